This is an optimization exercise on Yosys and OpenROAD, whose aim is small area, a short achievable clock period and few clock cycles, not a production implementation.
In this exercise RTL edits were held to simulation tests only and were not proved equivalent to the original.
Order is by start time. A run may have started before the one above it ended, and the first run may already hold edits.
Some runs may be left out. An edit can pass the tests and still lose a function that they never use.
Power and IR drop assume default switching activity.

## run.sh

```bash
#!/bin/bash
# synth_recipe.tcl (not shown) runs the flow's synth.tcl, then flattens the netlist and writes it again
# the make line also repeats each setting of config.mk as NAME=value (left out here)
make -C /OpenROAD-flow-scripts/flow DESIGN_CONFIG=/design/flow/config.mk WORK_HOME=/design/flow/orfs CLKGATE_MAP_FILE= SYNTH_SCRIPT=/design/flow/synth_recipe.tcl finish
```

## design.v

```verilog
`default_nettype none
package rv_isa_pkg;
    localparam logic [6:0] opcode_op     = 7'b0110011;
    localparam logic [6:0] opcode_op_imm = 7'b0010011;
    localparam logic [6:0] opcode_load   = 7'b0000011;
    localparam logic [6:0] opcode_store  = 7'b0100011;
    localparam logic [2:0] f3_add  = 3'b000;   
    localparam logic [2:0] f3_sll  = 3'b001;
    localparam logic [2:0] f3_slt  = 3'b010;
    localparam logic [2:0] f3_xor  = 3'b100;
    localparam logic [2:0] f3_sr   = 3'b101;   
    localparam logic [2:0] f3_or   = 3'b110;
    localparam logic [2:0] f3_and  = 3'b111;
    localparam logic [2:0] f3_word = 3'b010;   
    typedef enum logic [3:0] {
        alu_none = 4'd0,
        alu_sub  = 4'd1,
        alu_and  = 4'd2,
        alu_or   = 4'd3,
        alu_xor  = 4'd4,
        alu_sll  = 4'd5,
        alu_sra  = 4'd6,
        alu_srl  = 4'd7,
        alu_slt  = 4'd8,
        alu_add  = 4'd9
    } alu_op_t;
    localparam logic [31:0] nop_instr = 32'h0000_0013;   
endpackage
`default_nettype wire
`default_nettype none
package pipe_pkg;
    localparam int xlen = 32;
    typedef logic [xlen-1:0] word_t;
    typedef logic [4:0]      reg_addr_t;
    typedef logic [xlen-3:0] mem_addr_t;
    typedef enum logic [1:0] {
        fwd_reg = 2'b00,   
        fwd_mem = 2'b01,   
        fwd_wb  = 2'b10    
    } fwd_sel_t;
endpackage
`default_nettype wire
`timescale 1ns/1ps
`default_nettype none
module reg_file (
    input  logic        clk,
    input  logic        rst_n,
    input  logic [31:1] sel1,      
    input  logic [31:1] sel2,
    output logic [31:0] rs1_data,
    output logic [31:0] rs2_data,
    output logic        rs1_valid,
    output logic        rs2_valid,
    input  logic        we,        
    input  logic [4:0]  rd,
    input  logic [31:0] wdata
);
    logic [31:0] regs [1:31];
    logic [31:1] valid;
    logic [31:1] wsel;
    always_comb begin
        for (int j = 1; j < 32; j++)
            wsel[j] = we && (rd == 5'(j));
    end
    always_comb begin
        rs1_data = '0;
        rs2_data = '0;
        for (int j = 1; j < 32; j++) begin
            rs1_data = rs1_data | ({32{sel1[j]}} & regs[j]);
            rs2_data = rs2_data | ({32{sel2[j]}} & regs[j]);
        end
    end
    assign rs1_valid = |(sel1 & valid);
    assign rs2_valid = |(sel2 & valid);
    always_ff @(posedge clk) begin
        if (!rst_n)
            valid <= '0;
        else
            valid <= valid | wsel;
    end
    always_ff @(posedge clk) begin
        for (int j = 1; j < 32; j++)
            if (wsel[j]) regs[j] <= wdata;
    end
endmodule
`default_nettype wire
`timescale 1ns/1ps
`default_nettype none
module rv_pipeline (
    input  logic               clk,
    input  logic               rst_n,
    output pipe_pkg::mem_addr_t imem_addr,
    input  pipe_pkg::word_t     imem_rdata,
    output logic               dmem_ren,
    output logic               dmem_wen,
    output pipe_pkg::mem_addr_t dmem_addr,
    output pipe_pkg::word_t     dmem_wdata,
    input  pipe_pkg::word_t     dmem_rdata
);
    logic [29:0] pc;
    logic [31:0] id_instr;
    logic        id_v;
    logic        stall;
    assign imem_addr = pc;
    always_ff @(posedge clk) begin
        if (!rst_n) begin
            pc   <= '0;
            id_v <= 1'b0;
        end else if (!stall) begin
            pc   <= pc + 30'd1;
            id_v <= 1'b1;
        end
    end
    logic [31:1] id_sel1, id_sel2;
    always_ff @(posedge clk) begin
        if (!stall) begin
            id_instr <= imem_rdata;
            for (int j = 1; j < 32; j++) begin
                id_sel1[j] <= imem_rdata[19:15] == 5'(j);
                id_sel2[j] <= imem_rdata[24:20] == 5'(j);
            end
        end
    end
    logic [6:0]  opcode;
    logic [2:0]  f3;
    logic [4:0]  rd, rs1, rs2;
    logic        is_op, is_imm, is_ld, is_st, alu_ins;
    logic        wr_rd, use_b;
    logic [11:0] imm12;
    logic [31:0] rf1, rf2, rd1, rd2;
    logic        rv1, rv2;
    logic [31:0] ex_a, ex_b, ex_sd;
    logic        ex_fld;
    logic        ex_sra, ex_neg;
    logic        s_add, s_sub, s_slt, s_xor, s_or, s_and, s_sll, s_sr;
    logic [4:0]  ex_rd;
    logic        ex_we, ex_ld, ex_st;
    logic [31:0] alu;
    logic [31:0] mem_res, mem_sd;
    logic [4:0]  mem_rd;
    logic        mem_we, mem_ld, mem_st;
    logic [31:0] mem_val;
    assign opcode = id_instr[6:0];
    assign f3     = id_instr[14:12];
    assign rd     = id_instr[11:7];
    assign rs1    = id_instr[19:15];
    assign rs2    = id_instr[24:20];
    assign is_op  = id_v && opcode == rv_isa_pkg::opcode_op;
    assign is_imm = id_v && opcode == rv_isa_pkg::opcode_op_imm;
    assign is_ld  = id_v && opcode == rv_isa_pkg::opcode_load;
    assign is_st  = id_v && opcode == rv_isa_pkg::opcode_store;
    assign alu_ins = is_op || is_imm;
    assign wr_rd  = (alu_ins || is_ld) && rd != 5'd0;
    assign imm12  = is_st ? {id_instr[31:25], id_instr[11:7]} : id_instr[31:20];
    reg_file i_reg_file (
        .clk, .rst_n, .sel1(id_sel1), .sel2(id_sel2), .rs1_data(rf1), .rs2_data(rf2),
        .rs1_valid(rv1), .rs2_valid(rv2),
        .we(mem_we), .rd(mem_rd), .wdata(mem_val)
    );
    assign mem_val = mem_ld ? dmem_rdata : mem_res;
    assign rd1 = (mem_we && mem_rd == rs1) ? mem_val : rv1 ? rf1 : '0;
    assign rd2 = (mem_we && mem_rd == rs2) ? mem_val : rv2 ? rf2 : '0;
    logic hit1, hit2, fwd1, fwd2;
    assign hit1 = ex_we && ex_rd == rs1;
    assign hit2 = ex_we && ex_rd == rs2;
    assign fwd1 = hit1 && !ex_ld;
    assign fwd2 = hit2 && !ex_ld;
    assign use_b = is_op;
    assign stall = ex_ld && ((hit1 && (alu_ins || is_ld || is_st)) || (hit2 && use_b));
    always_ff @(posedge clk) begin
        if (!rst_n) begin
            ex_we <= 1'b0;
            ex_ld <= 1'b0;
            ex_st <= 1'b0;
        end else begin
            ex_we <= wr_rd && !stall;
            ex_ld <= is_ld && !stall;
            ex_st <= is_st && !stall;
        end
    end
    always_ff @(posedge clk) begin
        ex_a    <= fwd1 ? alu : rd1;
        ex_b    <= !is_op ? {{20{imm12[11]}}, imm12} : fwd2 ? alu : rd2;
        ex_sd   <= fwd2 ? alu : rd2;
        ex_rd   <= rd;
        ex_fld  <= hit2 && ex_ld;
        ex_sra  <= id_instr[30];
        ex_neg  <= (is_op && f3 == 3'b000 && id_instr[30]) || (alu_ins && f3 == 3'b010);
        s_add   <= (alu_ins && f3 == 3'b000 && !(is_op && id_instr[30])) || is_ld || is_st;
        s_sub   <= is_op && f3 == 3'b000 && id_instr[30];
        s_slt   <= alu_ins && f3 == 3'b010;
        s_xor   <= alu_ins && f3 == 3'b100;
        s_or    <= alu_ins && f3 == 3'b110;
        s_and   <= alu_ins && f3 == 3'b111;
        s_sll   <= alu_ins && f3 == 3'b001;
        s_sr    <= alu_ins && f3 == 3'b101;
    end
    logic [31:0] sum, diff, shr, shl;
    logic        lt;
    logic [32:0] sum33;
    assign sum33 = {ex_a, 1'b1} + {ex_b ^ {32{ex_neg}}, ex_neg};
    assign sum  = sum33[32:1];
    assign diff = sum;
    assign lt   = (ex_a[31] ^ ex_b[31]) ? ex_a[31] : diff[31];
    assign shr  = 32'($signed({ex_sra & ex_a[31], ex_a}) >>> ex_b[4:0]);
    assign shl  = ex_a << ex_b[4:0];
    assign alu = ({32{s_add}} & sum)
               | ({32{s_sub}} & diff)
               | ({32{s_slt}} & {31'b0, lt})
               | ({32{s_xor}} & (ex_a ^ ex_b))
               | ({32{s_or}}  & (ex_a | ex_b))
               | ({32{s_and}} & (ex_a & ex_b))
               | ({32{s_sll}} & shl)
               | ({32{s_sr}}  & shr);
    always_ff @(posedge clk) begin
        if (!rst_n) begin
            mem_we <= 1'b0;
            mem_ld <= 1'b0;
            mem_st <= 1'b0;
        end else begin
            mem_we <= ex_we;
            mem_ld <= ex_ld;
            mem_st <= ex_st;
        end
    end
    always_ff @(posedge clk) begin
        mem_res <= alu;
        mem_sd  <= ex_fld ? dmem_rdata : ex_sd;
        mem_rd  <= ex_rd;
    end
    assign dmem_ren   = mem_ld;
    assign dmem_wen   = mem_st;
    assign dmem_addr  = mem_res[31:2];
    assign dmem_wdata = mem_sd;
endmodule
`default_nettype wire
```

## config.mk

```make
export PLATFORM = sky130hd
export DESIGN_NAME = rv_pipeline
export DESIGN_NICKNAME = rv_pipeline
export VERILOG_FILES = /design/flow/design.v
export SDC_FILE = /design/flow/constraint.sdc
export NUM_CORES = 4
export LEC_CHECK = 0
export CAP_MARGIN = 20
export CORE_MARGIN = 2
export CORE_UTILIZATION = 40
export SETUP_SLACK_MARGIN = 3.0
export SLEW_MARGIN = 20
```

## constraint.sdc

```tcl
create_clock -name core_clock -period 6.3 [get_ports {clk}]
set_input_delay 1.2600 -clock core_clock [delete_from_list [all_inputs] [get_ports {clk}]]
set_output_delay 1.2600 -clock core_clock [all_outputs]
set_load 0.01 [all_outputs]
```

==> out/summary.md, run 1 <==
The flow ran to the end and the layout has no timing, DRC or antenna violations. The logs give 298000 microns for the final wirelength and 1.03 for the routability congestion estimate. The tools report the CTS buffer count as 140. The sum of overflow across all layers after global routing was 0; the largest fanout on the critical path was 22.

For the clock sink count, the log shows 1335. The total count of max-transition violations in the final report came out at 0. The worst path meets setup with 2.79 ns of slack.

The number of maximum-capacitance constraint violations is 0, and the number of rows created at floorplan is 142. The area growth from synthesis to layout is 16.8%, and the worst endpoint required time is 7.04 ns. The number of buffers on the longest clock path was 3. Sequential cells were found to cover 61.9% of the synthesized design area.

The most numerous cell type found on the critical path is sky130_fd_sc_hd__buf_4. The post-detailed-route DRC marker count was 0. Setup repair after global routing could not meet its margin everywhere. For the worst-skew pair, the clock arrives at the later sink with an insertion delay of 0.80 ns.

The slowest stage of the critical path is the sky130_fd_sc_hd__buf_4 cell. The worst hold path belongs to the class flop to flop. For this run, the detailed router's first-pass iteration total came to 16.

Prior to clock tree synthesis, the placed netlist has a worst setup slack of 2.01 ns. Entering global routing, the biggest net connects 68 pins. In the routed layout, each cell is associated on average with a via count of 7.47. The Yosys step of the flow raised 3 warnings. For this run, the leading register cell type out of synthesis is sky130_fd_sc_hd__edfxtp_1. The proportion of power drawn by combinational gates was 3.5%. The logs give 45.5% for the share of power burned in the clock network and 51.0% for the part of the power in registers.

The leakage power was 26.6 nW. From bottom edge to top edge, the die measures 394 microns. The tools report the starting density of the core as 40.4%. For this design the ratio of total power to cell area is 263 nW/um^2. The signal on the critical path passes through buf_4, buf_4, a221oi_1, nand4_1, o21ba_4, buf_4, a221oi_1, buf_4, a21oi_1, a21o_1. The portion of the clock cycle consumed by the worst path in the final layout is 55.7%. The critical path capture point type was a flop. Cells with a size suffix above 1 make up 15.4% of the layout.

Across the VDD grid, the largest voltage drop is 0.218 mV. The tools report the number of buffers added to fix hold violations after cts as 0. The synthesized design spends more area on one cell type than any other, namely sky130_fd_sc_hd__edfxtp_1. The mean area per synthesized cell works out to 13.1 sq um.

The number of enable-type register cells in the synthesized netlist was 1086. The tree is rooted in a sky130_fd_sc_hd__clkbuf_16. In the synthesized netlist, the number of instances is 4619. Counting flops with an async set or reset pin after synthesis yields a share of 0%. Clock-pin slew was measured on the worst setup and hold paths at 0.06 ns. Setup violations remaining at the end of the flow were counted as 0. The run gives 10900 as the number of design-rule violations left by the first detailed-router iteration.

Die footprint: 155000 sq um. The worst setup path is launched from a flop. Timing would allow up to 285 MHz. TritonCTS built the clock tree. The actual transition at the worst max-transition pin came out at 1.23 ns. The run gives 6932 as the number of standard cells in the layout, taps in and fillers out.

The total via count after detailed routing is 51700. The number of cells in the design after placement was 6594. Sorting the synthesized cells by area gives the leading types as sky130_fd_sc_hd__edfxtp_1 54%, sky130_fd_sc_hd__dfxtp_1 8.2%, sky130_fd_sc_hd__a22oi_1 6.0%.

Synthesis produced a netlist with a net count of 4782. The arrival time at the worst endpoint was 4.25 ns. The wire-length estimate of the detail-placed layout is 168000 microns. Yosys mapped the design onto 75 distinct sky130hd cell types. Final hold slack: 0.391 ns. The detail route stage leaves a number of antenna-violating nets equal to 0.

The setup path with the least slack is of type flop to flop. The internal power component is 0.0145 W, and the worst clock skew is 0.0229 ns. The run gives 0 as the final number of hold-violating endpoints. The logs give 150000 sq um for the floorplan core area and 0 ns for the sum of negative setup slack. The switching power was 0.00419 W; the post-synthesis cell area was 60700 sq um. In the post-synthesis netlist, the cell with the most instances is sky130_fd_sc_hd__edfxtp_1. The run gives 4 as the number of H-tree levels. The tools report the via count of the first global-routing pass as 48700. Subtracting the final worst setup slack from the clock period gives 3.51 ns. The logs give 160 for the I/O pin total and 13300 for the layout filler cell count. At the end of the flow, the number of nets in the layout was 4959.

Fraction of power spent switching nets: 22.4%. The top-area cell type share of the netlist area was 53.7%. The first-pass GRT wire length came out at 401000 microns. For this run, the slowest stage of the critical path takes 0.59 ns. Port buffering added 159 buffers. The worst-case headroom to the max-slew limit was 17.8%; the die boundary width was 394 microns.

In the global route stage, overall resource usage came out at 37.1%. The commonest cells after synthesis are 1086 x sky130_fd_sc_hd__edfxtp_1, 488 x sky130_fd_sc_hd__a22oi_1, 278 x sky130_fd_sc_hd__a221oi_1, 275 x sky130_fd_sc_hd__clkbuf_1, 249 x sky130_fd_sc_hd__dfxtp_1. Dividing the detail-routed wire length by the instance count gives 43.0 microns. After synthesis the netlist holds a flip-flop and latch count of 1335. The number of antenna violations at the first check in global routing came out at 15.
## final cells by class
type | instances | area, sq um | share of cell area, %
Timing Repair inverter | 1 | 5.00 | 0.00706
Inverter | 114 | 432 | 0.609
Antenna cell | 8 | 20.0 | 0.0282
Clock inverter | 81 | 888 | 1.25
Tap cell | 2016 | 2520 | 3.56
Sequential cell | 1335 | 37600 | 53.1
Clock buffer | 173 | 3740 | 5.28
Timing Repair Buffer | 406 | 3750 | 5.28
Multi-Input combinational cell | 2798 | 21900 | 30.9
## layout by cell type (no fill, tap or decap), types with 25 or more instances in the layout
cell type / netlist / final
sky130_fd_sc_hd__a21o_1: 29 / 29
sky130_fd_sc_hd__a21oi_1: 131 / 119
sky130_fd_sc_hd__a221oi_1: 278 / 273
sky130_fd_sc_hd__a222oi_1: 70 / 70
sky130_fd_sc_hd__a22o_1: 229 / 229
sky130_fd_sc_hd__a22oi_1: 488 / 487
sky130_fd_sc_hd__and2_1: 28 / 28
sky130_fd_sc_hd__buf_4: 39 / 214
sky130_fd_sc_hd__clkbuf_1: 275 / 25
sky130_fd_sc_hd__clkbuf_16: 0 / 143
sky130_fd_sc_hd__clkdlybuf4s50_1: 0 / 158
sky130_fd_sc_hd__clkinv_1: 0 / 28
sky130_fd_sc_hd__dfxtp_1: 249 / 233
sky130_fd_sc_hd__edfxtp_1: 1086 / 1086
sky130_fd_sc_hd__ha_1: 97 / 83
sky130_fd_sc_hd__inv_1: 114 / 111
sky130_fd_sc_hd__mux2_2: 82 / 81
sky130_fd_sc_hd__mux2i_1: 45 / 42
sky130_fd_sc_hd__mux4_2: 65 / 65
sky130_fd_sc_hd__nand2_1: 167 / 162
sky130_fd_sc_hd__nand3_1: 213 / 213
sky130_fd_sc_hd__nand4_1: 65 / 65
sky130_fd_sc_hd__nor2_1: 195 / 159
sky130_fd_sc_hd__nor2_4: 0 / 34
sky130_fd_sc_hd__nor3_1: 54 / 49
sky130_fd_sc_hd__o21a_1: 51 / 51
sky130_fd_sc_hd__o21ai_0: 104 / 89
sky130_fd_sc_hd__or4_1: 52 / 52
sky130_fd_sc_hd__xnor2_1: 27 / 27
sky130_fd_sc_hd__xor2_1: 64 / 64
## path summary, 6_finish.rpt
kind | startpoint | to | slack [ns] | cells past startpoint
min reg2reg | ex_rd[4]$_DFF_P_ | mem_rd[4]$_DFF_P_ | 0.39 | 0
max reg2reg | id_sel2[14]$_DFFE_PN_ | ex_b[29]$_DFF_P_ | 2.79 | 10
min | ex_rd[4]$_DFF_P_ | mem_rd[4]$_DFF_P_ | 0.39 | 0
max | id_sel2[14]$_DFFE_PN_ | ex_b[29]$_DFF_P_ | 2.79 | 10
## power groups by stage
stage | registers, W | logic, W | clock network (W)
3_5_place_dp | 0.00972 | 0.000544 | 0
4_1_cts | 0.00952 | 0.000580 | 0.00851
5_1_grt | 0.00951 | 0.000649 | 0.00885
6_report | 0.00951 | 0.000654 | 0.00850
3_3_place_gp | 0.00972 | 0.000543 | 0
2_1_floorplan | 0.00967 | 0.000297 | 0
## critical path: cells and delay by family, from the launching register on
kind	cells	cell delay, ns
AO/OA/AOI/OAI	5	1.26
buffers and inverters	4	1.64
flip-flops	1	0.32
AND/OR/NAND/NOR	1	0.16
## state kept, by name, indices dropped and copies added, names as in the netlist, 5 cells and up
name	cells
mem_rd	5
mem_sd	32
ex_a	32
id_sel1	31
ex_rd	5
id_sel2	31
id_instr	32
mem_res	32
pc	30
ex_sd	32
i_reg_file.regs	992
i_reg_file.valid	31
ex_b	32
## kinds of logic (layout without fill, tap and decap cells)
group	Yosys count	count (layout)	synth area share, %
AO/OA/AOI/OAI	1544	1544	19.6
XOR/XNOR	91	91	1.31
adder cells (fa/ha/maj)	97	97	2.00
buffers and inverters	486	775	3.31
flip-flops	1335	1335	61.9
multiplexers	193	193	4.70
other	0	8	0
AND/OR/NAND/NOR	873	873	7.19
## stage by stage
step	total power, W	utilization [%]	cell area [sq um]
CTS	0.0186	46.6	70100
global placement	0.0103	43.2	64900
floorplan	0.00997	-	60800
detailed placement	0.0103	43.2	64900
finish	0.0187	47.2	70900
global route	0.0190	47.2	70900
## routing by layer
metal	vias up	routed length (microns)	global-route usage [%]
met3	1840	49600	15.4
met5	-	262	0.216
met1	25100	95300	43.6
li1	19200	-	-
met4	22	30000	27.7
met2	5574	123000	54.1
## what timing repair did
item | CTS | global route
setup buffers | 26 | 44
endpoints found under the setup margin | 167 | 73
resized for setup | 70 | 82
pin swaps | 13 | 28
hold endpoints to repair | 0 | 0
cloned | 2 | 0
Testbench counts, summed over its fixed seeds: cycles 10,922.
==> run 2, diff against run 1 <==
--- a/config.mk
+++ b/config.mk
@@ -7,6 +7,6 @@
 export LEC_CHECK = 0
 export CAP_MARGIN = 20
 export CORE_MARGIN = 2
-export CORE_UTILIZATION = 40
-export SETUP_SLACK_MARGIN = 3.0
+export CORE_UTILIZATION = 60
+export SETUP_SLACK_MARGIN = 3.5
 export SLEW_MARGIN = 20
==> run 2 against run 1 <==
  * Still clean
  * Final cell count fell by 8.3%
  * Routed wire length fell by 2.9%
  * Power fell by 1.4%
  * Sequential power barely moved
  * Global-route usage rose by 18 points
  * Synthesized cell count did not move
  * Clock power fell by 4.4%
  * Worst hold slack improved by 0.0045 ns
  * Via count rose by 4.0%
  * Critical path type unchanged
  * Largest cell class unchanged
  * Largest power group unchanged
==> out/summary.md, run 2 <==
The routability congestion estimate was 1.03 (about the same); the die outline height was 322 microns (-18%). The most used flip-flop cell after synthesis is sky130_fd_sc_hd__edfxtp_1. The total via count after detailed routing was 53800 (+4.0%). The die boundary width was 322 microns (-18%); the clock-pin slew of the registers on the worst-case setup and hold paths was 0.06 ns (about the same).

Setup repair after global routing could not meet its margin everywhere. The run gives 104000 sq um (-33%) as the die footprint. Synthesized net count: 4782 (unchanged). The number of cells on the worst reg-to-reg path is 13 (+3), and the clock sink count is 1335 (unchanged).

The tools report the end of the worst hold path as mem_rd[0]$_DFF_P_. The worst clock skew is 0.0343 ns (+0.0114 ns), and the worst slack at placement is 2.26 ns (+0.242 ns). Number of enable-type register cells in the synthesized netlist: 1086 (unchanged).

Flip-flop count of the largest register after layout: 992 (unchanged). Maximum resistive drop on vdd: 0.280 mV (+28%). The number of buffers added on ports came out at 159 (unchanged). The synthesized instance count is 4619 (unchanged). The total power consumption of the routed design is 0.0184 W (-1.4%). In the layout the commonest cells are 1086 x sky130_fd_sc_hd__edfxtp_1, 480 x sky130_fd_sc_hd__a22oi_1, 257 x sky130_fd_sc_hd__buf_4. The run gives 0 (unchanged) as the post-detailed-route DRC marker count. Start-to-end type of the worst setup path: flop to flop.

Clock tree synthesis selected as its root buffer the cell sky130_fd_sc_hd__clkbuf_16. The kind of cell adding the most delay to the critical path is compound AO/OA/AOI/OAI gates. The tools report the starting density of the core as 60.6% (+20 points). The tools report the worst endpoint required time as 6.95 ns (-0.09 ns).

The worst setup slack after layout was 3.09 ns (+0.297 ns); the floorplan core area was 100000 sq um (-33%). The largest fanout on the critical path works out to 7 (-68%). The overall track demand over capacity in global routing was 54.8% (+18 points); the number of cells in the design after placement was 5869 (-11%).

The final-report setup violation count is 0 (unchanged), and the insertion delay of the later-clocked pin in the worst-skew pair is 0.79 ns (about the same). The arrival time at the worst endpoint was 3.87 ns (-0.38 ns); the number of cells on the worst hold path was 0 (unchanged). The number of H-tree levels was 4 (unchanged). The actual transition at the worst max-transition pin is 1.21 ns (-0.0190 ns), and the final number of hold-violating endpoints is 0 (unchanged). The portion of the clock cycle consumed by the worst path in the final layout came out at 51.0% (-4.7 points). Number of maximum-capacitance constraint violations: 0 (unchanged). For the half-perimeter wire length after detailed placement, the log shows 157000 microns (-6.7%). The number of buffers added to fix hold violations after cts is 0 (unchanged), and the sum of negative setup slack is 0 ns (unchanged).

For the largest net degree at the start of global routing, the log shows 82 (+21%). The slowest stage cell on the critical path is sky130_fd_sc_hd__dfxtp_4. Ranked by flip-flop count, first place goes to i_reg_file.regs. The critical path capture point type is a flop. The cell seen most often among critical-path stages was sky130_fd_sc_hd__buf_12.

For the number of buffers on the longest clock path, the log shows 3 (unchanged). For the layout filler cell count, the log shows 6699 (-50%). The number of standard cells in the layout, taps in and fillers out was 6360 (-8.3%); the number of flip-flops and latches in the synthesized netlist was 1335 (unchanged). The sequential-to-total area share from yosys stat came out at 61.9% (unchanged).

The tightest min-delay check is of the flop to flop type. The net total in the final layout is 5095 (+2.7%), and the final wirelength is 289000 microns (-2.9%). The tools report the first-pass GRT wire length as 390000 microns (-2.8%). Summed over all instances, the cell type with the most area after synthesis is sky130_fd_sc_hd__edfxtp_1. Count of buffering cells on the critical path with inverters included: 3 (-1). The most common cell in the synthesized netlist is sky130_fd_sc_hd__edfxtp_1.

Traced cell by cell, the critical path runs through buf_12, xor2_1, ha_1, a21oi_2, o211ai_1, buf_4, a21oi_4, buf_12, xnor2_4, a221oi_2, o21ai_2, o21a_1, mux2_4. For the setup slack of the most critical reg-to-reg path, the log shows 3.09 ns (+0.30 ns). The detailed-routing iteration count for the pre-antenna-repair pass was 12 (-4); the top-area cell type share of the netlist area was 53.7% (unchanged). In the post-synthesis netlist, the biggest area contributors are sky130_fd_sc_hd__edfxtp_1 54%, sky130_fd_sc_hd__dfxtp_1 8.2%, sky130_fd_sc_hd__a22oi_1 6.0%. The average wire per standard cell came out at 45.5 microns (+5.9%). The number of antenna violations at the first check in global routing is 16 (+1), and the mean area per synthesized cell is 13.1 sq um (unchanged).

The number of rows created at floorplan is 116 (-18%). The count of different cell masters after synthesis was 75 (unchanged). The share of flip-flops with an asynchronous set or reset came out at 0% (unchanged).

The tools report the count of warnings emitted by yosys as 3 (unchanged). Most common library cell in the layout ignoring fill and taps: sky130_fd_sc_hd__edfxtp_1. The tools report the total count of max-transition violations in the final report as 0 (unchanged). In this run the critical register-to-register path is captured at ex_b[9]$_DFF_P_. The post-synthesis cell area was 60700 sq um (unchanged).

The power per unit of standard cell area was 252 nW/um^2 (-4.2%). The sum of overflow across all layers after global routing came out at 0 (unchanged). Sorting the synthesized cells by how often they occur yields 1086 x sky130_fd_sc_hd__edfxtp_1, 488 x sky130_fd_sc_hd__a22oi_1, 278 x sky130_fd_sc_hd__a221oi_1, 275 x sky130_fd_sc_hd__clkbuf_1, 249 x sky130_fd_sc_hd__dfxtp_1. The maximum single-stage delay on the critical path was 0.41 ns (-0.18 ns).

TritonCTS built the clock tree. The hold path startpoint is ex_rd[0]$_DFF_P_. The logs give 135 (-3.6%) for the CTS buffer count and 12200 (+13%) for the number of design-rule violations left by the first detailed-router iteration. The tools report the fmax as 311 MHz (+9.3%).

The ratio of cells with drive above 1 in the final layout is 22.3% (+6.9 points). The worst setup path is launched from a flop. The via count of the first global-routing pass came out at 49800 (+2.2%). The leakage power came out at 28.1 nW (+5.8%).

The tools report the I/O pin total as 160 (unchanged). The number of vias per cell after detailed routing came out at 8.46 (+13%). Number of nets still failing antenna checks after routing: 0 (unchanged).

Relative to the synthesized area, the layout overhead comes to 20.3%. The flow ran to the end and the layout has no timing, DRC or antenna violations. The startpoint of the lowest-slack register-to-register path is ex_neg$_DFF_P_. The clock period minus final worst setup slack works out to 3.21 ns (-0.297 ns).

The tools report the worst-case headroom to the max-slew limit as 19.1% (+1.3 points).
[run 2: cell counts after synthesis]
Identical to the previous run, type by type.
[run 2: per-layer routing]
metal	global-route usage, %	wire length [microns]	vias to the layer above
li1	-	-	19600
met1	65.3	87900	25400
met2	74.0	113000	6584
met3	28.9	56600	2217
met4	42.2	31200	28
met5	4.81	1060	-
[run 2: cell families (layout without fill, tap and decap cells)]
| family | after synthesis | count (layout) | share of synthesized area [%] |
|---|---|---|---|
| multiplexers | 193 | 193 | 4.70 |
| AO/OA/AOI/OAI | 1544 | 1545 | 19.6 |
| AND/OR/NAND/NOR | 873 | 875 | 7.19 |
| XOR/XNOR | 91 | 91 | 1.31 |
| adder cells (fa/ha/maj) | 97 | 97 | 2.00 |
| other | 0 | 21 | 0 |
| buffers and inverters | 486 | 905 | 3.31 |
| flip-flops | 1335 | 1335 | 61.9 |
[run 2: cell type report]
cell class / count / area, sq um / area share [%]
sequential: 1335 / 37700 / 51.6
multi-input combinational: 2801 / 23500 / 32.1
timing repair buffer: 544 / 5380 / 7.37
clock buffer: 171 / 3640 / 4.98
tap: 1298 / 1620 / 2.22
clock inverter: 75 / 757 / 1.04
inverter: 114 / 440 / 0.603
antenna: 21 / 52.6 / 0.0720
timing repair inverter: 1 / 7.51 / 0.0103
[run 2: metrics by stage]
step	hold WS [ns]	utilization [%]	cell area, sq um
finish	0.395	72.9	73000
CTS	0.397	71.5	71600
global route	0.408	72.9	73000
detailed placement	0.383	63.9	64000
global placement	0.380	63.9	64000
floorplan	0.370	-	60900
[run 2: worst max-delay path by stage]
| stage | from | to | slack, ns | cells after the start |
|---|---|---|---|---|
| final | ex_neg$_DFF_P_ | ex_b[9]$_DFF_P_ | 3.09 | 13 |
| after global routing | ex_neg$_DFF_P_ | ex_b[27]$_DFF_P_ | 3.01 | 14 |
| after CTS | ex_neg$_DFF_P_ | ex_b[25]$_DFF_P_ | 3.17 | 11 |
| after detailed placement | ex_neg$_DFF_P_ | ex_b[25]$_DFF_P_ | 2.26 | 10 |
| after global placement | ex_neg$_DFF_P_ | ex_b[25]$_DFF_P_ | 2.27 | 10 |
| after floorplan | ex_b[1]$_DFF_P_ | ex_b[25]$_DFF_P_ | 3.00 | 15 |
[run 2: timing repair]
action / in CTS / in global routing
resized for setup: 514 / 178
hold endpoints to repair: 0 / 0
setup buffers: 148 / 59
pin swaps: 125 / 89
endpoints found under the setup margin: 424 / 143
gates cloned: 10 / 5
[run 2: power breakdown]
group / internal, W / switching (W) / total [W] / leakage [nW]
Sequential: 0.00946 / 0.0000551 / 0.00951 / 14.6
Clock: 0.00454 / 0.00358 / 0.00813 / 2.13
Combinational: 0.000261 / 0.000513 / 0.000774 / 11.4
==> run 3, diff against run 2 <==
--- a/design.v
+++ b/design.v
@@ -49,8 +49,7 @@
     input  logic [31:1] sel2,
     output logic [31:0] rs1_data,
     output logic [31:0] rs2_data,
-    output logic        rs1_valid,
-    output logic        rs2_valid,
+    output logic [31:1] valid_nx,
     input  logic        we,        
     input  logic [4:0]  rd,
     input  logic [31:0] wdata
@@ -70,8 +69,7 @@
             rs2_data = rs2_data | ({32{sel2[j]}} & regs[j]);
         end
     end
-    assign rs1_valid = |(sel1 & valid);
-    assign rs2_valid = |(sel2 & valid);
+    assign valid_nx = valid | wsel;
     always_ff @(posedge clk) begin
         if (!rst_n)
             valid <= '0;
@@ -112,6 +110,14 @@
         end
     end
     logic [31:1] id_sel1, id_sel2;
+    logic [31:1] valid_nx;
+    logic [31:0] valid_nx0;
+    logic        id_rv1, id_rv2;
+    assign valid_nx0 = {valid_nx, 1'b0};
+    always_ff @(posedge clk) begin
+        id_rv1 <= rst_n && valid_nx0[stall ? id_instr[19:15] : imem_rdata[19:15]];
+        id_rv2 <= rst_n && valid_nx0[stall ? id_instr[24:20] : imem_rdata[24:20]];
+    end
     always_ff @(posedge clk) begin
         if (!stall) begin
             id_instr <= imem_rdata;
@@ -127,8 +133,7 @@
     logic        is_op, is_imm, is_ld, is_st, alu_ins;
     logic        wr_rd, use_b;
     logic [11:0] imm12;
-    logic [31:0] rf1, rf2, rd1, rd2;
-    logic        rv1, rv2;
+    logic [31:0] rf1, rf2;
     logic [31:0] ex_a, ex_b, ex_sd;
     logic        ex_fld;
     logic        ex_sra, ex_neg;
@@ -154,18 +159,29 @@
     assign imm12  = is_st ? {id_instr[31:25], id_instr[11:7]} : id_instr[31:20];
     reg_file i_reg_file (
         .clk, .rst_n, .sel1(id_sel1), .sel2(id_sel2), .rs1_data(rf1), .rs2_data(rf2),
-        .rs1_valid(rv1), .rs2_valid(rv2),
+        .valid_nx,
         .we(mem_we), .rd(mem_rd), .wdata(mem_val)
     );
     assign mem_val = mem_ld ? dmem_rdata : mem_res;
-    assign rd1 = (mem_we && mem_rd == rs1) ? mem_val : rv1 ? rf1 : '0;
-    assign rd2 = (mem_we && mem_rd == rs2) ? mem_val : rv2 ? rf2 : '0;
-    logic hit1, hit2, fwd1, fwd2;
+    logic hit1, hit2, fwd1, fwd2, wt1, wt2;
     assign hit1 = ex_we && ex_rd == rs1;
     assign hit2 = ex_we && ex_rd == rs2;
     assign fwd1 = hit1 && !ex_ld;
     assign fwd2 = hit2 && !ex_ld;
     assign use_b = is_op;
+    assign wt1 = mem_we && mem_rd == rs1;
+    assign wt2 = mem_we && mem_rd == rs2;
+    logic a_ex, a_mem, a_rf, b_imm, b_ex, b_mem, b_rf, d_ex, d_mem, d_rf;
+    assign a_ex  = fwd1;
+    assign a_mem = !fwd1 && wt1;
+    assign a_rf  = !fwd1 && !wt1 && id_rv1;
+    assign d_ex  = fwd2;
+    assign d_mem = !fwd2 && wt2;
+    assign d_rf  = !fwd2 && !wt2 && id_rv2;
+    assign b_imm = !is_op;
+    assign b_ex  = is_op && d_ex;
+    assign b_mem = is_op && d_mem;
+    assign b_rf  = is_op && d_rf;
     assign stall = ex_ld && ((hit1 && (alu_ins || is_ld || is_st)) || (hit2 && use_b));
     always_ff @(posedge clk) begin
         if (!rst_n) begin
@@ -179,9 +195,10 @@
         end
     end
     always_ff @(posedge clk) begin
-        ex_a    <= fwd1 ? alu : rd1;
-        ex_b    <= !is_op ? {{20{imm12[11]}}, imm12} : fwd2 ? alu : rd2;
-        ex_sd   <= fwd2 ? alu : rd2;
+        ex_a    <= ({32{a_ex}} & alu) | ({32{a_mem}} & mem_val) | ({32{a_rf}} & rf1);
+        ex_b    <= ({32{b_ex}} & alu) | ({32{b_mem}} & mem_val) | ({32{b_rf}} & rf2)
+                 | ({32{b_imm}} & {{20{imm12[11]}}, imm12});
+        ex_sd   <= ({32{d_ex}} & alu) | ({32{d_mem}} & mem_val) | ({32{d_rf}} & rf2);
         ex_rd   <= rd;
         ex_fld  <= hit2 && ex_ld;
         ex_sra  <= id_instr[30];
==> run 3 against run 2 <==
  * Largest cell class unchanged
  * Flip-flop and latch count rose by 2
  * Worst hold slack improved by 0.025 ns
  * Critical path type unchanged
  * Sequential share of layout area grew 0.58 points
  * Sequential power grew 1%
  * Non-clock buffer count shrank 25
  * Still clean on timing, DRC and antenna
  * Global-route usage down 0.64 points
  * First-iteration DRC count fell by 0.75%
  * Count of clock-buffer cells in the layout grew 1
  * Power increased by 5.0%
==> out/summary.md, run 3 <==
The flow ran to the end and the layout has no timing, DRC or antenna violations. The tools report the I/O pin total as 160 (unchanged). The synthesized net count came out at 4792 (+0.21%). The commonest cells after synthesis are 1086 x sky130_fd_sc_hd__edfxtp_1, 318 x sky130_fd_sc_hd__nor2_1, 311 x sky130_fd_sc_hd__a221oi_1, 309 x sky130_fd_sc_hd__a22oi_1, 301 x sky130_fd_sc_hd__a22o_1.

The final wirelength was 288000 microns (-0.43%); the detailed-routing iteration count for the pre-antenna-repair pass was 14 (+2). The run gives 0 (unchanged) as the post-detailed-route DRC marker count. The proportion of power drawn by combinational gates was 6.8% (+2.6 points); the clock-pin slew of the registers on the worst-case setup and hold paths was 0.06 ns (about the same). The internal power component is 0.0148 W (+3.5%), and the part of the power in registers is 49.8% (-1.9 points). The CTS buffer count was 137 (+1.5%). The tools report the total via count after detailed routing as 53200 (-1.0%). The die boundary width came out at 322 microns (about the same). The tools report the clock sink count as 1337 (+0.15%). TritonCTS built the clock tree.

Share of flip-flops with an asynchronous set or reset: 0% (unchanged). Half-perimeter wire length after detailed placement: 160000 microns (+2.3%). The largest fanout on the critical path was 25 (+18); the number of nets still failing antenna checks after routing was 0 (unchanged). For the largest net degree at the start of global routing, the log shows 73 (-11%). The ratio of cells with drive above 1 in the final layout was 20.2% (-2.1 points). The leakage power is 27.0 nW (-3.8%).

The die footprint was 104000 sq um (about the same); the sum of negative setup slack was 0 ns (unchanged). For the final number of hold-violating endpoints, the log shows 0 (unchanged). The number of buffers added on ports was 159 (unchanged); the flip-flop count of the largest register after layout was 992 (unchanged). The total non-filler cell area in the finished layout is 72200 sq um (-1.1%), and the sequential-to-total area share from yosys stat is 61.9% (about the same). For the setup slack of the most critical reg-to-reg path, the log shows 2.77 ns (-0.32 ns). The fraction of power spent switching nets came out at 23.7% (+1.1 points).

The via count of the first global-routing pass is 49100 (-1.4%), and the total count of max-transition violations in the final report is 0 (unchanged). The number of H-tree levels came out at 4 (unchanged). The clock period minus final worst setup slack was 3.53 ns (+0.317 ns); the worst-case headroom to the max-slew limit was 16.0% (-3.0 points). Sum of overflow across all layers after global routing: 0 (unchanged).

The logs give 116 (unchanged) for the number of rows created at floorplan and 0 (unchanged) for the number of buffers added to fix hold violations after cts. The area growth from synthesis to layout is 18.9%. The number of buffers on the longest clock path was 3 (unchanged); the final-report setup violation count was 0 (unchanged). For the synthesized instance count, the log shows 4629 (+0.22%). Die outline height: 322 microns (about the same).

For the number of maximum-capacitance constraint violations, the log shows 0 (unchanged). The run gives 64300 sq um (+0.40%) as the post-detailed-placement cell area. The share of power burned in the clock network was 43.5% (-0.6 points). More flip-flops sit in one register than any other, and that register is i_reg_file.regs.

The actual transition at the worst max-transition pin is 1.26 ns (+0.0426 ns). Leaving out fill and tap cells, the most frequent cells in the layout are 1086 x sky130_fd_sc_hd__edfxtp_1, 308 x sky130_fd_sc_hd__a22oi_1, 308 x sky130_fd_sc_hd__a221oi_1. The kind of path behind the tightest hold check was flop to flop. The number of vias per cell after detailed routing was 8.29 (-2.0%). Summed over all instances, the cell type with the most area after synthesis is sky130_fd_sc_hd__edfxtp_1.

The critical path is of the flop to flop type. The starting density of the core came out at 60.6% (about the same). The power per unit of standard cell area is 268 nW/um^2 (+6.2%). The run gives 0.79 ns (about the same) as the insertion delay of the later-clocked pin in the worst-skew pair. The count of different cell masters after synthesis was 86 (+15%); the worst clock skew was 0.0364 ns (+0.00207 ns). CTS placed an instance of sky130_fd_sc_hd__clkbuf_16 at the clock tree root. The number of enable-type register cells in the synthesized netlist is 1086 (unchanged).

The number of flip-flops and latches in the synthesized netlist was 1337 (+0.15%). The critical path capture point type is a flop. The average wire per standard cell is 44.9 microns (-1.4%), and the worst endpoint required time is 6.85 ns (-0.10 ns). The mean area per synthesized cell was 13.1 sq um (-0.16%); the number of design-rule violations left by the first detailed-router iteration was 12100 (-0.75%).

The overall track demand over capacity in global routing came out at 54.2% (-0.64 points). For this run, the leading register cell type out of synthesis is sky130_fd_sc_hd__edfxtp_1. The logs give 1.02 (-1.0%) for the routability congestion estimate and 0.305 mV (+9.2%) for the maximum resistive drop on vdd. Type of element launching the critical path: a flop.

The tools report the floorplan core area as 100000 sq um (+0.14%). The most numerous cell in the Yosys netlist is sky130_fd_sc_hd__edfxtp_1. The portion of the clock cycle consumed by the worst path in the final layout is 56.0% (+5.0 points), and the count of warnings emitted by yosys is 3 (unchanged).

The arrival time at the worst endpoint is 4.08 ns (+0.21 ns), and the fmax is 283 MHz (-9.0%). Setup repair after global routing could not meet its margin everywhere. Leaving out fill and tap cells, the most frequent cell in the layout is sky130_fd_sc_hd__edfxtp_1. The top-area cell type share of the netlist area is 53.7% (about the same). The switching power is 0.00458 W (+10%). After synthesis, the cell types taking the most area are sky130_fd_sc_hd__edfxtp_1 54%, sky130_fd_sc_hd__dfxtp_1 8.3%, sky130_fd_sc_hd__a221oi_1 4.5%. The logs give 384000 microns (-1.4%) for the first-pass GRT wire length and 60800 sq um (about the same) for the post-synthesis cell area.

The number of antenna violations at the first check in global routing is 23 (+7), and the net total in the final layout is 5097 (+0.039%).
==> run 3: through the flow <==
step | hold slack, ns | setup slack (ns) | total power (W) | instances | util [%]
floorplan | 0.367 | 2.86 | 0.0103 | 4629 | -
global placement | 0.394 | 2.09 | 0.0108 | 5963 | 64.0
detailed placement | 0.396 | 2.10 | 0.0108 | 5964 | 64.1
CTS | 0.406 | 2.94 | 0.0191 | 6337 | 70.7
global route | 0.433 | 2.81 | 0.0196 | 6405 | 72.0
finish | 0.420 | 2.77 | 0.0193 | 6420 | 72.0
==> run 3: final timing paths <==
check                                            from                end  cells after the start
worst max register to register  id_sel1[16]$_DFFE_PN_   ex_a[30]$_DFF_P_                      5
worst min register to register       ex_rd[1]$_DFF_P_  mem_rd[1]$_DFF_P_                      0
worst max-delay path            id_sel1[16]$_DFFE_PN_   ex_a[30]$_DFF_P_                      5
worst min-delay path                 ex_rd[1]$_DFF_P_  mem_rd[1]$_DFF_P_                      0
==> run 3: power groups by stage <==
stage | Combinational (W) | Clock [W] | Sequential, W
after floorplan | 0.000608 | 0 | 0.00974
after global placement | 0.000989 | 0 | 0.00982
after detailed placement | 0.000991 | 0 | 0.00982
after CTS | 0.00113 | 0.00834 | 0.00961
after global routing | 0.00132 | 0.00868 | 0.00962
final | 0.00131 | 0.00840 | 0.00962
==> run 3: final cells by class <==
type / instances / area, sq um
Clock buffer: 172 / 3700
Timing Repair Buffer: 519 / 4760
Tap cell: 1357 / 1700
Antenna cell: 18 / 45.0
Fill cell: 6799 / 28100
Clock inverter: 78 / 881
Timing Repair inverter: 1 / 5.00
Multi-Input combinational cell: 2834 / 23100
Sequential cell: 1337 / 37700
Inverter: 104 / 403
==> run 3: kinds of logic after synthesis <==
group | after synthesis | synth area share (%)
AOI/OAI and AO/OA | 1440 | 18.8
DFF | 1337 | 61.9
and+or+nand+nor | 967 | 7.55
buffers and inverters | 464 | 3.19
muxes | 226 | 5.09
xor gates and xnor gates | 98 | 1.41
adders and majority gates | 97 | 2.00
==> run 3: per-layer routing <==
layer  vias to the layer above  global-route usage [%]  share of wire (%)
li1                      19500                       -                  -
met1                     25100                    66.2                 31
met2                      6499                    71.9                 39
met3                      2091                    29.6                 20
met4                        25                    39.6                 11
met5                         -                   0.324               0.11
==> run 3: critical path: stages, from the launching register on <==
cell and delay [ns]:
sky130_fd_sc_hd__edfxtp_1 0.80, sky130_fd_sc_hd__buf_4 0.54, sky130_fd_sc_hd__a221oi_1 0.44, sky130_fd_sc_hd__nand4_1 0.12
sky130_fd_sc_hd__o21bai_1 1.00, sky130_fd_sc_hd__o221ai_1 0.36
==> run 3: what timing repair did <==
item                       in CTS  in global routing
pin swaps                      49                 57
hold endpoints to repair        0                  0
setup endpoints to repair     346                210
setup buffers                 118                 57
gates resized for setup       329                150
gates cloned                    5                  6
Testbench counts for the RTL of run 3, summed over its fixed seeds: cycles 10,922.
==> run 4, diff against run 3 <==
--- a/design.v
+++ b/design.v
@@ -137,7 +137,10 @@
     logic [31:0] ex_a, ex_b, ex_sd;
     logic        ex_fld;
     logic        ex_sra, ex_neg;
-    logic        s_add, s_sub, s_slt, s_xor, s_or, s_and, s_sll, s_sr;
+    logic        s_ar, s_slt, s_xor, s_or, s_and, s_sll, s_sr;
+    logic [3:0]  ex_sh0, ex_sh1;   
+    logic [1:0]  ex_sh2;           
+    logic [31:0] b_nx;
     logic [4:0]  ex_rd;
     logic        ex_we, ex_ld, ex_st;
     logic [31:0] alu;
@@ -182,7 +185,18 @@
     assign b_ex  = is_op && d_ex;
     assign b_mem = is_op && d_mem;
     assign b_rf  = is_op && d_rf;
-    assign stall = ex_ld && ((hit1 && (alu_ins || is_ld || is_st)) || (hit2 && use_b));
+    logic [6:0] if_opc;
+    logic       if_use1, if_use2, stall_nx;
+    assign if_opc  = imem_rdata[6:0];
+    assign if_use1 = if_opc == rv_isa_pkg::opcode_op || if_opc == rv_isa_pkg::opcode_op_imm
+                  || if_opc == rv_isa_pkg::opcode_load || if_opc == rv_isa_pkg::opcode_store;
+    assign if_use2 = if_opc == rv_isa_pkg::opcode_op;
+    assign stall_nx = !stall && is_ld && rd != 5'd0
+                   && ((if_use1 && imem_rdata[19:15] == rd) || (if_use2 && imem_rdata[24:20] == rd));
+    always_ff @(posedge clk) begin
+        if (!rst_n) stall <= 1'b0;
+        else        stall <= stall_nx;
+    end
     always_ff @(posedge clk) begin
         if (!rst_n) begin
             ex_we <= 1'b0;
@@ -194,17 +208,24 @@
             ex_st <= is_st && !stall;
         end
     end
+    assign b_nx = ({32{b_ex}} & alu) | ({32{b_mem}} & mem_val) | ({32{b_rf}} & rf2)
+                | ({32{b_imm}} & {{20{imm12[11]}}, imm12});
+    logic neg;
+    assign neg = (is_op && f3 == 3'b000 && id_instr[30]) || (alu_ins && f3 == 3'b010);
     always_ff @(posedge clk) begin
         ex_a    <= ({32{a_ex}} & alu) | ({32{a_mem}} & mem_val) | ({32{a_rf}} & rf1);
-        ex_b    <= ({32{b_ex}} & alu) | ({32{b_mem}} & mem_val) | ({32{b_rf}} & rf2)
-                 | ({32{b_imm}} & {{20{imm12[11]}}, imm12});
+        ex_b    <= b_nx ^ {32{neg}};
+        for (int k = 0; k < 4; k++) begin
+            ex_sh0[k] <= b_nx[1:0] == 2'(k);
+            ex_sh1[k] <= b_nx[3:2] == 2'(k);
+        end
+        ex_sh2  <= {b_nx[4], !b_nx[4]};
         ex_sd   <= ({32{d_ex}} & alu) | ({32{d_mem}} & mem_val) | ({32{d_rf}} & rf2);
         ex_rd   <= rd;
         ex_fld  <= hit2 && ex_ld;
         ex_sra  <= id_instr[30];
-        ex_neg  <= (is_op && f3 == 3'b000 && id_instr[30]) || (alu_ins && f3 == 3'b010);
-        s_add   <= (alu_ins && f3 == 3'b000 && !(is_op && id_instr[30])) || is_ld || is_st;
-        s_sub   <= is_op && f3 == 3'b000 && id_instr[30];
+        ex_neg  <= neg;
+        s_ar    <= (alu_ins && f3 == 3'b000) || is_ld || is_st;
         s_slt   <= alu_ins && f3 == 3'b010;
         s_xor   <= alu_ins && f3 == 3'b100;
         s_or    <= alu_ins && f3 == 3'b110;
@@ -212,17 +233,46 @@
         s_sll   <= alu_ins && f3 == 3'b001;
         s_sr    <= alu_ins && f3 == 3'b101;
     end
-    logic [31:0] sum, diff, shr, shl;
+    logic [31:0] sum, shr, shl;
     logic        lt;
-    logic [32:0] sum33;
-    assign sum33 = {ex_a, 1'b1} + {ex_b ^ {32{ex_neg}}, ex_neg};
-    assign sum  = sum33[32:1];
-    assign diff = sum;
-    assign lt   = (ex_a[31] ^ ex_b[31]) ? ex_a[31] : diff[31];
-    assign shr  = 32'($signed({ex_sra & ex_a[31], ex_a}) >>> ex_b[4:0]);
-    assign shl  = ex_a << ex_b[4:0];
-    assign alu = ({32{s_add}} & sum)
-               | ({32{s_sub}} & diff)
+    function automatic logic [31:0] ks_add(input logic [31:0] a, input logic [31:0] b, input logic cin);
+        logic [31:0] g, p, gg, pp;
+        g  = a & b;
+        p  = a ^ b;
+        gg = g;
+        pp = p;
+        gg[0] = g[0] | (p[0] & cin);
+        for (int d = 1; d < 32; d = d * 2) begin
+            for (int i = 31; i >= d; i--) begin
+                gg[i] = gg[i] | (pp[i] & gg[i-d]);
+                pp[i] = pp[i] & pp[i-d];
+            end
+        end
+        ks_add = p ^ {gg[30:0], cin};
+    endfunction
+    assign sum = ks_add(ex_a, ex_b, ex_neg);
+    assign lt   = (ex_a[31] ^ ex_b[31]) ? sum[31] : ex_a[31];   
+    logic [63:0] r0, r1;
+    logic [31:0] l0, l1;
+    logic        fill;
+    assign fill = ex_sra & ex_a[31];
+    always_comb begin
+        r0 = '0;
+        r1 = '0;
+        l0 = '0;
+        l1 = '0;
+        for (int k = 0; k < 4; k++) begin
+            r0 = r0 | ({64{ex_sh0[k]}} & ({{32{fill}}, ex_a} >> k));
+            l0 = l0 | ({32{ex_sh0[k]}} & (ex_a << k));
+        end
+        for (int k = 0; k < 4; k++) begin
+            r1 = r1 | ({64{ex_sh1[k]}} & (r0 >> (4 * k)));
+            l1 = l1 | ({32{ex_sh1[k]}} & (l0 << (4 * k)));
+        end
+        shr = ({32{ex_sh2[0]}} & r1[31:0]) | ({32{ex_sh2[1]}} & r1[47:16]);
+        shl = ({32{ex_sh2[0]}} & l1) | ({32{ex_sh2[1]}} & (l1 << 16));
+    end
+    assign alu = ({32{s_ar}}  & sum)
                | ({32{s_slt}} & {31'b0, lt})
                | ({32{s_xor}} & (ex_a ^ ex_b))
                | ({32{s_or}}  & (ex_a | ex_b))
==> run 4 against run 3 <==
  * Non-clock buffer count is 10 higher
  * Area after synthesis shrank 0.72%
  * Worst hold slack worse by 0.040 ns
  * Routed wire length shrank 1.4%
  * Utilization is 0.54 points higher
  * Setup slack improved by 0.44 ns
  * Critical endpoint is now ex_sh0[1]$_DFF_P_
  * Largest power group unchanged
==> out/summary.md, run 4 <==
The final-report setup violation count is 0 (unchanged). Sorting the synthesized cells by area gives the leading types as sky130_fd_sc_hd__edfxtp_1 54%, sky130_fd_sc_hd__dfxtp_1 8.7%, sky130_fd_sc_hd__a22oi_1 5.2%. The count of different cell masters after synthesis was 81 (-5.8%); the routability congestion estimate was 1.09 (+7.2%). For the switching power, the log shows 0.00468 W (+2.2%). The clock period minus final worst setup slack was 3.09 ns (-0.437 ns). The post-detailed-route DRC marker count is 0 (unchanged).

Top-area cell type share of the netlist area: 54.1% (+0.39 points). The run gives 6773 (-0.38%) as the layout filler cell count. The share of power burned in the clock network is 42.6% (-0.9 points), and the number of enable-type register cells in the synthesized netlist is 1086 (unchanged). Walking the worst path, the cells encountered are buf_4, a222oi_1, nand4_1, nor3_1, buf_4, o21ai_0, or2_4, a32o_1. The tools report the final number of hold-violating endpoints as 0 (unchanged).

Buffer type at the clock tree root: sky130_fd_sc_hd__clkbuf_16. The starting density of the core was 60.4% (-0.17 points); the die footprint was 103000 sq um (-0.71%). The logs give 3.21 ns (+0.44 ns) for the setup slack of the most critical reg-to-reg path and 381000 microns (-0.89%) for the first-pass GRT wire length. TritonCTS built the clock tree. The tools report the via count of the first global-routing pass as 49500 (+0.71%). The slowest stage of the critical path belongs to the cell sky130_fd_sc_hd__a222oi_1. Among cell families on the critical path, the largest total delay comes from compound AO/OA/AOI/OAI gates. The area growth from synthesis to layout is 20.1%, and the number of antenna violations at the first check in global routing is 12 (-48%). The synthesized net count is 4880 (+1.8%). The number of rows created at floorplan came out at 116 (unchanged). The fmax is 323 MHz (+14%), and the overall track demand over capacity in global routing is 53.5% (-0.70 points). The net total in the final layout was 5177 (+1.6%). By instance count, the cell type seen most on the critical path is sky130_fd_sc_hd__buf_4. The tightest min-delay check is of the flop to flop type. The number of buffers added on ports works out to 159 (unchanged).

The average wire per standard cell works out to 43.9 microns (-2.2%). The sum of negative setup slack came out at 0 ns (unchanged). The top cell type by total area after synthesis is sky130_fd_sc_hd__edfxtp_1. For the CTS buffer count, the log shows 137 (unchanged). Critical path capture point type: a flop. STA classifies the critical path startpoint as a flop.

The leakage power came out at 26.6 nW (-1.6%). The run gives 0 (unchanged) as the sum of overflow across all layers after global routing. Worst-case headroom to the max-slew limit: 23.3% (+7.2 points). The top cell types in the final layout, fill and taps aside, are 1086 x sky130_fd_sc_hd__edfxtp_1, 402 x sky130_fd_sc_hd__a22oi_1, 319 x sky130_fd_sc_hd__a22o_1.

Setup repair after global routing could not meet its margin everywhere. The largest fanout on the critical path was 32 (+28%). The tools report the part of the power in registers as 49.9% (about the same). The count of buffering cells on the critical path with inverters included came out at 2 (+1).

The flip-flop count of the largest register after layout is 992 (unchanged). The worst setup slack after layout was 3.21 ns (+0.437 ns); the number of vias per cell after detailed routing was 8.36 (+0.80%). The run gives 72500 sq um (+0.32%) as the total non-filler cell area in the finished layout.

Fraction of power spent switching nets: 24.1% (+0.36 points). For the maximum resistive drop on vdd, the log shows 0.261 mV (-14%). The post-layout utilization of the core came out at 72.6% (+0.54 points). The flow ran to the end and the layout has no timing, DRC or antenna violations. The power per unit of standard cell area is 268 nW/um^2 (+0.29%). The detailed-routing iteration count for the pre-antenna-repair pass was 11 (-3); the ratio of cells with drive above 1 in the final layout was 20.7% (+0.51 points).

The maximum single-stage delay on the critical path is 0.66 ns (-0.34 ns), and the I/O pin total is 160 (unchanged). Final hold slack: 0.381 ns (-0.0397 ns). The clock sink count is 1347 (+0.75%). The logs give 0.0148 W (+0.13%) for the internal power component and 3.74 ns (-0.34 ns) for the arrival time at the worst endpoint. The share of flip-flops with an asynchronous set or reset is 0% (unchanged), and the die boundary width is 321 microns (-0.36%). The actual transition at the worst max-transition pin came out at 1.15 ns (-0.106 ns). Most common library cell in the layout ignoring fill and taps: sky130_fd_sc_hd__edfxtp_1. The logs give 63400 sq um (-1.3%) for the post-detailed-placement cell area and 3 (unchanged) for the count of warnings emitted by yosys. The clock-pin slew of the registers on the worst-case setup and hold paths works out to 0.07 ns (about the same).

In the synthesized netlist the dominant register cell turns out to be sky130_fd_sc_hd__edfxtp_1. The synthesized instance count is 4747 (+2.5%). The run gives 150000 microns (-6.3%) as the half-perimeter wire length after detailed placement.

The number of flip-flops and latches in the synthesized netlist came out at 1347 (+0.75%). For the number of nets still failing antenna checks after routing, the log shows 0 (unchanged). The number of buffers on the longest clock path is 3 (unchanged). Most numerous cell in the Yosys netlist: sky130_fd_sc_hd__edfxtp_1. The portion of the clock cycle consumed by the worst path in the final layout is 49.1% (-6.9 points), and the worst slack at placement is 2.31 ns (+0.208 ns). The total count of max-transition violations in the final report was 0 (unchanged); the worst clock skew was 0.0315 ns (-0.00489 ns).

After synthesis, the most frequently instantiated cells are 1086 x sky130_fd_sc_hd__edfxtp_1, 416 x sky130_fd_sc_hd__a22oi_1, 320 x sky130_fd_sc_hd__a22o_1, 290 x sky130_fd_sc_hd__a221oi_1, 269 x sky130_fd_sc_hd__clkbuf_1. The start-to-end type of the worst setup path is flop to flop. The post-synthesis cell area was 60300 sq um (-0.72%); the number of design-rule violations left by the first detailed-router iteration was 12300 (+1.1%). The die outline height was 321 microns (-0.36%). The logs give 0 (unchanged) for the number of maximum-capacitance constraint violations and 62.7% (+0.78 points) for the sequential-to-total area share from yosys stat. Register with the highest flop count: i_reg_file.regs. The total via count after detailed routing is 54100 (+1.7%).

The final wirelength came out at 284000 microns (-1.4%). The insertion delay of the later-clocked pin in the worst-skew pair was 0.78 ns (about the same); the worst endpoint required time was 6.95 ns (+0.10 ns). The floorplan core area is 99900 sq um (-0.43%). The largest net degree at the start of global routing was 83 (+14%); the proportion of power drawn by combinational gates was 7.5% (+0.7 points). The number of H-tree levels was 4 (unchanged); the mean area per synthesized cell was 12.7 sq um (-3.2%).
run 4: changes by cell type after synthesis, sizes merged, moves of 20 or more:
| cell | change |
|---|---|
| ha | -32 |
| nor2 | -122 |
| nor2b | +20 |
| mux2i | -64 |
| nand2 | +82 |
| a22oi | +107 |
| nand4 | +38 |
| xor2 | -47 |
| mux4 | -50 |
| o21ai | +67 |
| a221oi | -21 |
| xnor2 | +45 |
run 4: kinds of logic (layout without fill, tap and decap cells):
logic type                 after synthesis  after routing  share of synthesized area (%)
and+or+nand+nor                       1033           1033                           8.46
muxes                                   93             95                           1.74
xor gates and xnor gates                96             96                           1.39
buffers and inverters                  476            884                           3.24
AOI/OAI and AO/OA                     1635           1635                           21.0
other                                    0             19                              0
DFF                                   1347           1347                           62.7
adders and majority gates               67             67                           1.41
run 4: cell type report:
class / instances / area, sq um / share of cell area [%]
flip-flops and latches: 1347 / 38000 / 52.4
repair buffers: 529 / 5000 / 6.90
inverters: 103 / 412 / 0.568
well taps: 1298 / 1620 / 2.24
clock buffers: 175 / 3700 / 5.11
clock inverters: 77 / 793 / 1.09
diodes: 19 / 47.5 / 0.0656
multi-input cells: 2926 / 22900 / 31.6
run 4: worst paths after layout:
check | cells past startpoint | to | startpoint
setup / recovery | 8 | ex_sh0[1]$_DFF_P_ | id_sel2[2]$_DFFE_PN_
hold / removal | 0 | mem_rd[3]$_DFF_P_ | ex_rd[3]$_DFF_P_
setup reg to reg | 8 | ex_sh0[1]$_DFF_P_ | id_sel2[2]$_DFFE_PN_
hold reg to reg | 0 | mem_rd[3]$_DFF_P_ | ex_rd[3]$_DFF_P_
run 4: layer usage:
| metal | GRT usage [%] | share of wire, % |
|---|---|---|
| met1 | 66.0 | 31 |
| met2 | 71.5 | 39 |
| met3 | 27.6 | 20 |
| met4 | 39.1 | 10 |
| met5 | 0 | 0.014 |
run 4: what timing repair did:
| item | in CTS | in global routing |
|---|---|---|
| setup buffers | 119 | 97 |
| hold buffers | 0 | 0 |
| endpoints found under the setup margin | 229 | 195 |
| gates resized for setup | 521 | 235 |
| pin swaps | 111 | 114 |
| cloned | 5 | 4 |
run 4: per-stage QoR:
stage,total power [W],std cells
floorplan,0.0104,4747
global placement,0.0109,5977
detailed placement,0.0109,5977
CTS,0.0192,6353
global route,0.0197,6456
finish,0.0194,6474
run 4: power by group through the flow:
stage	clock network [W]	registers, W	logic [W]
floorplan	0	0.00984	0.000606
global placement	0	0.00991	0.00104
detailed placement	0	0.00991	0.00104
CTS	0.00821	0.00970	0.00125
global route	0.00857	0.00971	0.00147
finish	0.00828	0.00971	0.00146
run 4: worst reg2reg max path: cells and delay by family (launching register included):
family	cells	cell delay, ns
compound gates	3	1.16
buf+inv	2	0.69
flops	1	0.36
simple gates	3	0.78
Testbench counts for the RTL of run 4, summed over its fixed seeds: cycles 10,922.
==> run 5, diff against run 4 <==
--- a/config.mk
+++ b/config.mk
@@ -7,6 +7,6 @@
 export LEC_CHECK = 0
 export CAP_MARGIN = 20
 export CORE_MARGIN = 2
-export CORE_UTILIZATION = 60
+export CORE_UTILIZATION = 50
 export SETUP_SLACK_MARGIN = 3.5
 export SLEW_MARGIN = 20
==> run 5 against run 4 <==
  * Still clean on timing, DRC and antenna
  * Via count decreased by 0.67%
  * Clock skew increased by 0.0049 ns
  * Sequential share of layout area decreased by 0.32 points
  * Maximum frequency increased by 0.28%
  * Sequential power about the same
  * Die area increased by 20%
  * Area after synthesis unchanged
  * Critical endpoint is now ex_b[9]$_DFF_P_
==> out/summary.md, run 5 <==
The portion of the clock cycle consumed by the worst path in the final layout works out to 48.9% (-0.14 points). The tools report the I/O pin total as 160 (unchanged). The number of cells on the worst hold path was 0 (unchanged); the post-detailed-route DRC marker count was 0 (unchanged). The number of cells on the worst reg-to-reg path works out to 12 (+4).

The tools report the sum of overflow across all layers after global routing as 0 (unchanged). The clock period minus final worst setup slack came out at 3.08 ns (-0.00851 ns). Sum of negative setup slack: 0 ns (unchanged). The commonest cells after synthesis are 1086 x sky130_fd_sc_hd__edfxtp_1, 416 x sky130_fd_sc_hd__a22oi_1, 320 x sky130_fd_sc_hd__a22o_1, 290 x sky130_fd_sc_hd__a221oi_1, 269 x sky130_fd_sc_hd__clkbuf_1. The die outline height is 351 microns (+9.4%). Number of design-rule violations left by the first detailed-router iteration: 11700 (-5.1%).

The setup slack of the most critical reg-to-reg path is 3.22 ns (about the same). The startpoint of the lowest-slack register-to-register path is ex_neg$_DFF_P_. For the count of different cell masters after synthesis, the log shows 81 (unchanged). In this run the most critical hold path is launched from ex_rd[3]$_DFF_P_.

The starting density of the core was 50.3% (-10 points); the net total in the final layout was 5176 (-0.019%). The post-synthesis cell area came out at 60300 sq um (unchanged). Worst endpoint required time: 6.99 ns (+0.04 ns). In the post-synthesis netlist, the cell with the most instances is sky130_fd_sc_hd__edfxtp_1. The run gives 4747 (unchanged) as the synthesized instance count. The fmax was 324 MHz (+0.28%); the arrival time at the worst endpoint was 3.78 ns (+0.04 ns). Summed over all instances, the cell type with the most area after synthesis is sky130_fd_sc_hd__edfxtp_1. For the post-layout utilization of the core, the log shows 60.8% (-12 points).

Sequential-to-total area share from yosys stat: 62.7% (unchanged). The tools report the number of rows created at floorplan as 127 (+9.5%). The via count of the first global-routing pass was 49100 (-0.67%); the flip-flop count of the largest register after layout was 992 (unchanged). The die boundary width came out at 351 microns (+9.4%). The maximum single-stage delay on the critical path was 0.42 ns (-0.24 ns). The largest fanout on the critical path works out to 3 (-91%). The share of flip-flops with an asynchronous set or reset is 0% (unchanged), and the number of enable-type register cells in the synthesized netlist is 1086 (unchanged). For the overall track demand over capacity in global routing, the log shows 47.7% (-5.8 points).

The tree is rooted in a sky130_fd_sc_hd__clkbuf_16. The power per unit of standard cell area came out at 268 nW/um^2 (-0.25%). The routability congestion estimate is 1.03 (-5.0%). The tools report the largest net degree at the start of global routing as 70 (-16%). The flow ran to the end and the layout has no timing, DRC or antenna violations. For the final-report setup violation count, the log shows 0 (unchanged). The signal on the critical path passes through fa_2, buf_6, a211oi_4, o21ai_1, buf_4, a211o_1, a41oi_2, xor2_2, o21ai_2, a211o_1, mux2i_2, xnor2_2. The actual transition at the worst max-transition pin was 1.29 ns (+0.139 ns); the clock-pin slew of the registers on the worst-case setup and hold paths was 0.06 ns (about the same). For the number of antenna violations at the first check in global routing, the log shows 18 (+6). The register with the highest flop count is i_reg_file.regs. In the post-synthesis netlist, the biggest area contributors are sky130_fd_sc_hd__edfxtp_1 54%, sky130_fd_sc_hd__dfxtp_1 8.7%, sky130_fd_sc_hd__a22oi_1 5.2%. TritonCTS built the clock tree. Slowest stage cell on the critical path: sky130_fd_sc_hd__fa_2. The count of warnings emitted by yosys was 3 (unchanged); the number of H-tree levels was 4 (unchanged).

STA classifies the critical path endpoint as a flop. The kind of path behind the tightest hold check is flop to flop. CTS buffer count: 142 (+3.6%).

The leakage power was 26.5 nW (-0.32%). The tools report the end of the worst hold path as mem_rd[3]$_DFF_P_. The number of nets still failing antenna checks after routing was 0 (unchanged). Total via count after detailed routing: 53800 (-0.67%).

For the worst-case headroom to the max-slew limit, the log shows 13.7% (-9.6 points). In the layout the commonest cells are 1086 x sky130_fd_sc_hd__edfxtp_1, 400 x sky130_fd_sc_hd__a22oi_1, 318 x sky130_fd_sc_hd__a22o_1. For this run, the leading register cell type out of synthesis is sky130_fd_sc_hd__edfxtp_1.

The layout filler cell count is 9496 (+40%). The half-perimeter wire length after detailed placement is 168000 microns (+12%), and the total count of max-transition violations in the final report is 0 (unchanged). The number of maximum-capacitance constraint violations is 0 (unchanged).

For the area used by sequential logic in the layout, the log shows 38000 sq um (about the same). Start-to-end type of the worst setup path: flop to flop. For the synthesized net count, the log shows 4880 (unchanged).

The average wire per standard cell was 45.1 microns (+2.7%). In this run the critical register-to-register path is captured at ex_b[9]$_DFF_P_. The top-area cell type share of the netlist area was 54.1% (unchanged); the area growth from synthesis to layout was 20.8%. For the maximum resistive drop on vdd, the log shows 0.304 mV (+16%). By instance count, the cell type seen most on the critical path is sky130_fd_sc_hd__a211o_1.

Setup repair after global routing could not meet its margin everywhere. The die footprint is 123000 sq um (+20%), and the mean area per synthesized cell is 12.7 sq um (unchanged). The ratio of cells with drive above 1 in the final layout is 20.5% (-0.19 points), and the number of flip-flops and latches in the synthesized netlist is 1347 (unchanged). The area used by multi-input combinational logic was 22900 sq um (+0.16%); the floorplan core area was 120000 sq um (+20%). Clock sink count: 1347 (unchanged).

For the final number of hold-violating endpoints, the log shows 0 (unchanged). The detailed-routing iteration count for the pre-antenna-repair pass was 11 (unchanged). The final wirelength was 306000 microns (+7.7%). Most common library cell in the layout ignoring fill and taps: sky130_fd_sc_hd__edfxtp_1.

The worst setup path is launched from a flop. The run gives 0.80 ns (+0.02 ns) as the insertion delay of the later-clocked pin in the worst-skew pair. The number of vias per cell after detailed routing was 7.92 (-5.2%).

For the first-pass GRT wire length, the log shows 401000 microns (+5.3%). The run gives 3 (unchanged) as the number of buffers on the longest clock path. The number of buffers added on ports is 159 (unchanged), and the worst clock skew is 0.0364 ns (+0.00487 ns).
[run 5: cell count changes in the layout (fill, tap and decap cells not counted), moves of 5 or more]
| cell | delta |
|---|---|
| sky130_fd_sc_hd__diode_2 | -6 |
| sky130_fd_sc_hd__clkinvlp_4 | +6 |
| sky130_fd_sc_hd__clkinv_2 | -7 |
| sky130_fd_sc_hd__clkbuf_16 | +15 |
| sky130_fd_sc_hd__a21oi_1 | +5 |
| sky130_fd_sc_hd__clkbuf_1 | +7 |
| sky130_fd_sc_hd__inv_6 | -5 |
| sky130_fd_sc_hd__dlygate4sd2_1 | -15 |
| sky130_fd_sc_hd__a21oi_2 | -5 |
| sky130_fd_sc_hd__buf_6 | -5 |
| sky130_fd_sc_hd__clkdlybuf4s15_1 | +10 |
| sky130_fd_sc_hd__buf_4 | -8 |
| sky130_fd_sc_hd__clkinv_1 | +8 |
[run 5: layout make-up]
type	instances	share of cell area, %
antenna	13	0.0446
clock buffer	187	5.29
clock inverter	75	0.942
inverter	103	0.549
multi-input combinational	2926	31.5
sequential	1347	52.1
tap	1612	2.77
timing repair buffer	521	6.82
timing repair inverter	2	0.0137
[run 5: logic make-up (layout without fill, tap and decap cells)]
family / after synthesis / count (layout) / share of synthesized area, %
muxes: 93 / 94 / 1.74
and+or+nand+nor: 1033 / 1034 / 8.46
other: 0 / 13 / 0
AOI/OAI and AO/OA: 1635 / 1635 / 21.0
buffers and inverters: 476 / 888 / 3.24
xor gates and xnor gates: 96 / 96 / 1.39
adders and majority gates: 67 / 67 / 1.41
DFF: 1347 / 1347 / 62.7
[run 5: worst max path at each step]
stage,from,end,slack (ns),cells after the start
after floorplan,stall$_SDFF_PN0_,pc[25]$_SDFFE_PN0N_,3.36,9
final,ex_neg$_DFF_P_,ex_b[9]$_DFF_P_,3.22,12
after detailed placement,imem_rdata[21],id_rv2$_DFF_P_,2.41,5
after global placement,imem_rdata[21],id_rv2$_DFF_P_,2.43,5
after CTS,ex_neg$_DFF_P_,ex_b[9]$_DFF_P_,3.26,12
after global routing,ex_neg$_DFF_P_,ex_b[9]$_DFF_P_,3.17,12
[run 5: report_power, final]
part           internal [W]  leakage [nW]  switching (W)
clock               0.00467          2.19        0.00366
sequential          0.00959          13.9       0.000115
combinational      0.000501          10.4       0.000977
[run 5: worst max-delay path, delay by kind of cell, from the launching register on]
family | cells | cell delay, ns
AOI/OAI and AO/OA | 6 | 1.31
xor gates and xnor gates | 2 | 0.43
adders and majority gates | 1 | 0.42
DFF | 1 | 0.32
buffers and inverters | 2 | 0.31
muxes | 1 | 0.23
[run 5: repair_timing]
item	CTS	global route
gates cloned	2	16
setup buffers	76	93
pin swaps	78	139
gates resized for setup	500	281
hold buffers	0	0
endpoints found under the setup margin	255	182
[run 5: per-stage QoR]
step                cells  cell area [sq um]  power [W]  hold slack (ns)  setup slack, ns
global route         6773              72900     0.0198            0.403             3.17
global placement     6324              64000     0.0110            0.383             2.43
finish               6786              72900     0.0195            0.390             3.22
floorplan            4747              60600     0.0104            0.370             3.36
detailed placement   6324              64000     0.0110            0.388             2.41
CTS                  6664              70700     0.0192            0.396             3.26
[run 5: layer usage]
metal  vias to the layer above  global-route usage [%]  routed length (microns)
li1                      20000                       -                        -
met1                     26100                    61.8                   103000
met2                      6036                    64.6                   119000
met3                      1652                    19.4                    53900
met4                        14                    33.2                    29600
met5                         -                       0                      245
==> run 6, diff against run 5 <==
--- a/design.v
+++ b/design.v
@@ -97,27 +97,35 @@
 );
     logic [29:0] pc;
     logic [31:0] id_instr;
-    logic        id_v;
     logic        stall;
     assign imem_addr = pc;
+    logic        is_op, is_imm, is_ld, is_st;
+    logic [6:0]  if_opc;
+    assign if_opc = imem_rdata[6:0];
     always_ff @(posedge clk) begin
         if (!rst_n) begin
-            pc   <= '0;
-            id_v <= 1'b0;
+            pc     <= '0;
+            is_op  <= 1'b0;
+            is_imm <= 1'b0;
+            is_ld  <= 1'b0;
+            is_st  <= 1'b0;
         end else if (!stall) begin
-            pc   <= pc + 30'd1;
-            id_v <= 1'b1;
+            pc     <= pc + 30'd1;
+            is_op  <= if_opc == rv_isa_pkg::opcode_op;
+            is_imm <= if_opc == rv_isa_pkg::opcode_op_imm;
+            is_ld  <= if_opc == rv_isa_pkg::opcode_load;
+            is_st  <= if_opc == rv_isa_pkg::opcode_store;
         end
     end
     logic [31:1] id_sel1, id_sel2;
     logic [31:1] valid_nx;
     logic [31:0] valid_nx0;
-    logic        id_rv1, id_rv2;
     assign valid_nx0 = {valid_nx, 1'b0};
-    always_ff @(posedge clk) begin
-        id_rv1 <= rst_n && valid_nx0[stall ? id_instr[19:15] : imem_rdata[19:15]];
-        id_rv2 <= rst_n && valid_nx0[stall ? id_instr[24:20] : imem_rdata[24:20]];
-    end
+    logic [31:0] x_instr;
+    logic [4:0]  xs1, xs2;
+    assign x_instr = stall ? id_instr : imem_rdata;
+    assign xs1 = x_instr[19:15];
+    assign xs2 = x_instr[24:20];
     always_ff @(posedge clk) begin
         if (!stall) begin
             id_instr <= imem_rdata;
@@ -127,11 +135,10 @@
             end
         end
     end
-    logic [6:0]  opcode;
     logic [2:0]  f3;
-    logic [4:0]  rd, rs1, rs2;
-    logic        is_op, is_imm, is_ld, is_st, alu_ins;
-    logic        wr_rd, use_b;
+    logic [4:0]  rd;
+    logic        alu_ins;
+    logic        wr_rd;
     logic [11:0] imm12;
     logic [31:0] rf1, rf2;
     logic [31:0] ex_a, ex_b, ex_sd;
@@ -143,20 +150,13 @@
     logic [31:0] b_nx;
     logic [4:0]  ex_rd;
     logic        ex_we, ex_ld, ex_st;
-    logic [31:0] alu;
+    logic [31:0] alu, alu_o, sum;
     logic [31:0] mem_res, mem_sd;
     logic [4:0]  mem_rd;
     logic        mem_we, mem_ld, mem_st;
     logic [31:0] mem_val;
-    assign opcode = id_instr[6:0];
     assign f3     = id_instr[14:12];
     assign rd     = id_instr[11:7];
-    assign rs1    = id_instr[19:15];
-    assign rs2    = id_instr[24:20];
-    assign is_op  = id_v && opcode == rv_isa_pkg::opcode_op;
-    assign is_imm = id_v && opcode == rv_isa_pkg::opcode_op_imm;
-    assign is_ld  = id_v && opcode == rv_isa_pkg::opcode_load;
-    assign is_st  = id_v && opcode == rv_isa_pkg::opcode_store;
     assign alu_ins = is_op || is_imm;
     assign wr_rd  = (alu_ins || is_ld) && rd != 5'd0;
     assign imm12  = is_st ? {id_instr[31:25], id_instr[11:7]} : id_instr[31:20];
@@ -166,26 +166,36 @@
         .we(mem_we), .rd(mem_rd), .wdata(mem_val)
     );
     assign mem_val = mem_ld ? dmem_rdata : mem_res;
-    logic hit1, hit2, fwd1, fwd2, wt1, wt2;
-    assign hit1 = ex_we && ex_rd == rs1;
-    assign hit2 = ex_we && ex_rd == rs2;
-    assign fwd1 = hit1 && !ex_ld;
-    assign fwd2 = hit2 && !ex_ld;
-    assign use_b = is_op;
-    assign wt1 = mem_we && mem_rd == rs1;
-    assign wt2 = mem_we && mem_rd == rs2;
-    logic a_ex, a_mem, a_rf, b_imm, b_ex, b_mem, b_rf, d_ex, d_mem, d_rf;
-    assign a_ex  = fwd1;
-    assign a_mem = !fwd1 && wt1;
-    assign a_rf  = !fwd1 && !wt1 && id_rv1;
-    assign d_ex  = fwd2;
-    assign d_mem = !fwd2 && wt2;
-    assign d_rf  = !fwd2 && !wt2 && id_rv2;
-    assign b_imm = !is_op;
-    assign b_ex  = is_op && d_ex;
-    assign b_mem = is_op && d_mem;
-    assign b_rf  = is_op && d_rf;
-    logic [6:0] if_opc;
+    logic       x_op, x_imm, x_fwd1, x_fwd2, x_ld2, x_wt1, x_wt2;
+    logic [2:0] x_f3;
+    assign x_op   = stall ? is_op  : if_opc == rv_isa_pkg::opcode_op;
+    assign x_imm  = stall ? is_imm : if_opc == rv_isa_pkg::opcode_op_imm;
+    assign x_f3   = x_instr[14:12];
+    assign x_fwd1 = !stall && wr_rd && !is_ld && xs1 == rd;
+    assign x_fwd2 = !stall && wr_rd && !is_ld && xs2 == rd;
+    assign x_ld2  = !stall && wr_rd && is_ld && xs2 == rd;
+    assign x_wt1  = ex_we && xs1 == ex_rd;
+    assign x_wt2  = ex_we && xs2 == ex_rd;
+    logic ar;
+    assign ar = alu_ins && f3 == 3'b000;
+    logic a_exar, a_exo, a_mem, a_rf, b_imm, b_exar, b_exo, b_mem, b_rf, d_exar, d_exo, d_mem, d_rf, ld2, neg;
+    always_ff @(posedge clk) begin
+        a_exar <= x_fwd1 && ar;
+        a_exo  <= x_fwd1 && !ar;
+        a_mem  <= !x_fwd1 && x_wt1;
+        a_rf   <= !x_fwd1 && !x_wt1 && rst_n && valid_nx0[xs1];
+        d_exar <= x_fwd2 && ar;
+        d_exo  <= x_fwd2 && !ar;
+        d_mem  <= !x_fwd2 && x_wt2;
+        d_rf   <= !x_fwd2 && !x_wt2 && rst_n && valid_nx0[xs2];
+        b_imm  <= !x_op;
+        b_exar <= x_op && x_fwd2 && ar;
+        b_exo  <= x_op && x_fwd2 && !ar;
+        b_mem  <= x_op && !x_fwd2 && x_wt2;
+        b_rf  <= x_op && !x_fwd2 && !x_wt2 && rst_n && valid_nx0[xs2];
+        ld2   <= x_ld2;
+        neg   <= (x_op && x_f3 == 3'b000 && x_instr[30]) || ((x_op || x_imm) && x_f3 == 3'b010);
+    end
     logic       if_use1, if_use2, stall_nx;
     assign if_opc  = imem_rdata[6:0];
     assign if_use1 = if_opc == rv_isa_pkg::opcode_op || if_opc == rv_isa_pkg::opcode_op_imm
@@ -208,21 +218,19 @@
             ex_st <= is_st && !stall;
         end
     end
-    assign b_nx = ({32{b_ex}} & alu) | ({32{b_mem}} & mem_val) | ({32{b_rf}} & rf2)
+    assign b_nx = ({32{b_exar}} & sum) | ({32{b_exo}} & alu_o) | ({32{b_mem}} & mem_val) | ({32{b_rf}} & rf2)
                 | ({32{b_imm}} & {{20{imm12[11]}}, imm12});
-    logic neg;
-    assign neg = (is_op && f3 == 3'b000 && id_instr[30]) || (alu_ins && f3 == 3'b010);
     always_ff @(posedge clk) begin
-        ex_a    <= ({32{a_ex}} & alu) | ({32{a_mem}} & mem_val) | ({32{a_rf}} & rf1);
+        ex_a    <= ({32{a_exar}} & sum) | ({32{a_exo}} & alu_o) | ({32{a_mem}} & mem_val) | ({32{a_rf}} & rf1);
         ex_b    <= b_nx ^ {32{neg}};
         for (int k = 0; k < 4; k++) begin
             ex_sh0[k] <= b_nx[1:0] == 2'(k);
             ex_sh1[k] <= b_nx[3:2] == 2'(k);
         end
         ex_sh2  <= {b_nx[4], !b_nx[4]};
-        ex_sd   <= ({32{d_ex}} & alu) | ({32{d_mem}} & mem_val) | ({32{d_rf}} & rf2);
+        ex_sd   <= ({32{d_exar}} & sum) | ({32{d_exo}} & alu_o) | ({32{d_mem}} & mem_val) | ({32{d_rf}} & rf2);
         ex_rd   <= rd;
-        ex_fld  <= hit2 && ex_ld;
+        ex_fld  <= ld2;
         ex_sra  <= id_instr[30];
         ex_neg  <= neg;
         s_ar    <= (alu_ins && f3 == 3'b000) || is_ld || is_st;
@@ -233,7 +241,7 @@
         s_sll   <= alu_ins && f3 == 3'b001;
         s_sr    <= alu_ins && f3 == 3'b101;
     end
-    logic [31:0] sum, shr, shl;
+    logic [31:0] shr, shl;
     logic        lt;
     function automatic logic [31:0] ks_add(input logic [31:0] a, input logic [31:0] b, input logic cin);
         logic [31:0] g, p, gg, pp;
@@ -272,13 +280,13 @@
         shr = ({32{ex_sh2[0]}} & r1[31:0]) | ({32{ex_sh2[1]}} & r1[47:16]);
         shl = ({32{ex_sh2[0]}} & l1) | ({32{ex_sh2[1]}} & (l1 << 16));
     end
-    assign alu = ({32{s_ar}}  & sum)
-               | ({32{s_slt}} & {31'b0, lt})
+    assign alu_o = ({32{s_slt}} & {31'b0, lt})
                | ({32{s_xor}} & (ex_a ^ ex_b))
                | ({32{s_or}}  & (ex_a | ex_b))
                | ({32{s_and}} & (ex_a & ex_b))
                | ({32{s_sll}} & shl)
                | ({32{s_sr}}  & shr);
+    assign alu = ({32{s_ar}} & sum) | alu_o;
     always_ff @(posedge clk) begin
         if (!rst_n) begin
             mem_we <= 1'b0;
==> run 6 against run 5 <==
  * Register-to-register slack improved by 0.09 ns
  * Flip-flop and latch count increased by 9
  * Routed wire length increased by 0.57%
  * Non-clock buffer count unchanged
  * Via count increased by 1.8%
  * Count of clock-buffer cells in the layout increased by 1
  * Clock skew increased by 0.013 ns
  * Largest cell class unchanged
  * Final area increased by 1.5%
==> out/summary.md, run 6 <==
The top-area cell type share of the netlist area is 52.3% (-1.7 points), and the number of H-tree levels is 4 (unchanged). Average wire per standard cell: 44.6 microns (-1.1%). The layout filler cell count was 9514 (+0.19%); the routability congestion estimate was 1.00 (-3.0%).

The run gives 87 (+7.4%) as the count of different cell masters after synthesis. Die boundary width: 354 microns (+0.65%). Half-perimeter wire length after detailed placement: 161000 microns (-4.1%). The run finished with no timing, DRC or antenna violations. The tools report the first-pass GRT wire length as 408000 microns (+1.8%). The mean area per synthesized cell works out to 12.6 sq um (-1.2%). For the largest net degree at the start of global routing, the log shows 75 (+7.1%). The I/O pin total was 160 (unchanged).

The number of buffers added on ports works out to 159 (unchanged). The tools report the critical path capture point type as a flop. By area the synthesized netlist is led by sky130_fd_sc_hd__edfxtp_1 52%, sky130_fd_sc_hd__dfxtp_1 9.5%, sky130_fd_sc_hd__a22oi_1 7.8%. The tools report the number of antenna violations at the first check in global routing as 17 (-1).

i_reg_file.regs holds more flip-flops than any other register. The clock period minus final worst setup slack is 3.00 ns (-0.0867 ns), and the die footprint is 125000 sq um (+1.3%). The tools report the overall track demand over capacity in global routing as 47.4% (-0.24 points). For the arrival time at the worst endpoint, the log shows 3.67 ns (-0.11 ns).

The leakage power is 27.8 nW (+4.7%), and the largest fanout on the critical path is 4 (+1). The logs give 17.6% (+3.9 points) for the worst-case headroom to the max-slew limit and 146 (+2.8%) for the CTS buffer count. The fraction of power spent switching nets works out to 24.4% (+0.063 points). The commonest cells after synthesis are 1065 x sky130_fd_sc_hd__edfxtp_1, 631 x sky130_fd_sc_hd__a22oi_1, 326 x sky130_fd_sc_hd__nand2_1, 291 x sky130_fd_sc_hd__dfxtp_1, 281 x sky130_fd_sc_hd__clkbuf_1.

Of all cell types, the one taking the most synthesized area is sky130_fd_sc_hd__edfxtp_1. The final-report setup violation count is 0 (unchanged). Post-detailed-route DRC marker count: 0 (unchanged). Number of enable-type register cells in the synthesized netlist: 1065 (-1.9%). The count of warnings emitted by yosys was 3 (unchanged). The share of power burned in the clock network was 43.6% (+0.9 points); the sequential-to-total area share from yosys stat was 61.9% (-0.87 points).

The number of vias per cell after detailed routing was 7.93 (about the same). The total count of max-transition violations in the final report is 0 (unchanged), and the actual transition at the worst max-transition pin is 1.24 ns (-0.0531 ns). For the internal power component, the log shows 0.0149 W (+1.1%). The sum of negative setup slack is 0 ns (unchanged).

The post-synthesis cell area is 61100 sq um (+1.3%), and the total non-filler cell area in the finished layout is 73900 sq um (+1.5%). For the total via count after detailed routing, the log shows 54700 (+1.8%). Clock sink count: 1356 (+0.67%).

The insertion delay of the later-clocked pin in the worst-skew pair is 0.84 ns (+0.04 ns), and the detailed-routing iteration count for the pre-antenna-repair pass is 14 (+3). Flip-flop count of the largest register after layout: 992 (unchanged). The portion of the clock cycle consumed by the worst path in the final layout was 47.6% (-1.4 points).

The most used flip-flop cell after synthesis is sky130_fd_sc_hd__edfxtp_1. The sum of overflow across all layers after global routing came out at 0 (unchanged). The buffer type at the clock tree root is sky130_fd_sc_hd__clkbuf_16.

The number of rows created at floorplan was 128 (+0.79%). The run gives 0.252 mV (-17%) as the maximum resistive drop on vdd. The starting density of the core came out at 50.3% (-0.068 points). In the layout the commonest cells are 1065 x sky130_fd_sc_hd__edfxtp_1, 615 x sky130_fd_sc_hd__a22oi_1, 315 x sky130_fd_sc_hd__nand2_1.

The number of buffers added to fix hold violations after cts came out at 0 (unchanged). The worst setup path is launched from a flop. The synthesized instance count came out at 4867 (+2.5%). The run gives 5000 (+2.5%) as the synthesized net count. Setup repair after global routing could not meet its margin everywhere. For the post-detailed-placement cell area, the log shows 64500 sq um (+0.77%).

The number of flip-flops and latches in the synthesized netlist came out at 1356 (+0.67%). The run gives 0.00482 W (+1.5%) as the switching power. The tools report the via count of the first global-routing pass as 49700 (+1.2%). The floorplan core area was 122000 sq um (+1.5%). The share of flip-flops with an asynchronous set or reset works out to 0% (unchanged). For the part of the power in registers, the log shows 49.1% (-0.6 points). The worst clock skew was 0.0492 ns (+0.0128 ns). The area growth from synthesis to layout came out at 21.0%. For the number of design-rule violations left by the first detailed-router iteration, the log shows 11500 (-1.3%). The run gives 308000 microns (+0.57%) as the final wirelength. The fmax is 334 MHz (+2.9%). TritonCTS built the clock tree.

The clock-pin slew of the registers on the worst-case setup and hold paths is 0.06 ns (about the same), and the number of nets still failing antenna checks after routing is 0 (unchanged). The power per unit of standard cell area works out to 267 nW/um^2 (-0.21%). The ratio of cells with drive above 1 in the final layout works out to 19.4% (-1.0 points). Die outline height: 354 microns (+0.65%).

Yosys instantiated no cell more often than sky130_fd_sc_hd__edfxtp_1. The start-to-end type of the worst setup path was flop to flop. The run gives 0 (unchanged) as the number of maximum-capacitance constraint violations.

The worst hold path belongs to the class flop to flop. For the number of buffers on the longest clock path, the log shows 3 (unchanged). The tools report the net total in the final layout as 5277 (+2.0%).

The worst endpoint required time is 6.98 ns (about the same). The tools report the proportion of power drawn by combinational gates as 7.3% (-0.3 points). The tools report the final number of hold-violating endpoints as 0 (unchanged). The most common library cell in the layout ignoring fill and taps is sky130_fd_sc_hd__edfxtp_1.
## run 6: layout make-up
cell class / count / area [sq um] / area share [%]
Antenna cell: 16 / 40.0 / 0.0541
Timing Repair Buffer: 521 / 5640 / 7.63
Clock inverter: 76 / 836 / 1.13
Timing Repair inverter: 2 / 12.5 / 0.0169
Clock buffer: 188 / 3870 / 5.24
Sequential cell: 1356 / 37900 / 51.3
Tap cell: 1625 / 2030 / 2.75
Inverter: 145 / 556 / 0.751
Multi-Input combinational cell: 2972 / 23000 / 31.1
## run 6: logic make-up after synthesis
family / synth area share, %
AOI/OAI and AO/OA: 20.6
DFF: 61.9
and+or+nand+nor: 9.05
buffers and inverters: 3.57
xor gates and xnor gates: 1.56
muxes: 1.94
adders and majority gates: 1.40
## run 6: stage by stage
| step | std cells | setup slack (ns) | hold slack [ns] | util, % | total power [W] |
|---|---|---|---|---|---|
| final | 6901 | 3.30 | 0.329 | 60.8 | 0.0198 |
| after global routing | 6887 | 3.26 | 0.349 | 60.8 | 0.0201 |
| after CTS | 6791 | 3.33 | 0.341 | 59.4 | 0.0195 |
| after detailed placement | 6406 | 2.13 | 0.324 | 53.1 | 0.0110 |
| after global placement | 6404 | 2.13 | 0.332 | 53.0 | 0.0110 |
| after floorplan | 4867 | 3.29 | 0.310 | - | 0.0105 |
## run 6: repair_timing
action                                 CTS  global route
pin swaps                               83           128
endpoints found under the hold margin    0             0
setup buffers                          103            91
cloned                                  18             3
gates resized for setup                481           238
setup endpoints to repair              292           153
## run 6: power by group through the flow
stage	Sequential, W	Clock, W	Combinational (W)
after floorplan	0.00983	0	0.000631
after global placement	0.00988	0	0.00107
after detailed placement	0.00988	0	0.00107
after CTS	0.00969	0.00859	0.00123
after global routing	0.00969	0.00895	0.00146
final	0.00969	0.00862	0.00145
## run 6: final timing paths
kind,cells past startpoint,start,to,slack [ns]
setup / recovery,11,ex_neg$_DFF_P_,ex_sd[29]$_DFF_P_,3.30
hold / removal,0,ld2$_DFF_P_,ex_fld$_DFF_P_,0.33
setup reg to reg,11,ex_neg$_DFF_P_,ex_sd[29]$_DFF_P_,3.30
hold reg to reg,0,ld2$_DFF_P_,ex_fld$_DFF_P_,0.33
## run 6: per-layer routing
| layer | GRT usage (%) | wire length (microns) |
|---|---|---|
| met1 | 60.4 | 102000 |
| met2 | 63.7 | 120000 |
| met3 | 23.0 | 57200 |
| met4 | 30.8 | 27300 |
| met5 | 0.491 | 454 |
## run 6: worst max-delay path, cell delays in order, from the launching register on
cell and delay (ns):
sky130_fd_sc_hd__dfxtp_2 0.32, sky130_fd_sc_hd__fa_2 0.41, sky130_fd_sc_hd__buf_4 0.15, sky130_fd_sc_hd__buf_6 0.11, sky130_fd_sc_hd__a21oi_4 0.18, sky130_fd_sc_hd__nor2_4 0.06
sky130_fd_sc_hd__o211a_4 0.25, sky130_fd_sc_hd__o211ai_1 0.31, sky130_fd_sc_hd__a21oi_4 0.16, sky130_fd_sc_hd__o31a_1 0.35, sky130_fd_sc_hd__mux2i_1 0.15, sky130_fd_sc_hd__a221o_1 0.40
Testbench counts for the RTL of run 6, summed over its fixed seeds: cycles 10,922.
==> run 7, diff against run 6 <==
==> design.v: back to that of run 4 <==
--- a/config.mk
+++ b/config.mk
@@ -8,5 +8,5 @@
 export CAP_MARGIN = 20
 export CORE_MARGIN = 2
 export CORE_UTILIZATION = 50
-export SETUP_SLACK_MARGIN = 3.5
+export SETUP_SLACK_MARGIN = 3.3
 export SLEW_MARGIN = 20
==> run 7 against run 6 <==
  * Maximum frequency decreased by 5.6%
  * Register-to-register slack worse by 0.18 ns
  * Final cell count shrank 3.2%
  * Non-clock buffer count shrank 103
  * Power shrank 0.44%
  * Highest routed layer unchanged
  * Utilization shrank 1.3 points
  * Count of clock-buffer cells in the layout decreased by 11
  * First-iteration DRC count decreased by 3.6%
  * Flip-flop and latch count down 9
  * Worst hold slack gained 0.069 ns
  * Still clean
  * Die area decreased by 1.3%
==> out/summary.md, run 7 <==
The run finished with no timing, DRC or antenna violations. Setup repair after global routing could not meet its margin everywhere. For the maximum resistive drop on vdd, the log shows 0.323 mV (+28%). The clock sink count was 1347 (-0.66%).

The most common library cell in the layout ignoring fill and taps is sky130_fd_sc_hd__edfxtp_1. For the total power consumption of the routed design, the log shows 0.0197 W (-0.44%). The ratio of cells with drive above 1 in the final layout is 16.9% (-2.5 points), and the number of antenna violations at the first check in global routing is 16 (-1). The detailed-routing iteration count for the pre-antenna-repair pass is 10 (-4).

The tools report the hold path startpoint as ex_rd[0]$_DFF_P_. The post-detailed-route DRC marker count is 0 (unchanged). For the setup slack of the most critical reg-to-reg path, the log shows 3.13 ns (-0.18 ns). The average wire per standard cell is 44.9 microns (+0.70%). Clock-pin slew of the registers on the worst-case setup and hold paths: 0.06 ns (about the same).

The end of the worst hold path is mem_rd[0]$_DFF_P_. The number of design-rule violations left by the first detailed-router iteration was 11100 (-3.6%); the largest net degree at the start of global routing was 72 (-4.0%). The number of buffers added to fix hold violations after cts is 0 (unchanged). The register with the most flip-flops in the final layout is i_reg_file.regs. The logs give 3.87 ns (+0.20 ns) for the arrival time at the worst endpoint and 4747 (-2.5%) for the synthesized instance count. The number of vias per cell after detailed routing came out at 7.96 (+0.37%).

The tools report the leakage power as 25.6 nW (-7.7%). By instance count, the leading cell after synthesis is sky130_fd_sc_hd__edfxtp_1. The worst setup path is captured at a flop. The number of maximum-capacitance constraint violations was 0 (unchanged).

The number of buffers on the longest clock path is 3 (unchanged). For the post-synthesis cell area, the log shows 60300 sq um (-1.3%). Actual transition at the worst max-transition pin: 1.21 ns (-0.0286 ns).

The biggest area contributor in the post-synthesis netlist is sky130_fd_sc_hd__edfxtp_1. The mean area per synthesized cell works out to 12.7 sq um (+1.2%). The fmax is 315 MHz (-5.6%). The number of cells on the worst hold path is 0 (unchanged). The run gives 0 (unchanged) as the final-report setup violation count.

The floorplan core area was 120000 sq um (-1.4%). The worst setup path is launched from a flop. The overall track demand over capacity in global routing was 47.7% (+0.27 points); the synthesized net count was 4880 (-2.4%). The tools report the via count of the first global-routing pass as 48800 (-1.9%).

The sum of negative setup slack came out at 0 ns (unchanged). The final number of hold-violating endpoints was 0 (unchanged); the worst-case headroom to the max-slew limit was 18.8% (+1.3 points). The count of different cell masters after synthesis is 81 (-6.9%), and the number of flip-flops and latches in the synthesized netlist is 1347 (-0.66%). The run gives 401000 microns (-1.9%) as the first-pass GRT wire length. For the count of warnings emitted by yosys, the log shows 3 (unchanged). Net total in the final layout: 5074 (-3.8%). The power per unit of standard cell area is 276 nW/um^2 (+3.2%), and the number of enable-type register cells in the synthesized netlist is 1086 (+2.0%). Counting instances in the post-synthesis netlist gives the leading cell types as 1086 x sky130_fd_sc_hd__edfxtp_1, 416 x sky130_fd_sc_hd__a22oi_1, 320 x sky130_fd_sc_hd__a22o_1, 290 x sky130_fd_sc_hd__a221oi_1, 269 x sky130_fd_sc_hd__clkbuf_1.

The number of standard cells in the layout, taps in and fillers out was 6682 (-3.2%); the sum of overflow across all layers after global routing was 0 (unchanged). TritonCTS built the clock tree. The tools report the number of H-tree levels as 4 (unchanged). Reg-to-reg endpoint: ex_a[30]$_DFF_P_. The die outline height is 351 microns (-0.64%), and the routability congestion estimate is 1.07 (+6.6%).

The share of flip-flops with an asynchronous set or reset was 0% (unchanged); the number of rows created at floorplan was 127 (-0.78%). The top-area cell type share of the netlist area was 54.1% (+1.7 points). The tools report the buffer type at the clock tree root as sky130_fd_sc_hd__clkbuf_16. The largest fanout on the critical path was 25 (+21); the half-perimeter wire length after detailed placement was 167000 microns (+3.7%). The die footprint is 123000 sq um (-1.3%). The startpoint identified for the worst register-to-register timing path is id_sel1[12]$_DFFE_PN_. From synthesis to final layout, the design area changed by 18.2%. The logs give 0 (unchanged) for the number of nets still failing antenna checks after routing and 300000 microns (-2.5%) for the final wirelength. The flip-flop count of the largest register after layout works out to 992 (unchanged). Sorting the synthesized cells by area gives the leading types as sky130_fd_sc_hd__edfxtp_1 54%, sky130_fd_sc_hd__dfxtp_1 8.7%, sky130_fd_sc_hd__a22oi_1 5.2%.

The CTS buffer count was 144 (-1.4%); the worst endpoint required time was 7.00 ns (+0.02 ns). The total via count after detailed routing was 53200 (-2.8%). The tools report the total count of max-transition violations in the final report as 0 (unchanged). The worst setup path is of the flop to flop kind. Among all flip-flop cells after synthesis, the most frequent one is sky130_fd_sc_hd__edfxtp_1. The run gives 0.0399 ns (-0.00932 ns) as the worst clock skew. The number of cells on the worst reg-to-reg path is 9 (-2). The portion of the clock cycle consumed by the worst path in the final layout was 50.4% (+2.8 points). For the sequential-to-total area share from yosys stat, the log shows 62.7% (+0.87 points). The I/O pin total came out at 160 (unchanged). The number of buffers added on ports is 159 (unchanged). In the layout the commonest cells are 1086 x sky130_fd_sc_hd__edfxtp_1, 407 x sky130_fd_sc_hd__a22oi_1, 320 x sky130_fd_sc_hd__a22o_1. Kind of path behind the tightest hold check: flop to flop. Number of cells in the design after placement: 6311 (-1.5%). Layout filler cell count: 9596 (+0.86%). The die boundary width was 351 microns (-0.64%); the worst slack at placement was 2.34 ns (+0.207 ns).

The clock period minus final worst setup slack was 3.17 ns (+0.178 ns). Insertion delay of the later-clocked pin in the worst-skew pair: 0.82 ns (-0.02 ns). The starting density of the core came out at 50.3% (+0.068 points).

The worst setup slack after layout came out at 3.13 ns (-0.178 ns).
## run 7: cell types whose count changed after synthesis, moves of 44 or more
cell | before | now
sky130_fd_sc_hd__nor3_1 | 40 | 126
sky130_fd_sc_hd__a222oi_1 | 165 | 71
sky130_fd_sc_hd__o21ai_0 | 79 | 153
sky130_fd_sc_hd__or4_1 | 61 | 1
sky130_fd_sc_hd__a22o_1 | 181 | 320
sky130_fd_sc_hd__nand2_1 | 326 | 252
sky130_fd_sc_hd__a221oi_1 | 193 | 290
sky130_fd_sc_hd__inv_1 | 145 | 101
sky130_fd_sc_hd__nand3_1 | 235 | 131
sky130_fd_sc_hd__nor2_1 | 144 | 196
sky130_fd_sc_hd__a22oi_1 | 631 | 416
## run 7: timing repair
| item | CTS | global route |
|---|---|---|
| pin swaps | 25 | 66 |
| gates resized for setup | 276 | 235 |
| setup endpoints to repair | 183 | 88 |
| gates cloned | 2 | 1 |
| setup buffers | 46 | 46 |
## run 7: worst max-delay path by stage
stage | startpoint | endpoint | depth (start not counted)
floorplan | mem_we$_SDFF_PN0_ | id_rv1$_DFF_P_ | 8
global placement | ex_a[0]$_DFF_P_ | ex_b[30]$_DFF_P_ | 12
detailed placement | ex_a[1]$_DFF_P_ | ex_sh0[3]$_DFF_P_ | 11
CTS | ex_a[0]$_DFF_P_ | ex_a[30]$_DFF_P_ | 14
global route | ex_neg$_DFF_P_ | ex_a[30]$_DFF_P_ | 14
finish | id_sel1[12]$_DFFE_PN_ | ex_a[30]$_DFF_P_ | 9
## run 7: final cells by class
class                      count  area, sq um  area share, %
sequential                  1347        37900           53.2
multi-input combinational   2925        22300           31.2
timing repair buffer         418         3910           5.48
clock buffer                 177         3840           5.39
tap                         1612         2020           2.83
clock inverter                81          857           1.20
inverter                     103          413          0.579
antenna                       17         42.5         0.0597
timing repair inverter         2         10.0         0.0140
## run 7: layer usage
layer | vias to the layer above | GRT usage (%) | part of all wire [%]
met2 | 5987 | 64.4 | 40
met3 | 1812 | 20.9 | 18
met5 | - | 0 | 0.051
met4 | 24 | 35.3 | 9.6
met1 | 25600 | 60.2 | 33
li1 | 19800 | - | -
## run 7: worst max-delay path, cell delays in order (launching register included)
cell,delay [ns]
sky130_fd_sc_hd__edfxtp_1,0.40
sky130_fd_sc_hd__buf_4,0.24
sky130_fd_sc_hd__buf_4,0.42
sky130_fd_sc_hd__a22o_1,0.34
sky130_fd_sc_hd__a221oi_1,0.22
sky130_fd_sc_hd__nand4_1,0.12
sky130_fd_sc_hd__nor3_1,0.98
sky130_fd_sc_hd__nor2_1,0.08
sky130_fd_sc_hd__a21oi_1,0.15
sky130_fd_sc_hd__o21ai_1,0.08
## run 7: kinds of logic (layout without fill, tap and decap cells)
kind of cell    Yosys count  after routing  share of synthesized area [%]
buf+inv                 476            781                           3.24
compound gates         1635           1635                           21.0
flops                  1347           1347                           62.7
simple gates           1033           1034                           8.46
xor+xnor                 96             96                           1.39
mux                      93             93                           1.74
fa+ha+maj                67             67                           1.41
other cells               0             17                              0
## run 7: stage by stage
| step | cell area (sq um) | util [%] | hold WS (ns) |
|---|---|---|---|
| final | 71300 | 59.5 | 0.398 |
| after detailed placement | 63900 | 53.4 | 0.391 |
| after CTS | 69800 | 58.3 | 0.399 |
| after floorplan | 60400 | - | 0.370 |
| after global placement | 63900 | 53.3 | 0.391 |
| after global routing | 71300 | 59.5 | 0.403 |
## run 7: power by group
group	total (W)	internal, W	switching [W]
Combinational	0.00134	0.000439	0.000905
Sequential	0.00972	0.00959	0.000125
Clock	0.00861	0.00493	0.00368
Testbench counts for the RTL of run 7, summed over its fixed seeds: cycles 10,922.
==> run 8, diff against run 7 <==
==> design.v: back to that of run 6 <==
--- a/config.mk
+++ b/config.mk
@@ -8,5 +8,7 @@
 export CAP_MARGIN = 20
 export CORE_MARGIN = 2
 export CORE_UTILIZATION = 50
-export SETUP_SLACK_MARGIN = 3.3
+export CTS_CLUSTER_DIAMETER = 70
+export CTS_CLUSTER_SIZE = 24
+export SETUP_SLACK_MARGIN = 3.5
 export SLEW_MARGIN = 20
==> run 8 against run 7 <==
  * Still clean on timing, DRC and antenna
  * Flip-flop and latch count increased by 9
  * Power decreased by 8.3%
  * Synthesized cell count rose by 2.5%
  * Worst hold slack got worse by 0.062 ns
  * Critical path type unchanged
==> out/summary.md, run 8 <==
The number of nets still failing antenna checks after routing is 0 (unchanged). STA classifies the critical path endpoint as a flop. The maximum single-stage delay on the critical path is 0.46 ns (-0.52 ns), and the die outline height is 354 microns (+0.65%). The power per unit of standard cell area is 245 nW/um^2 (-11%), and the clock period minus final worst setup slack is 2.99 ns (-0.186 ns). The top-area cell type share of the netlist area came out at 52.3% (-1.7 points). The post-detailed-route DRC marker count is 0 (unchanged), and the number of buffers on the longest clock path is 3 (unchanged).

For the via count of the first global-routing pass, the log shows 49600 (+1.6%). The insertion delay of the later-clocked pin in the worst-skew pair was 0.78 ns (-0.04 ns). The largest fanout on the critical path works out to 5 (-80%). The count of different cell masters after synthesis is 87 (+7.4%). In the layout the commonest cells are 1065 x sky130_fd_sc_hd__edfxtp_1, 607 x sky130_fd_sc_hd__a22oi_1, 313 x sky130_fd_sc_hd__nand2_1.

The number of buffers added on ports is 159 (unchanged). The run gives 0.299 mV (-7.5%) as the maximum resistive drop on vdd. For the die footprint, the log shows 125000 sq um (+1.3%). The run gives 310000 microns (+3.2%) as the final wirelength. The register with the highest flop count is i_reg_file.regs. For the synthesized instance count, the log shows 4867 (+2.5%). The tools report the total power consumption of the routed design as 0.0180 W (-8.3%). The ratio of cells with drive above 1 in the final layout was 20.7% (+3.8 points). The most used flip-flop cell after synthesis is sky130_fd_sc_hd__edfxtp_1. Total non-filler cell area in the finished layout: 73500 sq um (+3.1%). The actual transition at the worst max-transition pin came out at 1.18 ns (-0.0243 ns). For the clock sink count, the log shows 1356 (+0.67%). The critical path goes through fa_2, inv_2, fa_2, nor2b_4, o31ai_4, a2111oi_4, buf_6, or4_4, a311oi_2, a41o_1, a221oi_2, xnor2_1. The number of rows created at floorplan is 128 (+0.79%), and the final-report setup violation count is 0 (unchanged). The buffer type at the clock tree root is sky130_fd_sc_hd__clkbuf_16. The total via count after detailed routing was 54700 (+3.0%); the synthesized net count was 5000 (+2.5%).

Proportion of power drawn by combinational gates: 8.3% (+1.5 points). Total count of max-transition violations in the final report: 0 (unchanged). The run finished with no timing, DRC or antenna violations.

By count the netlist is led by 1065 x sky130_fd_sc_hd__edfxtp_1, 631 x sky130_fd_sc_hd__a22oi_1, 326 x sky130_fd_sc_hd__nand2_1, 291 x sky130_fd_sc_hd__dfxtp_1, 281 x sky130_fd_sc_hd__clkbuf_1. The fraction of power spent switching nets is 26.1% (+2.1 points), and the CTS buffer count is 96 (-33%). For the sequential-to-total area share from yosys stat, the log shows 61.9% (-0.87 points).

The post-layout utilization of the core came out at 60.5% (+0.97 points). Most numerous cell in the Yosys netlist: sky130_fd_sc_hd__edfxtp_1. The sum of negative setup slack was 0 ns (unchanged). STA classifies the critical path startpoint as a flop.

Start-to-end type of the worst setup path: flop to flop. The clock-pin slew of the registers on the worst-case setup and hold paths was 0.09 ns (+0.03 ns); the number of design-rule violations left by the first detailed-router iteration was 12400 (+11%). The detailed-routing iteration count for the pre-antenna-repair pass is 14 (+4).

The count of buffering cells on the critical path with inverters included was 2 (unchanged). The number of enable-type register cells in the synthesized netlist was 1065 (-1.9%). The biggest area contributor in the post-synthesis netlist is sky130_fd_sc_hd__edfxtp_1. For the largest net degree at the start of global routing, the log shows 75 (+4.2%). TritonCTS built the clock tree. The share of power burned in the clock network is 38.0% (-5.8 points), and the mean area per synthesized cell is 12.6 sq um (-1.2%). The run gives 122000 sq um (+1.5%) as the floorplan core area. Number of maximum-capacitance constraint violations: 0 (unchanged). The number of H-tree levels was 3 (-1); the post-synthesis cell area was 61100 sq um (+1.3%). The run gives 21.1% (+2.2 points) as the worst-case headroom to the max-slew limit. Yosys attributes the largest share of cell area to sky130_fd_sc_hd__edfxtp_1 52%, sky130_fd_sc_hd__dfxtp_1 9.5%, sky130_fd_sc_hd__a22oi_1 7.8%.

The portion of the clock cycle consumed by the worst path in the final layout was 47.4% (-2.9 points); the worst endpoint required time was 6.89 ns (-0.11 ns). Final number of hold-violating endpoints: 0 (unchanged). The cell seen most often among critical-path stages was sky130_fd_sc_hd__fa_2. The count of warnings emitted by yosys is 3 (unchanged), and the number of vias per cell after detailed routing is 7.95 (about the same). The kind of path behind the tightest hold check is flop to flop. The net total in the final layout was 5297 (+4.4%); the routability congestion estimate was 1.00 (-6.2%).

The half-perimeter wire length after detailed placement is 161000 microns (-3.6%), and the overall track demand over capacity in global routing is 47.5% (-0.15 points). The logs give 53.7% (+4.3 points) for the part of the power in registers and 160 (unchanged) for the I/O pin total. Setup repair after global routing could not meet its margin everywhere. The share of flip-flops with an asynchronous set or reset was 0% (unchanged). The number of antenna violations at the first check in global routing was 17 (+1).

The most common library cell in the layout ignoring fill and taps is sky130_fd_sc_hd__edfxtp_1. The tools report the worst clock skew as 0.0466 ns (+0.00678 ns). The largest individual stage delay along the critical path comes from the cell sky130_fd_sc_hd__or4_4. The post-detailed-placement cell area is 64500 sq um (+0.93%), and the fmax is 335 MHz (+6.2%). Kind of cell adding the most delay to the critical path: compound AO/OA/AOI/OAI gates. The run gives 0.0133 W (-11%) as the internal power component. For the starting density of the core, the log shows 50.3% (-0.068 points).

The arrival time at the worst endpoint is 3.58 ns (-0.29 ns). The die boundary width is 354 microns (+0.65%). The leakage power is 27.6 nW (+7.8%), and the number of flip-flops and latches in the synthesized netlist is 1356 (+0.67%).

The sum of overflow across all layers after global routing is 0 (unchanged), and the average wire per standard cell is 45.0 microns (+0.13%). The flip-flop count of the largest register after layout is 992 (unchanged), and the switching power is 0.00470 W (-0.12%). The first-pass GRT wire length was 410000 microns (+2.4%).

Compared with the post-synthesis result, the final layout area differs by 20.3%.
## run 8: area by class of cell
type / instances / area, sq um
antenna: 22 / 55.1
clock buffer: 106 / 2520
clock inverter: 67 / 785
fill: 9561 / 48000
inverter: 145 / 559
multi-input combinational: 2972 / 23200
sequential: 1356 / 37900
tap: 1625 / 2030
timing repair buffer: 591 / 6430
timing repair inverter: 2 / 12.5
## run 8: cell families (layout without fill, tap and decap cells)
family,count (synthesis),count (layout),share of synthesized area [%]
AOI/OAI and AO/OA,1589,1589,20.6
DFF,1356,1356,61.9
and+or+nand+nor,1104,1104,9.05
buffers and inverters,539,911,3.57
xor gates and xnor gates,109,109,1.56
muxes,103,103,1.94
adders and majority gates,67,67,1.40
other,0,22,0
## run 8: per-layer routing
metal | GRT usage (%) | part of all wire (%) | up-vias
li1 | - | - | 20400
met5 | 0.755 | 0.10 | -
met1 | 60.6 | 33 | 26500
met4 | 31.0 | 9.5 | 14
met2 | 64.7 | 39 | 6112
met3 | 21.9 | 18 | 1755
## run 8: metrics by stage
step                hold WS, ns  cells  worst slack, ns
floorplan                 0.310   4867             3.29
global placement          0.332   6404             2.13
detailed placement        0.324   6406             2.13
CTS                       0.339   6741             3.35
global route              0.344   6866             3.26
finish                    0.336   6886             3.31
## run 8: power by group through the flow
stage | Clock, W | Sequential [W] | Combinational, W
2_1_floorplan | 0 | 0.00983 | 0.000631
3_3_place_gp | 0 | 0.00988 | 0.00107
3_5_place_dp | 0 | 0.00988 | 0.00107
4_1_cts | 0.00681 | 0.00968 | 0.00125
5_1_grt | 0.00713 | 0.00968 | 0.00151
6_report | 0.00686 | 0.00968 | 0.00149
## run 8: final timing paths
kind | start | end | slack (ns) | cells after the start
setup reg to reg | ex_neg$_DFF_P_ | ex_b[24]$_DFF_P_ | 3.31 | 12
hold reg to reg | ld2$_DFF_P_ | ex_fld$_DFF_P_ | 0.34 | 0
setup / recovery | ex_neg$_DFF_P_ | ex_b[24]$_DFF_P_ | 3.31 | 12
hold / removal | ld2$_DFF_P_ | ex_fld$_DFF_P_ | 0.34 | 0
## run 8: what timing repair did
item / CTS / global route
endpoints found under the setup margin: 287 / 144
resized for setup: 515 / 267
hold buffers: 0 / 0
pin swaps: 101 / 138
cloned: 20 / 7
setup buffers: 142 / 116
## run 8: worst register-to-register path: cells and delay by family (launching register included)
family	cells	cell delay, ns
flip-flops	1	0.33
AND/OR/NAND/NOR	2	0.52
XOR/XNOR	1	0.16
AO/OA/AOI/OAI	5	0.91
buffers and inverters	2	0.24
adder cells (fa/ha/maj)	2	0.64
Testbench counts for the RTL of run 8, summed over its fixed seeds: cycles 10,922.
==> run 9, diff against run 8 <==
--- a/design.v
+++ b/design.v
@@ -142,7 +142,7 @@
     logic [11:0] imm12;
     logic [31:0] rf1, rf2;
     logic [31:0] ex_a, ex_b, ex_sd;
-    logic        ex_fld;
+    logic        ex_fld, ex_fsd;   
     logic        ex_sra, ex_neg;
     logic        s_ar, s_slt, s_xor, s_or, s_and, s_sll, s_sr;
     logic [3:0]  ex_sh0, ex_sh1;   
@@ -178,14 +178,13 @@
     assign x_wt2  = ex_we && xs2 == ex_rd;
     logic ar;
     assign ar = alu_ins && f3 == 3'b000;
-    logic a_exar, a_exo, a_mem, a_rf, b_imm, b_exar, b_exo, b_mem, b_rf, d_exar, d_exo, d_mem, d_rf, ld2, neg;
+    logic a_exar, a_exo, a_mem, a_rf, b_imm, b_exar, b_exo, b_mem, b_rf, d_ex, d_mem, d_rf, ld2, neg;
     always_ff @(posedge clk) begin
         a_exar <= x_fwd1 && ar;
         a_exo  <= x_fwd1 && !ar;
         a_mem  <= !x_fwd1 && x_wt1;
         a_rf   <= !x_fwd1 && !x_wt1 && rst_n && valid_nx0[xs1];
-        d_exar <= x_fwd2 && ar;
-        d_exo  <= x_fwd2 && !ar;
+        d_ex   <= x_fwd2;
         d_mem  <= !x_fwd2 && x_wt2;
         d_rf   <= !x_fwd2 && !x_wt2 && rst_n && valid_nx0[xs2];
         b_imm  <= !x_op;
@@ -228,7 +227,8 @@
             ex_sh1[k] <= b_nx[3:2] == 2'(k);
         end
         ex_sh2  <= {b_nx[4], !b_nx[4]};
-        ex_sd   <= ({32{d_exar}} & sum) | ({32{d_exo}} & alu_o) | ({32{d_mem}} & mem_val) | ({32{d_rf}} & rf2);
+        ex_sd   <= ({32{d_mem}} & mem_val) | ({32{d_rf}} & rf2);
+        ex_fsd  <= d_ex;
         ex_rd   <= rd;
         ex_fld  <= ld2;
         ex_sra  <= id_instr[30];
@@ -300,7 +300,7 @@
     end
     always_ff @(posedge clk) begin
         mem_res <= alu;
-        mem_sd  <= ex_fld ? dmem_rdata : ex_sd;
+        mem_sd  <= ex_fld ? dmem_rdata : ex_fsd ? mem_res : ex_sd;
         mem_rd  <= ex_rd;
     end
     assign dmem_ren   = mem_ld;
==> run 9 against run 8 <==
  * Still clean on timing, DRC and antenna
  * Setup slack worse by 0.21 ns
  * Flip-flop and latch count is the same
  * First-iteration DRC count is 4.7% lower
  * Largest cell class unchanged
==> out/summary.md, run 9 <==
The most common library cell in the layout ignoring fill and taps is sky130_fd_sc_hd__edfxtp_1. The number of cells on the worst hold path was 0 (unchanged); the area used by sequential logic in the layout was 38000 sq um (about the same). The critical path goes through buf_4, buf_8, a221oi_1, nand3_1, or4_4, a222oi_1, o21ai_1. Number of buffers added on ports: 159 (unchanged). The sum of overflow across all layers after global routing is 0 (unchanged), and the share of flip-flops with an asynchronous set or reset is 0% (unchanged). The flow ran to the end and the layout has no timing, DRC or antenna violations. The portion of the clock cycle consumed by the worst path in the final layout works out to 50.8% (+3.4 points). The maximum resistive drop on vdd is 0.281 mV (-6.0%), and the post-detailed-placement cell area is 64900 sq um (+0.54%). The net total in the final layout was 5320 (+0.43%); the clock-pin slew of the registers on the worst-case setup and hold paths was 0.09 ns (about the same).

The worst endpoint required time is 6.90 ns (about the same). The top cell type by total area after synthesis is sky130_fd_sc_hd__edfxtp_1. The number of maximum-capacitance constraint violations was 0 (unchanged). Number of flip-flops and latches in the synthesized netlist: 1356 (unchanged). The tools report the number of buffers on the longest clock path as 3 (unchanged). STA classifies the critical path startpoint as a flop. The flip-flop count of the largest register after layout was 992 (unchanged); the clock sink count was 1356 (unchanged). The tools report the layout filler cell count as 9674 (+1.2%).

For the number of standard cells in the layout, taps in and fillers out, the log shows 6909 (+0.33%). The average wire per standard cell came out at 44.4 microns (-1.2%). The number of cells in the design after placement was 6462 (+0.87%); the total power consumption of the routed design was 0.0179 W (-0.91%).

Register with the highest flop count: i_reg_file.regs. For the number of nets still failing antenna checks after routing, the log shows 0 (unchanged). The arrival time at the worst endpoint was 3.80 ns (+0.22 ns); the post-detailed-route DRC marker count was 0 (unchanged). Sequential-to-total area share from yosys stat: 61.7% (-0.16 points). TritonCTS built the clock tree. After synthesis, the most frequently instantiated cells are 1065 x sky130_fd_sc_hd__edfxtp_1, 601 x sky130_fd_sc_hd__a22oi_1, 335 x sky130_fd_sc_hd__nand2_1, 309 x sky130_fd_sc_hd__clkbuf_1, 291 x sky130_fd_sc_hd__dfxtp_1. The floorplan core area is 122000 sq um (+0.13%), and the area used by multi-input combinational logic is 23600 sq um (+1.9%). For the final number of hold-violating endpoints, the log shows 0 (unchanged). Ratio of cells with drive above 1 in the final layout: 20.5% (-0.21 points). The run gives 125000 sq um (+0.26%) as the die footprint.

The worst setup path is captured at a flop. The final wirelength is 307000 microns (-0.82%). The clock period minus final worst setup slack was 3.20 ns (+0.211 ns).

The tools report the routability congestion estimate as 0.986 (-1.8%). The most numerous cell in the Yosys netlist is sky130_fd_sc_hd__edfxtp_1. The logs give 1.94 ns (-0.198 ns) for the worst slack at placement and 128 (unchanged) for the number of rows created at floorplan. The top-area cell type share of the netlist area is 52.2% (-0.14 points), and the worst-case headroom to the max-slew limit is 17.3% (-3.8 points). The maximum single-stage delay on the critical path is 0.77 ns (+0.31 ns).

The kind of path behind the tightest hold check was flop to flop. For this design, the slowest cell found on the critical path is sky130_fd_sc_hd__a222oi_1. The largest net degree at the start of global routing came out at 80 (+6.7%).

For the number of design-rule violations left by the first detailed-router iteration, the log shows 11800 (-4.7%). After synthesis, the cell types taking the most area are sky130_fd_sc_hd__edfxtp_1 52%, sky130_fd_sc_hd__dfxtp_1 9.5%, sky130_fd_sc_hd__a22oi_1 7.4%. The run gives 312 MHz (-6.6%) as the fmax. Most frequently used flop master after synthesis: sky130_fd_sc_hd__edfxtp_1. The total non-filler cell area in the finished layout came out at 73700 sq um (+0.22%).

The worst setup slack after layout was 3.10 ns (-0.211 ns); the die boundary width was 354 microns (+0.13%). The tools report the post-synthesis cell area as 61300 sq um (+0.26%). Leakage power: 27.5 nW (-0.52%).

The run gives 3 (unchanged) as the number of H-tree levels. The critical path is of the flop to flop type. The logs give 0 (unchanged) for the total count of max-transition violations in the final report and 89 (+2.3%) for the count of different cell masters after synthesis.

The synthesized net count was 5033 (+0.66%); the final-report setup violation count was 0 (unchanged). The half-perimeter wire length after detailed placement is 164000 microns (+1.7%). Number of cells on the worst reg-to-reg path: 7 (-5). Setup repair after global routing could not meet its margin everywhere. The run gives 55000 (+0.46%) as the total via count after detailed routing. First-pass GRT wire length: 401000 microns (-2.3%).

Largest fanout on the critical path: 17 (+12). CTS placed an instance of sky130_fd_sc_hd__clkbuf_16 at the clock tree root. The via count of the first global-routing pass is 49300 (-0.49%), and the number of vias per cell after detailed routing is 7.96 (+0.13%).

The power per unit of standard cell area works out to 242 nW/um^2 (-1.1%). The overall track demand over capacity in global routing is 46.1% (-1.4 points), and the sum of negative setup slack is 0 ns (unchanged). The logs give 0.79 ns (about the same) for the insertion delay of the later-clocked pin in the worst-skew pair and 94 (-2.1%) for the CTS buffer count. Count of warnings emitted by yosys: 3 (unchanged).

Number of enable-type register cells in the synthesized netlist: 1065 (unchanged). The detailed-routing iteration count for the pre-antenna-repair pass is 13 (-1), and the mean area per synthesized cell is 12.5 sq um (-0.42%). In the layout the commonest cells are 1065 x sky130_fd_sc_hd__edfxtp_1, 576 x sky130_fd_sc_hd__a22oi_1, 322 x sky130_fd_sc_hd__nand2_1. The actual transition at the worst max-transition pin came out at 1.24 ns (+0.0571 ns). The number of antenna violations at the first check in global routing was 20 (+3); the area growth from synthesis to layout was 20.3% (about the same). I/O pin total: 160 (unchanged). The die outline height is 354 microns (+0.13%), and the worst clock skew is 0.0566 ns (+0.00997 ns). The starting density of the core is 50.3% (+0.064 points). For the synthesized instance count, the log shows 4900 (+0.68%).
-- run 9: cell types whose count changed after synthesis, sizes merged, moves of 10 or more --
cell	previous run	this run
o21ai	81	148
nor2	144	131
a22o	181	248
a221oi	197	209
clkbuf	283	309
a222oi	165	104
buf	111	85
inv	145	115
a221o	28	38
a22oi	631	601
mux2	74	44
nand4	119	106
mux2i	25	61
-- run 9: cell families after synthesis --
logic type | Yosys count | share of synthesized area, %
DFF | 1356 | 61.7
xor gates and xnor gates | 111 | 1.59
adders and majority gates | 67 | 1.39
and+or+nand+nor | 1077 | 8.78
buffers and inverters | 509 | 3.40
muxes | 109 | 1.97
AOI/OAI and AO/OA | 1671 | 21.2
-- run 9: layout make-up --
| class | instances | share of cell area [%] |
|---|---|---|
| Multi-Input combinational cell | 3035 | 32.1 |
| Inverter | 115 | 0.596 |
| Sequential cell | 1356 | 51.5 |
| Timing Repair inverter | 1 | 0.00679 |
| Timing Repair Buffer | 584 | 8.51 |
| Tap cell | 1625 | 2.76 |
| Antenna cell | 20 | 0.0679 |
| Clock buffer | 96 | 3.26 |
| Clock inverter | 77 | 1.24 |
-- run 9: stage by stage --
stage,utilization (%),hold slack [ns]
floorplan,-,0.310
global placement,53.3,0.312
detailed placement,53.3,0.312
CTS,58.3,0.327
global route,60.5,0.343
finish,60.5,0.324
-- run 9: power breakdown --
group | leakage (nW) | internal [W] | total [W] | switching, W
logic | 11.8 | 0.000511 | 0.00144 | 0.000930
clock network | 1.60 | 0.00302 | 0.00674 | 0.00372
registers | 14.1 | 0.00958 | 0.00968 | 0.0000983
-- run 9: critical path: cells and delay by family, from the launching register on --
| family | cells | cell delay (ns) |
|---|---|---|
| compound gates | 3 | 1.23 |
| simple gates | 2 | 0.77 |
| buf+inv | 2 | 0.63 |
| flops | 1 | 0.36 |
-- run 9: per-layer routing --
layer | vias to the layer above | global-route usage (%) | share of wire (%)
met2 | 6221 | 62.8 | 39
met4 | 24 | 28.4 | 8.7
met1 | 26600 | 60.2 | 33
li1 | 20500 | - | -
met5 | - | 0.415 | 0.20
met3 | 1628 | 20.1 | 19
-- run 9: final timing paths --
| path | startpoint | to | slack [ns] |
|---|---|---|---|
| hold / removal | d_ex$_DFF_P_ | ex_fsd$_DFF_P_ | 0.32 |
| hold reg to reg | d_ex$_DFF_P_ | ex_fsd$_DFF_P_ | 0.32 |
| setup / recovery | id_sel1[25]$_DFFE_PN_ | ex_a[25]$_DFF_P_ | 3.10 |
| setup reg to reg | id_sel1[25]$_DFFE_PN_ | ex_a[25]$_DFF_P_ | 3.10 |
-- run 9: repair_timing --
action / CTS / global route
cloned: 12 / 17
hold buffers: 0 / 0
setup buffers: 101 / 124
pin swaps: 62 / 139
setup endpoints to repair: 267 / 100
resized for setup: 507 / 308
Testbench counts for the RTL of run 9, summed over its fixed seeds: cycles 10,922.
==> run 10, diff against run 9 <==
--- a/design.v
+++ b/design.v
@@ -142,7 +142,7 @@
     logic [11:0] imm12;
     logic [31:0] rf1, rf2;
     logic [31:0] ex_a, ex_b, ex_sd;
-    logic        ex_fld, ex_fsd;   
+    logic        ex_fld;
     logic        ex_sra, ex_neg;
     logic        s_ar, s_slt, s_xor, s_or, s_and, s_sll, s_sr;
     logic [3:0]  ex_sh0, ex_sh1;   
@@ -178,13 +178,14 @@
     assign x_wt2  = ex_we && xs2 == ex_rd;
     logic ar;
     assign ar = alu_ins && f3 == 3'b000;
-    logic a_exar, a_exo, a_mem, a_rf, b_imm, b_exar, b_exo, b_mem, b_rf, d_ex, d_mem, d_rf, ld2, neg;
+    logic a_exar, a_exo, a_mem, a_rf, b_imm, b_exar, b_exo, b_mem, b_rf, d_exar, d_exo, d_mem, d_rf, ld2, neg;
     always_ff @(posedge clk) begin
         a_exar <= x_fwd1 && ar;
         a_exo  <= x_fwd1 && !ar;
         a_mem  <= !x_fwd1 && x_wt1;
         a_rf   <= !x_fwd1 && !x_wt1 && rst_n && valid_nx0[xs1];
-        d_ex   <= x_fwd2;
+        d_exar <= x_fwd2 && ar;
+        d_exo  <= x_fwd2 && !ar;
         d_mem  <= !x_fwd2 && x_wt2;
         d_rf   <= !x_fwd2 && !x_wt2 && rst_n && valid_nx0[xs2];
         b_imm  <= !x_op;
@@ -227,8 +228,7 @@
             ex_sh1[k] <= b_nx[3:2] == 2'(k);
         end
         ex_sh2  <= {b_nx[4], !b_nx[4]};
-        ex_sd   <= ({32{d_mem}} & mem_val) | ({32{d_rf}} & rf2);
-        ex_fsd  <= d_ex;
+        ex_sd   <= ({32{d_exar}} & sum) | ({32{d_exo}} & alu_o) | ({32{d_mem}} & mem_val) | ({32{d_rf}} & rf2);
         ex_rd   <= rd;
         ex_fld  <= ld2;
         ex_sra  <= id_instr[30];
@@ -300,7 +300,7 @@
     end
     always_ff @(posedge clk) begin
         mem_res <= alu;
-        mem_sd  <= ex_fld ? dmem_rdata : ex_fsd ? mem_res : ex_sd;
+        mem_sd  <= ex_fld ? dmem_rdata : ex_sd;
         mem_rd  <= ex_rd;
     end
     assign dmem_ren   = mem_ld;
--- a/config.mk
+++ b/config.mk
@@ -10,5 +10,5 @@
 export CORE_UTILIZATION = 50
 export CTS_CLUSTER_DIAMETER = 70
 export CTS_CLUSTER_SIZE = 24
-export SETUP_SLACK_MARGIN = 3.5
+export SETUP_SLACK_MARGIN = 3.3
 export SLEW_MARGIN = 20
==> run 10 against run 9 <==
  * Worst hold slack got worse by 0.015 ns
  * Non-clock buffer count shrank 170
  * Flip-flop and latch count stayed put
  * Area after synthesis shrank 0.26%
  * Utilization is 2.9 points lower
  * Sequential power about the same
  * Sequential share of layout area is 2.6 points higher
  * Register-to-register slack gained 0.10 ns
  * Critical endpoint is now mem_res[14]$_DFF_P_
  * Final cell count decreased by 3.2%
  * Power decreased by 1.5%
  * Routed wire length fell by 3.6%
==> out/summary.md, run 10 <==
The path class of the tightest hold or removal check is flop to flop. The overall track demand over capacity in global routing was 45.2% (-0.90 points). The startpoint of the lowest-slack register-to-register path was ex_neg$_DFF_P_.

The most numerous cell in the Yosys netlist was sky130_fd_sc_hd__edfxtp_1. The clock period minus final worst setup slack was 3.10 ns (-0.104 ns). The proportion of power drawn by combinational gates is 7.4% (-0.7 points). The run gives 3 (unchanged) as the number of H-tree levels.

Actual transition at the worst max-transition pin: 1.30 ns (+0.0595 ns). The run gives 0 (unchanged) as the sum of overflow across all layers after global routing. The tools report the switching power as 0.00455 W (-4.2%). Top-area cell type share of the netlist area: 52.3% (+0.14 points). The kind of cell adding the most delay to the critical path is compound AO/OA/AOI/OAI gates.

The count of warnings emitted by yosys is 3 (unchanged). The run gives 122000 sq um (-0.13%) as the floorplan core area. The run gives 393000 microns (-1.9%) as the first-pass GRT wire length. The die boundary width works out to 354 microns (-0.13%).

The maximum single-stage delay on the critical path works out to 0.53 ns (-0.24 ns). The number of standard cells in the layout, taps in and fillers out was 6686 (-3.2%). TritonCTS built the clock tree. Portion of the clock cycle consumed by the worst path in the final layout: 49.1% (-1.7 points). The top cell type by total area after synthesis was sky130_fd_sc_hd__edfxtp_1.

The number of nets still failing antenna checks after routing is 0 (unchanged). The number of buffers added to fix hold violations after cts came out at 0 (unchanged). The starting density of the core was 50.3% (-0.064 points); the via count of the first global-routing pass was 48500 (-1.6%). For the I/O pin total, the log shows 160 (unchanged).

The flip-flop count of the largest register after layout was 992 (unchanged); the number of enable-type register cells in the synthesized netlist was 1065 (unchanged). The logs give 10 (-50%) for the number of antenna violations at the first check in global routing and 0.987 (+0.14%) for the routability congestion estimate. The critical path is of the flop to flop type. The logs give 0 (unchanged) for the number of maximum-capacitance constraint violations and 25.7 nW (-6.5%) for the leakage power. In this run the most critical hold path is launched from ld2$_DFF_P_. Ratio of cells with drive above 1 in the final layout: 14.7% (-5.8 points).

The share of flip-flops with an asynchronous set or reset came out at 0% (unchanged). The type of element launching the critical path was a flop. The count of different cell masters after synthesis came out at 87 (-2.2%). Most common library cell in the layout ignoring fill and taps: sky130_fd_sc_hd__edfxtp_1.

The register with the highest flop count is i_reg_file.regs. The final-report setup violation count was 0 (unchanged). The number of cells in the design after placement came out at 6407 (-0.85%). The run gives 90 (-4.3%) as the CTS buffer count. The total via count after detailed routing came out at 53000 (-3.5%). The number of buffers on the longest clock path is 3 (unchanged), and the area growth from synthesis to layout is 14.7%. Tracing the worst setup path back leads to its startpoint at ex_neg$_DFF_P_. The largest fanout on the critical path was 4 (-13). Clock sink count: 1356 (unchanged). The critical path goes through fa_2, inv_2, fa_2, nor2b_2, o31ai_4, buf_4, a21oi_2, a21oi_2, a21o_1, o21ai_1, o21ai_0.

The logs give 5000 (-0.66%) for the synthesized net count and 77 (-3.8%) for the largest net degree at the start of global routing. The logs give 162000 microns (-1.3%) for the half-perimeter wire length after detailed placement and 55.0% (+0.8 points) for the part of the power in registers. The run gives 12100 (+2.6%) as the number of design-rule violations left by the first detailed-router iteration. The detailed-routing iteration count for the pre-antenna-repair pass is 14 (+1), and the sequential-to-total area share from yosys stat is 61.9% (+0.16 points). The power per unit of standard cell area is 251 nW/um^2 (+3.5%).

Buffer type at the clock tree root: sky130_fd_sc_hd__clkbuf_16. The maximum resistive drop on vdd is 0.265 mV (-5.8%), and the number of vias per cell after detailed routing is 7.93 (-0.32%). Synthesized instance count: 4867 (-0.67%). The flow ran to the end and the layout has no timing, DRC or antenna violations. Fraction of power spent switching nets: 25.9% (-0.73 points). The die outline height is 354 microns (-0.13%), and the post-detailed-route DRC marker count is 0 (unchanged).

Share of power burned in the clock network: 37.6% (about the same). The mean area per synthesized cell is 12.6 sq um (+0.42%). The library cells used most frequently in the layout, excluding fill and tap cells, are 1065 x sky130_fd_sc_hd__edfxtp_1, 621 x sky130_fd_sc_hd__a22oi_1, 324 x sky130_fd_sc_hd__nand2_1. The arrival time at the worst endpoint is 3.67 ns (-0.13 ns), and the final wirelength is 296000 microns (-3.6%).

Setup repair after global routing could not meet its margin everywhere. The post-synthesis cell area was 61100 sq um (-0.26%); the number of buffers added on ports was 159 (unchanged). The final number of hold-violating endpoints is 0 (unchanged), and the worst endpoint required time is 6.88 ns (-0.02 ns). The average wire per standard cell is 44.3 microns (-0.35%). Among all flip-flop cells after synthesis, the most frequent one is sky130_fd_sc_hd__edfxtp_1.

The die footprint is 125000 sq um (-0.26%), and the total count of max-transition violations in the final report is 0 (unchanged). For the internal power component, the log shows 0.0130 W (-0.56%). The number of rows created at floorplan came out at 128 (unchanged).

In the post-synthesis netlist, the biggest area contributors are sky130_fd_sc_hd__edfxtp_1 52%, sky130_fd_sc_hd__dfxtp_1 9.5%, sky130_fd_sc_hd__a22oi_1 7.8%. Net total in the final layout: 5112 (-3.9%). The worst clock skew is 0.0410 ns (-0.0157 ns), and the count of buffering cells on the critical path with inverters included is 2 (unchanged). The run gives 323 MHz (+3.4%) as the fmax. Ranked by instance count, the synthesized netlist is headed by 1065 x sky130_fd_sc_hd__edfxtp_1, 631 x sky130_fd_sc_hd__a22oi_1, 326 x sky130_fd_sc_hd__nand2_1, 291 x sky130_fd_sc_hd__dfxtp_1, 281 x sky130_fd_sc_hd__clkbuf_1. The largest individual stage delay along the critical path comes from the cell sky130_fd_sc_hd__o21ai_0. The run gives 0.76 ns (-0.03 ns) as the insertion delay of the later-clocked pin in the worst-skew pair.

The clock-pin slew of the registers on the worst-case setup and hold paths is 0.09 ns (about the same), and the worst-case headroom to the max-slew limit is 13.3% (-4.0 points). The sum of negative setup slack was 0 ns (unchanged). The number of flip-flops and latches in the synthesized netlist came out at 1356 (unchanged).

The critical path capture point type is a flop.
## run 10: cell types whose count changed in the layout (fill, tap and decap cells not counted), moves of 33 or more
| cell | previous run | this run |
|---|---|---|
| sky130_fd_sc_hd__a22oi_1 | 576 | 621 |
| sky130_fd_sc_hd__a22o_1 | 248 | 181 |
| sky130_fd_sc_hd__dlygate4sd2_1 | 96 | 5 |
| sky130_fd_sc_hd__inv_1 | 105 | 142 |
| sky130_fd_sc_hd__clkdlybuf4s50_1 | 59 | 146 |
| sky130_fd_sc_hd__a221oi_2 | 54 | 19 |
| sky130_fd_sc_hd__o21ai_0 | 114 | 62 |
| sky130_fd_sc_hd__a222oi_1 | 104 | 165 |
| sky130_fd_sc_hd__mux2_2 | 40 | 73 |
| sky130_fd_sc_hd__buf_4 | 277 | 183 |
| sky130_fd_sc_hd__buf_12 | 55 | 16 |
## run 10: path summary, 6_finish.rpt
| kind | slack, ns | cells past startpoint | endpoint |
|---|---|---|---|
| worst max register to register | 3.20 | 11 | mem_res[14]$_DFF_P_ |
| worst min register to register | 0.31 | 0 | ex_fld$_DFF_P_ |
| worst min-delay path | 0.31 | 0 | ex_fld$_DFF_P_ |
| worst max-delay path | 3.20 | 11 | mem_res[14]$_DFF_P_ |
## run 10: worst register-to-register path, cell delays in order, from the launching register on
cell,delay (ns)
sky130_fd_sc_hd__dfxtp_2,0.33
sky130_fd_sc_hd__fa_2,0.39
sky130_fd_sc_hd__inv_2,0.07
sky130_fd_sc_hd__fa_2,0.21
sky130_fd_sc_hd__nor2b_2,0.06
sky130_fd_sc_hd__o31ai_4,0.33
sky130_fd_sc_hd__buf_4,0.20
sky130_fd_sc_hd__a21oi_2,0.09
sky130_fd_sc_hd__a21oi_2,0.39
sky130_fd_sc_hd__a21o_1,0.19
sky130_fd_sc_hd__o21ai_1,0.12
sky130_fd_sc_hd__o21ai_0,0.53
## run 10: power by group through the flow
stage / combinational (W) / clock, W / sequential (W)
after detailed placement: 0.00107 / 0 / 0.00988
after global routing: 0.00132 / 0.00690 / 0.00969
after CTS: 0.00114 / 0.00660 / 0.00967
after floorplan: 0.000628 / 0 / 0.00983
after global placement: 0.00107 / 0 / 0.00988
final: 0.00130 / 0.00661 / 0.00968
## run 10: layout make-up
class | count | area, sq um
diodes | 9 | 22.5
clock buffers | 98 | 2360
clock inverters | 67 | 806
fillers | 9828 | 51400
inverters | 145 | 548
multi-input cells | 2972 | 22300
flip-flops and latches | 1356 | 37900
well taps | 1625 | 2030
repair buffers | 414 | 4160
## run 10: metal layers
layer	vias up	GRT usage, %	part of all wire, %
li1	20000	-	-
met1	25800	58.7	34
met2	5695	62.3	40
met3	1476	18.8	18
met4	8	28.4	8.6
met5	-	0.453	0.047
## run 10: cells by family after synthesis
| kind of cell | count (synthesis) | synth area share [%] |
|---|---|---|
| AOI/OAI and AO/OA | 1589 | 20.6 |
| xor gates and xnor gates | 109 | 1.56 |
| adders and majority gates | 67 | 1.40 |
| muxes | 103 | 1.94 |
| DFF | 1356 | 61.9 |
| and+or+nand+nor | 1104 | 9.05 |
| buffers and inverters | 539 | 3.57 |
## run 10: metrics by stage
stage | power [W] | worst slack, ns | area [sq um] | hold WS (ns) | utilization [%]
floorplan | 0.0105 | 3.16 | 61200 | 0.310 | -
global placement | 0.0110 | 2.14 | 64500 | 0.311 | 53.0
detailed placement | 0.0110 | 2.11 | 64500 | 0.317 | 53.1
CTS | 0.0174 | 3.28 | 68700 | 0.315 | 56.5
global route | 0.0179 | 3.18 | 70100 | 0.325 | 57.7
finish | 0.0176 | 3.20 | 70100 | 0.309 | 57.7
## run 10: timing repair
action	in CTS	in global routing
pin swaps	23	49
resized for setup	182	204
setup buffers	39	57
endpoints found under the setup margin	169	163
cloned	0	9
Testbench counts for the RTL of run 10, summed over its fixed seeds: cycles 10,922.
==> run 11, diff against run 10 <==
==> design.v: back to that of run 4 <==
--- a/config.mk
+++ b/config.mk
@@ -10,5 +10,5 @@
 export CORE_UTILIZATION = 50
 export CTS_CLUSTER_DIAMETER = 70
 export CTS_CLUSTER_SIZE = 24
-export SETUP_SLACK_MARGIN = 3.3
+export SETUP_SLACK_MARGIN = 3.5
 export SLEW_MARGIN = 20
==> run 11 against run 10 <==
  * Routed wire length rose by 1.7%
  * Sequential share of layout area shrank 1.1 points
  * Final area rose by 2.3%
  * Worst hold slack improved by 0.085 ns
  * Critical path depth down 1
  * Via count is essentially flat
  * First-iteration DRC count down 6.3%
  * Synthesized cell count fell by 2.5%
  * Power increased by 1.3%
  * Non-clock buffer count increased by 119
  * Critical endpoint is now ex_b[4]$_DFF_P_
  * Largest power group unchanged
==> out/summary.md, run 11 <==
The buffer type at the clock tree root was sky130_fd_sc_hd__clkbuf_16. The count of warnings emitted by yosys was 3 (unchanged). Clock-pin slew of the registers on the worst-case setup and hold paths: 0.10 ns (about the same). The tools report the number of H-tree levels as 3 (unchanged). The tools report the worst-case headroom to the max-slew limit as 19.8% (+6.5 points). For the maximum resistive drop on vdd, the log shows 0.279 mV (+5.4%).

The run gives 0 (unchanged) as the final-report setup violation count. Die boundary width: 351 microns (-0.64%). The kind of cell adding the most delay to the critical path was compound AO/OA/AOI/OAI gates. The power per unit of standard cell area is 249 nW/um^2 (-0.90%). The post-synthesis cell area is 60300 sq um (-1.3%), and the number of antenna violations at the first check in global routing is 15 (+5). The logs give 301000 microns (+1.7%) for the final wirelength and 4880 (-2.4%) for the synthesized net count. The synthesized design spends more area on one cell type than any other, namely sky130_fd_sc_hd__edfxtp_1. The run finished with no timing, DRC or antenna violations. The worst setup slack after layout was 3.18 ns (-0.0274 ns). For the detailed-routing iteration count for the pre-antenna-repair pass, the log shows 10 (-4).

The I/O pin total came out at 160 (unchanged). The count of different cell masters after synthesis came out at 81 (-6.9%). The run gives 23000 sq um (+3.2%) as the area used by multi-input combinational logic. The run gives 401000 microns (+2.0%) as the first-pass GRT wire length.

The number of buffers added to fix hold violations after cts is 0 (unchanged), and the worst clock skew is 0.0707 ns (+0.0297 ns). The sum of overflow across all layers after global routing came out at 0 (unchanged). The most numerous cell in the Yosys netlist was sky130_fd_sc_hd__edfxtp_1. For the proportion of power drawn by combinational gates, the log shows 8.3% (+0.9 points). Share of power burned in the clock network: 37.3% (-0.3 points).

The tools report the floorplan core area as 120000 sq um (-1.4%). The tools report the leakage power as 26.0 nW (+1.2%). The average wire per standard cell is 45.0 microns (+1.6%), and the post-layout utilization of the core is 59.8% (+2.2 points). The largest net degree at the start of global routing was 70 (-9.1%); the layout filler cell count was 9583 (-2.5%). The maximum single-stage delay on the critical path is 0.41 ns (-0.12 ns). The ratio of cells with drive above 1 in the final layout was 20.3% (+5.6 points).

Number of standard cells in the layout, taps in and fillers out: 6695 (+0.13%). The run gives 1347 (-0.66%) as the clock sink count. The tools report the total via count after detailed routing as 53000 (-0.043%). The tools report the total count of max-transition violations in the final report as 0 (unchanged). The sum of negative setup slack was 0 ns (unchanged).

The tools report the number of buffers on the longest clock path as 3 (unchanged). Part of the power in registers: 54.4% (-0.6 points). The worst endpoint required time was 6.91 ns (+0.03 ns); the fmax was 320 MHz (-0.88%). The fraction of power spent switching nets is 26.1% (+0.26 points). Counting flops per register, the top entry is i_reg_file.regs.

TritonCTS built the clock tree. The total power consumption of the routed design was 0.0178 W (+1.3%); the number of buffers added on ports was 159 (unchanged). The share of flip-flops with an asynchronous set or reset works out to 0% (unchanged). The number of rows created at floorplan is 127 (-0.78%). The number of nets still failing antenna checks after routing was 0 (unchanged); the portion of the clock cycle consumed by the worst path in the final layout was 49.6% (+0.44 points). The actual transition at the worst max-transition pin is 1.20 ns (-0.102 ns).

The start-to-end type of the worst setup path is flop to flop. The most common library cell in the layout ignoring fill and taps was sky130_fd_sc_hd__edfxtp_1. The tools report the starting density of the core as 50.3% (+0.068 points). The tools report the internal power component as 0.0132 W (+0.98%). The top-area cell type share of the netlist area was 54.1% (+1.7 points); the count of buffering cells on the critical path with inverters included was 1 (-1).

The run gives 3.73 ns (+0.06 ns) as the arrival time at the worst endpoint. The switching power is 0.00466 W (+2.3%), and the area used by sequential logic in the layout is 38000 sq um (+0.21%). The post-detailed-route DRC marker count was 0 (unchanged); the final number of hold-violating endpoints was 0 (unchanged). The synthesized instance count came out at 4747 (-2.5%). Slowest stage cell on the critical path: sky130_fd_sc_hd__dfxtp_4. The CTS buffer count came out at 88 (-2.2%).

The net total in the final layout was 5134 (+0.43%). Setup repair after global routing could not meet its margin everywhere. From synthesis to final layout, the design area changed by 18.9%.

The insertion delay of the later-clocked pin in the worst-skew pair is 0.79 ns (+0.03 ns). The number of flip-flops and latches in the synthesized netlist works out to 1347 (-0.66%). In the synthesized netlist the dominant register cell turns out to be sky130_fd_sc_hd__edfxtp_1. Number of maximum-capacitance constraint violations: 0 (unchanged). The via count of the first global-routing pass was 49100 (+1.1%); the routability congestion estimate was 1.03 (+4.7%). The die footprint came out at 123000 sq um (-1.3%). Traced cell by cell, the critical path runs through bufbuf_16, nand2_2, nand4_1, a222oi_1, nand2_1, a22oi_2, o211ai_1, a211o_1, o21a_4, xnor2_2. The run gives 62.7% (+0.87 points) as the sequential-to-total area share from yosys stat.

By area the synthesized netlist is led by sky130_fd_sc_hd__edfxtp_1 54%, sky130_fd_sc_hd__dfxtp_1 8.7%, sky130_fd_sc_hd__a22oi_1 5.2%. The mean area per synthesized cell came out at 12.7 sq um (+1.2%). Number of cells in the design after placement: 6324 (-1.3%).

The half-perimeter wire length after detailed placement is 168000 microns (+3.8%), and the largest fanout on the critical path is 5 (+1). The kind of path behind the tightest hold check is flop to flop. Counting instances in the post-synthesis netlist gives the leading cell types as 1086 x sky130_fd_sc_hd__edfxtp_1, 416 x sky130_fd_sc_hd__a22oi_1, 320 x sky130_fd_sc_hd__a22o_1, 290 x sky130_fd_sc_hd__a221oi_1, 269 x sky130_fd_sc_hd__clkbuf_1. The worst setup path is launched from a flop. The flip-flop count of the largest register after layout is 992 (unchanged), and the number of enable-type register cells in the synthesized netlist is 1086 (+2.0%).

The worst slack at placement came out at 2.41 ns (+0.292 ns). The die outline height is 351 microns (-0.64%). The critical path capture point type was a flop.

The clock period minus final worst setup slack was 3.12 ns (+0.0274 ns); the number of design-rule violations left by the first detailed-router iteration was 11300 (-6.3%). The overall track demand over capacity in global routing came out at 47.5% (+2.3 points). The number of vias per cell after detailed routing came out at 7.92 (-0.18%).

The library cells used most frequently in the layout, excluding fill and tap cells, are 1086 x sky130_fd_sc_hd__edfxtp_1, 396 x sky130_fd_sc_hd__a22oi_1, 317 x sky130_fd_sc_hd__a22o_1.
-- run 11: cell types whose count changed in the layout (fill, tap and decap cells not counted), sizes merged, moves of 92 or more --
cell,before,now
a22oi,631,416
a22o,181,320
buf,247,368
nand3,235,133
a221oi,197,291
a222oi,165,71
o21ai,81,173
-- run 11: through the flow --
stage / instance area, sq um / hold WS, ns
after floorplan: 60600 / 0.370
after global placement: 64000 / 0.383
after detailed placement: 64000 / 0.388
after CTS: 70000 / 0.401
after global routing: 71700 / 0.404
final: 71700 / 0.394
-- run 11: what timing repair did --
| item | 4_1_cts | 5_1_grt |
|---|---|---|
| gates cloned | 8 | 4 |
| setup endpoints to repair | 256 | 143 |
| pin swaps | 109 | 104 |
| setup buffers | 108 | 78 |
| resized for setup | 553 | 225 |
-- run 11: per-layer routing --
layer | GRT usage (%) | share of wire (%) | vias to the layer above
li1 | - | - | 19900
met1 | 61.7 | 34 | 25800
met2 | 64.7 | 40 | 5722
met3 | 18.7 | 17 | 1590
met4 | 33.6 | 9.4 | 20
met5 | 0 | 0.065 | -
-- run 11: layout make-up --
cell class / count / area share, %
sequential: 1347 / 53.0
multi-input combinational: 2927 / 32.1
timing repair buffer: 533 / 7.02
clock buffer: 96 / 3.17
tap: 1612 / 2.81
clock inverter: 63 / 1.31
inverter: 103 / 0.557
antenna: 13 / 0.0454
timing repair inverter: 1 / 0.00698
-- run 11: logic make-up (layout without fill, tap and decap cells) --
logic type,Yosys count,in the layout,share of synthesized area (%)
other cells,0,13,0
buf+inv,476,796,3.24
simple gates,1033,1035,8.46
fa+ha+maj,67,67,1.41
mux,93,94,1.74
compound gates,1635,1635,21.0
flops,1347,1347,62.7
xor+xnor,96,96,1.39
-- run 11: worst paths after layout --
check,from,endpoint,slack (ns),cells after the start
max,ex_sh0[3]$_DFF_P_,ex_b[4]$_DFF_P_,3.18,10
min,ex_rd[3]$_DFF_P_,mem_rd[3]$_DFF_P_,0.39,0
max reg2reg,ex_sh0[3]$_DFF_P_,ex_b[4]$_DFF_P_,3.18,10
min reg2reg,ex_rd[3]$_DFF_P_,mem_rd[3]$_DFF_P_,0.39,0
-- run 11: power by group through the flow --
stage	Sequential [W]	Clock [W]	Combinational (W)
finish	0.00970	0.00665	0.00148
CTS	0.00969	0.00663	0.00127
detailed placement	0.00990	0	0.00108
floorplan	0.00984	0	0.000606
global placement	0.00990	0	0.00108
global route	0.00970	0.00695	0.00149
-- run 11: worst reg2reg max path: cells and delay by family (launching register included) --
| family | cells | cell delay, ns |
|---|---|---|
| and+or+nand+nor | 3 | 0.53 |
| AOI/OAI and AO/OA | 5 | 1.59 |
| xor gates and xnor gates | 1 | 0.15 |
| DFF | 1 | 0.41 |
| buffers and inverters | 1 | 0.30 |
Testbench counts for the RTL of run 11, summed over its fixed seeds: cycles 10,922.
==> run 12, diff against run 11 <==
--- a/design.v
+++ b/design.v
@@ -97,27 +97,35 @@
 );
     logic [29:0] pc;
     logic [31:0] id_instr;
-    logic        id_v;
     logic        stall;
     assign imem_addr = pc;
+    logic        is_op, is_imm, is_ld, is_st;
+    logic [6:0]  if_opc;
+    assign if_opc = imem_rdata[6:0];
     always_ff @(posedge clk) begin
         if (!rst_n) begin
-            pc   <= '0;
-            id_v <= 1'b0;
+            pc     <= '0;
+            is_op  <= 1'b0;
+            is_imm <= 1'b0;
+            is_ld  <= 1'b0;
+            is_st  <= 1'b0;
         end else if (!stall) begin
-            pc   <= pc + 30'd1;
-            id_v <= 1'b1;
+            pc     <= pc + 30'd1;
+            is_op  <= if_opc == rv_isa_pkg::opcode_op;
+            is_imm <= if_opc == rv_isa_pkg::opcode_op_imm;
+            is_ld  <= if_opc == rv_isa_pkg::opcode_load;
+            is_st  <= if_opc == rv_isa_pkg::opcode_store;
         end
     end
     logic [31:1] id_sel1, id_sel2;
     logic [31:1] valid_nx;
     logic [31:0] valid_nx0;
-    logic        id_rv1, id_rv2;
     assign valid_nx0 = {valid_nx, 1'b0};
-    always_ff @(posedge clk) begin
-        id_rv1 <= rst_n && valid_nx0[stall ? id_instr[19:15] : imem_rdata[19:15]];
-        id_rv2 <= rst_n && valid_nx0[stall ? id_instr[24:20] : imem_rdata[24:20]];
-    end
+    logic [31:0] x_instr;
+    logic [4:0]  xs1, xs2;
+    assign x_instr = stall ? id_instr : imem_rdata;
+    assign xs1 = x_instr[19:15];
+    assign xs2 = x_instr[24:20];
     always_ff @(posedge clk) begin
         if (!stall) begin
             id_instr <= imem_rdata;
@@ -127,11 +135,10 @@
             end
         end
     end
-    logic [6:0]  opcode;
     logic [2:0]  f3;
-    logic [4:0]  rd, rs1, rs2;
-    logic        is_op, is_imm, is_ld, is_st, alu_ins;
-    logic        wr_rd, use_b;
+    logic [4:0]  rd;
+    logic        alu_ins;
+    logic        wr_rd;
     logic [11:0] imm12;
     logic [31:0] rf1, rf2;
     logic [31:0] ex_a, ex_b, ex_sd;
@@ -143,20 +150,13 @@
     logic [31:0] b_nx;
     logic [4:0]  ex_rd;
     logic        ex_we, ex_ld, ex_st;
-    logic [31:0] alu;
+    logic [31:0] alu, alu_o, sum;
     logic [31:0] mem_res, mem_sd;
     logic [4:0]  mem_rd;
     logic        mem_we, mem_ld, mem_st;
     logic [31:0] mem_val;
-    assign opcode = id_instr[6:0];
     assign f3     = id_instr[14:12];
     assign rd     = id_instr[11:7];
-    assign rs1    = id_instr[19:15];
-    assign rs2    = id_instr[24:20];
-    assign is_op  = id_v && opcode == rv_isa_pkg::opcode_op;
-    assign is_imm = id_v && opcode == rv_isa_pkg::opcode_op_imm;
-    assign is_ld  = id_v && opcode == rv_isa_pkg::opcode_load;
-    assign is_st  = id_v && opcode == rv_isa_pkg::opcode_store;
     assign alu_ins = is_op || is_imm;
     assign wr_rd  = (alu_ins || is_ld) && rd != 5'd0;
     assign imm12  = is_st ? {id_instr[31:25], id_instr[11:7]} : id_instr[31:20];
@@ -166,28 +166,37 @@
         .we(mem_we), .rd(mem_rd), .wdata(mem_val)
     );
     assign mem_val = mem_ld ? dmem_rdata : mem_res;
-    logic hit1, hit2, fwd1, fwd2, wt1, wt2;
-    assign hit1 = ex_we && ex_rd == rs1;
-    assign hit2 = ex_we && ex_rd == rs2;
-    assign fwd1 = hit1 && !ex_ld;
-    assign fwd2 = hit2 && !ex_ld;
-    assign use_b = is_op;
-    assign wt1 = mem_we && mem_rd == rs1;
-    assign wt2 = mem_we && mem_rd == rs2;
-    logic a_ex, a_mem, a_rf, b_imm, b_ex, b_mem, b_rf, d_ex, d_mem, d_rf;
-    assign a_ex  = fwd1;
-    assign a_mem = !fwd1 && wt1;
-    assign a_rf  = !fwd1 && !wt1 && id_rv1;
-    assign d_ex  = fwd2;
-    assign d_mem = !fwd2 && wt2;
-    assign d_rf  = !fwd2 && !wt2 && id_rv2;
-    assign b_imm = !is_op;
-    assign b_ex  = is_op && d_ex;
-    assign b_mem = is_op && d_mem;
-    assign b_rf  = is_op && d_rf;
-    logic [6:0] if_opc;
+    logic       x_op, x_imm, x_fwd1, x_fwd2, x_ld2, x_wt1, x_wt2;
+    logic [2:0] x_f3;
+    assign x_op   = stall ? is_op  : if_opc == rv_isa_pkg::opcode_op;
+    assign x_imm  = stall ? is_imm : if_opc == rv_isa_pkg::opcode_op_imm;
+    assign x_f3   = x_instr[14:12];
+    assign x_fwd1 = !stall && wr_rd && !is_ld && xs1 == rd;
+    assign x_fwd2 = !stall && wr_rd && !is_ld && xs2 == rd;
+    assign x_ld2  = !stall && wr_rd && is_ld && xs2 == rd;
+    assign x_wt1  = ex_we && xs1 == ex_rd;
+    assign x_wt2  = ex_we && xs2 == ex_rd;
+    logic ar;
+    assign ar = alu_ins && f3 == 3'b000;
+    logic a_exar, a_exo, a_mem, a_rf, b_imm, b_exar, b_exo, b_mem, b_rf, d_exar, d_exo, d_mem, d_rf, ld2, neg;
+    always_ff @(posedge clk) begin
+        a_exar <= x_fwd1 && ar;
+        a_exo  <= x_fwd1 && !ar;
+        a_mem  <= !x_fwd1 && x_wt1;
+        a_rf   <= !x_fwd1 && !x_wt1 && rst_n && valid_nx0[xs1];
+        d_exar <= x_fwd2 && ar;
+        d_exo  <= x_fwd2 && !ar;
+        d_mem  <= !x_fwd2 && x_wt2;
+        d_rf   <= !x_fwd2 && !x_wt2 && rst_n && valid_nx0[xs2];
+        b_imm  <= !x_op;
+        b_exar <= x_op && x_fwd2 && ar;
+        b_exo  <= x_op && x_fwd2 && !ar;
+        b_mem  <= x_op && !x_fwd2 && x_wt2;
+        b_rf   <= x_op && !x_fwd2 && !x_wt2 && rst_n && valid_nx0[xs2];
+        ld2    <= x_ld2;
+        neg    <= (x_op && x_f3 == 3'b000 && x_instr[30]) || ((x_op || x_imm) && x_f3 == 3'b010);
+    end
     logic       if_use1, if_use2, stall_nx;
-    assign if_opc  = imem_rdata[6:0];
     assign if_use1 = if_opc == rv_isa_pkg::opcode_op || if_opc == rv_isa_pkg::opcode_op_imm
                   || if_opc == rv_isa_pkg::opcode_load || if_opc == rv_isa_pkg::opcode_store;
     assign if_use2 = if_opc == rv_isa_pkg::opcode_op;
@@ -208,21 +217,19 @@
             ex_st <= is_st && !stall;
         end
     end
-    assign b_nx = ({32{b_ex}} & alu) | ({32{b_mem}} & mem_val) | ({32{b_rf}} & rf2)
+    assign b_nx = ({32{b_exar}} & sum) | ({32{b_exo}} & alu_o) | ({32{b_mem}} & mem_val) | ({32{b_rf}} & rf2)
                 | ({32{b_imm}} & {{20{imm12[11]}}, imm12});
-    logic neg;
-    assign neg = (is_op && f3 == 3'b000 && id_instr[30]) || (alu_ins && f3 == 3'b010);
     always_ff @(posedge clk) begin
-        ex_a    <= ({32{a_ex}} & alu) | ({32{a_mem}} & mem_val) | ({32{a_rf}} & rf1);
+        ex_a    <= ({32{a_exar}} & sum) | ({32{a_exo}} & alu_o) | ({32{a_mem}} & mem_val) | ({32{a_rf}} & rf1);
         ex_b    <= b_nx ^ {32{neg}};
         for (int k = 0; k < 4; k++) begin
             ex_sh0[k] <= b_nx[1:0] == 2'(k);
             ex_sh1[k] <= b_nx[3:2] == 2'(k);
         end
         ex_sh2  <= {b_nx[4], !b_nx[4]};
-        ex_sd   <= ({32{d_ex}} & alu) | ({32{d_mem}} & mem_val) | ({32{d_rf}} & rf2);
+        ex_sd   <= ({32{d_exar}} & sum) | ({32{d_exo}} & alu_o) | ({32{d_mem}} & mem_val) | ({32{d_rf}} & rf2);
         ex_rd   <= rd;
-        ex_fld  <= hit2 && ex_ld;
+        ex_fld  <= ld2;
         ex_sra  <= id_instr[30];
         ex_neg  <= neg;
         s_ar    <= (alu_ins && f3 == 3'b000) || is_ld || is_st;
@@ -233,7 +240,7 @@
         s_sll   <= alu_ins && f3 == 3'b001;
         s_sr    <= alu_ins && f3 == 3'b101;
     end
-    logic [31:0] sum, shr, shl;
+    logic [31:0] shr, shl;
     logic        lt;
     function automatic logic [31:0] ks_add(input logic [31:0] a, input logic [31:0] b, input logic cin);
         logic [31:0] g, p, gg, pp;
@@ -272,13 +279,13 @@
         shr = ({32{ex_sh2[0]}} & r1[31:0]) | ({32{ex_sh2[1]}} & r1[47:16]);
         shl = ({32{ex_sh2[0]}} & l1) | ({32{ex_sh2[1]}} & (l1 << 16));
     end
-    assign alu = ({32{s_ar}}  & sum)
-               | ({32{s_slt}} & {31'b0, lt})
+    assign alu_o = ({32{s_slt}} & {31'b0, lt})
                | ({32{s_xor}} & (ex_a ^ ex_b))
                | ({32{s_or}}  & (ex_a | ex_b))
                | ({32{s_and}} & (ex_a & ex_b))
                | ({32{s_sll}} & shl)
                | ({32{s_sr}}  & shr);
+    assign alu = ({32{s_ar}} & sum) | alu_o;
     always_ff @(posedge clk) begin
         if (!rst_n) begin
             mem_we <= 1'b0;
==> run 12 against run 11 <==
  * Largest power group unchanged
  * Final area grew 2.6%
  * Die area grew 1.3%
  * Non-clock buffer count grew 58
  * Register-to-register slack gained 0.13 ns
  * Routed wire length grew 2.8%
  * Combinational power is essentially flat
  * Area after synthesis grew 1.3%
  * Still clean
  * Global-route usage is essentially flat
  * Count of clock-buffer cells in the layout grew 10
  * Maximum frequency grew 4.5%
  * Sequential share of layout area shrank 1.4 points
==> out/summary.md, run 12 <==
For the number of rows created at floorplan, the log shows 128 (+0.79%). More flip-flops sit in one register than any other, and that register is i_reg_file.regs. The run gives 47.5% (about the same) as the overall track demand over capacity in global routing. The tools report the end of the worst hold path as ex_fld$_DFF_P_. Actual transition at the worst max-transition pin: 1.18 ns (-0.0144 ns). The worst setup path is of the flop to flop kind. The number of vias per cell after detailed routing is 7.95 (+0.37%), and the number of cells on the worst hold path is 0 (unchanged). Number of buffers added on ports: 159 (unchanged). Leaving out fill and tap cells, the most frequent cells in the layout are 1065 x sky130_fd_sc_hd__edfxtp_1, 607 x sky130_fd_sc_hd__a22oi_1, 313 x sky130_fd_sc_hd__nand2_1. The synthesized instance count came out at 4867 (+2.5%). Leakage power: 27.6 nW (+6.2%).

The die boundary width works out to 354 microns (+0.65%). Ranked by instance count, the synthesized netlist is headed by 1065 x sky130_fd_sc_hd__edfxtp_1, 631 x sky130_fd_sc_hd__a22oi_1, 326 x sky130_fd_sc_hd__nand2_1, 291 x sky130_fd_sc_hd__dfxtp_1, 281 x sky130_fd_sc_hd__clkbuf_1. The run gives 0.299 mV (+7.1%) as the maximum resistive drop on vdd. The insertion delay of the later-clocked pin in the worst-skew pair came out at 0.78 ns (about the same).

The maximum single-stage delay on the critical path is 0.46 ns (+0.05 ns), and the count of buffering cells on the critical path with inverters included is 2 (+1). The synthesized net count was 5000 (+2.5%); the post-synthesis cell area was 61100 sq um (+1.3%). Top cell type by total area after synthesis: sky130_fd_sc_hd__edfxtp_1. The number of buffers added to fix hold violations after cts was 0 (unchanged).

The power per unit of standard cell area came out at 245 nW/um^2 (-1.4%). The average wire per standard cell came out at 45.0 microns (about the same). The kind of cell with the highest combined delay along the critical path is compound AO/OA/AOI/OAI gates. The critical path capture point type is a flop. Mean area per synthesized cell: 12.6 sq um (-1.2%). The sum of negative setup slack came out at 0 ns (unchanged).

The logs give 49600 (+1.0%) for the via count of the first global-routing pass and 410000 microns (+2.3%) for the first-pass GRT wire length. The tools report the startpoint of the lowest-slack register-to-register path as ex_neg$_DFF_P_. The total count of max-transition violations in the final report was 0 (unchanged); the number of enable-type register cells in the synthesized netlist was 1065 (-1.9%). The largest individual stage delay along the critical path comes from the cell sky130_fd_sc_hd__or4_4. Among all flip-flop cells after synthesis, the most frequent one is sky130_fd_sc_hd__edfxtp_1. The CTS buffer count was 96 (+9.1%); the largest fanout on the critical path was 5 (unchanged). The tools report the count of different cell masters after synthesis as 87 (+7.4%). The run gives 5297 (+3.2%) as the net total in the final layout. The number of nets still failing antenna checks after routing came out at 0 (unchanged). The flow ran to the end and the layout has no timing, DRC or antenna violations. The library cell used most frequently in the layout, excluding fill and tap cells, is sky130_fd_sc_hd__edfxtp_1. The detailed-routing iteration count for the pre-antenna-repair pass was 14 (+4). The clock sink count is 1356 (+0.67%). The run gives 125000 sq um (+1.3%) as the die footprint. The min-delay analysis places its worst path in the category flop to flop. Arrival time at the worst endpoint: 3.58 ns (-0.15 ns). The worst setup path is launched from a flop. The count of warnings emitted by yosys came out at 3 (unchanged). The die outline height was 354 microns (+0.65%). The final wirelength was 310000 microns (+2.8%). The run gives 0 (unchanged) as the final-report setup violation count. The run gives 1.00 (-3.0%) as the routability congestion estimate.

The worst-case headroom to the max-slew limit was 21.1% (+1.3 points). The tools report the total via count after detailed routing as 54700 (+3.2%). The number of H-tree levels is 3 (unchanged).

The run gives 12400 (+9.2%) as the number of design-rule violations left by the first detailed-router iteration. The ratio of cells with drive above 1 in the final layout came out at 20.7% (+0.40 points). The area used by sequential logic in the layout was 37900 sq um (-0.12%); the setup slack of the most critical reg-to-reg path was 3.31 ns (+0.13 ns). The run gives 75 (+7.1%) as the largest net degree at the start of global routing. The tools report the fmax as 335 MHz (+4.5%). For the worst clock skew, the log shows 0.0466 ns (-0.0240 ns). Setup repair after global routing could not meet its margin everywhere. The tools report the number of buffers on the longest clock path as 3 (unchanged). The portion of the clock cycle consumed by the worst path in the final layout came out at 47.4% (-2.1 points). The run gives 0 (unchanged) as the number of maximum-capacitance constraint violations.

In this run the critical register-to-register path is captured at ex_b[24]$_DFF_P_. The half-perimeter wire length after detailed placement is 161000 microns (-4.1%). The critical path goes through fa_2, inv_2, fa_2, nor2b_4, o31ai_4, a2111oi_4, buf_6, or4_4, a311oi_2, a41o_1, a221oi_2, xnor2_1.

The clock period minus final worst setup slack is 2.99 ns (-0.135 ns), and the number of cells on the worst reg-to-reg path is 12 (+2). Layout filler cell count: 9561 (-0.23%). The final number of hold-violating endpoints was 0 (unchanged); the flip-flop count of the largest register after layout was 992 (unchanged). TritonCTS built the clock tree. The worst endpoint required time came out at 6.89 ns (-0.02 ns). The post-detailed-route DRC marker count is 0 (unchanged), and the floorplan core area is 122000 sq um (+1.5%). The final hold slack is 0.336 ns (-0.0587 ns). The worst hold path begins at ld2$_DFF_P_. The run gives 50.3% (-0.068 points) as the starting density of the core.

The number of flip-flops and latches in the synthesized netlist is 1356 (+0.67%). The area used by multi-input combinational logic came out at 23200 sq um (+0.78%). Counting stages on the worst path, the most repeated cell is sky130_fd_sc_hd__fa_2. The sum of overflow across all layers after global routing came out at 0 (unchanged). The top-area cell type share of the netlist area was 52.3% (-1.7 points); the sequential-to-total area share from yosys stat was 61.9% (-0.87 points).

Yosys attributes the largest share of cell area to sky130_fd_sc_hd__edfxtp_1 52%, sky130_fd_sc_hd__dfxtp_1 9.5%, sky130_fd_sc_hd__a22oi_1 7.8%. The most numerous cell in the Yosys netlist was sky130_fd_sc_hd__edfxtp_1. The clock-pin slew of the registers on the worst-case setup and hold paths is 0.09 ns (about the same). The buffer type at the clock tree root is sky130_fd_sc_hd__clkbuf_16. The number of antenna violations at the first check in global routing was 17 (+2); the share of flip-flops with an asynchronous set or reset was 0% (unchanged). The I/O pin total came out at 160 (unchanged). Relative to the synthesized area, the layout overhead comes to 20.3%.
-- run 12: cell types whose count changed in the layout (fill, tap and decap cells not counted), moves of 30 or more --
cell,before,now
sky130_fd_sc_hd__buf_12,27,57
sky130_fd_sc_hd__nand3_1,118,231
sky130_fd_sc_hd__a22o_1,317,181
sky130_fd_sc_hd__or4_4,0,45
sky130_fd_sc_hd__a221oi_1,285,147
sky130_fd_sc_hd__nand2_1,238,313
sky130_fd_sc_hd__o21ai_0,109,53
sky130_fd_sc_hd__dfxtp_1,188,222
sky130_fd_sc_hd__a222oi_1,71,165
sky130_fd_sc_hd__nor2_1,150,109
sky130_fd_sc_hd__a22oi_1,396,607
sky130_fd_sc_hd__nor3_1,78,34
sky130_fd_sc_hd__inv_1,91,136
sky130_fd_sc_hd__a221oi_2,5,49
-- run 12: timing repair --
item / 4_1_cts / 5_1_grt
setup endpoints to repair: 287 / 144
resized for setup: 515 / 267
pin swaps: 101 / 138
setup buffers: 142 / 116
gates cloned: 20 / 7
-- run 12: kinds of logic after synthesis --
family | after synthesis | share of synthesized area [%]
AOI/OAI and AO/OA | 1589 | 20.6
xor gates and xnor gates | 109 | 1.56
adders and majority gates | 67 | 1.40
buffers and inverters | 539 | 3.57
DFF | 1356 | 61.9
muxes | 103 | 1.94
and+or+nand+nor | 1104 | 9.05
-- run 12: per-stage QoR --
stage | worst slack, ns | cell area (sq um) | power [W] | cells | util [%]
after global placement | 2.13 | 64500 | 0.0110 | 6404 | 53.0
after CTS | 3.35 | 71300 | 0.0177 | 6741 | 58.6
after detailed placement | 2.13 | 64500 | 0.0110 | 6406 | 53.1
after global routing | 3.26 | 73500 | 0.0183 | 6866 | 60.4
after floorplan | 3.29 | 61200 | 0.0105 | 4867 | -
final | 3.31 | 73500 | 0.0180 | 6886 | 60.5
-- run 12: worst max path at each step --
| stage | startpoint | slack (ns) | endpoint | cells past startpoint |
|---|---|---|---|---|
| global placement | imem_rdata[20] | 2.13 | b_rf$_DFF_P_ | 10 |
| floorplan | stall$_SDFF_PN0_ | 3.29 | pc[25]$_SDFFE_PN0N_ | 10 |
| CTS | ex_neg$_DFF_P_ | 3.35 | ex_b[24]$_DFF_P_ | 12 |
| global route | ex_neg$_DFF_P_ | 3.26 | ex_b[24]$_DFF_P_ | 12 |
| detailed placement | imem_rdata[20] | 2.13 | b_rf$_DFF_P_ | 10 |
| finish | ex_neg$_DFF_P_ | 3.31 | ex_b[24]$_DFF_P_ | 12 |
-- run 12: worst register-to-register path, cell delays in order, from the launching register on --
cell and delay [ns]:
sky130_fd_sc_hd__dfxtp_2 0.33, sky130_fd_sc_hd__fa_2 0.41, sky130_fd_sc_hd__inv_2 0.07, sky130_fd_sc_hd__fa_2 0.23, sky130_fd_sc_hd__nor2b_4 0.06, sky130_fd_sc_hd__o31ai_4 0.26, sky130_fd_sc_hd__a2111oi_4 0.13, sky130_fd_sc_hd__buf_6 0.17
sky130_fd_sc_hd__or4_4 0.46, sky130_fd_sc_hd__a311oi_2 0.27, sky130_fd_sc_hd__a41o_1 0.18, sky130_fd_sc_hd__a221oi_2 0.07, sky130_fd_sc_hd__xnor2_1 0.16
-- run 12: layer usage --
| metal | routed length [microns] | share of wire, % | GRT usage (%) | vias to the layer above |
|---|---|---|---|---|
| met4 | 29300 | 9.5 | 31.0 | 14 |
| met3 | 57200 | 18 | 21.9 | 1755 |
| met5 | 310 | 0.10 | 0.755 | - |
| met2 | 121000 | 39 | 64.7 | 6112 |
| li1 | - | - | - | 20400 |
| met1 | 102000 | 33 | 60.6 | 26500 |
-- run 12: layout make-up --
type,instances,share of cell area [%]
Multi-Input combinational cell,2972,31.5
Antenna cell,22,0.0749
Inverter,145,0.761
Tap cell,1625,2.77
Timing Repair inverter,2,0.0170
Sequential cell,1356,51.6
Clock inverter,67,1.07
Clock buffer,106,3.43
Timing Repair Buffer,591,8.75
-- run 12: where the power goes --
group / leakage (nW) / total [W] / internal (W) / switching, W
sequential: 14.1 / 0.00968 / 0.00959 / 0.0000906
combinational: 12.0 / 0.00149 / 0.000533 / 0.000960
clock: 1.60 / 0.00686 / 0.00321 / 0.00365
total: 27.6 / 0.0180 / 0.0133 / 0.00470
Testbench counts for the RTL of run 12, summed over its fixed seeds: cycles 10,922.
==> run 13, diff against run 12 <==
--- a/config.mk
+++ b/config.mk
@@ -10,5 +10,5 @@
 export CORE_UTILIZATION = 50
 export CTS_CLUSTER_DIAMETER = 70
 export CTS_CLUSTER_SIZE = 24
-export SETUP_SLACK_MARGIN = 3.5
+export SETUP_SLACK_MARGIN = 3.3
 export SLEW_MARGIN = 20
==> run 13 against run 12 <==
  * Die area did not move
  * Register-to-register slack got worse by 0.11 ns
  * Final area fell by 4.6%
  * Critical endpoint is now mem_res[14]$_DFF_P_
==> out/summary.md, run 13 <==
Traced cell by cell, the critical path runs through fa_2, inv_2, fa_2, nor2b_2, o31ai_4, buf_4, a21oi_2, a21oi_2, a21o_1, o21ai_1, o21ai_0. After synthesis, the most frequently instantiated cells are 1065 x sky130_fd_sc_hd__edfxtp_1, 631 x sky130_fd_sc_hd__a22oi_1, 326 x sky130_fd_sc_hd__nand2_1, 291 x sky130_fd_sc_hd__dfxtp_1, 281 x sky130_fd_sc_hd__clkbuf_1. The number of cells on the critical path works out to 11 (-1).

The count of buffering cells on the critical path with inverters included is 2 (unchanged). The logs give 13.3% (-7.8 points) for the worst-case headroom to the max-slew limit and 53000 (-3.1%) for the total via count after detailed routing. Yosys attributes the largest share of cell area to sky130_fd_sc_hd__edfxtp_1 52%, sky130_fd_sc_hd__dfxtp_1 9.5%, sky130_fd_sc_hd__a22oi_1 7.8%. The number of flip-flops and latches in the synthesized netlist was 1356 (unchanged); the number of buffers added on ports was 159 (unchanged). From synthesis to final layout, the design area changed by 14.7%. The overall track demand over capacity in global routing was 45.2% (-2.3 points); the number of rows created at floorplan was 128 (unchanged). The number of nets still failing antenna checks after routing was 0 (unchanged); the insertion delay of the later-clocked pin in the worst-skew pair was 0.76 ns (-0.02 ns). For the number of antenna violations at the first check in global routing, the log shows 10 (-7). Share of flip-flops with an asynchronous set or reset: 0% (unchanged). Kind of path behind the tightest hold check: flop to flop.

The most numerous cell in the Yosys netlist was sky130_fd_sc_hd__edfxtp_1. The actual transition at the worst max-transition pin came out at 1.30 ns (+0.117 ns). The number of H-tree levels is 3 (unchanged).

i_reg_file.regs holds more flip-flops than any other register. The number of maximum-capacitance constraint violations came out at 0 (unchanged). The tools report the via count of the first global-routing pass as 48500 (-2.1%). Ratio of cells with drive above 1 in the final layout: 14.7% (-6.0 points). The worst setup path is of the flop to flop kind.

The die boundary width is 354 microns (unchanged). The startpoint of the lowest-slack register-to-register path was ex_neg$_DFF_P_. TritonCTS built the clock tree. The first-pass GRT wire length was 393000 microns (-4.1%). The sum of overflow across all layers after global routing was 0 (unchanged); the portion of the clock cycle consumed by the worst path in the final layout was 49.1% (+1.7 points). Slowest stage cell on the critical path: sky130_fd_sc_hd__o21ai_0. For the half-perimeter wire length after detailed placement, the log shows 162000 microns (+0.43%). Of all cell types, the one taking the most synthesized area is sky130_fd_sc_hd__edfxtp_1.

The largest fanout on the critical path was 4 (-1); the fmax was 323 MHz (-3.5%). The most used flip-flop cell after synthesis is sky130_fd_sc_hd__edfxtp_1. The flip-flop count of the largest register after layout is 992 (unchanged), and the count of different cell masters after synthesis is 87 (unchanged).

The synthesized net count was 5000 (unchanged). The logs give 9828 (+2.8%) for the layout filler cell count and 37.6% (-0.4 points) for the share of power burned in the clock network. The number of buffers added to fix hold violations after cts is 0 (unchanged), and the sequential-to-total area share from yosys stat is 61.9% (unchanged). For the die footprint, the log shows 125000 sq um (unchanged).

For the I/O pin total, the log shows 160 (unchanged). The total count of max-transition violations in the final report is 0 (unchanged), and the CTS buffer count is 90 (-6.3%). The library cells used most frequently in the layout, excluding fill and tap cells, are 1065 x sky130_fd_sc_hd__edfxtp_1, 621 x sky130_fd_sc_hd__a22oi_1, 324 x sky130_fd_sc_hd__nand2_1. Launching instance or port of the critical path: ex_neg$_DFF_P_. Mean area per synthesized cell: 12.6 sq um (unchanged). For the maximum resistive drop on vdd, the log shows 0.265 mV (-11%).

Type of element launching the critical path: a flop. The proportion of power drawn by combinational gates came out at 7.4% (-0.9 points). The endpoint identified for the worst register-to-register timing path is mem_res[14]$_DFF_P_. The die outline height works out to 354 microns (unchanged). The root buffer cell chosen for the clock tree is sky130_fd_sc_hd__clkbuf_16. The internal power component was 0.0130 W (-2.2%); the power per unit of standard cell area was 251 nW/um^2 (+2.3%). The post-synthesis cell area came out at 61100 sq um (unchanged). The number of design-rule violations left by the first detailed-router iteration was 12100 (-2.2%); the post-detailed-placement cell area was 64500 sq um (about the same). The top-area cell type share of the netlist area came out at 52.3% (unchanged).

Setup repair after global routing could not meet its margin everywhere. The critical path capture point type is a flop. The number of cells on the worst reg-to-reg path was 11 (-1); the worst clock skew was 0.0410 ns (-0.00568 ns). The setup slack of the most critical reg-to-reg path came out at 3.20 ns (-0.11 ns). For the post-detailed-route DRC marker count, the log shows 0 (unchanged). For the detailed-routing iteration count for the pre-antenna-repair pass, the log shows 14 (unchanged). The final-report setup violation count came out at 0 (unchanged). The part of the power in registers was 55.0% (+1.3 points). The run finished with no timing, DRC or antenna violations. In this run the worst setup path terminates at mem_res[14]$_DFF_P_. Leaving out fill and tap cells, the most frequent cell in the layout is sky130_fd_sc_hd__edfxtp_1. The run gives 3.67 ns (+0.09 ns) as the arrival time at the worst endpoint. The number of vias per cell after detailed routing was 7.93 (-0.20%); the leakage power was 25.7 nW (-7.0%). In this run the most critical hold path is launched from ld2$_DFF_P_. The clock-pin slew of the registers on the worst-case setup and hold paths came out at 0.09 ns (about the same). The maximum single-stage delay on the critical path works out to 0.53 ns (+0.07 ns). The run gives 70100 sq um (-4.6%) as the total non-filler cell area in the finished layout.

The starting density of the core is 50.3% (unchanged), and the fraction of power spent switching nets is 25.9% (-0.21 points). The worst endpoint required time was 6.88 ns (about the same); the number of buffers on the longest clock path was 3 (unchanged). The number of enable-type register cells in the synthesized netlist is 1065 (unchanged).

The floorplan core area is 122000 sq um (unchanged). For the synthesized instance count, the log shows 4867 (unchanged). The clock sink count is 1356 (unchanged), and the clock period minus final worst setup slack is 3.10 ns (+0.107 ns). The final wirelength is 296000 microns (-4.4%).

The switching power was 0.00455 W (-3.2%); the sum of negative setup slack was 0 ns (unchanged). The logs give 0 (unchanged) for the final number of hold-violating endpoints and 77 (+2.7%) for the largest net degree at the start of global routing. The routability congestion estimate was 0.987 (-1.6%). For the net total in the final layout, the log shows 5112 (-3.5%).

The average wire per standard cell was 44.3 microns (-1.5%); the count of warnings emitted by yosys was 3 (unchanged). The kind of cell adding the most delay to the critical path was compound AO/OA/AOI/OAI gates.
## run 13: cell counts after synthesis
No cell type changed its count.
## run 13: worst reg2reg max path, delay by kind of cell, from the launching register on
family,cells,cell delay [ns]
AOI/OAI and AO/OA,6,1.65
adders and majority gates,2,0.60
buffers and inverters,2,0.27
DFF,1,0.33
and+or+nand+nor,1,0.06
## run 13: how the worst min path moves through the flow
stage	cells after the start	to	slack, ns
finish	0	ex_fld$_DFF_P_	0.31
global route	0	ex_fld$_DFF_P_	0.33
global placement	0	ex_fld$_DFF_P_	0.31
floorplan	0	ex_fld$_DFF_P_	0.31
CTS	0	ex_fld$_DFF_P_	0.31
detailed placement	0	ex_fld$_DFF_P_	0.32
## run 13: logic make-up after synthesis
logic type / count (synthesis) / share of synthesized area (%)
fa+ha+maj: 67 / 1.40
mux: 103 / 1.94
xor+xnor: 109 / 1.56
simple gates: 1104 / 9.05
flops: 1356 / 61.9
buf+inv: 539 / 3.57
compound gates: 1589 / 20.6
## run 13: cell type report
class                      count  area, sq um  share of cell area, %
clock inverter                67          806                   1.15
clock buffer                  98         2360                   3.36
inverter                     145          548                  0.782
multi-input combinational   2972        22300                   31.8
sequential                  1356        37900                   54.1
antenna                        9         22.5                 0.0321
timing repair buffer         414         4160                   5.93
tap                         1625         2030                   2.90
## run 13: what timing repair did
action	in CTS	in global routing
gates cloned	0	9
resized for setup	182	204
pin swaps	23	49
setup buffers	39	57
setup endpoints to repair	169	163
## run 13: power groups by stage
stage / logic (W) / registers (W) / clock network [W]
global placement: 0.00107 / 0.00988 / 0
global route: 0.00132 / 0.00969 / 0.00690
floorplan: 0.000628 / 0.00983 / 0
detailed placement: 0.00107 / 0.00988 / 0
finish: 0.00130 / 0.00968 / 0.00661
CTS: 0.00114 / 0.00967 / 0.00660
## run 13: metal layers
metal	GRT usage, %	vias up	wire length (microns)
li1	-	20000	-
met1	58.7	25800	101000
met2	62.3	5695	117000
met3	18.8	1476	52600
met4	28.4	8	25400
met5	0.453	-	139
## run 13: metrics by stage
step | setup slack (ns) | util, % | total power [W] | hold slack, ns | std cells
6_report | 3.20 | 57.7 | 0.0176 | 0.309 | 6686
5_1_grt | 3.18 | 57.7 | 0.0179 | 0.325 | 6677
3_5_place_dp | 2.11 | 53.1 | 0.0110 | 0.317 | 6407
2_1_floorplan | 3.16 | - | 0.0105 | 0.310 | 4867
3_3_place_gp | 2.14 | 53.0 | 0.0110 | 0.311 | 6405
4_1_cts | 3.28 | 56.5 | 0.0174 | 0.315 | 6611

-- afterwards: timing with drivers on the ports --
The results above use ideal ports. As a check the final layouts listed here were re-extracted and re-timed, cells and wires unchanged.
Step 1 (the two cells are an assumption about what drives the block):
set clk [get_ports {clk}]
set_driving_cell -lib_cell sky130_fd_sc_hd__clkbuf_16 $clk
set_driving_cell -lib_cell sky130_fd_sc_hd__buf_2 [delete_from_list [all_inputs] $clk]
Step 2 also shifts input and output timing later by t, the mid clock arrival at the registers, as if the neighbouring blocks saw the same clock.
Three values: no drivers, after step 1, after step 2; two values: the first two.
run	t, ns	setup WS [ns]	worst register clock-pin slew, ns	worst data-port slew with drivers (ns)	pins driven straight from the clock port
run 1	0.882	2.791 / 2.791 / 2.700	0.07 / 0.07	0.10	1
run 2	0.847	3.088 / 3.088 / 3.028	0.07 / 0.07	0.06	1
run 3	0.847	2.771 / 2.771 / 2.556	0.07 / 0.07	0.11	1
run 4	0.841	3.208 / 3.208 / 2.678	0.07 / 0.07	0.09	1
run 5	0.865	3.217 / 3.217 / 2.772	0.07 / 0.07	0.10	1
run 6	0.892	3.303 / 3.303 / 2.731	0.07 / 0.07	0.11	1
run 7	0.879	3.126 / 3.126 / 2.508	0.07 / 0.07	0.13	1
run 8	0.841	3.311 / 3.311 / 2.712	0.10 / 0.10	0.11	1
run 9	0.840	3.100 / 3.100 / 2.618	0.10 / 0.10	0.09	1
run 10	0.821	3.204 / 3.204 / 2.653	0.10 / 0.10	0.11	1
run 11	0.833	3.177 / 3.177 / 2.714	0.10 / 0.10	0.09	1
run 12	0.841	3.311 / 3.311 / 2.712	0.10 / 0.10	0.11	1
run 13	0.821	3.204 / 3.204 / 2.653	0.10 / 0.10	0.11	1
After both steps every run listed still meets setup and hold. The setup slack of run 7, which loses most, moves by 0.000 ns with the drivers and by -0.618 ns with both steps.
